Background: an optimization exercise with open tools, aiming at small area, a short achievable clock period and few clock cycles per item. Do not read the settings as production practice. RTL that was checked went through simulation tests only; none was proved equivalent to the original. Runs are listed by start time; runs that overlapped did not see each other's results, and the first one shown may already differ from the original design. The series may have gaps, and a smaller design here may also do less where the tests do not look. The RTL of runs 2, 3, 6 and 7 was laid out without a check of its function. Power is estimated from default activity; no workload was simulated.

$ cat run.sh
#!/bin/bash
# synth_recipe.tcl (not shown) runs the flow's synth.tcl, then flattens the netlist and writes it again
# the make line also repeats each setting of config.mk as NAME=value (left out here)
make -C /OpenROAD-flow-scripts/flow DESIGN_CONFIG=/design/flow/config.mk WORK_HOME=/design/flow/orfs CLKGATE_MAP_FILE= SYNTH_SCRIPT=/design/flow/synth_recipe.tcl finish
$ cat constraint.sdc
create_clock -name core_clock -period 6.0 [get_ports {clk}]
set_input_delay 1.2000 -clock core_clock [delete_from_list [all_inputs] [get_ports {clk}]]
set_output_delay 1.2000 -clock core_clock [all_outputs]
set_load 0.01 [all_outputs]
$ cat config.mk
export PLATFORM = sky130hd
export DESIGN_NAME = hall_sensor_sector_decoder_top
export DESIGN_NICKNAME = hall_sensor_sector_decoder_top
export VERILOG_FILES = /design/flow/design.v
export SDC_FILE = /design/flow/constraint.sdc
export NUM_CORES = 4
export LEC_CHECK = 0
export CAP_MARGIN = 20
export CORE_MARGIN = 2
export CORE_UTILIZATION = 40
export PLACE_DENSITY = 0.6
export SLEW_MARGIN = 20
$ cat design.v
package hsd_pkg;
	localparam int ROT_W  = 32;
	localparam int TIME_W = 32;
	localparam int REM_W  = 10;
	function automatic logic [2:0] sector_of(input logic [2:0] code);
		logic [2:0] s;
		case (code)
			3'd1:    s = 3'd0;
			3'd5:    s = 3'd1;
			3'd4:    s = 3'd2;
			3'd6:    s = 3'd3;
			3'd2:    s = 3'd4;
			3'd3:    s = 3'd5;
			default: s = 3'd7;
		endcase
		sector_of = s;
	endfunction
endpackage
module hsd_div (
	input  logic [8:0] dm1,       
	input  logic [9:0] rem,
	input  logic       bit_in,
	input  logic       fix,
	output logic       ge,
	output logic [9:0] rem_sub,   
	output logic [9:0] trial
);
	logic [10:0] diff;
	always_comb begin
		trial = fix ? rem : ({rem[8:0], 1'b0} + (bit_in ? 10'd6 : 10'd0));
		diff    = {1'b0, trial} + {2'b01, ~dm1};
		ge      = diff[10];
		rem_sub = diff[9:0];
	end
endmodule
module hsd_track (
	input  logic               clk,
	input  logic               arst_n,
	input  logic [8:0]         dm1,         
	input  logic               proc,
	input  logic [2:0]         code,
	input  logic [31:0]        now,
	input  logic               load_rev,
	input  logic [31:0]        rev_val,
	input  logic               op_pre,
	input  logic               op_div,
	input  logic               op_fix,
	input  logic               op_inc,
	input  logic               op_dec,
	output logic               redo,        
	output logic               primed,
	output logic [2:0]         sector,      
	output logic [31:0]        rev,
	output logic               dir,
	output logic [31:0]        period,
	output logic [31:0]        stamp,
	output logic               seq_ok,
	output logic [31:0]        q,
	output logic [9:0]         rem
);
	logic        primed_q;
	logic [2:0]  code_q;
	logic [2:0]  sector_q;
	logic [31:0] rev_q;
	logic        dir_q;
	logic [31:0] period_q;
	logic [31:0] stamp_q;
	logic        seq_q;
	logic [31:0] q_q;
	logic [9:0]  rem_q;
	logic [2:0]  ns;
	logic        ns_none;
	logic        os_none;
	logic        changed;
	logic        fwd;
	logic        bwd;
	logic        step;
	logic        wrap_up;
	logic        wrap_dn;
	logic [31:0] age;
	logic        stale;
	logic [31:0] rev_nx;
	always_comb begin
		ns      = hsd_pkg::sector_of(code);
		ns_none = ns == 3'd7;
		os_none = sector_q == 3'd7;
		changed = code != code_q;
		fwd     = ns == ((sector_q == 3'd5) ? 3'd0 : sector_q + 3'd1);
		bwd     = ns == ((sector_q == 3'd0) ? 3'd5 : sector_q - 3'd1);
		step    = changed && !ns_none && !os_none && (fwd || bwd);
		wrap_up = sector_q == 3'd5 && ns == 3'd0;
		wrap_dn = sector_q == 3'd0 && ns == 3'd5;
		rev_nx  = rev_q + {{31{wrap_dn}}, 1'b1};
		age     = now - stamp_q;
		stale   = period_q != '0 && {1'b0, age} > {period_q, 1'b0};
		redo    = primed_q && changed && !ns_none && (os_none
			|| (step && wrap_up && rev_q == 32'h7FFF_FFFF)
			|| (step && wrap_dn && rev_q == 32'h8000_0000));
	end
	logic        mv_inc;
	logic        mv_dec;
	logic [31:0] q_pm;
	logic [9:0]  rem_p1;
	logic [9:0]  rem_m1;
	logic [9:0]  neg_dm1;
	logic        rem_z;
	logic        d_ge;
	logic [9:0]  d_sub;
	logic [9:0]  d_trial;
	assign neg_dm1 = {~{1'b0, dm1[8:1]}, 1'b1};    
	always_comb begin
		mv_inc = op_inc || (proc && primed_q && step && fwd);
		mv_dec = op_dec || (proc && primed_q && step && bwd);
		q_pm   = q_q + {{31{mv_dec}}, 1'b1};
		rem_p1 = rem_q + 10'd1;
		rem_m1 = rem_q - 10'd1;
		rem_z  = rem_q == '0;
	end
	hsd_div u_div (
		.dm1     (dm1),
		.rem     (rem_q),
		.bit_in  (q_q[30]),
		.fix     (op_fix),
		.ge      (d_ge),
		.rem_sub (d_sub),
		.trial   (d_trial)
	);
	always_ff @(posedge clk) begin
		if (proc && !primed_q) begin
			q_q   <= '0;
			rem_q <= ns_none ? 10'h3FF : {7'd0, ns};
		end else if (op_pre) begin
			q_q   <= rev_q;
			rem_q <= rev_q[31] ? {1'b0, dm1 - 9'd5} : '0;
		end else if (op_div) begin
			q_q   <= {q_q[31], q_q[29:0], d_ge};
			rem_q <= d_ge ? d_sub : d_trial;
		end else if (op_fix) begin
			if (q_q[31] && !rem_z) begin
				q_q   <= q_pm;
				rem_q <= d_sub;
			end
		end else if (mv_inc) begin
			if (rem_q == {1'b0, dm1}) begin
				q_q   <= q_pm;
				rem_q <= '0;
			end else if (rem_z && q_q[31]) begin
				q_q   <= q_pm;
				rem_q <= neg_dm1;
			end else begin
				rem_q <= rem_p1;
			end
		end else if (mv_dec) begin
			if (rem_z && !q_q[31] && q_q != '0) begin
				q_q   <= q_pm;
				rem_q <= {1'b0, dm1};
			end else if (rem_q == neg_dm1) begin
				q_q   <= q_pm;
				rem_q <= '0;
			end else begin
				rem_q <= rem_m1;
			end
		end
	end
	always_ff @(posedge clk or negedge arst_n) begin
		if (!arst_n) begin
			primed_q <= 1'b0;
			sector_q <= 3'd7;
			dir_q    <= 1'b0;
		end else if (proc) begin
			if (!primed_q) begin
				primed_q <= 1'b1;
				sector_q <= ns;
			end else if (changed && !ns_none && (os_none || step)) begin
				sector_q <= ns;
				if (step)
					dir_q <= bwd;
			end
		end
	end
	always_ff @(posedge clk) begin
		if (load_rev)
			rev_q <= rev_val;
		else if (proc) begin
			if (!primed_q) begin
				code_q   <= code;
				rev_q    <= '0;
				period_q <= '0;
				stamp_q  <= now;
				seq_q    <= !ns_none;
			end else begin
				code_q <= code;
				if (changed && (ns_none || os_none || !step))
					seq_q <= 1'b0;
				if (step) begin
					if (wrap_up || wrap_dn)
						rev_q <= rev_nx;
					period_q <= (bwd == dir_q) ? age : '0;
					stamp_q  <= now;
				end else if (stale) begin
					period_q <= '0;
				end
			end
		end
	end
	assign primed = primed_q;
	assign sector = sector_q;
	assign rev    = rev_q;
	assign dir    = dir_q;
	assign period = period_q;
	assign stamp  = stamp_q;
	assign seq_ok = seq_q;
	assign q      = q_q;
	assign rem    = rem_q;
endmodule
module hall_sensor_sector_decoder_top (
	input  logic               clk,
	input  logic               arst_n,
	input  logic               samples_valid,
	output logic               samples_ready,
	input  logic               samples_hall_a,
	input  logic               samples_hall_b,
	input  logic               samples_hall_c,
	input  logic [31:0]        samples_now_us,
	output logic               results_valid,
	input  logic               results_ready,
	output logic signed [3:0]  results_sector,
	output logic signed [31:0] results_electric_rotations,
	output logic signed [9:0]  results_angle_count,
	output logic signed [31:0] results_mech_turns,
	output logic               results_direction,
	output logic [31:0]        results_period_us,
	output logic [31:0]        results_edge_time_us,
	output logic               results_sequence_valid,
	input  logic               cfg_valid,
	output logic               cfg_ready,
	input  logic               cfg_sel,
	input  logic [31:0]        cfg_data
);
	localparam logic [2:0] S_RUN  = 3'd0;
	localparam logic [2:0] S_WAIT = 3'd1;
	localparam logic [2:0] S_PRE  = 3'd2;
	localparam logic [2:0] S_DIV  = 3'd3;
	localparam logic [2:0] S_FIX  = 3'd4;
	localparam logic [2:0] S_ADJ  = 3'd5;
	logic [2:0]  state_q;
	logic [4:0]  cnt_q;
	logic        res_valid_q;
	logic        res_pend_q;
	logic        s_full_q;
	logic [2:0]  s_code_q;
	logic [31:0] s_now_q;
	logic [6:0]  pp_q;
	logic [6:0]  pp_eff;
	logic [8:0]  dm1_q;
	logic        run;
	logic        proc;
	logic        acc;
	logic        redo;
	logic        primed;
	logic [2:0]  sector;
	logic        op_pre;
	logic        op_div;
	logic        op_fix;
	logic        op_inc;
	logic        op_dec;
	logic        adj_done;
	logic        sec_none;
	logic [31:0] rev;
	logic        dir;
	logic [31:0] period;
	logic [31:0] stamp;
	logic        seq_ok;
	logic [31:0] q;
	logic [9:0]  rem;
	assign cfg_ready = 1'b1;
	always_ff @(posedge clk or negedge arst_n) begin
		if (!arst_n)
			pp_q <= 7'd1;
		else if (cfg_valid && !cfg_sel)
			pp_q <= cfg_data[6:0];
	end
	always_comb begin
		if (pp_q == 7'd0)
			pp_eff = 7'd1;
		else if (pp_q > 7'd64)
			pp_eff = 7'd64;
		else
			pp_eff = pp_q;
	end
	always_ff @(posedge clk or negedge arst_n) begin
		if (!arst_n)
			dm1_q <= 9'd5;
		else
			dm1_q <= {pp_eff, 2'b00} + {1'b0, pp_eff, 1'b0} - 9'd1;
	end
	assign run           = state_q == S_RUN;
	assign proc          = s_full_q && run && (!res_valid_q || results_ready);
	assign samples_ready = !s_full_q || (run && (!res_valid_q || results_ready));
	assign acc           = samples_valid && samples_ready;
	always_ff @(posedge clk or negedge arst_n) begin
		if (!arst_n)
			s_full_q <= 1'b0;
		else if (acc)
			s_full_q <= 1'b1;
		else if (proc)
			s_full_q <= 1'b0;
	end
	always_ff @(posedge clk) begin
		if (acc) begin
			s_code_q <= {samples_hall_a, samples_hall_b, samples_hall_c};
			s_now_q  <= samples_now_us;
		end
	end
	assign sec_none = sector == 3'd7;
	assign op_pre   = state_q == S_PRE;
	assign op_div   = state_q == S_DIV;
	assign op_fix   = state_q == S_FIX;
	assign op_inc   = state_q == S_ADJ && !sec_none && cnt_q[2:0] != 3'd0;
	assign op_dec   = state_q == S_ADJ && sec_none;
	assign adj_done = state_q == S_ADJ && (sec_none || cnt_q[2:0] <= 3'd1);
	always_ff @(posedge clk or negedge arst_n) begin
		if (!arst_n) begin
			state_q <= S_RUN;
			cnt_q   <= '0;
		end else if (cfg_valid && primed) begin
			state_q <= cfg_sel ? S_PRE : S_WAIT;
		end else begin
			unique case (state_q)
				S_RUN:  if (proc && redo) state_q <= S_PRE;
				S_WAIT: state_q <= S_PRE;
				S_PRE:  begin
					state_q <= S_DIV;
					cnt_q   <= 5'd30;
				end
				S_DIV:  begin
					cnt_q <= cnt_q - 5'd1;
					if (cnt_q == '0)
						state_q <= S_FIX;
				end
				S_FIX:  begin
					state_q <= S_ADJ;
					cnt_q   <= {2'b00, sector};
				end
				S_ADJ:  begin
					cnt_q <= cnt_q - 5'd1;
					if (adj_done)
						state_q <= S_RUN;
				end
				default: state_q <= S_RUN;
			endcase
		end
	end
	always_ff @(posedge clk or negedge arst_n) begin
		if (!arst_n) begin
			res_valid_q <= 1'b0;
			res_pend_q  <= 1'b0;
		end else if (proc) begin
			res_valid_q <= !redo;
			res_pend_q  <= redo;
		end else if (adj_done && res_pend_q) begin
			res_valid_q <= 1'b1;
			res_pend_q  <= 1'b0;
		end else if (results_ready) begin
			res_valid_q <= 1'b0;
		end
	end
	hsd_track u_track (
		.clk      (clk),
		.arst_n   (arst_n),
		.dm1      (dm1_q),
		.proc     (proc),
		.code     (s_code_q),
		.now      (s_now_q),
		.load_rev (cfg_valid && cfg_sel),
		.rev_val  (cfg_data),
		.op_pre   (op_pre),
		.op_div   (op_div),
		.op_fix   (op_fix),
		.op_inc   (op_inc),
		.op_dec   (op_dec),
		.redo     (redo),
		.primed   (primed),
		.sector   (sector),
		.rev      (rev),
		.dir      (dir),
		.period   (period),
		.stamp    (stamp),
		.seq_ok   (seq_ok),
		.q        (q),
		.rem      (rem)
	);
	assign results_valid              = res_valid_q;
	assign results_sector             = {&sector, sector};
	assign results_electric_rotations = rev;
	assign results_angle_count        = rem;
	assign results_mech_turns         = q;
	assign results_direction          = dir;
	assign results_period_us          = period;
	assign results_edge_time_us       = stamp;
	assign results_sequence_valid     = seq_ok;
endmodule
==> qor.yml, run 1 <==
rr_endpoint: "u_track.q_q[31]"
preCtsSetupSlack_ns: 0.271
holdBufCountCts: 0
drv_cap: 0
vias_per_cell: 5.72
holdWs_ns: 0.453
yosys_warnings: 3
postRouteAntennaNets: 0
first_pass_iters: 5
async_flop_share_pct: 14.9
ys_seq_elements: 208
r2r-start: "s_code_q[0]"
grt_pass1_wl_um: 81000
die_h_um: 207
antenna_found_initial: 2
yosys.area.top_type: "edfxtp_1"
drcViolationCount: 0
hold_path_class: "reg -> reg"
endpoint: "u_track.q_q[31]"
synth_cell_types: 89
vdd_ir_drop_max_mv: 0.233
cts_tree: "built"
start_util_pct: 40.4
routabilityCongestion: 0.914
grt_max_degree: 43
worstPathRequired_ns: 6.44
synth-edff-count: 145
arrival_ns: 5.65
htreeDepth: 1
avgSynthCellArea_um2: 9.03
crit_fanout: 12
die_w_um: 207
core_area_mm2: 0.0406
p_leak_uw: 0.00827
routed_wl_um: 53000
clkLatencyLatePin_ns: 0.58
period_needed_ns: 5.21
cts_root_buffer: "clkbuf_16"
fin_tns_setup_ns: 0
io_pins: 220
ys_seq_area_share_pct: 35.2
synth.top_cell.area_share_pct: 26.5
cts_buffer_depth: 3
period_share_pct: 86.9
tightestPinTransition_ns: 1.02
max-slew-margin-rel_pct: 31.8
crit_type: "in -> reg"
status: "finished clean"
setup_viol: 0
wl_per_cell_um: 20.7
area_growth_pct: 22.2
reg2reg_slack_ns: 0.91
hold_path_startpoint: "s_now_q[0]"
synth_ff_type: "edfxtp_1"
cts_made_buffers: 27
drive_gt1_share_pct: 6.22
ys_top_cells_by_area: "edfxtp_1 (27%), ha_1 (11%), a21oi_1 (4.8%)"
crit_path_start_kind: "input pin"
drv_slew: 0
cts_sinks: 208
dpl.hpwl_um: 39000
yosys-top-cells-count: "a21oi_1 (156), ha_1 (147), edfxtp_1 (145)"
track_usage_pct: 24.3
cp-end-kind: "register"
die_area_mm2: 0.0426
fin_ws_ns: 0.788
crit_start: "results_ready"
synth_nets: 2042
nets: 2230
drt_iter0_drc: 1186
power.density_mw_per_mm2: 395
cts_resized: 0
hold_viol: 0
grt.overflow.total: 0
yosysMostFrequentCell: "a21oi_1"
worst-r2r-cell-count: 18
netlist_area_mm2: 0.0164
rows: 74
vias: 14700
grt_pass1_vias: 14000
fmax_mhz: 192
clock_skew_ns: 0.0239
rsz0062_at_grt: "false"
cts_setup_buffers: 0
postSynthCellCount: 1817
portBuffers: 218
clkTransAtPathRegs_ns: 0.06
-- state kept, by name, indices dropped and copies added (netlist names), 3 cells and up --
register / count
u_track.stamp_q: 32
u_track.rev_q: 32
pp_q: 7
u_track.code_q: 3
dm1_q: 8
u_track.sector_q: 3
u_track.period_q: 32
u_track.q_q: 32
s_now_q: 32
s_code_q: 3
cnt_q: 5
u_track.rem_q: 10
state_q: 3
-- worst min path at each step --
stage	slack [ns]	depth (start not counted)	endpoint
2_1_floorplan	0.41	1	dm1_q[2]
3_3_place_gp	0.43	0	u_track.stamp_q[0]
3_5_place_dp	0.44	0	u_track.stamp_q[0]
4_1_cts	0.46	0	u_track.stamp_q[14]
5_1_grt	0.47	0	u_track.stamp_q[11]
6_report	0.45	0	u_track.stamp_q[0]
-- critical path: stages --
cell and delay (ns):
clkdlybuf4s50_1 0.51, nor2b_1 0.09, or4b_1 0.57, nor2_4 0.12, and2_4 0.16, a31oi_4 0.10, inv_1 0.42, buf_4 0.27
ha_1 0.34, nand4_1 0.20, nor3_1 0.09, and3_1 0.20, o311a_1 0.12, a211o_1 0.35, and2_1 0.20, o221ai_1 0.30
mux2i_1 0.13, o211ai_1 0.17, nand3_1 0.09
-- routing by layer --
layer | global-route usage (%) | wire length (µm)
met3 | 3.07 | 3240
met1 | 34.1 | 24000
met4 | 7.22 | 1350
met5 | 0 | 0
met2 | 39.2 | 24400
-- placed cells by master, fill, tap and decap left out, drive strengths merged, types with 13 or more instances in the layout --
cell type      synthesis  layout
a21o                  61      61
nor2                 113     113
a31oi                 23      23
mux2                  13      13
a21oi                163     163
nand4                 36      36
dfrtp                 26      26
o21ai                158     158
nor4                  29      29
a211oi                18      18
ha                   147     147
xor2                  55      55
and4                  27      27
clkdlybuf4s50          0     218
buf                   24      23
nand2b                20      20
mux2i                 38      38
o21a                  20      20
o31ai                 14      14
clkinv                 1      14
clkbuf                58      33
nor3                  33      33
nand2                123     123
xnor2                 78      78
dfxtp                 32      32
nor2b                 21      21
nand3                 55      55
inv                  117     118
edfxtp               145     145
and2                  16      16
-- kinds of logic after synthesis --
kind of cell,Yosys count,share of synthesized area (%)
buffers and inverters,200,4.93
muxes,51,3.21
DFF,208,35.2
xor gates and xnor gates,133,7.10
adders and majority gates,152,11.8
other,1,0.0229
and+or+nand+nor,520,16.4
AOI/OAI and AO/OA,552,21.3
-- metrics by stage --
| step | util (%) | std cells | power [µW] | cell area, µm² |
|---|---|---|---|---|
| 2_1_floorplan | - | 1817 | 4870 | 16400 |
| 6_report | 49.3 | 2561 | 7920 | 20000 |
| 5_1_grt | 49.3 | 2559 | 8480 | 20000 |
| 4_1_cts | 49.3 | 2558 | 7940 | 20000 |
| 3_3_place_gp | 47.0 | 2508 | 6130 | 19100 |
| 3_5_place_dp | 47.0 | 2508 | 6190 | 19100 |
-- final cells by class --
class,instances,area [µm²]
clock inverters,17,180
inverters,118,443
repair buffers,241,2350
multi-input cells,1409,9870
clock buffers,33,739
well taps,532,666
diodes,3,7.51
flip-flops and latches,208,5780
fillers,3856,20600
-- power breakdown --
part	internal (µW)	leakage (µW)	switching, µW
registers	1920	0.00197	569
clock network	1010	0.000455	698
logic	1710	0.00584	2020
total	4630	0.00827	3290
Testbench counts, summed over its fixed seeds: cycles 17,205, items 16,000.
==> inputs of run 2 (changes only) <==
--- a/design.v
+++ b/design.v
@@ -80,6 +80,15 @@
 	logic [31:0] age;
 	logic        stale;
 	logic [31:0] rev_nx;
+	logic [31:0] rev_up;
+	logic [31:0] rev_dn;
+	logic [34:0] cs_x;
+	logic [34:0] cs_y;
+	logic [34:0] cs_z;
+	logic [34:0] cs_s;
+	logic [34:0] cs_c;
+	logic [34:0] cs_sum;
+	logic        t_ge;
 	always_comb begin
 		ns      = hsd_pkg::sector_of(code);
 		ns_none = ns == 3'd7;
@@ -90,16 +99,24 @@
 		step    = changed && !ns_none && !os_none && (fwd || bwd);
 		wrap_up = sector_q == 3'd5 && ns == 3'd0;
 		wrap_dn = sector_q == 3'd0 && ns == 3'd5;
-		rev_nx  = rev_q + {{31{wrap_dn}}, 1'b1};
+		rev_up  = rev_q + 32'd1;
+		rev_dn  = rev_q - 32'd1;
+		rev_nx  = wrap_dn ? rev_dn : rev_up;
 		age     = now - stamp_q;
-		stale   = period_q != '0 && {1'b0, age} > {period_q, 1'b0};
+		cs_x    = {2'b00, now};
+		cs_y    = {2'b00, ~stamp_q};
+		cs_z    = {1'b0, ~period_q, 1'b1};
+		cs_s    = cs_x ^ cs_y ^ cs_z;
+		cs_c    = {(cs_x[32:0] & cs_y[32:0]) | (cs_x[32:0] & cs_z[32:0]) | (cs_y[32:0] & cs_z[32:0]), 1'b1};
+		cs_sum  = cs_s + cs_c;
+		t_ge    = now >= stamp_q;
+		stale   = period_q != '0 && (cs_sum[34] || (cs_sum[33] && (!t_ge || cs_sum[32])));
 		redo    = primed_q && changed && !ns_none && (os_none
 			|| (step && wrap_up && rev_q == 32'h7FFF_FFFF)
 			|| (step && wrap_dn && rev_q == 32'h8000_0000));
 	end
-	logic        mv_inc;
-	logic        mv_dec;
-	logic [31:0] q_pm;
+	logic [31:0] q_up;
+	logic [31:0] q_dn;
 	logic [9:0]  rem_p1;
 	logic [9:0]  rem_m1;
 	logic [9:0]  neg_dm1;
@@ -109,9 +126,8 @@
 	logic [9:0]  d_trial;
 	assign neg_dm1 = {~{1'b0, dm1[8:1]}, 1'b1};    
 	always_comb begin
-		mv_inc = op_inc || (proc && primed_q && step && fwd);
-		mv_dec = op_dec || (proc && primed_q && step && bwd);
-		q_pm   = q_q + {{31{mv_dec}}, 1'b1};
+		q_up   = q_q + 32'd1;
+		q_dn   = q_q - 32'd1;
 		rem_p1 = rem_q + 10'd1;
 		rem_m1 = rem_q - 10'd1;
 		rem_z  = rem_q == '0;
@@ -125,41 +141,71 @@
 		.rem_sub (d_sub),
 		.trial   (d_trial)
 	);
-	always_ff @(posedge clk) begin
-		if (proc && !primed_q) begin
-			q_q   <= '0;
-			rem_q <= ns_none ? 10'h3FF : {7'd0, ns};
-		end else if (op_pre) begin
-			q_q   <= rev_q;
-			rem_q <= rev_q[31] ? {1'b0, dm1 - 9'd5} : '0;
+	logic [31:0] q_i;
+	logic [9:0]  rem_i;
+	logic [31:0] q_d;
+	logic [9:0]  rem_d;
+	logic [31:0] q_o;
+	logic [9:0]  rem_o;
+	logic        smp_inc;
+	logic        smp_dec;
+	always_comb begin
+		if (rem_q == {1'b0, dm1}) begin
+			q_i   = q_up;
+			rem_i = '0;
+		end else if (rem_z && q_q[31]) begin
+			q_i   = q_up;
+			rem_i = neg_dm1;
+		end else begin
+			q_i   = q_q;
+			rem_i = rem_p1;
+		end
+		if (rem_z && !q_q[31] && q_q != '0) begin
+			q_d   = q_dn;
+			rem_d = {1'b0, dm1};
+		end else if (rem_q == neg_dm1) begin
+			q_d   = q_dn;
+			rem_d = '0;
+		end else begin
+			q_d   = q_q;
+			rem_d = rem_m1;
+		end
+		q_o   = q_q;
+		rem_o = rem_q;
+		if (op_pre) begin
+			q_o   = rev_q;
+			rem_o = rev_q[31] ? {1'b0, dm1 - 9'd5} : '0;
 		end else if (op_div) begin
-			q_q   <= {q_q[31], q_q[29:0], d_ge};
-			rem_q <= d_ge ? d_sub : d_trial;
+			q_o   = {q_q[31], q_q[29:0], d_ge};
+			rem_o = d_ge ? d_sub : d_trial;
 		end else if (op_fix) begin
 			if (q_q[31] && !rem_z) begin
-				q_q   <= q_pm;
-				rem_q <= d_sub;
-			end
-		end else if (mv_inc) begin
-			if (rem_q == {1'b0, dm1}) begin
-				q_q   <= q_pm;
-				rem_q <= '0;
-			end else if (rem_z && q_q[31]) begin
-				q_q   <= q_pm;
-				rem_q <= neg_dm1;
-			end else begin
-				rem_q <= rem_p1;
-			end
-		end else if (mv_dec) begin
-			if (rem_z && !q_q[31] && q_q != '0) begin
-				q_q   <= q_pm;
-				rem_q <= {1'b0, dm1};
-			end else if (rem_q == neg_dm1) begin
-				q_q   <= q_pm;
-				rem_q <= '0;
-			end else begin
-				rem_q <= rem_m1;
+				q_o   = q_up;
+				rem_o = d_sub;
 			end
+		end else if (op_inc) begin
+			q_o   = q_i;
+			rem_o = rem_i;
+		end else if (op_dec) begin
+			q_o   = q_d;
+			rem_o = rem_d;
+		end else if (proc && !primed_q) begin
+			q_o   = '0;
+			rem_o = ns_none ? 10'h3FF : {7'd0, ns};
+		end
+		smp_inc = proc && primed_q && step && fwd;
+		smp_dec = proc && primed_q && step && bwd;
+	end
+	always_ff @(posedge clk) begin
+		if (smp_inc) begin
+			q_q   <= q_i;
+			rem_q <= rem_i;
+		end else if (smp_dec) begin
+			q_q   <= q_d;
+			rem_q <= rem_d;
+		end else begin
+			q_q   <= q_o;
+			rem_q <= rem_o;
 		end
 	end
 	always_ff @(posedge clk or negedge arst_n) begin
==> run 2 against run 1 <==
  * Register-to-register slack improved by 0.05 ns
  * Routed wire length is 20% higher
  * Non-clock buffer count rose by 6
  * Synthesized cell count increased by 13%
  * Die area grew 11%
  * Setup slack better by 0.17 ns
  * Clock power barely moved
  * Area after synthesis up 11%
  * Global-route usage increased by 1.9 points
  * Sequential power down 2%
  * Clock-buffer cell count grew 5
  * Final area grew 9.4%
  * Critical path type is now reg -> reg
  * Largest power group unchanged
==> qor.yml, run 2 <==
cts_buffer_depth: 3
vdd_ir_drop_max_mv: 0.245
arrival_ns: 5.37
cts_sinks: 208
fmax_mhz: 198
die_h_um: 217
drv_slew: 0
cts_resized: 0
vias: 16900
area_growth_pct: 20.3
synth_compound_area_share_pct: 21.0
ys_seq_elements: 208
tightestPinTransition_ns: 1.10
ys_seq_area_share_pct: 33.4
synth.top_cell.area_share_pct: 29.2
cts_root_buffer: "clkbuf_16"
yosys-mux-area-fraction_pct: 2.75
die_area_mm2: 0.0473
core_area_mm2: 0.0452
start_util_pct: 40.3
yosysMostFrequentCell: "edfxtp_1"
post-place-cells: 2790
clock_skew_ns: 0.0186
drive_gt1_share_pct: 5.75
async_flop_share_pct: 14.9
multi_input_area_mm2: 0.0112
vias_per_cell: 5.95
wl_met1_um: 27300
cts_tree: "built"
synth_cell_types: 89
track_usage_pct: 26.2
antenna_found_initial: 4
hold_viol: 0
crit_path_start_kind: "register"
totalPowerFinal_uw: 7330
wl_per_cell_um: 22.3
netlist_area_mm2: 0.0182
routabilityCongestion: 0.928
synth_ff_type: "edfxtp_1"
grt.overflow.total: 0
status: "finished clean"
synthAdderAreaFrac_pct: 12.3
cp-end-kind: "register"
synth_comb_area_leader: "compound AO/OA/AOI/OAI gates"
crit_fanout: 22
route.met3.wl_um: 5570
fin_tns_setup_ns: 0
portBuffers: 218
final_cells: 2846
yosys-top-cells-count: "edfxtp_1 (177), nand2_1 (168), nor2_1 (162)"
utilization_pct: 48.5
synth-edff-count: 177
grt_max_degree: 48
synthSimpleGateAreaFrac_pct: 18.0
period_share_pct: 84.0
hold_path_class: "reg -> reg"
max-slew-margin-rel_pct: 26.3
regArea_mm2: 0.00610
nets: 2451
setup_viol: 0
dpl.hpwl_um: 46700
clkLatencyLatePin_ns: 0.58
grt_pass1_wl_um: 97200
p_leak_uw: 0.00848
avgSynthCellArea_um2: 8.86
worstPathRequired_ns: 6.33
synth_nets: 2289
layout_commonest_cell: "clkdlybuf4s50_1"
top_layer_used: "met4"
fill_cells: 4287
rows: 78
grt_pass1_vias: 16600
routed_wl_um: 63300
cts_made_buffers: 28
io_pins: 220
postRouteAntennaNets: 0
yosys.area.top_type: "edfxtp_1"
htreeDepth: 1
clkTransAtPathRegs_ns: 0.06
wl_met2_um: 28800
first_pass_iters: 5
period_needed_ns: 5.04
ys_top_cells_by_area: "edfxtp_1 (29%), ha_1 (8.4%), a21oi_1 (4.4%)"
holdWs_ns: 0.460
power.density_mw_per_mm2: 334
yosys_warnings: 3
drt_iter0_drc: 1278
postSynthCellCount: 2058
layout_common_cells: "clkdlybuf4s50_1 (218), edfxtp_1 (177), nand2_1 (168)"
die_w_um: 217
drcViolationCount: 0
crit_type: "reg -> reg"
holdBufCountCts: 0
rsz0062_at_grt: "false"
drv_cap: 0
cts_setup_buffers: 0
synth_xor_area_share_pct: 7.21
run 2: final cells by class:
cell class	instances	share of cell area [%]
tap	600	3.42
clock buffer	38	3.59
antenna	4	0.0456
multi-input combinational	1596	51.1
clock inverter	14	0.599
timing repair buffer	247	11.0
sequential	208	27.8
inverter	139	2.38
run 2: path summary, 6_finish.rpt:
check	cells past startpoint	slack (ns)	endpoint	startpoint
max reg2reg	14	0.96	u_track.rev_q[31]	u_track.sector_q[0]
max	14	0.96	u_track.rev_q[31]	u_track.sector_q[0]
min in group asynchronous	2	1.03	state_q[1]	arst_n
min	0	0.46	u_track.stamp_q[0]	s_now_q[0]
min reg2reg	0	0.46	u_track.stamp_q[0]	s_now_q[0]
max in group asynchronous	2	4.61	dm1_q[2]	arst_n
run 2: worst max-delay path, stage by stage, from the launching register on:
cell and delay [ns]:
dfstp_2 0.74, nor2_1 0.08, ha_1 0.28, nand3_1 0.30, inv_1 0.31, ha_1 0.38, a211oi_1 0.30, o211ai_1 0.19
a41o_1 0.31, nor4_1 0.44, o41a_1 0.30, o31ai_1 0.18, a221oi_1 0.47, o21ai_0 0.19, a221o_1 0.32
run 2: kinds of logic (layout without fill, tap and decap cells):
group	count (synthesis)	after routing
adder cells (fa/ha/maj)	158	158
multiplexers	48	48
buffers and inverters	254	438
AND/OR/NAND/NOR	650	650
XOR/XNOR	150	150
AO/OA/AOI/OAI	589	589
flip-flops	208	208
other	1	5
run 2: layer usage:
metal / vias to the layer above / track usage [%]
li1: 7924 / -
met4: 0 / 8.47
met1: 8199 / 35.9
met3: 116 / 5.33
met2: 684 / 41.4
met5: - / 0
run 2: metrics by stage:
stage | setup WS, ns | instance area [µm²]
after floorplan | 0.747 | 18200
after global routing | 0.615 | 21900
after CTS | 1.03 | 21900
final | 0.959 | 21900
after global placement | 1.14 | 21000
after detailed placement | 1.03 | 21000
run 2: power breakdown:
group | internal [µW] | total (µW) | switching [µW]
Combinational | 1420 | 3190 | 1760
Sequential | 1910 | 2450 | 541
Clock | 1000 | 1690 | 694
Total | 4330 | 7330 | 3000
==> inputs of run 3 (changes only) <==
--- a/config.mk
+++ b/config.mk
@@ -9,4 +9,5 @@
 export CORE_MARGIN = 2
 export CORE_UTILIZATION = 40
 export PLACE_DENSITY = 0.6
+export SETUP_SLACK_MARGIN = 3.5
 export SLEW_MARGIN = 20
==> run 3 against run 2 <==
  * Combinational power is 84% higher
  * Still clean on timing, DRC and antenna
  * Die area stayed put
  * Flip-flop and latch count stayed put
  * Non-clock buffer count is 480 higher
  * Clock-buffer cell count is 1 higher
==> qor.yml, run 3 <==
arrival_ns: 4.04
synth_ff_type: "edfxtp_1"
wl_per_cell_um: 23.8
synth_cell_types: 89
status: "finished clean"
crit_fanout: 7
drcViolationCount: 0
yosys-top-cells-count: "edfxtp_1 (177), nand2_1 (168), nor2_1 (162)"
synth.top_cell.area_share_pct: 29.2
fmax_mhz: 267
antenna_found_initial: 0
nets: 2943
io_pins: 220
cts_root_buffer: "clkbuf_16"
portBuffers: 218
die_w_um: 217
grt_pass1_wl_um: 117000
grt.overflow.total: 0
ys_top_cells_by_area: "edfxtp_1 (29%), ha_1 (8.4%), a21oi_1 (4.4%)"
synth_nets: 2289
rsz0062_at_grt: "true"
htreeDepth: 1
hold_viol: 0
totalPowerFinal_uw: 10000
utilization_pct: 64.4
start_util_pct: 40.3
grt_pass1_vias: 19500
cts_made_buffers: 28
drv_slew: 0
drt_iter0_drc: 2159
p_leak_uw: 0.0120
first_pass_iters: 6
hold_path_class: "reg -> reg"
drv_cap: 0
core_area_mm2: 0.0452
routed_wl_um: 79200
ys_seq_area_share_pct: 33.4
layout_commonest_cell: "buf_4"
crit_type: "reg -> reg"
postSynthCellCount: 2058
clock_skew_ns: 0.0195
yosys_warnings: 3
dpl.hpwl_um: 46700
tightestPinTransition_ns: 0.847
yosys.area.top_type: "edfxtp_1"
grt_max_degree: 49
period_share_pct: 62.3
worstPathRequired_ns: 6.30
clkLatencyLatePin_ns: 0.58
area_growth_pct: 59.5
fill_cells: 3552
async_flop_share_pct: 14.9
rows: 78
track_usage_pct: 31.8
power.density_mw_per_mm2: 344
vias_per_cell: 6.07
yosysMostFrequentCell: "edfxtp_1"
cts_tree: "built"
avgSynthCellArea_um2: 8.86
drive_gt1_share_pct: 37.5
holdBufCountCts: 0
die_h_um: 217
crit_path_start_kind: "register"
die_area_mm2: 0.0473
cts_sinks: 208
netlist_area_mm2: 0.0182
synth-edff-count: 177
period_needed_ns: 3.74
num_antenna_cells: 0
max-slew-margin-rel_pct: 42.9
setup_viol: 0
postRouteAntennaNets: 0
routabilityCongestion: 0.924
cts_buffer_depth: 3
fin_tns_setup_ns: 0
vdd_ir_drop_max_mv: 0.270
cp-end-kind: "register"
vias: 20300
layout_common_cells: "buf_4 (286), buf_6 (236), edfxtp_1 (177)"
ys_seq_elements: 208
clkTransAtPathRegs_ns: 0.06
-- run 3: final timing paths --
kind / endpoint / cells after the start / start / slack [ns]
min: u_track.stamp_q[6] / 0 / s_now_q[6] / 0.51
max: u_track.rem_q[6] / 14 / u_track.rem_q[0] / 2.26
max reg2reg: u_track.rem_q[6] / 14 / u_track.rem_q[0] / 2.26
min in group asynchronous: pp_q[6] / 2 / arst_n / 1.03
max in group asynchronous: dm1_q[2] / 2 / arst_n / 4.61
min reg2reg: u_track.stamp_q[6] / 0 / s_now_q[6] / 0.51
-- run 3: cells by family after synthesis --
kind of cell             share of synthesized area [%]
multiplexers                                      2.75
adder cells (fa/ha/maj)                           12.3
buffers and inverters                             5.36
other                                           0.0206
flip-flops                                        33.4
AND/OR/NAND/NOR                                   18.0
AO/OA/AOI/OAI                                     21.0
XOR/XNOR                                          7.21
-- run 3: per-layer routing --
metal	track usage (%)	share of wire [%]	vias up
li1	-	-	8949
met1	43.0	41	9705
met2	48.6	44	1281
met3	7.24	11	316
met4	13.8	5.3	0
met5	0	0	-
-- run 3: per-stage QoR --
| stage | instance area [µm²] | hold slack, ns | setup WS (ns) | cells |
|---|---|---|---|---|
| final | 29100 | 0.513 | 2.26 | 3334 |
| after global routing | 29100 | 0.531 | 2.20 | 3334 |
| after CTS | 27400 | 0.481 | 2.25 | 3256 |
| after detailed placement | 21200 | 0.457 | 1.09 | 2780 |
| after global placement | 21200 | 0.433 | 1.21 | 2780 |
| after floorplan | 18700 | 0.426 | 1.65 | 2058 |
-- run 3: repair_timing --
| action | 4_1_cts | 5_1_grt |
|---|---|---|
| gates resized for setup | 968 | 260 |
| setup endpoints to repair | 432 | 336 |
| cloned | 23 | 3 |
| setup buffers | 401 | 74 |
| pin swaps | 113 | 133 |
-- run 3: power by group --
part | switching, µW | internal [µW] | total [µW]
Sequential | 293 | 1900 | 2200
Clock | 705 | 1220 | 1920
Combinational | 3000 | 2890 | 5880
Total | 3990 | 6010 | 10000
-- run 3: final cells by class --
cell class / count / area, µm² / share of cell area, %
Multi-Input combinational cell: 1607 / 13400 / 46.0
Timing Repair Buffer: 727 / 7240 / 24.9
Sequential cell: 208 / 6110 / 21.0
Clock buffer: 39 / 868 / 2.99
Tap cell: 600 / 751 / 2.58
Inverter: 139 / 528 / 1.82
Clock inverter: 13 / 189 / 0.650
Timing Repair inverter: 1 / 7.51 / 0.0258
-- run 3: critical path, stage by stage, from the launching register on --
cell,delay [ns]
edfxtp_1,0.46
buf_6,0.17
ha_4,0.15
fa_2,0.45
mux2i_4,0.22
inv_1,0.07
ha_1,0.28
a21o_1,0.19
a21oi_4,0.20
o21ai_4,0.10
a211oi_4,0.32
o21ai_4,0.17
mux2_4,0.35
a221oi_2,0.24
a221oi_1,0.12
==> inputs of run 4 (changes only) <==
--- a/design.v
+++ b/design.v
@@ -18,25 +18,65 @@
 endpackage
 module hsd_div (
 	input  logic [8:0] dm1,       
+	input  logic [8:0] dm6,       
 	input  logic [9:0] rem,
 	input  logic       bit_in,
 	input  logic       fix,
 	output logic       ge,
-	output logic [9:0] rem_sub,   
-	output logic [9:0] trial
+	output logic [9:0] rem_nx
 );
+	logic [9:0]  two;
+	logic [9:0]  trial;
+	logic [9:0]  a;
+	logic [9:0]  b;
+	logic        use6;
 	logic [10:0] diff;
 	always_comb begin
-		trial = fix ? rem : ({rem[8:0], 1'b0} + (bit_in ? 10'd6 : 10'd0));
-		diff    = {1'b0, trial} + {2'b01, ~dm1};
-		ge      = diff[10];
-		rem_sub = diff[9:0];
+		two   = {rem[8:0], 1'b0};
+		trial = two + {6'd0, bit_in, bit_in, 1'b0};
+		use6  = bit_in && !fix;
+		a     = fix ? rem : two;
+		b     = use6 ? {1'b0, dm6} : {1'b0, dm1};
+		rem_nx = (ge || fix) ? diff[9:0] : trial;
 	end
+	hsd_add #(.W(10)) u_sub (.a(a), .b(~b), .cin(use6), .sum(diff[9:0]), .cout(ge));
+endmodule
+module hsd_add #(
+	parameter int W = 32
+) (
+	input  logic [W-1:0] a,
+	input  logic [W-1:0] b,
+	input  logic         cin,
+	output logic [W-1:0] sum,
+	output logic         cout
+);
+	localparam int L = $clog2(W);
+	logic [(L+1)*W-1:0] g;
+	logic [(L+1)*W-1:0] p;
+	logic [W-1:0]       x;
+	assign x = a ^ b;
+	assign g[W-1:0] = {a[W-1:1] & b[W-1:1], (a[0] & b[0]) | (x[0] & cin)};
+	assign p[W-1:0] = x;
+	for (genvar l = 0; l < L; l++) begin : g_lvl
+		for (genvar i = 0; i < W; i++) begin : g_bit
+			if (((i >> l) & 1) == 1) begin : g_join
+				localparam int J = ((i >> l) << l) - 1;
+				assign g[(l+1)*W + i] = g[l*W + i] | (p[l*W + i] & g[l*W + J]);
+				assign p[(l+1)*W + i] = p[l*W + i] & p[l*W + J];
+			end else begin : g_pass
+				assign g[(l+1)*W + i] = g[l*W + i];
+				assign p[(l+1)*W + i] = p[l*W + i];
+			end
+		end
+	end
+	assign sum  = x ^ {g[L*W +: W-1], cin};
+	assign cout = g[L*W + W-1];
 endmodule
 module hsd_track (
 	input  logic               clk,
 	input  logic               arst_n,
 	input  logic [8:0]         dm1,         
+	input  logic [8:0]         dm6,         
 	input  logic               proc,
 	input  logic [2:0]         code,
 	input  logic [31:0]        now,
@@ -74,14 +114,33 @@
 	logic        changed;
 	logic        fwd;
 	logic        bwd;
-	logic        step;
 	logic        wrap_up;
 	logic        wrap_dn;
+	logic        step;
+	logic        adopt;
+	always_comb begin
+		ns      = hsd_pkg::sector_of(code);
+		ns_none = ns == 3'd7;
+		os_none = sector_q == 3'd7;
+		changed = code != code_q;
+		unique case (sector_q)
+			3'd0:    begin fwd = ns == 3'd1; bwd = ns == 3'd5; end
+			3'd1:    begin fwd = ns == 3'd2; bwd = ns == 3'd0; end
+			3'd2:    begin fwd = ns == 3'd3; bwd = ns == 3'd1; end
+			3'd3:    begin fwd = ns == 3'd4; bwd = ns == 3'd2; end
+			3'd4:    begin fwd = ns == 3'd5; bwd = ns == 3'd3; end
+			3'd5:    begin fwd = ns == 3'd0; bwd = ns == 3'd4; end
+			default: begin fwd = 1'b0;       bwd = 1'b0;       end
+		endcase
+		wrap_up = sector_q == 3'd5 && ns == 3'd0;
+		wrap_dn = sector_q == 3'd0 && ns == 3'd5;
+		step    = fwd || bwd;
+		adopt   = os_none && !ns_none;
+		redo    = primed_q && (adopt
+			|| (wrap_up && rev_q == 32'h7FFF_FFFF)
+			|| (wrap_dn && rev_q == 32'h8000_0000));
+	end
 	logic [31:0] age;
-	logic        stale;
-	logic [31:0] rev_nx;
-	logic [31:0] rev_up;
-	logic [31:0] rev_dn;
 	logic [34:0] cs_x;
 	logic [34:0] cs_y;
 	logic [34:0] cs_z;
@@ -89,31 +148,16 @@
 	logic [34:0] cs_c;
 	logic [34:0] cs_sum;
 	logic        t_ge;
+	logic        stale;
+	hsd_add #(.W(32)) u_age (.a(now), .b(~stamp_q), .cin(1'b1), .sum(age), .cout(t_ge));
+	hsd_add #(.W(35)) u_stale (.a(cs_s), .b(cs_c), .cin(1'b0), .sum(cs_sum), .cout());
 	always_comb begin
-		ns      = hsd_pkg::sector_of(code);
-		ns_none = ns == 3'd7;
-		os_none = sector_q == 3'd7;
-		changed = code != code_q;
-		fwd     = ns == ((sector_q == 3'd5) ? 3'd0 : sector_q + 3'd1);
-		bwd     = ns == ((sector_q == 3'd0) ? 3'd5 : sector_q - 3'd1);
-		step    = changed && !ns_none && !os_none && (fwd || bwd);
-		wrap_up = sector_q == 3'd5 && ns == 3'd0;
-		wrap_dn = sector_q == 3'd0 && ns == 3'd5;
-		rev_up  = rev_q + 32'd1;
-		rev_dn  = rev_q - 32'd1;
-		rev_nx  = wrap_dn ? rev_dn : rev_up;
-		age     = now - stamp_q;
-		cs_x    = {2'b00, now};
-		cs_y    = {2'b00, ~stamp_q};
-		cs_z    = {1'b0, ~period_q, 1'b1};
-		cs_s    = cs_x ^ cs_y ^ cs_z;
-		cs_c    = {(cs_x[32:0] & cs_y[32:0]) | (cs_x[32:0] & cs_z[32:0]) | (cs_y[32:0] & cs_z[32:0]), 1'b1};
-		cs_sum  = cs_s + cs_c;
-		t_ge    = now >= stamp_q;
-		stale   = period_q != '0 && (cs_sum[34] || (cs_sum[33] && (!t_ge || cs_sum[32])));
-		redo    = primed_q && changed && !ns_none && (os_none
-			|| (step && wrap_up && rev_q == 32'h7FFF_FFFF)
-			|| (step && wrap_dn && rev_q == 32'h8000_0000));
+		cs_x   = {3'b000, now};
+		cs_y   = {3'b000, ~stamp_q};
+		cs_z   = {2'b00, ~period_q, 1'b1};
+		cs_s   = cs_x ^ cs_y ^ cs_z;
+		cs_c   = {1'b0, (cs_x[32:0] & cs_y[32:0]) | (cs_x[32:0] & cs_z[32:0]) | (cs_y[32:0] & cs_z[32:0]), 1'b1};
+		stale  = period_q != '0 && (cs_sum[34] || (cs_sum[33] && (!t_ge || cs_sum[32])));
 	end
 	logic [31:0] q_up;
 	logic [31:0] q_dn;
@@ -122,25 +166,7 @@
 	logic [9:0]  neg_dm1;
 	logic        rem_z;
 	logic        d_ge;
-	logic [9:0]  d_sub;
-	logic [9:0]  d_trial;
-	assign neg_dm1 = {~{1'b0, dm1[8:1]}, 1'b1};    
-	always_comb begin
-		q_up   = q_q + 32'd1;
-		q_dn   = q_q - 32'd1;
-		rem_p1 = rem_q + 10'd1;
-		rem_m1 = rem_q - 10'd1;
-		rem_z  = rem_q == '0;
-	end
-	hsd_div u_div (
-		.dm1     (dm1),
-		.rem     (rem_q),
-		.bit_in  (q_q[30]),
-		.fix     (op_fix),
-		.ge      (d_ge),
-		.rem_sub (d_sub),
-		.trial   (d_trial)
-	);
+	logic [9:0]  d_rem;
 	logic [31:0] q_i;
 	logic [9:0]  rem_i;
 	logic [31:0] q_d;
@@ -149,7 +175,37 @@
 	logic [9:0]  rem_o;
 	logic        smp_inc;
 	logic        smp_dec;
+	assign neg_dm1 = {~{1'b0, dm1[8:1]}, 1'b1};    
+	logic       d1_ge;
+	logic [9:0] d1_rem;
+	logic [9:0] d1_in;
+	logic       d1_bit;
+	assign d1_in  = op_pre ? (rev_q[31] ? {1'b0, dm6} : 10'd0) : rem_q;
+	assign d1_bit = op_pre ? rev_q[30] : q_q[30];
+	hsd_div u_div1 (
+		.dm1    (dm1),
+		.dm6    (dm6),
+		.rem    (d1_in),
+		.bit_in (d1_bit),
+		.fix    (op_fix),
+		.ge     (d1_ge),
+		.rem_nx (d1_rem)
+	);
+	hsd_div u_div2 (
+		.dm1    (dm1),
+		.dm6    (dm6),
+		.rem    (d1_rem),
+		.bit_in (q_q[29]),
+		.fix    (1'b0),
+		.ge     (d_ge),
+		.rem_nx (d_rem)
+	);
 	always_comb begin
+		q_up   = q_q + 32'd1;
+		q_dn   = q_q - 32'd1;
+		rem_p1 = rem_q + 10'd1;
+		rem_m1 = rem_q - 10'd1;
+		rem_z  = rem_q == '0;
 		if (rem_q == {1'b0, dm1}) begin
 			q_i   = q_up;
 			rem_i = '0;
@@ -173,15 +229,15 @@
 		q_o   = q_q;
 		rem_o = rem_q;
 		if (op_pre) begin
-			q_o   = rev_q;
-			rem_o = rev_q[31] ? {1'b0, dm1 - 9'd5} : '0;
+			q_o   = {rev_q[31], rev_q[29:0], d1_ge};
+			rem_o = d1_rem;
 		end else if (op_div) begin
-			q_o   = {q_q[31], q_q[29:0], d_ge};
-			rem_o = d_ge ? d_sub : d_trial;
+			q_o   = {q_q[31], q_q[28:0], d1_ge, d_ge};
+			rem_o = d_rem;
 		end else if (op_fix) begin
 			if (q_q[31] && !rem_z) begin
 				q_o   = q_up;
-				rem_o = d_sub;
+				rem_o = d1_rem;
 			end
 		end else if (op_inc) begin
 			q_o   = q_i;
@@ -193,8 +249,8 @@
 			q_o   = '0;
 			rem_o = ns_none ? 10'h3FF : {7'd0, ns};
 		end
-		smp_inc = proc && primed_q && step && fwd;
-		smp_dec = proc && primed_q && step && bwd;
+		smp_inc = proc && primed_q && fwd;
+		smp_dec = proc && primed_q && bwd;
 	end
 	always_ff @(posedge clk) begin
 		if (smp_inc) begin
@@ -217,7 +273,7 @@
 			if (!primed_q) begin
 				primed_q <= 1'b1;
 				sector_q <= ns;
-			end else if (changed && !ns_none && (os_none || step)) begin
+			end else if (step || adopt) begin
 				sector_q <= ns;
 				if (step)
 					dir_q <= bwd;
@@ -229,26 +285,30 @@
 			rev_q <= rev_val;
 		else if (proc) begin
 			if (!primed_q) begin
-				code_q   <= code;
 				rev_q    <= '0;
 				period_q <= '0;
 				stamp_q  <= now;
-				seq_q    <= !ns_none;
-			end else begin
-				code_q <= code;
-				if (changed && (ns_none || os_none || !step))
-					seq_q <= 1'b0;
-				if (step) begin
-					if (wrap_up || wrap_dn)
-						rev_q <= rev_nx;
-					period_q <= (bwd == dir_q) ? age : '0;
-					stamp_q  <= now;
-				end else if (stale) begin
-					period_q <= '0;
-				end
+			end else if (step) begin
+				if (wrap_up)
+					rev_q <= rev_q + 32'd1;
+				if (wrap_dn)
+					rev_q <= rev_q - 32'd1;
+				period_q <= (bwd == dir_q) ? age : '0;
+				stamp_q  <= now;
+			end else if (stale) begin
+				period_q <= '0;
 			end
 		end
 	end
+	always_ff @(posedge clk) begin
+		if (proc) begin
+			code_q <= code;
+			if (!primed_q)
+				seq_q <= !ns_none;
+			else if (changed && !step)
+				seq_q <= 1'b0;
+		end
+	end
 	assign primed = primed_q;
 	assign sector = sector_q;
 	assign rev    = rev_q;
@@ -299,6 +359,7 @@
 	logic [6:0]  pp_q;
 	logic [6:0]  pp_eff;
 	logic [8:0]  dm1_q;
+	logic [8:0]  dm6_q;
 	logic        run;
 	logic        proc;
 	logic        acc;
@@ -334,11 +395,9 @@
 		else
 			pp_eff = pp_q;
 	end
-	always_ff @(posedge clk or negedge arst_n) begin
-		if (!arst_n)
-			dm1_q <= 9'd5;
-		else
-			dm1_q <= {pp_eff, 2'b00} + {1'b0, pp_eff, 1'b0} - 9'd1;
+	always_ff @(posedge clk) begin
+		dm1_q <= {pp_eff, 2'b00} + {1'b0, pp_eff, 1'b0} - 9'd1;
+		dm6_q <= {pp_eff, 2'b00} + {1'b0, pp_eff, 1'b0} - 9'd6;
 	end
 	assign run           = state_q == S_RUN;
 	assign proc          = s_full_q && run && (!res_valid_q || results_ready);
@@ -377,7 +436,7 @@
 				S_WAIT: state_q <= S_PRE;
 				S_PRE:  begin
 					state_q <= S_DIV;
-					cnt_q   <= 5'd30;
+					cnt_q   <= 5'd14;
 				end
 				S_DIV:  begin
 					cnt_q <= cnt_q - 5'd1;
@@ -415,6 +474,7 @@
 		.clk      (clk),
 		.arst_n   (arst_n),
 		.dm1      (dm1_q),
+		.dm6      (dm6_q),
 		.proc     (proc),
 		.code     (s_code_q),
 		.now      (s_now_q),
==> flow/run.sh (new file) <==
#!/bin/bash
# Layout flow: the standard synthesis, then its combinational logic remapped by ABC
# for delay (registers, their names and cell types untouched), then the standard
# layout from that netlist. Each tool's output goes to a log file here.
set -euo pipefail
R=orfs/results/${FLOW_PLATFORM}/hall_sensor_sector_decoder_top/base
YOSYS=${FLOW_HOME}/../tools/install/yosys/bin/yosys
LIB=${FLOW_HOME}/platforms/sky130hd/lib/sky130_fd_sc_hd__tt_025C_1v80.lib

bash standard.sh synth > synth.log 2>&1
cp $R/1_2_yosys.v standard_1_2_yosys.v

sed -e "s#@LIB@#$LIB#g" -e "s#@IN@#standard_1_2_yosys.v#g" -e "s#@OUT@#remapped.v#g" \
	-e "s#@SCRIPT@#$PWD/flow/delay.abc#g" -e "s#@TOP@#${FLOW_TOP}#g" flow/remap.ys > remap_run.ys
$YOSYS -l remap.log -q remap_run.ys > /dev/null 2>&1

cp remapped.v $R/1_2_yosys.v
rm -f $R/1_synth.odb $R/1_synth.sdc
bash standard.sh > layout.log 2>&1
==> flow/delay.abc (new file) <==
strash
dch
map -D 2000
strash
dch
map -D 2000
topo
buffer -c
upsize -c
dnsize -c
==> flow/remap.ys (new file) <==
# Re-map the standard synthesis's combinational cells with a delay-driven ABC script.
# Flip-flops and tie cells stay the instances the standard synthesis made.
read_liberty -ignore_miss_func @LIB@
read_verilog @IN@
hierarchy -top @TOP@
blackbox sky130_fd_sc_hd__*df* sky130_fd_sc_hd__*dl* sky130_fd_sc_hd__conb*
flatten
opt_clean -purge
abc -script @SCRIPT@ -D 2000 -liberty @LIB@ -dont_use sky130_fd_sc_hd__probe_p_8 -dont_use sky130_fd_sc_hd__probec_p_8 -dont_use sky130_fd_sc_hd__lpflow_bleeder_1 -dont_use sky130_fd_sc_hd__lpflow_clkbufkapwr_1 -dont_use sky130_fd_sc_hd__lpflow_clkbufkapwr_16 -dont_use sky130_fd_sc_hd__lpflow_clkbufkapwr_2 -dont_use sky130_fd_sc_hd__lpflow_clkbufkapwr_4 -dont_use sky130_fd_sc_hd__lpflow_clkbufkapwr_8 -dont_use sky130_fd_sc_hd__lpflow_clkinvkapwr_1 -dont_use sky130_fd_sc_hd__lpflow_clkinvkapwr_16 -dont_use sky130_fd_sc_hd__lpflow_clkinvkapwr_2 -dont_use sky130_fd_sc_hd__lpflow_clkinvkapwr_4 -dont_use sky130_fd_sc_hd__lpflow_clkinvkapwr_8 -dont_use sky130_fd_sc_hd__lpflow_decapkapwr_12 -dont_use sky130_fd_sc_hd__lpflow_decapkapwr_3 -dont_use sky130_fd_sc_hd__lpflow_decapkapwr_4 -dont_use sky130_fd_sc_hd__lpflow_decapkapwr_6 -dont_use sky130_fd_sc_hd__lpflow_decapkapwr_8 -dont_use sky130_fd_sc_hd__lpflow_inputiso0n_1 -dont_use sky130_fd_sc_hd__lpflow_inputiso0p_1 -dont_use sky130_fd_sc_hd__lpflow_inputiso1n_1 -dont_use sky130_fd_sc_hd__lpflow_inputiso1p_1 -dont_use sky130_fd_sc_hd__lpflow_inputisolatch_1 -dont_use sky130_fd_sc_hd__lpflow_isobufsrc_1 -dont_use sky130_fd_sc_hd__lpflow_isobufsrc_16 -dont_use sky130_fd_sc_hd__lpflow_isobufsrc_2 -dont_use sky130_fd_sc_hd__lpflow_isobufsrc_4 -dont_use sky130_fd_sc_hd__lpflow_isobufsrc_8 -dont_use sky130_fd_sc_hd__lpflow_isobufsrckapwr_16 -dont_use sky130_fd_sc_hd__lpflow_lsbuf_lh_hl_isowell_tap_1 -dont_use sky130_fd_sc_hd__lpflow_lsbuf_lh_hl_isowell_tap_2 -dont_use sky130_fd_sc_hd__lpflow_lsbuf_lh_hl_isowell_tap_4 -dont_use sky130_fd_sc_hd__lpflow_lsbuf_lh_isowell_4 -dont_use sky130_fd_sc_hd__lpflow_lsbuf_lh_isowell_tap_1 -dont_use sky130_fd_sc_hd__lpflow_lsbuf_lh_isowell_tap_2 -dont_use sky130_fd_sc_hd__lpflow_lsbuf_lh_isowell_tap_4 
opt_clean -purge
hilomap -singleton -hicell sky130_fd_sc_hd__conb_1 HI -locell sky130_fd_sc_hd__conb_1 LO
splitnets
opt_clean -purge
insbuf -buf sky130_fd_sc_hd__buf_4 A X
check
tee -o remap_stat.txt stat -liberty @LIB@
write_verilog -noattr -nohex -nodec @OUT@
==> standard.sh (new file) <==
#!/bin/bash
# synth_recipe.tcl (not shown) runs the flow's synth.tcl, then flattens the netlist and writes it again
# the make line also repeats each setting of config.mk as NAME=value (left out here)
make -C /OpenROAD-flow-scripts/flow DESIGN_CONFIG=/design/flow/config.mk WORK_HOME=/design/flow/orfs CLKGATE_MAP_FILE= SYNTH_SCRIPT=/design/flow/synth_recipe.tcl "${@:-finish}"
--- a/config.mk
+++ b/config.mk
@@ -9,5 +9,5 @@
 export CORE_MARGIN = 2
 export CORE_UTILIZATION = 40
 export PLACE_DENSITY = 0.6
-export SETUP_SLACK_MARGIN = 3.5
+export SETUP_SLACK_MARGIN = 2.5
 export SLEW_MARGIN = 20
removed: run.sh
==> run 4 against run 3 <==
  * Still clean on timing, DRC and antenna
  * Total power up 2.3%
  * Register-to-register slack got worse by 0.04 ns
  * Clock skew up 0.00062 ns
  * Largest cell class unchanged
  * Highest routed layer is now met5
==> qor.yml, run 4 <==
power.density_mw_per_mm2: 437
hold_path_class: "reg -> reg"
die_h_um: 218
routabilityCongestion: 1.02
drive_gt1_share_pct: 17.8
clock_skew_ns: 0.0201
die_w_um: 218
worstPathRequired_ns: 6.30
nets: 2853
io_pins: 220
grt_pass1_wl_um: 111000
vdd_ir_drop_max_mv: 0.255
grt_max_degree: 35
die_area_mm2: 0.0474
crit_path_start_kind: "register"
cts_root_buffer: "clkbuf_16"
rows: 78
grt_util_met1_pct: 41.1
cts_tree: "built"
top_usage_layer: "met2"
crit_type: "reg -> reg"
cts_sinks: 215
dpl.hpwl_um: 55000
fin_tns_setup_ns: 0
setup_viol: 0
drcViolationCount: 0
avgSynthCellArea_um2: 7.18
holdWs_ns: 0.445
antenna_found_initial: 4
tightestPinTransition_ns: 0.950
layout_common_cells: "nand2_1 (393), inv_1 (326), nor2_1 (282)"
rsz0062_at_grt: "true"
use_met2_pct: 47.4
status: "finished clean"
hold_viol: 0
netlist_area_mm2: 0.0183
area_growth_pct: 28.3
arrival_ns: 4.08
synth_nets: 2616
core_area_mm2: 0.0452
portBuffers: 218
postRouteAntennaNets: 0
crit_fanout: 20
wl_per_cell_um: 22.5
vias: 20100
grt.overflow.total: 0
place_area_mm2: 0.0202
clkTransAtPathRegs_ns: 0.06
utilization_pct: 51.8
drt_iter0_drc: 2053
drv_slew: 0
fin_area_mm2: 0.0234
routed_wl_um: 76600
layout_commonest_cell: "nand2_1"
vias_per_cell: 5.90
cp-end-kind: "register"
yosys_warnings: 3
postSynthCellCount: 2543
fill_cells: 4359
period_share_pct: 63.0
p_leak_uw: 0.00968
max-slew-margin-rel_pct: 36.6
use_met3_pct: 5.98
period_needed_ns: 3.78
track_usage_pct: 30.6
drv_cap: 0
first_pass_iters: 6
cts_made_buffers: 27
start_util_pct: 40.4
holdBufCountCts: 0
cts_buffer_depth: 3
fmax_mhz: 265
clkLatencyLatePin_ns: 0.57
htreeDepth: 1
grt_pass1_vias: 18500
[run 4: cell count changes in the layout (fill, tap and decap cells not counted), sizes merged, moves of 123 or more]
cell           delta
clkdlybuf4s50   +144
inv             +201
ha              -123
buf             -451
nor2            +178
nand2           +284
[run 4: what timing repair did]
action,4_1_cts,5_1_grt
pin swaps,41,75
resized for setup,116,174
endpoints found under the setup margin,153,112
cloned,6,4
setup buffers,73,63
[run 4: layout make-up]
cell class	instances	area, µm²	area share [%]
inverter	349	1370	5.85
timing repair inverter	2	15.0	0.0641
multi-input combinational	1804	10700	45.5
tap	600	751	3.21
clock buffer	44	821	3.50
sequential	215	6200	26.5
timing repair buffer	381	3580	15.3
clock inverter	6	33.8	0.144
antenna	1	2.50	0.0107
[run 4: path summary, 6_finish.rpt]
| kind | slack, ns | endpoint | startpoint | cells past startpoint |
|---|---|---|---|---|
| min in group asynchronous | 1.03 | pp_q[2] | arst_n | 2 |
| max | 2.22 | u_track.rem_q[6] | u_track.q_q[29] | 12 |
| max reg2reg | 2.22 | u_track.rem_q[6] | u_track.q_q[29] | 12 |
| max in group asynchronous | 4.67 | u_track.sector_q[0] | arst_n | 2 |
| min reg2reg | 0.45 | u_track.stamp_q[24] | s_now_q[24] | 0 |
| min | 0.45 | u_track.stamp_q[24] | s_now_q[24] | 0 |
[run 4: stage by stage]
step / std cells / setup slack, ns / power (µW)
after floorplan: 2543 / 2.51 / 5880
after CTS: 3333 / 2.30 / 9530
final: 3402 / 2.22 / 10200
after detailed placement: 3204 / 1.58 / 7350
after global placement: 3204 / 1.54 / 7350
after global routing: 3401 / 2.11 / 10800
[run 4: worst max-delay path, cell delays in order (launching register included)]
cell and delay, ns:
edfxtp_1 0.97, clkinv_1 0.62, nor2_1 0.41, nor2_1 0.15, nor2_1 0.21, a31oi_4 0.06, o211ai_2 0.23, nand3_2 0.17
buf_6 0.17, nand3_4 0.08, nor2_1 0.07, o41ai_2 0.28, nand2_1 0.08
[run 4: per-layer routing]
metal	up-vias	wire length, µm
met4	6	4020
met2	1134	33500
met1	9479	31400
met5	-	44
met3	264	7660
li1	9179	-
[run 4: power breakdown]
group | internal [µW] | leakage, µW | switching, µW | total, µW
clock network | 929 | 0.000422 | 676 | 1610
logic | 2280 | 0.00719 | 3750 | 6030
registers | 2070 | 0.00206 | 519 | 2590
total | 5280 | 0.00968 | 4950 | 10200
Testbench counts for the RTL of run 4, summed over its fixed seeds: cycles 16,693, items 16,000.
==> inputs of run 5 (changes only) <==
--- a/config.mk
+++ b/config.mk
@@ -9,5 +9,5 @@
 export CORE_MARGIN = 2
 export CORE_UTILIZATION = 40
 export PLACE_DENSITY = 0.6
-export SETUP_SLACK_MARGIN = 2.5
+export SETUP_SLACK_MARGIN = 3.0
 export SLEW_MARGIN = 20
==> run 5 against run 4 <==
  * Setup slack better by 0.076 ns
  * Total power is 9.9% higher
  * Fmax is 2.0% higher
  * Final area is 14% higher
  * Routed wire length is 5.3% higher
  * Clock skew is 0.0079 ns higher
  * Critical endpoint unchanged
  * Combinational power is 16% higher
  * Synthesized cell count stayed put
  * Clock power is 8% higher
  * Flip-flop and latch count stayed put
  * Utilization is 7.4 points higher
==> qor.yml, run 5 <==
nets: 3061
grt_max_degree: 35
hold_path_class: "reg -> reg"
layout_commonest_cell: "nand2_1"
track_usage_pct: 31.8
die_area_mm2: 0.0474
hold_viol: 0
postRouteAntennaNets: 0
cts_root_buffer: "clkbuf_16"
drv_slew: 0
die_w_um: 218
p_leak_uw: 0.0113
grt.overflow.total: 0
postSynthCellCount: 2543
drt_iter0_drc: 2583
period_needed_ns: 3.70
crit_type: "reg -> reg"
cp-end-kind: "register"
routabilityCongestion: 0.955
cts_buffer_depth: 3
final_cells: 3609
antenna_found_initial: 1
vias_per_cell: 5.93
holdWs_ns: 0.451
status: "finished clean"
layout_common_cells: "nand2_1 (348), inv_1 (306), nor2_1 (263)"
core_area_mm2: 0.0452
rsz0062_at_grt: "true"
power.density_mw_per_mm2: 420
routed_wl_um: 80700
clkTransAtPathRegs_ns: 0.06
cts_sinks: 215
grt_pass1_vias: 19900
io_pins: 220
fin_tns_setup_ns: 0
max-slew-margin-rel_pct: 47.3
yosys_warnings: 3
vias: 21400
cts_made_buffers: 27
fmax_mhz: 270
start_util_pct: 40.4
arrival_ns: 4.04
wl_per_cell_um: 22.4
post-place-cells: 3198
rows: 78
drcViolationCount: 0
htreeDepth: 1
dpl.hpwl_um: 52700
drive_gt1_share_pct: 28.9
setup_viol: 0
vdd_ir_drop_max_mv: 0.249
tightestPinTransition_ns: 0.782
avgSynthCellArea_um2: 7.18
cts_tree: "built"
crit_path_start_kind: "register"
drv_cap: 0
crit_fanout: 7
die_h_um: 218
totalPowerFinal_uw: 11200
first_pass_iters: 8
num_antenna_cells: 0
grt_pass1_wl_um: 116000
worstPathRequired_ns: 6.34
portBuffers: 218
synth_nets: 2616
netlist_area_mm2: 0.0183
period_share_pct: 61.7
clock_skew_ns: 0.0280
area_growth_pct: 46.6
clkLatencyLatePin_ns: 0.61
==> run 5: power breakdown <==
| group | switching, µW | internal (µW) |
|---|---|---|
| logic | 4140 | 2850 |
| clock network | 746 | 996 |
| registers | 440 | 2070 |
| total | 5320 | 5920 |
==> run 5: final cells by class <==
type	count	area [µm²]
clock buffer	35	767
clock inverter	15	155
fill	3941	18400
inverter	349	1420
multi-input combinational	1807	11700
sequential	215	6200
tap	600	751
timing repair buffer	586	5750
timing repair inverter	2	16.3
==> run 5: timing repair <==
| action | CTS | global route |
|---|---|---|
| pin swaps | 120 | 109 |
| cloned | 12 | 6 |
| gates resized for setup | 373 | 287 |
| setup endpoints to repair | 222 | 215 |
| setup buffers | 225 | 117 |
| hold buffers | 0 | 0 |
==> run 5: worst max-delay path, cell delays in order (launching register included) <==
cell and delay (ns):
edfxtp_1 0.57, inv_1 0.27, nand2_8 0.18, nand3_4 0.13, o211ai_1 0.18, nand4_1 0.17
nand4_1 0.18, buf_4 0.16, nand3_4 0.06, a21oi_4 0.23, nor2_4 0.10, a22oi_4 0.21
nand2_2 0.11, nand2_4 0.10, nand4_4 0.09, a31oi_4 0.24, nor2_4 0.10, o41ai_4 0.25
nand2_1 0.09
==> run 5: final timing paths <==
path | startpoint | to | slack, ns | depth (start not counted)
worst max register to register | u_track.q_q[30] | u_track.rem_q[6] | 2.30 | 18
min in group asynchronous | arst_n | u_track.primed_q | 0.60 | 1
worst max-delay path | u_track.q_q[30] | u_track.rem_q[6] | 2.30 | 18
max in group asynchronous | arst_n | state_q[0] | 4.96 | 1
worst min register to register | s_now_q[8] | u_track.stamp_q[8] | 0.45 | 0
worst min-delay path | s_now_q[8] | u_track.stamp_q[8] | 0.45 | 0
==> run 5: layer usage <==
| layer | track usage, % | wire, µm |
|---|---|---|
| met1 | 42.4 | 32500 |
| met2 | 49.6 | 35400 |
| met3 | 6.19 | 8440 |
| met4 | 14.7 | 4350 |
| met5 | 0 | 11 |
==> run 5: stage by stage <==
stage | setup WS, ns | cell area [µm²] | utilization, %
global route | 2.10 | 26800 | 59.3
floorplan | 2.60 | 18500 | -
detailed placement | 1.43 | 20400 | 45.0
finish | 2.30 | 26800 | 59.3
CTS | 2.39 | 24700 | 54.7
global placement | 1.46 | 20400 | 45.1
==> inputs of run 6 (changes only) <==
--- a/design.v
+++ b/design.v
@@ -176,27 +176,12 @@
 	logic        smp_inc;
 	logic        smp_dec;
 	assign neg_dm1 = {~{1'b0, dm1[8:1]}, 1'b1};    
-	logic       d1_ge;
-	logic [9:0] d1_rem;
-	logic [9:0] d1_in;
-	logic       d1_bit;
-	assign d1_in  = op_pre ? (rev_q[31] ? {1'b0, dm6} : 10'd0) : rem_q;
-	assign d1_bit = op_pre ? rev_q[30] : q_q[30];
-	hsd_div u_div1 (
+	hsd_div u_div (
 		.dm1    (dm1),
 		.dm6    (dm6),
-		.rem    (d1_in),
-		.bit_in (d1_bit),
+		.rem    (rem_q),
+		.bit_in (q_q[30]),
 		.fix    (op_fix),
-		.ge     (d1_ge),
-		.rem_nx (d1_rem)
-	);
-	hsd_div u_div2 (
-		.dm1    (dm1),
-		.dm6    (dm6),
-		.rem    (d1_rem),
-		.bit_in (q_q[29]),
-		.fix    (1'b0),
 		.ge     (d_ge),
 		.rem_nx (d_rem)
 	);
@@ -229,15 +214,15 @@
 		q_o   = q_q;
 		rem_o = rem_q;
 		if (op_pre) begin
-			q_o   = {rev_q[31], rev_q[29:0], d1_ge};
-			rem_o = d1_rem;
+			q_o   = rev_q;
+			rem_o = rev_q[31] ? {1'b0, dm6} : '0;
 		end else if (op_div) begin
-			q_o   = {q_q[31], q_q[28:0], d1_ge, d_ge};
+			q_o   = {q_q[31], q_q[29:0], d_ge};
 			rem_o = d_rem;
 		end else if (op_fix) begin
 			if (q_q[31] && !rem_z) begin
 				q_o   = q_up;
-				rem_o = d1_rem;
+				rem_o = d_rem;
 			end
 		end else if (op_inc) begin
 			q_o   = q_i;
@@ -436,7 +421,7 @@
 				S_WAIT: state_q <= S_PRE;
 				S_PRE:  begin
 					state_q <= S_DIV;
-					cnt_q   <= 5'd14;
+					cnt_q   <= 5'd30;
 				end
 				S_DIV:  begin
 					cnt_q <= cnt_q - 5'd1;
--- a/config.mk
+++ b/config.mk
@@ -9,5 +9,5 @@
 export CORE_MARGIN = 2
 export CORE_UTILIZATION = 40
 export PLACE_DENSITY = 0.6
-export SETUP_SLACK_MARGIN = 3.0
+export SETUP_SLACK_MARGIN = 2.5
 export SLEW_MARGIN = 20
==> run 6 against run 5 <==
  * Still clean
  * Setup slack gained 0.23 ns
  * Sequential share of layout area grew 5.6 points
  * Via count shrank 15%
  * Routed wire length shrank 18%
  * Critical endpoint is now u_track.q_q[25]
  * Largest cell class unchanged
  * Highest routed layer is now met4
==> qor.yml, run 6 <==
p_seq_share_pct: 35.5
arrival_ns: 3.78
hold_viol: 0
fmax_mhz: 288
rr_endpoint: "u_track.q_q[25]"
netlist_area_mm2: 0.0176
grt_pass1_wl_um: 98300
routabilityCongestion: 0.964
rows: 76
nets: 2680
max_stage_delay_ns: 0.53
swShare_pct: 39.6
track_usage_pct: 28.0
period_share_pct: 57.9
crit_type: "reg -> reg"
crit_top_cell: "nand2_1"
drv_cap: 0
hold_depth: 0
htreeDepth: 1
cts_tree: "built"
hold_path_class: "reg -> reg"
vias: 18200
min_to: "u_track.stamp_q[29]"
cts_buffer_depth: 3
cts_made_buffers: 28
slowest_stage: "nor2_1"
postRouteAntennaNets: 0
status: "finished clean"
cell_internal_pwr_uw: 3790
tightestPinTransition_ns: 0.892
die_area_mm2: 0.0456
crit_buf_inv: 2
power.density_mw_per_mm2: 291
routed_wl_um: 66400
power.switching_uw: 2480
area_growth_pct: 22.7
start_util_pct: 40.7
utilization_pct: 49.9
synth_nets: 2514
cts_root_buffer: "clkbuf_16"
cts_sinks: 215
layout_commonest_cell: "nand2_1"
clkTransAtPathRegs_ns: 0.06
die_w_um: 214
fin_tns_setup_ns: 0
grt_pass1_vias: 16900
crit_fanout: 9
io_pins: 220
antenna_found_initial: 3
grt_max_degree: 36
postSynthCellCount: 2441
crit_path_start_kind: "register"
layout_common_cells: "nand2_1 (364), inv_1 (354), nor2_1 (309)"
max-slew-margin-rel_pct: 40.3
drcViolationCount: 0
cp_top_family: "simple AND/OR/NAND/NOR gates"
drt_iter0_drc: 1872
grt.overflow.total: 0
period_needed_ns: 3.47
yosys_warnings: 3
fill_cells: 4307
wl_per_cell_um: 20.6
avgSynthCellArea_um2: 7.20
rsz0062_at_grt: "true"
dpl.hpwl_um: 48900
drv_slew: 0
clkLatencyLatePin_ns: 0.61
portBuffers: 218
vdd_ir_drop_max_mv: 0.235
reg2reg_slack_ns: 2.53
cp-end-kind: "register"
first_pass_iters: 6
vias_per_cell: 5.66
hold_path_startpoint: "s_now_q[29]"
worstPathRequired_ns: 6.31
crit_chain: "buf_4, nand2_1, nand2_1, nor3_1, nand3_1, nor2_1, nor2_2, inv_1, nand2_1, nor2_1, a21oi_1, o21ai_0, a32oi_1"
clock_skew_ns: 0.0565
worst-r2r-cell-count: 13
p_comb_share_pct: 37.5
r2r-start: "u_track.rem_q[1]"
p_leak_uw: 0.00879
die_h_um: 214
core_area_mm2: 0.0432
clkPwrFrac_pct: 27.0
drive_gt1_share_pct: 12.9
setup_viol: 0
run 6: changes by cell type in the layout (fill, tap and decap cells not counted), sizes merged, moves of 22 or more:
| cell | before | now |
|---|---|---|
| nand3 | 137 | 78 |
| nor3 | 56 | 81 |
| nand2 | 454 | 403 |
| nand4 | 54 | 32 |
| buf | 369 | 94 |
| inv | 341 | 376 |
run 6: timing repair:
item | 4_1_cts | 5_1_grt
gates cloned | 0 | 4
endpoints found under the hold margin | 0 | 0
endpoints found under the setup margin | 89 | 79
pin swaps | 2 | 29
resized for setup | 23 | 103
setup buffers | 7 | 61
hold buffers | 0 | 0
run 6: worst max-delay path by stage:
stage | from | endpoint | slack [ns] | depth (start not counted)
finish | u_track.rem_q[1] | u_track.q_q[25] | 2.53 | 13
global route | s_now_q[22] | u_track.period_q[9] | 2.40 | 13
CTS | s_now_q[10] | u_track.period_q[15] | 2.51 | 16
detailed placement | results_ready | u_track.q_q[12] | 1.58 | 13
global placement | results_ready | u_track.q_q[24] | 1.66 | 12
floorplan | cfg_sel | u_track.stamp_q[0] | 2.48 | 4
run 6: metrics by stage:
stage                     std cells  worst slack [ns]  power [µW]  hold WS [ns]  area (µm²)
after global routing           3217              2.40        6590         0.459       21600
final                          3218              2.53        6270         0.448       21600
after detailed placement       3089              1.58        4340         0.436       19500
after global placement         3087              1.66        4300         0.431       19500
after CTS                      3148              2.51        6080         0.435       20600
after floorplan                2441              2.48        3620         0.426       17600
run 6: power by group through the flow:
stage               logic [µW]  registers [µW]  clock network, µW
floorplan                 1520            2110                  0
global placement          2050            2250                  0
detailed placement        2090            2250                  0
CTS                       2150            2220               1710
global route              2580            2250               1760
finish                    2350            2230               1700
run 6: cell type report:
| cell class | instances | area, µm² | share of cell area [%] |
|---|---|---|---|
| Clock buffer | 46 | 850 | 3.94 |
| Timing Repair Buffer | 315 | 3070 | 14.3 |
| Tap cell | 585 | 732 | 3.40 |
| Inverter | 384 | 1490 | 6.89 |
| Antenna cell | 4 | 10.0 | 0.0464 |
| Clock inverter | 6 | 58.8 | 0.273 |
| Multi-Input combinational cell | 1663 | 9150 | 42.4 |
| Sequential cell | 215 | 6200 | 28.8 |
run 6: metal layers:
metal	vias to the layer above	track usage [%]	wire length, µm
li1	8530	-	-
met1	8690	39.4	29500
met2	873	44.2	29700
met3	129	3.50	4930
met4	0	10.5	2310
met5	-	0	0
==> inputs of run 7 (changes only) <==
--- a/config.mk
+++ b/config.mk
@@ -9,5 +9,5 @@
 export CORE_MARGIN = 2
 export CORE_UTILIZATION = 40
 export PLACE_DENSITY = 0.6
-export SETUP_SLACK_MARGIN = 2.5
+export SETUP_SLACK_MARGIN = 3.0
 export SLEW_MARGIN = 20
==> run 7 against run 6 <==
  * Critical path type unchanged
  * Utilization increased by 6.6 points
  * Largest power group unchanged
  * Largest cell class unchanged
  * Highest routed layer is now met5
  * Clock power is 5% higher
  * Still clean on timing, DRC and antenna
  * Clock skew down 0.034 ns
  * Clock-buffer cell count decreased by 5
  * Global-route usage increased by 1.2 points
==> qor.yml, run 7 <==
period_needed_ns: 3.33
crit_chain: "buf_6, nor2_4, o21ai_4, nand2_2, nand2_2, o21ai_4, a21oi_2, nand2_1, nand2_2, nand2_2, nand2_2, nand2_2, nand2_4, nand2_4, o31a_4, o21ai_4, nand3_4, nand4_4, nand3_4, buf_6, o2111a_2, clkbuf_16"
fmax_mhz: 300
rsz0062_at_grt: "true"
drcViolationCount: 0
postRouteAntennaNets: 0
die_area_mm2: 0.0456
start_util_pct: 40.7
max_stage_delay_ns: 0.44
dpl.hpwl_um: 48000
synth_nets: 2514
clkTransAtPathRegs_ns: 0.06
netlist_area_mm2: 0.0176
crit_fanout: 7
clkPwrFrac_pct: 25.7
drt_iter0_drc: 2211
status: "finished clean"
rows: 76
period_share_pct: 55.6
layout_common_cells: "nand2_1 (330), inv_1 (322), nor2_1 (260)"
cp-end-kind: "register"
hold_path_class: "reg -> reg"
track_usage_pct: 29.2
cts_made_buffers: 28
power.density_mw_per_mm2: 286
antenna_found_initial: 4
arrival_ns: 3.68
setup_viol: 0
tightestPinTransition_ns: 0.944
routabilityCongestion: 0.966
routed_wl_um: 71700
wl_per_cell_um: 21.0
die_h_um: 214
first_pass_iters: 6
clock_skew_ns: 0.0223
drv_slew: 0
swShare_pct: 39.7
crit_top_cell: "nand2_2"
vias: 19600
drv_cap: 0
place_area_mm2: 0.0195
hold_viol: 0
vdd_ir_drop_max_mv: 0.229
nets: 2883
postSynthCellCount: 2441
layout_commonest_cell: "nand2_1"
area_growth_pct: 38.9
holdBufCountCts: 0
cts_buffer_depth: 3
cell_internal_pwr_uw: 4210
cts_sinks: 215
io_pins: 220
clkLatencyLatePin_ns: 0.58
fin_tns_setup_ns: 0
grt_max_degree: 42
p_seq_share_pct: 30.8
htreeDepth: 1
cts_root_buffer: "clkbuf_16"
totalPowerFinal_uw: 6980
grt_pass1_vias: 17800
p_comb_share_pct: 43.5
vias_per_cell: 5.73
fill_cells: 3958
slowest_stage: "edfxtp_1"
p_leak_uw: 0.0101
crit_path_start_kind: "register"
yosys_warnings: 3
worstPathRequired_ns: 6.34
die_w_um: 214
core_area_mm2: 0.0432
fin_area_mm2: 0.0244
cts_tree: "built"
power.switching_uw: 2770
portBuffers: 218
crit_type: "reg -> reg"
grt_pass1_wl_um: 102000
grt.overflow.total: 0
max-slew-margin-rel_pct: 36.5
avgSynthCellArea_um2: 7.20
drive_gt1_share_pct: 26.1
[run 7: cell count changes in the layout (fill, tap and decap cells not counted), moves of 15 or more]
cell	delta
nor2_2	+25
nand3_1	-15
o21ai_0	-30
nor2_1	-49
buf_4	+163
nand2_1	-34
nor3_1	-16
nor2_4	+28
inv_2	+24
nand2_2	+19
o21ai_1	+17
buf_6	+30
inv_1	-32
[run 7: layout make-up]
class                           count  area, µm²  area share [%]
Timing Repair inverter              1       7.51          0.0308
Clock buffer                       41        843            3.46
Timing Repair Buffer              511       4700            19.3
Sequential cell                   215       6200            25.4
Antenna cell                        2       5.00          0.0205
Tap cell                          585        732            3.00
Multi-Input combinational cell   1669      10300            42.1
Inverter                          384       1530            6.25
Clock inverter                     11        111           0.456
[run 7: worst paths after layout]
check                            start                  end  slack, ns  depth (start not counted)
min in group asynchronous       arst_n        u_track.dir_q       1.00                          2
max in group asynchronous       arst_n  u_track.sector_q[1]       4.69                          2
min                        s_now_q[26]  u_track.stamp_q[26]       0.45                          0
min reg2reg                s_now_q[26]  u_track.stamp_q[26]       0.45                          0
max reg2reg                 s_now_q[1]  u_track.period_q[0]       2.67                         22
max                         s_now_q[1]  u_track.period_q[0]       2.67                         22
[run 7: metal layers]
metal	vias up	GRT usage [%]	share of wire [%]
li1	8961	-	-
met1	9336	39.8	42
met5	-	0	0.018
met3	217	4.32	8.7
met4	2	14.3	5.0
met2	1076	45.5	45
[run 7: critical path: cells and delay by family, from the launching register on]
family,cells,cell delay [ns]
AOI/OAI and AO/OA,6,1.17
buffers and inverters,3,0.45
DFF,1,0.44
and+or+nand+nor,13,1.04
[run 7: timing repair]
action | 4_1_cts | 5_1_grt
setup buffers | 138 | 130
resized for setup | 165 | 325
endpoints found under the setup margin | 225 | 186
cloned | 7 | 4
pin swaps | 51 | 118
[run 7: through the flow]
step | utilization (%) | hold slack [ns] | setup WS (ns) | instances
2_1_floorplan | - | 0.426 | 2.49 | 2441
3_3_place_gp | 45.1 | 0.431 | 1.80 | 3086
3_5_place_dp | 45.1 | 0.435 | 1.67 | 3086
4_1_cts | 51.3 | 0.449 | 2.70 | 3283
5_1_grt | 56.5 | 0.457 | 2.47 | 3419
6_report | 56.5 | 0.445 | 2.67 | 3419
[run 7: power groups by stage]
stage / Sequential (µW) / Clock (µW) / Combinational [µW]
finish: 2150 / 1790 / 3040
global route: 2170 / 1870 / 3260
CTS: 2140 / 1820 / 2520
detailed placement: 2250 / 0 / 2070
global placement: 2260 / 0 / 2040
floorplan: 2110 / 0 / 1520
==> inputs of run 8 (changes only) <==
--- a/design.v
+++ b/design.v
@@ -118,6 +118,10 @@
 	logic        wrap_dn;
 	logic        step;
 	logic        adopt;
+	logic [31:0] rev_up;
+	logic [31:0] rev_dn;
+	assign rev_up = rev_q + 32'd1;
+	assign rev_dn = rev_q - 32'd1;
 	always_comb begin
 		ns      = hsd_pkg::sector_of(code);
 		ns_none = ns == 3'd7;
@@ -137,8 +141,8 @@
 		step    = fwd || bwd;
 		adopt   = os_none && !ns_none;
 		redo    = primed_q && (adopt
-			|| (wrap_up && rev_q == 32'h7FFF_FFFF)
-			|| (wrap_dn && rev_q == 32'h8000_0000));
+			|| (wrap_up && !rev_q[31] && rev_up[31])
+			|| (wrap_dn && rev_q[31] && !rev_dn[31]));
 	end
 	logic [31:0] age;
 	logic [34:0] cs_x;
@@ -275,9 +279,9 @@
 				stamp_q  <= now;
 			end else if (step) begin
 				if (wrap_up)
-					rev_q <= rev_q + 32'd1;
+					rev_q <= rev_up;
 				if (wrap_dn)
-					rev_q <= rev_q - 32'd1;
+					rev_q <= rev_dn;
 				period_q <= (bwd == dir_q) ? age : '0;
 				stamp_q  <= now;
 			end else if (stale) begin
--- a/config.mk
+++ b/config.mk
@@ -9,5 +9,5 @@
 export CORE_MARGIN = 2
 export CORE_UTILIZATION = 40
 export PLACE_DENSITY = 0.6
-export SETUP_SLACK_MARGIN = 3.0
+export SETUP_SLACK_MARGIN = 2.5
 export SLEW_MARGIN = 20
==> run 8 against run 7 <==
  * Total power down 4.3%
  * Critical path type unchanged
  * First-iteration DRC count down 18%
  * Die area down 2.0%
  * Critical path depth down 14
  * Largest cell class unchanged
  * Still clean on timing, DRC and antenna
  * Synthesized cell count down 4.1%
  * Clock-buffer cell count down 4
==> qor.yml, run 8 <==
fill_cells: 4135
yosys_warnings: 3
crit_fanout: 15
period_needed_ns: 3.45
die_area_mm2: 0.0447
cts_root_buffer: "clkbuf_16"
worstPathRequired_ns: 6.11
die_h_um: 211
die_w_um: 211
p_seq_share_pct: 34.4
core_area_mm2: 0.0422
drt_iter0_drc: 1821
fin_tns_setup_ns: 0
layout_commonest_cell: "nand2_1"
avgSynthCellArea_um2: 7.35
arrival_ns: 3.56
grt_pass1_wl_um: 94500
cts_made_buffers: 28
postSynthCellCount: 2342
hold_path_class: "reg -> reg"
grt_max_degree: 36
track_usage_pct: 27.4
layout_common_cells: "nand2_1 (345), inv_1 (325), nor2_1 (297)"
wl_per_cell_um: 20.6
place_area_mm2: 0.0191
hold_depth: 0
rows: 75
cell_internal_pwr_uw: 3960
area_growth_pct: 21.6
clkPwrFrac_pct: 25.1
drcViolationCount: 0
drv_cap: 0
utilization_pct: 49.6
setup_viol: 0
fmax_mhz: 290
drv_slew: 0
io_pins: 220
portBuffers: 218
postRouteAntennaNets: 0
hold_viol: 0
crit_path_start_kind: "register"
vias_per_cell: 5.68
status: "finished clean"
nets: 2580
fin_area_mm2: 0.0209
routed_wl_um: 63300
start_util_pct: 40.7
drive_gt1_share_pct: 12.8
power.switching_uw: 2720
first_pass_iters: 9
cts_tree: "built"
rsz0062_at_grt: "true"
vdd_ir_drop_max_mv: 0.208
htreeDepth: 1
holdBufCountCts: 0
swShare_pct: 40.7
period_share_pct: 57.5
tightestPinTransition_ns: 0.863
crit_type: "reg -> reg"
clkTransAtPathRegs_ns: 0.06
routabilityCongestion: 1.01
cts_buffer_depth: 3
cts_sinks: 215
dpl.hpwl_um: 47100
p_leak_uw: 0.00852
max-slew-margin-rel_pct: 42.4
p_comb_share_pct: 40.5
clock_skew_ns: 0.0318
clkLatencyLatePin_ns: 0.59
grt.overflow.total: 0
antenna_found_initial: 1
power.density_mw_per_mm2: 319
synth_nets: 2415
cp-end-kind: "register"
vias: 17400
grt_pass1_vias: 16100
netlist_area_mm2: 0.0172
worst-r2r-cell-count: 8
## run 8: timing repair
action                                  in CTS  in global routing
pin swaps                                    0                 32
cloned                                       1                  3
resized for setup                           18                 80
endpoints found under the setup margin      98                 98
setup buffers                                9                 51
## run 8: through the flow
step	std cells	hold WS [ns]	setup slack (ns)	power [µW]
global placement	2951	0.433	1.60	4740
detailed placement	2951	0.437	1.55	4760
global route	3069	0.460	2.41	7050
finish	3069	0.449	2.55	6680
floorplan	2342	0.426	2.57	3970
CTS	3013	0.448	2.24	6490
## run 8: critical path, stage by stage, from the launching register on
cell and delay [ns]:
dfrtp_1 0.39, nor3_1 0.47, inv_1 0.12, nand2_1 0.13, nor2_1 0.10, nor2_1 0.22, inv_1 0.12, a311oi_1 0.68
nand3_2 0.72
## run 8: power by group through the flow
stage	clock network, µW	logic (µW)	registers [µW]
after CTS	1710	2460	2320
final	1680	2700	2300
after global routing	1760	2960	2320
after global placement	0	2380	2360
after floorplan	0	1770	2200
after detailed placement	0	2400	2360
## run 8: routing by layer
layer,vias to the layer above,part of all wire (%),GRT usage [%]
met3,136,9.5,4.08
met2,905,44,42.7
met1,8172,43,38.5
met5,-,0,0
li1,8215,-,-
met4,0,3.6,9.86
## run 8: layout make-up
| cell class | count | area (µm²) | area share (%) |
|---|---|---|---|
| multi-input combinational | 1605 | 8950 | 42.8 |
| sequential | 215 | 6200 | 29.6 |
| timing repair buffer | 302 | 2840 | 13.6 |
| inverter | 355 | 1350 | 6.43 |
| clock buffer | 37 | 808 | 3.86 |
| tap | 539 | 674 | 3.22 |
| clock inverter | 15 | 105 | 0.502 |
| antenna | 1 | 2.50 | 0.0120 |
## run 8: worst paths after layout
| path | startpoint | endpoint | slack (ns) |
|---|---|---|---|
| worst max register to register | cnt_q[0] | u_track.rem_q[3] | 2.55 |
| max in group asynchronous | arst_n | pp_q[0] | 4.70 |
| worst min-delay path | s_now_q[23] | u_track.stamp_q[23] | 0.45 |
| worst max-delay path | cnt_q[0] | u_track.rem_q[3] | 2.55 |
| min in group asynchronous | arst_n | pp_q[6] | 0.98 |
| worst min register to register | s_now_q[23] | u_track.stamp_q[23] | 0.45 |
Testbench counts for the RTL of run 8, summed over its fixed seeds: cycles 17,205, items 16,000.
==> inputs of run 9 (changes only) <==
--- a/config.mk
+++ b/config.mk
@@ -9,5 +9,5 @@
 export CORE_MARGIN = 2
 export CORE_UTILIZATION = 40
 export PLACE_DENSITY = 0.6
-export SETUP_SLACK_MARGIN = 2.5
+export SETUP_SLACK_MARGIN = 2.0
 export SLEW_MARGIN = 20
==> run 9 against run 8 <==
  * Still clean on timing, DRC and antenna
  * Cell count decreased by 2.0%
  * Clock-buffer cell count increased by 9
  * Via count decreased by 2.1%
  * Largest power group unchanged
  * Highest routed layer unchanged
==> qor.yml, run 9 <==
arrival_ns: 4.24
grt_pass1_vias: 16100
vias_per_cell: 5.67
avgSynthCellArea_um2: 7.35
clkTransAtPathRegs_ns: 0.06
dpl.hpwl_um: 47600
die_w_um: 211
power.density_mw_per_mm2: 322
postRouteAntennaNets: 0
crit_fanout: 6
vias: 17100
preCtsSetupSlack_ns: 1.79
layout_common_cells: "nand2_1 (358), inv_1 (329), nor2_1 (306)"
drv_cap: 0
crit_path_start_kind: "register"
grt.overflow.total: 0
status: "finished clean"
holdBufCountCts: 0
start_util_pct: 40.7
cp_top_family: "simple AND/OR/NAND/NOR gates"
slowest_stage: "edfxtp_1"
routed_wl_um: 62000
fmax_mhz: 253
regArea_mm2: 0.00620
period_needed_ns: 3.95
grt_max_degree: 42
cts_sinks: 215
cts_root_buffer: "clkbuf_16"
wl_per_cell_um: 20.6
die_h_um: 211
cts_buffer_depth: 3
rsz0062_at_grt: "false"
rows: 75
crit_buf_inv: 2
setup_viol: 0
core_area_mm2: 0.0422
cts_tree: "built"
crit_chain: "nor2_4, inv_2, nor4_4, nand2_1, nor3_2, nand2_1, nor3_2, nor3_2, o21bai_1, nand2_2, inv_2, nand2_2, nor2_4, nand2_2, nand2_1, a221oi_1, o32ai_1"
nets: 2519
layout_commonest_cell: "nand2_1"
clock_skew_ns: 0.0300
clkLatencyLatePin_ns: 0.59
max_stage_delay_ns: 0.56
io_pins: 220
drt_iter0_drc: 1813
vdd_ir_drop_max_mv: 0.150
drcViolationCount: 0
period_share_pct: 65.8
die_area_mm2: 0.0447
cts_made_buffers: 28
area_growth_pct: 16.5
fin_area_mm2: 0.0201
max-slew-margin-rel_pct: 39.4
antenna_found_initial: 2
fin_tns_setup_ns: 0
utilization_pct: 47.5
p_leak_uw: 0.00811
track_usage_pct: 27.2
crit_type: "reg -> reg"
drive_gt1_share_pct: 8.51
grt_pass1_wl_um: 94000
first_pass_iters: 6
yosys_warnings: 3
synth_nets: 2415
fin_ws_ns: 2.05
tightestPinTransition_ns: 0.909
htreeDepth: 1
worstPathRequired_ns: 6.30
routabilityCongestion: 0.971
fill_cells: 4240
drv_slew: 0
place_area_mm2: 0.0191
multi_input_area_mm2: 0.00854
cp-end-kind: "register"
hold_path_class: "reg -> reg"
postSynthCellCount: 2342
portBuffers: 218
hold_viol: 0
netlist_area_mm2: 0.0172
run 9: final cells by class:
class                      count  area share, %
clock inverter                 6          0.275
tap                          539           3.36
multi-input combinational   1601           42.6
clock buffer                  46           4.19
sequential                   215           30.9
timing repair buffer         245           12.0
inverter                     355           6.66
antenna                        2         0.0250
run 9: through the flow:
stage          hold slack [ns]  total power [µW]  cells
6_report                 0.446              6450   3009
5_1_grt                  0.464              6820   3009
4_1_cts                  0.449              6440   3003
3_5_place_dp             0.436              4770   2951
3_3_place_gp             0.434              4760   2951
2_1_floorplan            0.426              3970   2342
run 9: metal layers:
layer  up-vias  GRT usage, %  share of wire (%)
met5         -             0                  0
li1       8085             -                  -
met1      8128          38.4                 45
met2       751          41.8                 44
met3       102          4.78                8.4
met4         0          9.96                3.1
run 9: final timing paths:
path	cells past startpoint	slack, ns	start	end
setup reg to reg	17	2.05	u_track.q_q[6]	u_track.q_q[24]
min in group asynchronous	2	0.99	arst_n	s_full_q
max in group asynchronous	2	4.71	arst_n	pp_q[0]
hold reg to reg	0	0.45	s_now_q[31]	u_track.stamp_q[31]
setup / recovery	17	2.05	u_track.q_q[6]	u_track.q_q[24]
hold / removal	0	0.45	s_now_q[31]	u_track.stamp_q[31]
run 9: worst reg2reg max path, cell delays in order, from the launching register on:
cell	delay, ns
edfxtp_1	0.56
nor2_4	0.16
inv_2	0.06
nor4_4	0.25
nand2_1	0.11
nor3_2	0.39
nand2_1	0.34
nor3_2	0.34
nor3_2	0.09
o21bai_1	0.24
nand2_2	0.18
inv_2	0.10
nand2_2	0.16
nor2_4	0.08
nand2_2	0.12
nand2_1	0.12
a221oi_1	0.27
o32ai_1	0.11
run 9: what timing repair did:
action,CTS,global route
gates resized for setup,0,4
setup buffers,0,3
setup endpoints to repair,0,35
run 9: report_power, final:
| group | leakage [µW] | internal [µW] | switching, µW |
|---|---|---|---|
| combinational | 0.00561 | 930 | 1530 |
| clock | 0.000438 | 954 | 696 |
| sequential | 0.00206 | 1950 | 393 |
| total | 0.00811 | 3830 | 2620 |
==> inputs of run 10 (changes only) <==
==> flow/delay.abc (replaced) <==
strash
dch
map -D 1500
strash
dch
map -D 1500
topo
buffer -c
upsize -c
dnsize -c
==> flow/remap.ys (replaced) <==
# Re-map the standard synthesis's combinational cells with a delay-driven ABC script.
# Flip-flops and tie cells stay the instances the standard synthesis made.
read_liberty -ignore_miss_func @LIB@
read_verilog @IN@
hierarchy -top @TOP@
blackbox sky130_fd_sc_hd__*df* sky130_fd_sc_hd__*dl* sky130_fd_sc_hd__conb*
flatten
opt_clean -purge
abc -script @SCRIPT@ -D 1500 -liberty @LIB@ -dont_use sky130_fd_sc_hd__probe_p_8 -dont_use sky130_fd_sc_hd__probec_p_8 -dont_use sky130_fd_sc_hd__lpflow_bleeder_1 -dont_use sky130_fd_sc_hd__lpflow_clkbufkapwr_1 -dont_use sky130_fd_sc_hd__lpflow_clkbufkapwr_16 -dont_use sky130_fd_sc_hd__lpflow_clkbufkapwr_2 -dont_use sky130_fd_sc_hd__lpflow_clkbufkapwr_4 -dont_use sky130_fd_sc_hd__lpflow_clkbufkapwr_8 -dont_use sky130_fd_sc_hd__lpflow_clkinvkapwr_1 -dont_use sky130_fd_sc_hd__lpflow_clkinvkapwr_16 -dont_use sky130_fd_sc_hd__lpflow_clkinvkapwr_2 -dont_use sky130_fd_sc_hd__lpflow_clkinvkapwr_4 -dont_use sky130_fd_sc_hd__lpflow_clkinvkapwr_8 -dont_use sky130_fd_sc_hd__lpflow_decapkapwr_12 -dont_use sky130_fd_sc_hd__lpflow_decapkapwr_3 -dont_use sky130_fd_sc_hd__lpflow_decapkapwr_4 -dont_use sky130_fd_sc_hd__lpflow_decapkapwr_6 -dont_use sky130_fd_sc_hd__lpflow_decapkapwr_8 -dont_use sky130_fd_sc_hd__lpflow_inputiso0n_1 -dont_use sky130_fd_sc_hd__lpflow_inputiso0p_1 -dont_use sky130_fd_sc_hd__lpflow_inputiso1n_1 -dont_use sky130_fd_sc_hd__lpflow_inputiso1p_1 -dont_use sky130_fd_sc_hd__lpflow_inputisolatch_1 -dont_use sky130_fd_sc_hd__lpflow_isobufsrc_1 -dont_use sky130_fd_sc_hd__lpflow_isobufsrc_16 -dont_use sky130_fd_sc_hd__lpflow_isobufsrc_2 -dont_use sky130_fd_sc_hd__lpflow_isobufsrc_4 -dont_use sky130_fd_sc_hd__lpflow_isobufsrc_8 -dont_use sky130_fd_sc_hd__lpflow_isobufsrckapwr_16 -dont_use sky130_fd_sc_hd__lpflow_lsbuf_lh_hl_isowell_tap_1 -dont_use sky130_fd_sc_hd__lpflow_lsbuf_lh_hl_isowell_tap_2 -dont_use sky130_fd_sc_hd__lpflow_lsbuf_lh_hl_isowell_tap_4 -dont_use sky130_fd_sc_hd__lpflow_lsbuf_lh_isowell_4 -dont_use sky130_fd_sc_hd__lpflow_lsbuf_lh_isowell_tap_1 -dont_use sky130_fd_sc_hd__lpflow_lsbuf_lh_isowell_tap_2 -dont_use sky130_fd_sc_hd__lpflow_lsbuf_lh_isowell_tap_4 
opt_clean -purge
hilomap -singleton -hicell sky130_fd_sc_hd__conb_1 HI -locell sky130_fd_sc_hd__conb_1 LO
splitnets
opt_clean -purge
insbuf -buf sky130_fd_sc_hd__buf_4 A X
check
tee -o remap_stat.txt stat -liberty @LIB@
write_verilog -noattr -nohex -nodec @OUT@
--- a/config.mk
+++ b/config.mk
@@ -9,5 +9,5 @@
 export CORE_MARGIN = 2
 export CORE_UTILIZATION = 40
 export PLACE_DENSITY = 0.6
-export SETUP_SLACK_MARGIN = 2.0
+export SETUP_SLACK_MARGIN = 2.5
 export SLEW_MARGIN = 20
==> run 10 against run 9 <==
  * Still clean on timing, DRC and antenna
  * Register-to-register slack improved by 0.58 ns
  * Die area increased by 0.35%
  * Routed wire length increased by 7.7%
  * Combinational power increased by 4%
  * Clock-buffer cell count decreased by 5
  * Critical path type is now in -> out
==> qor.yml, run 10 <==
crit_top_cell: "nand2_1"
slowest_stage: "clkdlybuf4s50_1"
cts_sinks: 215
cts_buffer_depth: 3
vias: 17500
postRouteAntennaNets: 0
clkTransAtPathRegs_ns: 0.06
io_pins: 220
reg2reg_slack_ns: 2.63
area_growth_pct: 17.2
vias_per_cell: 5.69
layout_common_cells: "nand2_1 (461), inv_1 (292), nor2_1 (249)"
preCtsSetupSlack_ns: 1.55
yosys_warnings: 3
period_share_pct: 59.4
htreeDepth: 1
clock_skew_ns: 0.0182
portBuffers: 218
layout_commonest_cell: "nand2_1"
drt_iter0_drc: 1874
drcViolationCount: 0
crit_path_start_kind: "input pin"
setup_viol: 0
cts_root_buffer: "clkbuf_16"
rsz0062_at_grt: "true"
cp-end-kind: "output port"
synth_nets: 2441
start_util_pct: 40.3
netlist_area_mm2: 0.0173
hold_depth: 0
grt_max_degree: 35
die_w_um: 212
crit_type: "in -> out"
cts_tree: "built"
routed_wl_um: 66700
fmax_mhz: 280
routabilityCongestion: 0.962
postSynthCellCount: 2368
period_needed_ns: 3.57
antenna_found_initial: 2
max-slew-margin-rel_pct: 25.9
hold_path_class: "reg -> reg"
r2r-start: "u_track.rem_q[5]"
die_area_mm2: 0.0448
p_leak_uw: 0.00833
drv_slew: 0
endpoint: "samples_ready"
track_usage_pct: 29.2
avgSynthCellArea_um2: 7.29
max_stage_delay_ns: 0.45
crit_chain: "clkdlybuf4s50_1, inv_1, nand2_1, nand3_2, nand2_1, clkbuf_2"
hold_viol: 0
die_h_um: 212
grt_pass1_wl_um: 99600
power.density_mw_per_mm2: 328
dpl.hpwl_um: 50500
tightestPinTransition_ns: 1.11
grt_pass1_vias: 16500
worstPathRequired_ns: 4.80
fin_tns_setup_ns: 0
crit_fanout: 3
cts_made_buffers: 27
drive_gt1_share_pct: 7.63
first_pass_iters: 8
nets: 2541
core_area_mm2: 0.0429
vdd_ir_drop_max_mv: 0.219
rr_endpoint: "u_track.q_q[6]"
grt.overflow.total: 0
clkLatencyLatePin_ns: 0.57
fin_ws_ns: 2.43
wl_per_cell_um: 21.7
drv_cap: 0
arrival_ns: 2.37
crit_start: "results_ready"
rows: 76
status: "finished clean"
worst-r2r-cell-count: 13
==> run 10: changes by cell type in the layout (fill, tap and decap cells not counted), sizes merged, moves of 12 or more <==
cell   change
nand3     +24
or2       -19
a21oi     +12
nor4      -13
nand2     +98
inv       -41
nor3      -12
o22ai     -13
nor2      -61
nand4     +13
==> run 10: worst max-delay path, delay by kind of cell <==
| kind | cells | cell delay, ns |
|---|---|---|
| simple gates | 3 | 0.50 |
| buf+inv | 3 | 0.66 |
==> run 10: cell type report <==
cell class                 instances  area (µm²)
inverter                         315        1190
fill                            4370       22700
multi-input combinational       1665        8790
tap                              585         732
sequential                       215        6200
antenna                            1        2.50
clock inverter                     9        71.3
timing repair buffer             244        2400
clock buffer                      41         851
==> run 10: layer usage <==
metal / vias up / global-route usage, % / wire length, µm
li1: 8227 / - / -
met1: 8191 / 40.1 / 28800
met2: 933 / 45.1 / 28800
met3: 158 / 4.72 / 5820
met4: 2 / 13.1 / 3300
met5: - / 0 / 18
==> run 10: where the power goes <==
part / internal, µW / switching (µW) / leakage (µW) / total [µW]
clock: 1020 / 696 / 0.000461 / 1710
sequential: 1950 / 409 / 0.00206 / 2360
combinational: 940 / 1630 / 0.00581 / 2570
total: 3900 / 2740 / 0.00833 / 6640
==> run 10: what timing repair did <==
action | in CTS | in global routing
hold buffers | 0 | 0
pin swaps | 3 | 2
gates resized for setup | 11 | 16
setup buffers | 6 | 2
endpoints found under the setup margin | 72 | 42
==> run 10: worst min path at each step <==
| stage | start | end |
|---|---|---|
| floorplan | s_now_q[0] | u_track.stamp_q[0] |
| global placement | s_now_q[12] | u_track.stamp_q[12] |
| detailed placement | s_now_q[22] | u_track.stamp_q[22] |
| CTS | s_now_q[13] | u_track.stamp_q[13] |
| global route | s_now_q[13] | u_track.stamp_q[13] |
| finish | s_now_q[13] | u_track.stamp_q[13] |
==> run 10: per-stage QoR <==
step	cell area [µm²]	util, %	hold slack, ns	power [µW]	cells
3_3_place_gp	19100	44.6	0.433	4850	3015
6_report	20200	47.2	0.449	6640	3075
3_5_place_dp	19100	44.6	0.437	4860	3015
2_1_floorplan	17300	-	0.426	4020	2368
5_1_grt	20200	47.2	0.467	6980	3075
4_1_cts	20100	46.9	0.450	6590	3071
==> inputs of run 11 (changes only) <==
==> flow/delay.abc (replaced) <==
strash
dch
map -D 3000
strash
dch
map -D 3000
topo
buffer -c
upsize -c
dnsize -c
==> flow/remap.ys (replaced) <==
# Re-map the standard synthesis's combinational cells with a delay-driven ABC script.
# Flip-flops and tie cells stay the instances the standard synthesis made.
read_liberty -ignore_miss_func @LIB@
read_verilog @IN@
hierarchy -top @TOP@
blackbox sky130_fd_sc_hd__*df* sky130_fd_sc_hd__*dl* sky130_fd_sc_hd__conb*
flatten
opt_clean -purge
abc -script @SCRIPT@ -D 3000 -liberty @LIB@ -dont_use sky130_fd_sc_hd__probe_p_8 -dont_use sky130_fd_sc_hd__probec_p_8 -dont_use sky130_fd_sc_hd__lpflow_bleeder_1 -dont_use sky130_fd_sc_hd__lpflow_clkbufkapwr_1 -dont_use sky130_fd_sc_hd__lpflow_clkbufkapwr_16 -dont_use sky130_fd_sc_hd__lpflow_clkbufkapwr_2 -dont_use sky130_fd_sc_hd__lpflow_clkbufkapwr_4 -dont_use sky130_fd_sc_hd__lpflow_clkbufkapwr_8 -dont_use sky130_fd_sc_hd__lpflow_clkinvkapwr_1 -dont_use sky130_fd_sc_hd__lpflow_clkinvkapwr_16 -dont_use sky130_fd_sc_hd__lpflow_clkinvkapwr_2 -dont_use sky130_fd_sc_hd__lpflow_clkinvkapwr_4 -dont_use sky130_fd_sc_hd__lpflow_clkinvkapwr_8 -dont_use sky130_fd_sc_hd__lpflow_decapkapwr_12 -dont_use sky130_fd_sc_hd__lpflow_decapkapwr_3 -dont_use sky130_fd_sc_hd__lpflow_decapkapwr_4 -dont_use sky130_fd_sc_hd__lpflow_decapkapwr_6 -dont_use sky130_fd_sc_hd__lpflow_decapkapwr_8 -dont_use sky130_fd_sc_hd__lpflow_inputiso0n_1 -dont_use sky130_fd_sc_hd__lpflow_inputiso0p_1 -dont_use sky130_fd_sc_hd__lpflow_inputiso1n_1 -dont_use sky130_fd_sc_hd__lpflow_inputiso1p_1 -dont_use sky130_fd_sc_hd__lpflow_inputisolatch_1 -dont_use sky130_fd_sc_hd__lpflow_isobufsrc_1 -dont_use sky130_fd_sc_hd__lpflow_isobufsrc_16 -dont_use sky130_fd_sc_hd__lpflow_isobufsrc_2 -dont_use sky130_fd_sc_hd__lpflow_isobufsrc_4 -dont_use sky130_fd_sc_hd__lpflow_isobufsrc_8 -dont_use sky130_fd_sc_hd__lpflow_isobufsrckapwr_16 -dont_use sky130_fd_sc_hd__lpflow_lsbuf_lh_hl_isowell_tap_1 -dont_use sky130_fd_sc_hd__lpflow_lsbuf_lh_hl_isowell_tap_2 -dont_use sky130_fd_sc_hd__lpflow_lsbuf_lh_hl_isowell_tap_4 -dont_use sky130_fd_sc_hd__lpflow_lsbuf_lh_isowell_4 -dont_use sky130_fd_sc_hd__lpflow_lsbuf_lh_isowell_tap_1 -dont_use sky130_fd_sc_hd__lpflow_lsbuf_lh_isowell_tap_2 -dont_use sky130_fd_sc_hd__lpflow_lsbuf_lh_isowell_tap_4 
opt_clean -purge
hilomap -singleton -hicell sky130_fd_sc_hd__conb_1 HI -locell sky130_fd_sc_hd__conb_1 LO
splitnets
opt_clean -purge
insbuf -buf sky130_fd_sc_hd__buf_4 A X
check
tee -o remap_stat.txt stat -liberty @LIB@
write_verilog -noattr -nohex -nodec @OUT@
==> run 11 against run 10 <==
  * Via count grew 0.48%
  * Flip-flop and latch count is the same
  * Total power grew 5.2%
  * Non-clock buffer count grew 148
  * Critical endpoint is now u_track.period_q[13]
  * Largest cell class unchanged
==> qor.yml, run 11 <==
status: "finished clean"
holdBufCountCts: 0
cp_top_family: "simple AND/OR/NAND/NOR gates"
clock_skew_ns: 0.0150
crit_start: "u_track.stamp_q[1]"
drv_slew: 0
utilization_pct: 53.1
routabilityCongestion: 0.992
postSynthCellCount: 2299
p_leak_uw: 0.00876
core_area_mm2: 0.0411
grt.overflow.total: 0
max_stage_delay_ns: 0.51
die_area_mm2: 0.0435
cts_made_buffers: 27
clkLatencyLatePin_ns: 0.59
htreeDepth: 1
period_needed_ns: 4.16
hold_depth: 0
layout_commonest_cell: "nand2_1"
grt_pass1_vias: 16400
max-slew-margin-rel_pct: 38.2
nets: 2625
routed_wl_um: 64400
cts_buffer_depth: 3
rr_endpoint: "u_track.period_q[13]"
cp.depth: 31
start_util_pct: 40.8
yosys_warnings: 3
rsz0062_at_grt: "true"
postRouteAntennaNets: 0
wl_per_cell_um: 20.8
power.density_mw_per_mm2: 320
clkTransAtPathRegs_ns: 0.06
fin_ws_ns: 1.84
drt_iter0_drc: 1484
crit_fanout: 9
netlist_area_mm2: 0.0168
die_h_um: 209
tightestPinTransition_ns: 0.926
fin_tns_setup_ns: 0
track_usage_pct: 28.2
period_share_pct: 69.4
fmax_mhz: 240
worstPathRequired_ns: 6.35
layout_common_cells: "nand2_1 (311), inv_1 (305), nor2_1 (300)"
cts_tree: "built"
setup_viol: 0
cp-end-kind: "register"
hold_path_startpoint: "s_now_q[9]"
crit_buf_inv: 3
reg2reg_slack_ns: 1.84
avgSynthCellArea_um2: 7.29
grt_pass1_wl_um: 96000
vdd_ir_drop_max_mv: 0.217
worst-r2r-cell-count: 31
antenna_found_initial: 1
preCtsSetupSlack_ns: 1.38
portBuffers: 218
grt_max_degree: 36
area_growth_pct: 30.2
crit_type: "reg -> reg"
slowest_stage: "edfxtp_1"
crit_path_start_kind: "register"
vias_per_cell: 5.67
die_w_um: 209
vias: 17600
synth_nets: 2372
first_pass_iters: 8
r2r-start: "u_track.stamp_q[1]"
rows: 74
dpl.hpwl_um: 46500
drive_gt1_share_pct: 18.1
hold_viol: 0
arrival_ns: 4.51
drcViolationCount: 0
io_pins: 220
cts_root_buffer: "clkbuf_16"
cts_sinks: 215
min_to: "u_track.stamp_q[9]"
drv_cap: 0
hold_path_class: "reg -> reg"
run 11: how the worst max path moves through the flow:
stage / endpoint / slack [ns]
after floorplan: u_track.period_q[0] / 2.34
after global placement: u_track.q_q[9] / 1.37
after detailed placement: u_track.q_q[9] / 1.38
after CTS: u_track.period_q[27] / 1.90
after global routing: u_track.period_q[27] / 1.61
final: u_track.period_q[13] / 1.84
run 11: layout make-up:
class	count	area [µm²]
Antenna cell	1	2.50
Clock buffer	37	807
Multi-Input combinational cell	1556	8990
Fill cell	3941	19300
Tap cell	532	666
Sequential cell	215	6200
Inverter	360	1400
Timing Repair Buffer	392	3690
Clock inverter	11	66.3
run 11: repair_timing:
| action | 4_1_cts | 5_1_grt |
|---|---|---|
| pin swaps | 16 | 57 |
| setup buffers | 67 | 86 |
| endpoints found under the setup margin | 109 | 141 |
| gates resized for setup | 117 | 137 |
| cloned | 3 | 0 |
run 11: where the power goes:
group	switching, µW	total [µW]	internal (µW)	leakage [µW]
Combinational	1770	2990	1230	0.00626
Sequential	377	2340	1960	0.00206
Clock	715	1650	939	0.000428
Total	2860	6980	4130	0.00876
run 11: per-layer routing:
layer | track usage (%) | routed length [µm] | vias up
met5 | 0 | 0 | -
met4 | 10.1 | 2250 | 0
met3 | 4.67 | 5670 | 144
met2 | 44.2 | 28800 | 918
met1 | 39.1 | 27700 | 8317
li1 | - | - | 8216
run 11: stage by stage:
stage                     area (µm²)  power (µW)  hold WS, ns  std cells
final                          21800        6980        0.443       3104
after global routing           21800        7330        0.459       3104
after CTS                      20600        6590        0.444       3017
after detailed placement       18700        4710        0.434       2899
after global placement         18600        4690        0.433       2898
after floorplan                16800        3910        0.426       2299
==> inputs of run 12 (changes only) <==
==> flow/delay.abc (replaced) <==
strash
dch
map -D 1000
strash
dch
map -D 1000
topo
buffer -c
upsize -c
dnsize -c
==> flow/remap.ys (replaced) <==
# Re-map the standard synthesis's combinational cells with a delay-driven ABC script.
# Flip-flops and tie cells stay the instances the standard synthesis made.
read_liberty -ignore_miss_func @LIB@
read_verilog @IN@
hierarchy -top @TOP@
blackbox sky130_fd_sc_hd__*df* sky130_fd_sc_hd__*dl* sky130_fd_sc_hd__conb*
flatten
opt_clean -purge
abc -script @SCRIPT@ -D 1000 -liberty @LIB@ -dont_use sky130_fd_sc_hd__probe_p_8 -dont_use sky130_fd_sc_hd__probec_p_8 -dont_use sky130_fd_sc_hd__lpflow_bleeder_1 -dont_use sky130_fd_sc_hd__lpflow_clkbufkapwr_1 -dont_use sky130_fd_sc_hd__lpflow_clkbufkapwr_16 -dont_use sky130_fd_sc_hd__lpflow_clkbufkapwr_2 -dont_use sky130_fd_sc_hd__lpflow_clkbufkapwr_4 -dont_use sky130_fd_sc_hd__lpflow_clkbufkapwr_8 -dont_use sky130_fd_sc_hd__lpflow_clkinvkapwr_1 -dont_use sky130_fd_sc_hd__lpflow_clkinvkapwr_16 -dont_use sky130_fd_sc_hd__lpflow_clkinvkapwr_2 -dont_use sky130_fd_sc_hd__lpflow_clkinvkapwr_4 -dont_use sky130_fd_sc_hd__lpflow_clkinvkapwr_8 -dont_use sky130_fd_sc_hd__lpflow_decapkapwr_12 -dont_use sky130_fd_sc_hd__lpflow_decapkapwr_3 -dont_use sky130_fd_sc_hd__lpflow_decapkapwr_4 -dont_use sky130_fd_sc_hd__lpflow_decapkapwr_6 -dont_use sky130_fd_sc_hd__lpflow_decapkapwr_8 -dont_use sky130_fd_sc_hd__lpflow_inputiso0n_1 -dont_use sky130_fd_sc_hd__lpflow_inputiso0p_1 -dont_use sky130_fd_sc_hd__lpflow_inputiso1n_1 -dont_use sky130_fd_sc_hd__lpflow_inputiso1p_1 -dont_use sky130_fd_sc_hd__lpflow_inputisolatch_1 -dont_use sky130_fd_sc_hd__lpflow_isobufsrc_1 -dont_use sky130_fd_sc_hd__lpflow_isobufsrc_16 -dont_use sky130_fd_sc_hd__lpflow_isobufsrc_2 -dont_use sky130_fd_sc_hd__lpflow_isobufsrc_4 -dont_use sky130_fd_sc_hd__lpflow_isobufsrc_8 -dont_use sky130_fd_sc_hd__lpflow_isobufsrckapwr_16 -dont_use sky130_fd_sc_hd__lpflow_lsbuf_lh_hl_isowell_tap_1 -dont_use sky130_fd_sc_hd__lpflow_lsbuf_lh_hl_isowell_tap_2 -dont_use sky130_fd_sc_hd__lpflow_lsbuf_lh_hl_isowell_tap_4 -dont_use sky130_fd_sc_hd__lpflow_lsbuf_lh_isowell_4 -dont_use sky130_fd_sc_hd__lpflow_lsbuf_lh_isowell_tap_1 -dont_use sky130_fd_sc_hd__lpflow_lsbuf_lh_isowell_tap_2 -dont_use sky130_fd_sc_hd__lpflow_lsbuf_lh_isowell_tap_4 
opt_clean -purge
hilomap -singleton -hicell sky130_fd_sc_hd__conb_1 HI -locell sky130_fd_sc_hd__conb_1 LO
splitnets
opt_clean -purge
insbuf -buf sky130_fd_sc_hd__buf_4 A X
check
tee -o remap_stat.txt stat -liberty @LIB@
write_verilog -noattr -nohex -nodec @OUT@
==> run 12 against run 11 <==
  * Total power is 4.4% higher
  * Setup slack better by 0.77 ns
  * Synthesized cell count is 11% higher
  * Sequential share of layout area is 0.88 points higher
  * Clock power is 9% higher
  * Final area is 3.0% lower
  * Die area is 8.5% higher
  * Critical endpoint is now u_track.rem_q[7]
  * Largest cell class unchanged
==> qor.yml, run 12 <==
cts_tree: "built"
drt_iter0_drc: 2095
cts_buffer_depth: 3
endpoint: "u_track.rem_q[7]"
crit_start: "results_ready"
first_pass_iters: 6
max_stage_delay_ns: 0.45
nets: 2717
synth_nets: 2622
cp-end-kind: "register"
rr_endpoint: "u_track.q_q[22]"
top_usage_layer: "met2"
htreeDepth: 1
start_util_pct: 40.3
holdBufCountCts: 0
dpl.hpwl_um: 51500
drv_slew: 0
rows: 78
r2r-start: "u_track.rem_q[5]"
grt_max_degree: 42
vias: 19300
cp.depth: 15
power.switching_uw: 3120
cell_internal_pwr_uw: 4170
portBuffers: 218
grt_pass1_wl_um: 104000
cp_top_family: "simple AND/OR/NAND/NOR gates"
crit_fanout: 12
cts_root_buffer: "clkbuf_16"
core_area_mm2: 0.0452
die_w_um: 217
swShare_pct: 42.8
reg2reg_slack_ns: 2.64
p_leak_uw: 0.00860
clkLatencyLatePin_ns: 0.59
clock_skew_ns: 0.0149
crit_buf_inv: 4
vias_per_cell: 5.91
cts_made_buffers: 29
die_h_um: 217
postRouteAntennaNets: 0
drv_cap: 0
track_usage_pct: 28.3
period_share_pct: 56.5
die_area_mm2: 0.0472
routed_wl_um: 69000
crit_chain: "clkdlybuf4s50_1, inv_1, nand2_2, nand4_1, nor2_2, nand2_2, inv_4, nor2_2, buf_4, nor2_1, nand2_1, o311ai_2, nand2_1, nand2_1, o2bb2ai_1"
cts_sinks: 215
grt_pass1_vias: 17800
utilization_pct: 46.8
hold_path_class: "reg -> reg"
layout_commonest_cell: "nand2_1"
crit_path_start_kind: "input pin"
area_growth_pct: 16.2
drcViolationCount: 0
fmax_mhz: 295
layout_common_cells: "nand2_1 (522), inv_1 (277), nand3_1 (248)"
arrival_ns: 3.82
p_comb_share_pct: 40.6
grt.overflow.total: 0
rsz0062_at_grt: "true"
routabilityCongestion: 0.972
io_pins: 220
power.density_mw_per_mm2: 345
hold_viol: 0
slowest_stage: "clkdlybuf4s50_1"
avgSynthCellArea_um2: 7.14
vdd_ir_drop_max_mv: 0.219
grt_util_met1_pct: 39.1
place_area_mm2: 0.0201
clkTransAtPathRegs_ns: 0.06
status: "finished clean"
use_met3_pct: 5.87
period_needed_ns: 3.39
crit_type: "in -> reg"
clkPwrFrac_pct: 24.6
max-slew-margin-rel_pct: 44.0
crit_top_cell: "nand2_1"
fin_area_mm2: 0.0212
tightestPinTransition_ns: 0.839
postSynthCellCount: 2549
fin_ws_ns: 2.61
p_seq_share_pct: 34.8
drive_gt1_share_pct: 7.20
antenna_found_initial: 3
holdWs_ns: 0.459
worst-r2r-cell-count: 11
preCtsSetupSlack_ns: 1.63
netlist_area_mm2: 0.0182
worstPathRequired_ns: 6.43
use_met2_pct: 43.7
wl_per_cell_um: 21.1
yosys_warnings: 3
setup_viol: 0
fin_tns_setup_ns: 0
==> run 12: cell type report <==
| cell class | count | area (µm²) |
|---|---|---|
| diodes | 3 | 7.51 |
| repair buffers | 237 | 2350 |
| flip-flops and latches | 215 | 6200 |
| clock inverters | 17 | 140 |
| fillers | 4541 | 24000 |
| multi-input cells | 1857 | 9720 |
| inverters | 304 | 1160 |
| clock buffers | 37 | 830 |
| well taps | 600 | 751 |
==> run 12: how the worst min path moves through the flow <==
stage	from	end	slack, ns	cells after the start
6_report	s_now_q[0]	u_track.stamp_q[0]	0.46	0
5_1_grt	s_now_q[0]	u_track.stamp_q[0]	0.47	0
4_1_cts	s_now_q[0]	u_track.stamp_q[0]	0.46	0
3_5_place_dp	s_now_q[0]	u_track.stamp_q[0]	0.45	0
3_3_place_gp	s_now_q[0]	u_track.stamp_q[0]	0.44	0
2_1_floorplan	s_now_q[0]	u_track.stamp_q[0]	0.43	0
==> run 12: per-layer routing <==
metal	wire [µm]	share of wire [%]
met5	7	0.010
met1	29700	43
met2	30200	44
met3	6790	9.8
met4	2250	3.3
==> run 12: metrics by stage <==
stage / cells / total power (µW)
2_1_floorplan: 2549 / 4460
3_3_place_gp: 3207 / 5380
3_5_place_dp: 3208 / 5410
4_1_cts: 3263 / 7220
5_1_grt: 3269 / 7700
6_report: 3270 / 7290
==> run 12: what timing repair did <==
item | 4_1_cts | 5_1_grt
setup buffers | 1 | 3
setup endpoints to repair | 37 | 64
pin swaps | 0 | 0
resized for setup | 6 | 10
==> run 12: power by group through the flow <==
stage | Clock [µW] | Sequential [µW] | Combinational, µW
after floorplan | 0 | 2340 | 2120
after global placement | 0 | 2560 | 2830
after detailed placement | 0 | 2550 | 2860
after CTS | 1810 | 2530 | 2880
after global routing | 1880 | 2580 | 3250
final | 1800 | 2540 | 2960
==> run 12: worst reg2reg max path: cells and delay by family (launching register included) <==
family	cells	cell delay, ns
AND/OR/NAND/NOR	8	1.99
flip-flops	1	0.67
buffers and inverters	2	0.30
AO/OA/AOI/OAI	1	0.15
==> inputs of run 13 (changes only) <==
==> flow/delay.abc (replaced) <==
strash
dch
map -D 1500
strash
dch
map -D 1500
topo
buffer -c
upsize -c
dnsize -c
==> flow/remap.ys (replaced) <==
# Re-map the standard synthesis's combinational cells with a delay-driven ABC script.
# Flip-flops and tie cells stay the instances the standard synthesis made.
read_liberty -ignore_miss_func @LIB@
read_verilog @IN@
hierarchy -top @TOP@
blackbox sky130_fd_sc_hd__*df* sky130_fd_sc_hd__*dl* sky130_fd_sc_hd__conb*
flatten
opt_clean -purge
abc -script @SCRIPT@ -D 1500 -liberty @LIB@ -dont_use sky130_fd_sc_hd__probe_p_8 -dont_use sky130_fd_sc_hd__probec_p_8 -dont_use sky130_fd_sc_hd__lpflow_bleeder_1 -dont_use sky130_fd_sc_hd__lpflow_clkbufkapwr_1 -dont_use sky130_fd_sc_hd__lpflow_clkbufkapwr_16 -dont_use sky130_fd_sc_hd__lpflow_clkbufkapwr_2 -dont_use sky130_fd_sc_hd__lpflow_clkbufkapwr_4 -dont_use sky130_fd_sc_hd__lpflow_clkbufkapwr_8 -dont_use sky130_fd_sc_hd__lpflow_clkinvkapwr_1 -dont_use sky130_fd_sc_hd__lpflow_clkinvkapwr_16 -dont_use sky130_fd_sc_hd__lpflow_clkinvkapwr_2 -dont_use sky130_fd_sc_hd__lpflow_clkinvkapwr_4 -dont_use sky130_fd_sc_hd__lpflow_clkinvkapwr_8 -dont_use sky130_fd_sc_hd__lpflow_decapkapwr_12 -dont_use sky130_fd_sc_hd__lpflow_decapkapwr_3 -dont_use sky130_fd_sc_hd__lpflow_decapkapwr_4 -dont_use sky130_fd_sc_hd__lpflow_decapkapwr_6 -dont_use sky130_fd_sc_hd__lpflow_decapkapwr_8 -dont_use sky130_fd_sc_hd__lpflow_inputiso0n_1 -dont_use sky130_fd_sc_hd__lpflow_inputiso0p_1 -dont_use sky130_fd_sc_hd__lpflow_inputiso1n_1 -dont_use sky130_fd_sc_hd__lpflow_inputiso1p_1 -dont_use sky130_fd_sc_hd__lpflow_inputisolatch_1 -dont_use sky130_fd_sc_hd__lpflow_isobufsrc_1 -dont_use sky130_fd_sc_hd__lpflow_isobufsrc_16 -dont_use sky130_fd_sc_hd__lpflow_isobufsrc_2 -dont_use sky130_fd_sc_hd__lpflow_isobufsrc_4 -dont_use sky130_fd_sc_hd__lpflow_isobufsrc_8 -dont_use sky130_fd_sc_hd__lpflow_isobufsrckapwr_16 -dont_use sky130_fd_sc_hd__lpflow_lsbuf_lh_hl_isowell_tap_1 -dont_use sky130_fd_sc_hd__lpflow_lsbuf_lh_hl_isowell_tap_2 -dont_use sky130_fd_sc_hd__lpflow_lsbuf_lh_hl_isowell_tap_4 -dont_use sky130_fd_sc_hd__lpflow_lsbuf_lh_isowell_4 -dont_use sky130_fd_sc_hd__lpflow_lsbuf_lh_isowell_tap_1 -dont_use sky130_fd_sc_hd__lpflow_lsbuf_lh_isowell_tap_2 -dont_use sky130_fd_sc_hd__lpflow_lsbuf_lh_isowell_tap_4 
opt_clean -purge
hilomap -singleton -hicell sky130_fd_sc_hd__conb_1 HI -locell sky130_fd_sc_hd__conb_1 LO
splitnets
opt_clean -purge
insbuf -buf sky130_fd_sc_hd__buf_4 A X
check
tee -o remap_stat.txt stat -liberty @LIB@
write_verilog -noattr -nohex -nodec @OUT@
--- a/config.mk
+++ b/config.mk
@@ -7,7 +7,7 @@
 export LEC_CHECK = 0
 export CAP_MARGIN = 20
 export CORE_MARGIN = 2
-export CORE_UTILIZATION = 40
-export PLACE_DENSITY = 0.6
+export CORE_UTILIZATION = 55
+export PLACE_DENSITY = 0.75
 export SETUP_SLACK_MARGIN = 2.5
 export SLEW_MARGIN = 20
==> run 13 against run 12 <==
  * Cell count down 12%
  * Die area down 30%
  * Non-clock buffer count up 4
  * Global-route usage up 8.1 points
  * Area after synthesis down 5.1%
  * Worst hold slack worse by 0.0062 ns
  * Clock power down 11%
  * Flip-flop and latch count unchanged
  * Still clean on timing, DRC and antenna
  * Critical path type is now in -> out
  * Fmax down 4.7%
==> qor.yml, run 13 <==
grt_pass1_vias: 16500
core_area_mm2: 0.0307
die_area_mm2: 0.0328
grt_pass1_wl_um: 94000
power.density_mw_per_mm2: 326
hold_viol: 0
drive_gt1_share_pct: 7.09
status: "finished clean"
rows: 64
reg2reg_slack_ns: 2.71
crit_chain: "clkdlybuf4s50_1, inv_1, nand2_1, nand3_1, nand2_1, dlygate4sd2_1"
crit_type: "in -> out"
grt.overflow.total: 0
max-slew-margin-rel_pct: 39.0
drcViolationCount: 0
clkLatencyLatePin_ns: 0.55
r2r-start: "state_q[0]"
clkTransAtPathRegs_ns: 0.06
fin_tns_setup_ns: 0
hold_path_class: "reg -> reg"
p_leak_uw: 0.00828
vias: 18000
setup_viol: 0
track_usage_pct: 36.4
grt_max_degree: 34
rr_endpoint: "u_track.rem_q[8]"
tightestPinTransition_ns: 0.912
die_h_um: 181
cts_tree: "built"
cts_sinks: 215
worst-r2r-cell-count: 15
fmax_mhz: 281
dpl.hpwl_um: 46300
period_share_pct: 59.3
first_pass_iters: 6
clock_skew_ns: 0.0239
portBuffers: 218
antenna_found_initial: 1
max_stage_delay_ns: 0.46
drv_cap: 0
rsz0062_at_grt: "true"
vdd_ir_drop_max_mv: 0.245
layout_commonest_cell: "nand2_1"
hold_depth: 0
die_w_um: 181
cp-end-kind: "output port"
area_growth_pct: 15.0
synth_nets: 2441
drv_slew: 0
hold_path_startpoint: "s_now_q[12]"
slowest_stage: "clkdlybuf4s50_1"
postRouteAntennaNets: 0
min_to: "u_track.stamp_q[12]"
cts_made_buffers: 26
avgSynthCellArea_um2: 7.29
drt_iter0_drc: 2192
crit_path_start_kind: "input pin"
nets: 2537
period_needed_ns: 3.56
postSynthCellCount: 2368
wl_per_cell_um: 21.3
vias_per_cell: 6.24
crit_fanout: 3
routed_wl_um: 61400
netlist_area_mm2: 0.0173
crit_top_cell: "nand2_1"
start_util_pct: 56.2
cts_buffer_depth: 3
yosys_warnings: 3
cts_root_buffer: "clkbuf_16"
arrival_ns: 2.36
layout_common_cells: "nand2_1 (462), inv_1 (292), nor2_1 (252)"
routabilityCongestion: 1.01
htreeDepth: 1
worstPathRequired_ns: 4.80
totalPowerFinal_uw: 6480
holdBufCountCts: 0
io_pins: 220
-- run 13: metrics by stage --
stage	util (%)	setup WS [ns]	hold WS (ns)	instances	area, µm²
after detailed placement	61.4	1.71	0.439	2825	18900
final	64.6	2.44	0.453	2880	19900
after global placement	61.4	1.80	0.432	2825	18900
after CTS	64.4	2.43	0.455	2876	19800
after floorplan	-	2.43	0.426	2368	17300
after global routing	64.6	2.36	0.470	2880	19900
-- run 13: layout make-up --
type,instances,area (µm²)
diodes,1,2.50
clock buffers,34,742
fillers,2780,10900
repair buffers,241,2390
multi-input cells,1665,8730
well taps,396,495
inverters,315,1190
flip-flops and latches,215,6200
clock inverters,13,113
-- run 13: worst max-delay path: cells and delay by family --
kind / cells / cell delay, ns
simple gates: 3 / 0.35
buf+inv: 3 / 0.80
-- run 13: report_power, final --
part | switching [µW] | leakage, µW | internal [µW]
combinational | 1590 | 0.00579 | 931
clock | 662 | 0.000432 | 950
sequential | 406 | 0.00206 | 1950
-- run 13: worst max path at each step --
stage                              from             endpoint  slack [ns]  depth (start not counted)
after floorplan           results_ready       u_track.q_q[0]        2.43                          6
after global placement    results_ready  u_track.period_q[7]        1.80                         11
after detailed placement  results_ready     u_track.rem_q[7]        1.71                         14
after CTS                 results_ready        samples_ready        2.43                          6
after global routing      results_ready        samples_ready        2.36                          6
final                     results_ready        samples_ready        2.44                          6
-- run 13: per-layer routing --
metal / part of all wire, % / GRT usage (%) / routed length [µm] / up-vias
met5: 0 / 0 / 0 / -
met4: 4.7 / 13.2 / 2860 / 0
met3: 12 / 7.78 / 7540 / 185
met2: 42 / 55.2 / 25800 / 1160
met1: 41 / 51.3 / 25200 / 8387
li1: - / - / - / 8225
-- run 13: what timing repair did --
action,4_1_cts,5_1_grt
resized for setup,6,12
setup endpoints to repair,33,75
pin swaps,2,2
setup buffers,4,2
==> inputs of run 14 (changes only) <==
--- a/config.mk
+++ b/config.mk
@@ -7,7 +7,7 @@
 export LEC_CHECK = 0
 export CAP_MARGIN = 20
 export CORE_MARGIN = 2
-export CORE_UTILIZATION = 55
-export PLACE_DENSITY = 0.75
+export CORE_UTILIZATION = 65
+export PLACE_DENSITY = 0.85
 export SETUP_SLACK_MARGIN = 2.5
 export SLEW_MARGIN = 20
==> run 14 against run 13 <==
  * Clock power shrank 6%
  * Clock skew shrank 0.0069 ns
  * Sequential share of layout area grew 0.15 points
==> qor.yml, run 14 <==
status: "finished clean"
period_share_pct: 57.9
use_met3_pct: 11.1
rows: 59
clock_skew_ns: 0.0170
clkTransAtPathRegs_ns: 0.06
setup_viol: 0
final_cells: 2825
worstPathRequired_ns: 6.27
start_util_pct: 66.3
antenna_found_initial: 3
yosys_warnings: 3
drv_slew: 0
routabilityCongestion: 1.05
cts_sinks: 215
cts_tree: "built"
cts_buffer_depth: 3
arrival_ns: 3.74
crit_type: "in -> reg"
clkLatencyLatePin_ns: 0.55
routed_wl_um: 63300
endpoint: "u_track.q_q[4]"
crit_buf_inv: 6
die_w_um: 167
wl_per_cell_um: 22.4
vias_per_cell: 6.70
postSynthCellCount: 2368
r2r-start: "u_track.q_q[8]"
cp.depth: 12
drive_gt1_share_pct: 7.27
post-place-cells: 2764
crit_path_start_kind: "input pin"
grt_util_met1_pct: 55.7
crit_top_cell: "inv_1"
track_usage_pct: 43.4
hold_depth: 0
cts_root_buffer: "clkbuf_16"
grt.overflow.total: 0
slowest_stage: "clkdlybuf4s50_1"
tightestPinTransition_ns: 1.19
crit_start: "results_ready"
cp_top_family: "buffers and inverters"
fmax_mhz: 288
drcViolationCount: 0
nets: 2544
rr_endpoint: "u_track.q_q[16]"
use_met2_pct: 67.0
p_leak_uw: 0.00825
crit_chain: "clkdlybuf4s50_1, inv_1, nand2_2, nand4_1, nor2_1, inv_1, nor2_4, buf_8, clkinvlp_4, buf_4, o311ai_0, a22oi_1"
max_stage_delay_ns: 0.46
postRouteAntennaNets: 0
crit_fanout: 26
vias: 18900
fin_tns_setup_ns: 0
period_needed_ns: 3.47
worst-r2r-cell-count: 16
synth_nets: 2441
htreeDepth: 1
area_growth_pct: 14.4
cts_made_buffers: 25
cp-end-kind: "register"
drt_iter0_drc: 2989
avgSynthCellArea_um2: 7.29
vdd_ir_drop_max_mv: 0.316
io_pins: 220
die_area_mm2: 0.0279
layout_common_cells: "nand2_1 (462), inv_1 (291), nor2_1 (250)"
first_pass_iters: 9
hold_path_class: "reg -> reg"
holdWs_ns: 0.455
reg2reg_slack_ns: 2.53
portBuffers: 218
top_usage_layer: "met2"
rsz0062_at_grt: "true"
die_h_um: 167
core_area_mm2: 0.0261
drv_cap: 0
max-slew-margin-rel_pct: 20.1
layout_commonest_cell: "nand2_1"
grt_max_degree: 36
grt_pass1_vias: 17800
power.density_mw_per_mm2: 327
hold_viol: 0
netlist_area_mm2: 0.0173
dpl.hpwl_um: 45900
grt_pass1_wl_um: 96500
[run 14: layout make-up]
cell class                      count  area [µm²]
Tap cell                          335         419
Clock inverter                     11         110
Multi-Input combinational cell   1665        8750
Fill cell                        1912        6300
Antenna cell                        2        5.00
Clock buffer                       33         656
Inverter                          315        1200
Sequential cell                   215        6200
Timing Repair Buffer              249        2420
[run 14: how the worst min path moves through the flow]
| stage | startpoint | endpoint | slack (ns) |
|---|---|---|---|
| after floorplan | s_now_q[0] | u_track.stamp_q[0] | 0.43 |
| after global placement | s_now_q[16] | u_track.stamp_q[16] | 0.43 |
| after detailed placement | s_now_q[1] | u_track.stamp_q[1] | 0.44 |
| after CTS | s_now_q[16] | u_track.stamp_q[16] | 0.45 |
| after global routing | s_now_q[16] | u_track.stamp_q[16] | 0.47 |
| final | s_now_q[16] | u_track.stamp_q[16] | 0.45 |
[run 14: power by group]
| part | switching [µW] | internal [µW] | leakage (µW) | total [µW] |
|---|---|---|---|---|
| combinational | 1660 | 939 | 0.00582 | 2600 |
| sequential | 400 | 1950 | 0.00206 | 2350 |
| clock | 665 | 852 | 0.000367 | 1520 |
[run 14: through the flow]
stage | cell area (µm²) | total power (µW) | worst slack (ns) | utilization [%]
finish | 19800 | 6460 | 2.53 | 75.8
global route | 19800 | 6700 | 2.48 | 75.8
CTS | 19600 | 6310 | 2.39 | 75.3
detailed placement | 18800 | 4800 | 1.69 | 72.2
global placement | 18800 | 4730 | 1.74 | 72.2
floorplan | 17300 | 4020 | 2.43 | -
[run 14: timing repair]
action	in CTS	in global routing
resized for setup	8	17
endpoints found under the setup margin	63	79
pin swaps	2	4
cloned	0	0
hold buffers	0	0
setup buffers	3	12
[run 14: routing by layer]
metal  up-vias  part of all wire (%)
li1       8229                     -
met1      8520                    35
met2      1752                    43
met3       412                    15
met4         2                   7.3
met5         -                 0.022
==> inputs of run 15 (changes only) <==
--- a/config.mk
+++ b/config.mk
@@ -7,7 +7,7 @@
 export LEC_CHECK = 0
 export CAP_MARGIN = 20
 export CORE_MARGIN = 2
-export CORE_UTILIZATION = 65
-export PLACE_DENSITY = 0.85
-export SETUP_SLACK_MARGIN = 2.5
+export CORE_UTILIZATION = 55
+export PLACE_DENSITY = 0.75
+export SETUP_SLACK_MARGIN = 2.75
 export SLEW_MARGIN = 20
==> run 15 against run 14 <==
  * Still clean
  * Flip-flop and latch count did not move
  * Via count decreased by 2.9%
  * Worst hold slack worse by 0.0063 ns
  * Critical path type is now reg -> reg
  * Highest routed layer is now met4
==> qor.yml, run 15 <==
drcViolationCount: 0
layout_commonest_cell: "nand2_1"
multi_input_area_mm2: 0.00898
avgSynthCellArea_um2: 7.29
crit_start: "u_track.q_q[6]"
holdBufCountCts: 0
utilization_pct: 66.8
regArea_mm2: 0.00620
setup_viol: 0
cts_buffer_depth: 3
drv_cap: 0
die_h_um: 181
portBuffers: 218
yosys_warnings: 3
track_usage_pct: 36.6
cts_made_buffers: 26
crit_type: "reg -> reg"
cts_tree: "built"
period_needed_ns: 3.22
arrival_ns: 3.52
clkTransAtPathRegs_ns: 0.06
start_util_pct: 56.2
grt_max_degree: 36
tightestPinTransition_ns: 1.07
rsz0062_at_grt: "true"
worstPathRequired_ns: 6.30
max-slew-margin-rel_pct: 28.3
fin_ws_ns: 2.78
drv_slew: 0
layout_common_cells: "nand2_1 (459), inv_1 (286), nor2_1 (243)"
cts_root_buffer: "clkbuf_16"
reg2reg_slack_ns: 2.78
dpl.hpwl_um: 46400
worst-r2r-cell-count: 16
clock_skew_ns: 0.0156
hold_viol: 0
rows: 64
vdd_ir_drop_max_mv: 0.248
preCtsSetupSlack_ns: 1.63
fin_tns_setup_ns: 0
wl_per_cell_um: 21.4
endpoint: "u_track.q_q[9]"
grt.overflow.total: 0
core_area_mm2: 0.0307
io_pins: 220
clkLatencyLatePin_ns: 0.55
fmax_mhz: 310
routed_wl_um: 63000
routabilityCongestion: 0.991
drive_gt1_share_pct: 10.5
status: "finished clean"
synth_nets: 2441
p_leak_uw: 0.00861
die_w_um: 181
vias: 18400
postSynthCellCount: 2368
die_area_mm2: 0.0328
r2r-start: "u_track.q_q[6]"
hold_path_class: "reg -> reg"
first_pass_iters: 6
vias_per_cell: 6.25
fill_cells: 2655
antenna_found_initial: 1
crit_path_start_kind: "register"
grt_pass1_vias: 16800
drt_iter0_drc: 2364
area_growth_pct: 18.9
htreeDepth: 1
netlist_area_mm2: 0.0173
rr_endpoint: "u_track.q_q[9]"
cp-end-kind: "register"
crit_fanout: 5
cts_sinks: 215
power.density_mw_per_mm2: 327
postRouteAntennaNets: 0
grt_pass1_wl_um: 95000
nets: 2595
period_share_pct: 53.7
run 15: layout make-up:
type / count / area share (%)
Antenna cell: 1 / 0.0122
Clock buffer: 32 / 3.48
Clock inverter: 16 / 0.774
Inverter: 315 / 5.89
Multi-Input combinational cell: 1668 / 43.7
Sequential cell: 215 / 30.2
Tap cell: 396 / 2.41
Timing Repair Buffer: 296 / 13.5
run 15: worst min path at each step:
stage / start / cells after the start / endpoint / slack (ns)
CTS: s_now_q[16] / 0 / u_track.stamp_q[16] / 0.45
finish: s_now_q[16] / 0 / u_track.stamp_q[16] / 0.45
global route: s_now_q[12] / 0 / u_track.stamp_q[12] / 0.46
global placement: s_now_q[16] / 0 / u_track.stamp_q[16] / 0.44
floorplan: s_now_q[0] / 0 / u_track.stamp_q[0] / 0.43
detailed placement: s_now_q[16] / 0 / u_track.stamp_q[16] / 0.44
run 15: what timing repair did:
item / CTS / global route
gates cloned: 0 / 3
pin swaps: 2 / 17
gates resized for setup: 16 / 49
setup endpoints to repair: 145 / 91
setup buffers: 5 / 57
run 15: critical path, stage by stage, from the launching register on:
cell and delay (ns):
edfxtp_1 0.57, nor2_1 0.17, nand2_1 0.11, nor3_2 0.17, nand2_1 0.10, nor3_2 0.23, nand4_1 0.15, buf_4 0.19
nor2_4 0.13, nand2_1 0.10, nand2_1 0.11, nand2_1 0.14, nand2_1 0.23, nor3_4 0.08, nand2_1 0.15, nor2_1 0.07
o311a_1 0.28
run 15: metrics by stage:
| stage | cell area, µm² | total power, µW | cells | hold WS (ns) |
|---|---|---|---|---|
| after floorplan | 17300 | 4020 | 2368 | 0.426 |
| after global placement | 18900 | 4780 | 2825 | 0.439 |
| after detailed placement | 18900 | 4810 | 2825 | 0.436 |
| after CTS | 19900 | 6460 | 2878 | 0.451 |
| after global routing | 20500 | 7030 | 2938 | 0.464 |
| final | 20500 | 6710 | 2939 | 0.448 |
run 15: report_power, final:
part / internal [µW] / switching, µW / leakage (µW)
Sequential: 1950 / 392 / 0.00206
Combinational: 1040 / 1690 / 0.00613
Clock: 972 / 668 / 0.000428
Total: 3960 / 2750 / 0.00861
run 15: per-layer routing:
metal  global-route usage, %  up-vias  routed length, µm
li1                        -     8333                  -
met1                    52.0     8483              25200
met2                    53.6     1334              26200
met3                    8.26      213               8680
met4                    15.4        0               3000
met5                       0        -                  0
==> inputs of run 16 (changes only) <==
--- a/config.mk
+++ b/config.mk
@@ -9,5 +9,5 @@
 export CORE_MARGIN = 2
 export CORE_UTILIZATION = 55
 export PLACE_DENSITY = 0.75
-export SETUP_SLACK_MARGIN = 2.75
+export SETUP_SLACK_MARGIN = 3.0
 export SLEW_MARGIN = 20
==> run 16 against run 15 <==
  * Global-route usage up 1.4 points
  * Register-to-register slack better by 0.17 ns
  * Setup slack gained 0.17 ns
  * Final area up 5.4%
  * Sequential share of layout area decreased by 1.6 points
  * Combinational power up 12%
  * Critical path depth down 4
  * Clock skew increased by 0.0078 ns
  * Critical path type unchanged
  * Largest power group unchanged
==> qor.yml, run 16 <==
status: "finished clean"
dpl.hpwl_um: 47400
io_pins: 220
wl_met1_um: 26100
power.switching_uw: 2910
period_needed_ns: 3.05
postSynthCellCount: 2368
top_layer_used: "met4"
wl_per_cell_um: 22.2
area_growth_pct: 25.4
hold_path_class: "reg -> reg"
avgSynthCellArea_um2: 7.29
die_h_um: 181
worst-r2r-cell-count: 12
yosys_warnings: 3
routed_wl_um: 66500
tightestPinTransition_ns: 0.774
r2r-start: "u_track.q_q[6]"
clkLatencyLatePin_ns: 0.55
core_area_mm2: 0.0307
clkPwrFrac_pct: 23.7
hold_path_startpoint: "s_now_q[22]"
fin_ws_ns: 2.95
drcViolationCount: 0
cts_root_buffer: "clkbuf_16"
vias: 19000
fin_tns_setup_ns: 0
vias_per_cell: 6.33
crit_path_start_kind: "register"
routabilityCongestion: 1.03
vdd_ir_drop_max_mv: 0.257
holdBufCountCts: 0
fmax_mhz: 327
p_leak_uw: 0.00902
worstPathRequired_ns: 6.29
htreeDepth: 1
reg2reg_slack_ns: 2.95
grt_pass1_wl_um: 97700
die_w_um: 181
hold_viol: 0
p_comb_share_pct: 43.7
rr_endpoint: "u_track.q_q[31]"
cts_buffer_depth: 3
nets: 2658
max-slew-margin-rel_pct: 47.9
cell_internal_pwr_uw: 4110
grt_pass1_vias: 17100
netlist_area_mm2: 0.0173
rsz0062_at_grt: "true"
arrival_ns: 3.35
crit_type: "reg -> reg"
track_usage_pct: 38.0
power.density_mw_per_mm2: 324
min_to: "u_track.stamp_q[22]"
postRouteAntennaNets: 0
drive_gt1_share_pct: 17.2
cts_made_buffers: 26
drt_iter0_drc: 2650
drv_slew: 0
layout_commonest_cell: "nand2_1"
die_area_mm2: 0.0328
rows: 64
clkTransAtPathRegs_ns: 0.07
crit_fanout: 6
cts_tree: "built"
drv_cap: 0
swShare_pct: 41.5
cp-end-kind: "register"
hold_depth: 0
setup_viol: 0
period_share_pct: 50.9
cts_sinks: 215
portBuffers: 218
route.met3.wl_um: 9110
grt_max_degree: 42
start_util_pct: 56.2
grt.overflow.total: 0
clock_skew_ns: 0.0234
first_pass_iters: 6
p_seq_share_pct: 32.6
antenna_found_initial: 1
layout_common_cells: "nand2_1 (424), inv_1 (276), nor2_1 (218)"
wl_met2_um: 27700
preCtsSetupSlack_ns: 1.71
synth_nets: 2441
==> run 16: through the flow <==
| step | area, µm² | utilization, % | hold WS, ns | cells | total power (µW) |
|---|---|---|---|---|---|
| after detailed placement | 18900 | 61.5 | 0.435 | 2825 | 4810 |
| after global routing | 21600 | 70.4 | 0.462 | 3001 | 7320 |
| after global placement | 18900 | 61.5 | 0.437 | 2825 | 4780 |
| final | 21600 | 70.4 | 0.454 | 3002 | 7020 |
| after CTS | 20400 | 66.3 | 0.451 | 2917 | 6630 |
| after floorplan | 17300 | - | 0.426 | 2368 | 4020 |
==> run 16: per-layer routing <==
| metal | GRT usage [%] | up-vias |
|---|---|---|
| li1 | - | 8463 |
| met5 | 0 | - |
| met1 | 55.0 | 8781 |
| met3 | 6.71 | 265 |
| met4 | 15.7 | 0 |
| met2 | 55.9 | 1504 |
==> run 16: worst max-delay path by stage <==
stage	startpoint	to	slack, ns
6_report	u_track.q_q[6]	u_track.q_q[31]	2.95
3_3_place_gp	results_ready	u_track.rem_q[7]	1.79
5_1_grt	u_track.sector_q[0]	u_track.rev_q[12]	2.89
3_5_place_dp	results_ready	u_track.rem_q[7]	1.71
4_1_cts	results_ready	samples_ready	2.77
2_1_floorplan	results_ready	u_track.q_q[0]	2.50
==> run 16: repair_timing <==
action | 4_1_cts | 5_1_grt
endpoints found under the hold margin | 0 | 0
gates cloned | 3 | 1
setup buffers | 41 | 82
resized for setup | 59 | 170
pin swaps | 8 | 46
setup endpoints to repair | 186 | 159
==> run 16: final cells by class <==
class	count	area, µm²
multi-input cells	1668	9480
diodes	1	2.50
repair buffers	358	3350
clock buffers	30	739
inverters	315	1210
flip-flops and latches	215	6200
fillers	2488	9100
repair inverters	1	7.51
clock inverters	18	159
well taps	396	495
==> run 16: worst max-delay path, stage by stage (launching register included) <==
cell      delay, ns
edfxtp_1       0.43
buf_4          0.15
buf_4          0.09
inv_1          0.14
nor4_4         0.37
nand3_2        0.18
nor3_4         0.29
nand2_2        0.15
nor2_4         0.17
nand4_1        0.27
or2_1          0.35
a21oi_2        0.13
a21oi_1        0.08
==> run 16: power by group through the flow <==
stage	registers (µW)	clock network [µW]	logic, µW
after floorplan	2200	0	1820
final	2290	1670	3070
after global placement	2370	0	2410
after CTS	2290	1670	2670
after detailed placement	2360	0	2450
after global routing	2310	1720	3290

static timing again, ports no longer ideal:
Ports are ideal in the flow. The routed layouts listed here were re-timed in OpenROAD. Step 1, drivers: a clkbuf_16 drives clk and a buf_2 each remaining input, both assumed. Step 2 times the ports against the registers' clock, not the clock port: input delays grow and output delays shrink by t, the midpoint of the rising clock arrivals with the driver on. Three values: ideal ports, drivers, drivers and shift; two values: the first two.
run | t, ns | setup slack, ns | worst setup path at the end | pins driven straight from the clock port
run 1 | 0.627 | 0.788 / 0.821 / 0.194 | input to register | 1
run 2 | 0.632 | 0.959 / 0.959 / 0.959 | register to register | 1
run 3 | 0.624 | 2.259 / 2.259 / 2.046 | input to register | 1
run 4 | 0.621 | 2.222 / 2.222 / 1.956 | input to register | 1
run 5 | 0.655 | 2.298 / 2.298 / 2.298 | register to register | 1
run 6 | 0.647 | 2.525 / 2.525 / 2.139 | input to register | 1
run 7 | 0.633 | 2.665 / 2.665 / 2.425 | input to register | 1
run 8 | 0.637 | 2.550 / 2.530 / 2.021 | input to register | 1
run 9 | 0.635 | 2.053 / 2.053 / 1.608 | input to register | 1
run 10 | 0.620 | 2.435 / 2.401 / 2.097 | input to register | 1
run 11 | 0.637 | 1.838 / 1.838 / 1.838 | register to register | 1
run 12 | 0.645 | 2.608 / 2.586 / 2.000 | input to register | 1
run 13 | 0.595 | 2.442 / 2.411 / 1.964 | input to register | 1
run 14 | 0.595 | 2.526 / 2.530 / 1.948 | input to register | 1
run 15 | 0.599 | 2.778 / 2.725 / 2.250 | input to register | 1
run 16 | 0.595 | 2.946 / 2.911 / 2.518 | input to register | 1
After both steps every run listed still meets setup and hold. For run 12, which loses most, drivers alone change the setup slack by -0.022 ns; drivers and shift together by -0.608 ns.
